This design comes from an exercise in tuning for a short achievable clock period and few clock cycles on the open sky130 flow, not from production work. At most, simulation tests tie the RTL to the original design; equivalence was not proved. Order is by start time. A run may have started before the one above it ended, and the first run may already hold edits. The series may have gaps, and a smaller design here may also do less where the tests do not look. Function not checked in runs 2, 3 and 5 to 7: the RTL went through the layout flow alone. Power figures rest on the tool's default switching activity, not on a simulated workload.

[run.sh]
#!/bin/bash
# synth_recipe.tcl (not shown) runs the flow's synth.tcl, then flattens the netlist and writes it again
# the make line also repeats each setting of config.mk as NAME=value (left out here)
make -C /OpenROAD-flow-scripts/flow DESIGN_CONFIG=/design/flow/config.mk WORK_HOME=/design/flow/orfs CLKGATE_MAP_FILE= SYNTH_SCRIPT=/design/flow/synth_recipe.tcl finish
[config.mk]
export PLATFORM = sky130hd
export DESIGN_NAME = cpuTop
export DESIGN_NICKNAME = cpuTop
export VERILOG_FILES = /design/flow/design.v
export SDC_FILE = /design/flow/constraint.sdc
export NUM_CORES = 4
export LEC_CHECK = 0
export CAP_MARGIN = 20
export CELL_PAD_IN_SITES_DETAIL_PLACEMENT = 1
export CELL_PAD_IN_SITES_GLOBAL_PLACEMENT = 2
export CORE_MARGIN = 2
export CORE_UTILIZATION = 35
export SLEW_MARGIN = 20
[constraint.sdc]
create_clock -name core_clock -period 9.0 [get_ports {clock}]
set_input_delay 1.8000 -clock core_clock [delete_from_list [all_inputs] [get_ports {clock}]]
set_output_delay 1.8000 -clock core_clock [all_outputs]
set_load 0.01 [all_outputs]
[design.v]
package cpuPkg;
    parameter int dataWidth = 32;
    parameter int regAddrWidth = 5;
    localparam logic [4:0] opRType = 5'b00000;
    localparam logic [4:0] opJ     = 5'b00001;
    localparam logic [4:0] opBne   = 5'b00010;
    localparam logic [4:0] opJal   = 5'b00011;
    localparam logic [4:0] opJr    = 5'b00100;
    localparam logic [4:0] opAddi  = 5'b00101;
    localparam logic [4:0] opBlt   = 5'b00110;
    localparam logic [4:0] opSw    = 5'b00111;
    localparam logic [4:0] opLw    = 5'b01000;
    localparam logic [4:0] aluAdd = 5'd0;
    localparam logic [4:0] aluSub = 5'd1;
    localparam logic [4:0] aluAnd = 5'd2;
    localparam logic [4:0] aluOr  = 5'd3;
    localparam logic [4:0] aluSll = 5'd4;
    localparam logic [4:0] aluSra = 5'd5;
    localparam logic [regAddrWidth-1:0] linkReg = 5'd31;  
    typedef struct packed {
        logic [4:0] opcode;
        logic [regAddrWidth-1:0] rd;
        logic [regAddrWidth-1:0] rs;
        logic [regAddrWidth-1:0] rt;
        logic [4:0] shamt;
        logic [4:0] aluOp;
        logic [1:0] spare;
    } rFmtT;
    typedef struct packed {
        logic [4:0] opcode;
        logic [regAddrWidth-1:0] rd;
        logic [regAddrWidth-1:0] rs;
        logic [16:0] imm;
    } iFmtT;
    typedef struct packed {
        logic [4:0] opcode;
        logic [26:0] target;
    } jFmtT;
    typedef union packed {
        rFmtT rFmt;
        iFmtT iFmt;
        jFmtT jFmt;
    } instrU;
    localparam instrU nopWord = '0;  
    typedef struct packed {
        logic taken;
        logic [dataWidth-1:0] target;
    } redirectT;
    typedef struct packed {
        logic en;
        logic [regAddrWidth-1:0] addr;
        logic [dataWidth-1:0] data;
    } wbReqT;
    typedef struct packed {
        logic [regAddrWidth-1:0] dest;
        logic writesReg;
        logic isLoad;
        logic [dataWidth-1:0] value;  
    } stageTagT;
    function automatic logic [regAddrWidth-1:0] portBReg(instrU ins);
        case (ins.rFmt.opcode)
            opSw, opBne, opBlt, opJr: portBReg = ins.rFmt.rd;
            default: portBReg = ins.rFmt.rt;
        endcase
    endfunction
endpackage
`timescale 1ns/1ps
module aluUnit (
    input  logic [cpuPkg::dataWidth-1:0] a,
    input  logic [cpuPkg::dataWidth-1:0] b,
    input  logic [4:0] aluOp,
    input  logic [4:0] shamt,
    output logic [cpuPkg::dataWidth-1:0] result,
    output logic notEqual,
    output logic lessThan
);
    always_comb begin
        case (aluOp)
            cpuPkg::aluAdd: result = a + b;
            cpuPkg::aluSub: result = a - b;
            cpuPkg::aluAnd: result = a & b;
            cpuPkg::aluOr:  result = a | b;
            cpuPkg::aluSll: result = a << shamt;
            cpuPkg::aluSra: result = $signed(a) >>> shamt;  
            default:        result = a + b;
        endcase
    end
    assign notEqual = a != b;
    assign lessThan = $signed(a) < $signed(b);
endmodule
`timescale 1ns/1ps
module bypassUnit (
    input  cpuPkg::instrU decodeIns,
    input  logic [cpuPkg::dataWidth-1:0] opA,
    input  logic [cpuPkg::dataWidth-1:0] opB,
    input  cpuPkg::stageTagT exTag,
    input  cpuPkg::wbReqT wb,
    input  logic [cpuPkg::dataWidth-1:0] dmemQ,
    output logic [cpuPkg::dataWidth-1:0] aluA,
    output logic [cpuPkg::dataWidth-1:0] aluB,
    output logic [cpuPkg::dataWidth-1:0] storeData
);
    logic [cpuPkg::regAddrWidth-1:0] srcB;
    function automatic logic [cpuPkg::dataWidth-1:0] pick(
        input logic [cpuPkg::regAddrWidth-1:0] src,
        input logic [cpuPkg::dataWidth-1:0] rfVal,
        input logic takeLoad
    );
        if (src != '0 && exTag.writesReg && exTag.dest == src) begin
            if (!exTag.isLoad)
                pick = exTag.value;
            else
                pick = takeLoad ? dmemQ : rfVal;  
        end else if (src != '0 && wb.en && wb.addr == src)
            pick = wb.data;
        else
            pick = rfVal;
    endfunction
    assign srcB = cpuPkg::portBReg(decodeIns);
    always_comb begin
        aluA = pick(decodeIns.rFmt.rs, opA, 1'b1);
        aluB = pick(srcB, opB, 1'b1);
        storeData = pick(srcB, opB, 1'b0);
    end
endmodule
`timescale 1ns/1ps
module regFile (
    input  logic clock,
    input  logic rstN,
    input  logic [cpuPkg::regAddrWidth-1:0] readRegA,
    input  logic [cpuPkg::regAddrWidth-1:0] readRegB,
    input  cpuPkg::wbReqT wb,
    output logic [cpuPkg::dataWidth-1:0] readDataA,
    output logic [cpuPkg::dataWidth-1:0] readDataB
);
    logic [cpuPkg::dataWidth-1:0] regs [0:31];
    always_ff @(posedge clock or negedge rstN) begin
        if (!rstN) begin
            for (int i = 0; i < 32; i++) begin
                regs[i] <= '0;
            end
        end else if (wb.en && wb.addr != '0) begin
            regs[wb.addr] <= wb.data;
        end
    end
    assign readDataA = (readRegA == '0) ? '0 :
                       (wb.en && wb.addr == readRegA) ? wb.data : regs[readRegA];
    assign readDataB = (readRegB == '0) ? '0 :
                       (wb.en && wb.addr == readRegB) ? wb.data : regs[readRegB];
endmodule
`timescale 1ns/1ps
module fetchUnit #(
    parameter int pcBits = 32
) (
    input  logic clock,
    input  logic rstN,
    input  logic [cpuPkg::dataWidth-1:0] imemData,
    input  cpuPkg::redirectT redirect,
    output logic [cpuPkg::dataWidth-1:0] imemAddress,
    output cpuPkg::instrU fetchIns,
    output logic [pcBits-1:0] fetchPc,
    output cpuPkg::instrU decodeIns,
    output logic [pcBits-1:0] decodePc
);
    logic [pcBits-1:0] pc;
    always_comb begin
        imemAddress = '0;
        imemAddress[pcBits-1:0] = pc;  
    end
    always_ff @(posedge clock or negedge rstN) begin
        if (!rstN) begin
            pc <= '0;
            fetchIns <= cpuPkg::nopWord;
            fetchPc <= '0;
            decodeIns <= cpuPkg::nopWord;
            decodePc <= '0;
        end else begin
            pc <= redirect.taken ? redirect.target[pcBits-1:0] : pc + 1'b1;  
            fetchPc <= pc;
            decodePc <= fetchPc;
            fetchIns <= redirect.taken ? cpuPkg::nopWord : cpuPkg::instrU'(imemData);
            decodeIns <= redirect.taken ? cpuPkg::nopWord : fetchIns;
        end
    end
endmodule
`timescale 1ns/1ps
module decodeStage (
    input  logic clock,
    input  logic rstN,
    input  cpuPkg::instrU fetchIns,
    input  cpuPkg::wbReqT wb,
    output logic [cpuPkg::dataWidth-1:0] opA,
    output logic [cpuPkg::dataWidth-1:0] opB
);
    logic [cpuPkg::regAddrWidth-1:0] readRegA;
    logic [cpuPkg::regAddrWidth-1:0] readRegB;
    logic [cpuPkg::dataWidth-1:0] readDataA;
    logic [cpuPkg::dataWidth-1:0] readDataB;
    assign readRegA = fetchIns.rFmt.rs;
    assign readRegB = cpuPkg::portBReg(fetchIns);
    regFile regs (
        .clock(clock),
        .rstN(rstN),
        .readRegA(readRegA),
        .readRegB(readRegB),
        .wb(wb),
        .readDataA(readDataA),
        .readDataB(readDataB)
    );
    always_ff @(posedge clock) begin
        opA <= readDataA;
        opB <= readDataB;
    end
endmodule
`timescale 1ns/1ps
module executeStage #(
    parameter int pcBits = 32
) (
    input  logic clock,
    input  logic rstN,
    input  cpuPkg::instrU decodeIns,
    input  logic [pcBits-1:0] decodePc,
    input  logic [cpuPkg::dataWidth-1:0] opA,
    input  logic [cpuPkg::dataWidth-1:0] opB,
    input  cpuPkg::wbReqT wb,
    input  logic [cpuPkg::dataWidth-1:0] dmemQ,
    output cpuPkg::redirectT redirect,
    output cpuPkg::stageTagT exTag,
    output cpuPkg::instrU exIns,
    output logic [cpuPkg::dataWidth-1:0] exStoreData
);
    logic [4:0] opcode;
    logic [4:0] aluOp;
    logic isJal;
    logic [cpuPkg::dataWidth-1:0] aluA;
    logic [cpuPkg::dataWidth-1:0] aluB;
    logic [cpuPkg::dataWidth-1:0] storeData;
    logic [cpuPkg::dataWidth-1:0] immExt;
    logic [cpuPkg::dataWidth-1:0] aluIn2;
    logic [cpuPkg::dataWidth-1:0] aluResult;
    logic [cpuPkg::dataWidth-1:0] pcPlusOne;
    logic cmpNotEqual;
    logic cmpLess;
    cpuPkg::instrU linkIns;
    cpuPkg::stageTagT nextTag;
    assign opcode = decodeIns.rFmt.opcode;
    assign isJal = opcode == cpuPkg::opJal;
    assign immExt = {{15{decodeIns.iFmt.imm[16]}}, decodeIns.iFmt.imm};
    assign aluOp = (opcode == cpuPkg::opRType) ? decodeIns.rFmt.aluOp : cpuPkg::aluAdd;
    assign aluIn2 = (opcode == cpuPkg::opAddi || opcode == cpuPkg::opLw || opcode == cpuPkg::opSw) ? immExt : aluB;
    always_comb begin
        pcPlusOne = '0;
        pcPlusOne[pcBits-1:0] = decodePc + 1'b1;
    end
    bypassUnit bypass (
        .decodeIns(decodeIns), .opA(opA), .opB(opB), .exTag(exTag), .wb(wb),
        .dmemQ(dmemQ), .aluA(aluA), .aluB(aluB), .storeData(storeData)
    );
    aluUnit mainAlu (
        .a(aluA), .b(aluIn2), .aluOp(aluOp), .shamt(decodeIns.rFmt.shamt),
        .result(aluResult), .notEqual(), .lessThan()
    );
    aluUnit cmpAlu (
        .a(aluB), .b(aluA), .aluOp(cpuPkg::aluSub), .shamt(5'd0),
        .result(), .notEqual(cmpNotEqual), .lessThan(cmpLess)
    );
    always_comb begin
        redirect = '0;
        case (opcode)
            cpuPkg::opBne: begin
                redirect.taken = cmpNotEqual;
                redirect.target = pcPlusOne + immExt;
            end
            cpuPkg::opBlt: begin
                redirect.taken = cmpLess;
                redirect.target = pcPlusOne + immExt;
            end
            cpuPkg::opJ, cpuPkg::opJal: begin
                redirect.taken = 1'b1;
                redirect.target = {5'b0, decodeIns.jFmt.target};
            end
            cpuPkg::opJr: begin
                redirect.taken = 1'b1;
                redirect.target = aluB;  
            end
            default: ;
        endcase
    end
    always_comb begin
        linkIns = cpuPkg::nopWord;
        linkIns.rFmt.rd = cpuPkg::linkReg;  
        nextTag.dest = isJal ? cpuPkg::linkReg : decodeIns.rFmt.rd;
        nextTag.writesReg = opcode == cpuPkg::opRType || opcode == cpuPkg::opAddi ||
                            opcode == cpuPkg::opLw || opcode == cpuPkg::opJal;
        nextTag.isLoad = opcode == cpuPkg::opLw;
        nextTag.value = isJal ? pcPlusOne : aluResult;
    end
    always_ff @(posedge clock or negedge rstN) begin
        if (!rstN) begin
            exTag <= '0;
            exIns <= cpuPkg::nopWord;
        end else begin
            exTag <= nextTag;
            exIns <= isJal ? linkIns : decodeIns;
        end
    end
    always_ff @(posedge clock) begin
        exStoreData <= storeData;
    end
endmodule
`timescale 1ns/1ps
module memoryStage (
    input  logic clock,
    input  logic rstN,
    input  cpuPkg::instrU exIns,
    input  cpuPkg::stageTagT exTag,
    input  logic [cpuPkg::dataWidth-1:0] exStoreData,
    input  logic [cpuPkg::dataWidth-1:0] dmemQ,
    output logic [cpuPkg::dataWidth-1:0] dmemAddress,
    output logic [cpuPkg::dataWidth-1:0] dmemData,
    output logic dmemWren,
    output cpuPkg::wbReqT wb
);
    cpuPkg::stageTagT memTag;
    logic [cpuPkg::dataWidth-1:0] memLoad;
    logic storeFromLoad;
    assign dmemAddress = exTag.value;
    assign dmemWren = exIns.rFmt.opcode == cpuPkg::opSw;
    assign storeFromLoad = memTag.isLoad && memTag.dest != '0 &&
                           memTag.dest == exIns.iFmt.rd;
    assign dmemData = storeFromLoad ? memLoad : exStoreData;
    always_ff @(posedge clock or negedge rstN) begin
        if (!rstN) begin
            memTag <= '0;
        end else begin
            memTag <= exTag;
        end
    end
    always_ff @(posedge clock) begin
        memLoad <= dmemQ;
    end
    always_comb begin
        wb.en = memTag.writesReg;
        wb.addr = memTag.dest;
        wb.data = memTag.isLoad ? memLoad : memTag.value;
    end
endmodule
`timescale 1ns/1ps
module cpuTop #(
    parameter int pcBits = 32
) (
    input  logic clock,
    input  logic rstN,
    output logic [cpuPkg::dataWidth-1:0] imemAddress,
    input  logic [cpuPkg::dataWidth-1:0] imemData,
    output logic [cpuPkg::dataWidth-1:0] dmemAddress,
    output logic [cpuPkg::dataWidth-1:0] dmemData,
    output logic dmemWren,
    input  logic [cpuPkg::dataWidth-1:0] dmemQ
);
    cpuPkg::redirectT redirect;
    cpuPkg::wbReqT wb;
    cpuPkg::stageTagT exTag;
    cpuPkg::instrU fetchIns;
    cpuPkg::instrU decodeIns;
    cpuPkg::instrU exIns;
    logic [pcBits-1:0] fetchPc;
    logic [pcBits-1:0] decodePc;
    logic [cpuPkg::dataWidth-1:0] opA;
    logic [cpuPkg::dataWidth-1:0] opB;
    logic [cpuPkg::dataWidth-1:0] exStoreData;
    fetchUnit #(.pcBits(pcBits)) fetch (
        .clock(clock), .rstN(rstN), .imemData(imemData), .redirect(redirect),
        .imemAddress(imemAddress), .fetchIns(fetchIns), .fetchPc(fetchPc),
        .decodeIns(decodeIns), .decodePc(decodePc)
    );
    decodeStage decode (
        .clock(clock), .rstN(rstN), .fetchIns(fetchIns), .wb(wb), .opA(opA), .opB(opB)
    );
    executeStage #(.pcBits(pcBits)) execute (
        .clock(clock), .rstN(rstN), .decodeIns(decodeIns), .decodePc(decodePc),
        .opA(opA), .opB(opB), .wb(wb), .dmemQ(dmemQ), .redirect(redirect),
        .exTag(exTag), .exIns(exIns), .exStoreData(exStoreData)
    );
    memoryStage memory (
        .clock(clock), .rstN(rstN), .exIns(exIns), .exTag(exTag),
        .exStoreData(exStoreData), .dmemQ(dmemQ), .dmemAddress(dmemAddress),
        .dmemData(dmemData), .dmemWren(dmemWren), .wb(wb)
    );
endmodule
==> out/results.env, run 1 <==
CAP_VIOL_MAX_COUNT=0
FINALSETUPVIOLCOUNT=0
FMAX_GHz=0.124
SYNTH.LIB_CELLS_USED.DISTINCT=98
CTS_RESIZED=0
TRITONCTS_CLOCK_TREE='done'
INITIALDRTVIOLATIONCOUNT=8622
WORST_R2R_STARTPOINT='fetch.decodeIns[29]'
NUMBER_OF_REMAINING_DRC_ERRORS=0
TIMING.CLOCK.SKEW_NS=0.0531
SYNTH.TOP_CELLS.BY_COUNT='1235 x sky130_fd_sc_hd__dfrtp_1, 937 x sky130_fd_sc_hd__nor2_1, 780 x sky130_fd_sc_hd__a21oi_1, 633 x sky130_fd_sc_hd__nand2_1, 620 x sky130_fd_sc_hd__clkbuf_1'
CTS_BUFFER_DEPTH=3
CRITICAL_PATH_PEAK_FANOUT=19
POWER_DENSITY_RELATIVE_TO_CELL_AREA_nW_PER_UM2=448
YOSYSWARNINGS=8
CTSROOTBUFFERMASTER='sky130_fd_sc_hd__clkbuf_16'
DR_TOTAL_VIAS=70249
INTERNAL_POWER_mW=18.8
SYN_AVG_CELL_AREA_UM2=9.19
LAYOUT.CELLS.NON_FILLER=10557
GRT_MAX_DEGREE=154
CLOCK_PIN_SLEW_OF_THE_REGISTERS_ON_THE_WORST_CASE_SETUP_AND_HOLD_PATHS_NS=0.06
SYNTH.TOP_CELLS.BY_AREA='sky130_fd_sc_hd__dfrtp_1 43%, sky130_fd_sc_hd__a21oi_1 5.5%, sky130_fd_sc_hd__nor2_1 4.9%'
DIE-AREA_UM2=208000
DETAILEDPLACE.WORSTSLACK_NS=0.869
FINAL_LAYOUT_WORST_HOLD_SLACK_NS=0.337
TIMING_HOLD_VIOLATIONS_FINAL=0
RSZ0062_AT_GRT='false'
PRIMARY_FF_MASTER_SYNTH='sky130_fd_sc_hd__dfrtp_1'
POST_SYNTH_INST_COUNT=7770
CP_SLOWEST_CELL='sky130_fd_sc_hd__xnor2_2'
SYNTH_FP_NETS=7937
RATIO_OF_FINAL_MINIMUM_PERIOD_TO_CLOCK_PERIOD_PCT=89.3
DP_AREA_UM2=77600
CLOCK_SINK_COUNT=1363
ROW_COUNT=165
POSTCTSSETUPREPAIRBUFS=0
GRT_ANTENNA_BEFORE_REPAIR=20
SEQUENTIALPOWERSHARE_PCT=29.7
DR.PASS1.ITERS=10
DETAIL-ROUTE-ANTENNA-NETS=0
CRITICAL-PATH-MAX-STAGE-DELAY_NS=0.68
CORE-AREA_UM2=203000
DIE_WIDTH_UM=456
MOST_FREQUENT_CELL_AFTER_SYNTHESIS='sky130_fd_sc_hd__dfrtp_1'
NUMBER_OF_FILLER_CELLS_PLACED_IN_THE_LAYOUT=22768
SYNTH-EDFF-COUNT=0
GRT_PASS1_WL_MM=594
CRIT_START='fetch.decodeIns[29]'
SWITCHING_SHARE_PCT=49.7
ROUTE.DETAILED.VIAS_PER_INST=6.65
SETUP.WORST_PATH.CLASS='reg -> reg'
NNETSFINAL=7892
P_LEAK_nW=35.2
SHARE_COMB_OF_TOTAL_POWER_PCT=51.0
HPWL_MM=282
TOP_LEVEL_PORTS=163
PLACEMENT.IO_BUFFERS=162
DIE_HEIGHT_UM=456
CRIT_ARRIVAL_NS=8.67
CTS_MADE_BUFFERS=164
FINAL_INSTANCE_AREA_UM2=83500
WORST_PIN_SLEW_NS=1.32
PWR-SHARE-CLK_PCT=19.3
HP-CLASS='reg -> reg'
ROUTED_WIRE_LENGTH_PER_INSTANCE_UM=41.2
UTILIZATION_PCT=41.2
SYNTHDOMINANTCELLAREASHARE_PCT=43.3
SWITCHING_PWR_mW=18.6
SETUP.WORST_PATH.START_CLASS='register'
WIRELENGTH_MM=435
MIN_FROM='fetch.fetchPc[5]'
INITIAL_CORE_UTIL_PCT=35.3
PLACE_CONGESTION=0.994
AREAGROWTHSYNTHTOFINISH_PCT=17.0
POST-LAYOUT-TOTAL-POWER_mW=37.4
OVERFLOW=0
SETUP_TNS_NS=0
SYNTH.FF_LATCH_COUNT=1363
REQUIRED_TIME_AT_THE_ENDPOINT_OF_THE_CRITICAL_PATH_NS=9.63
DP_CELL_COUNT=10228
FRACTION_OF_THE_YOSYS_AREA_TAKEN_BY_SEQUENTIAL_CELLS_PCT=46.9
POST_CTS_HOLD_BUFFER_COUNT=0
PEAKVDDDROP_uV=271
POST-ROUTE-WORST-SETUP-SLACK_NS=0.960
SYNTHARSTFLOPSHARE_PCT=90.6
WORSTSKEWPAIRLATENCY_NS=0.86
SLEW_HEADROOM_PCT=11.3
MAPPEDNETLISTAREA_UM2=71400
GROUTE.USAGE.OVERALL_PCT=40.8
FIRST_GLOBAL_VIAS=69567
WORST_SETUP_PATH_END_KIND='register'
POST-SYNTH-TOP-AREA-CELL='sky130_fd_sc_hd__dfrtp_1'
DRIVE_ABOVE_1_SHARE_PCT=12.0
CTS.HTREE.LEVELS=4
SLEW_VIOLATIONS=0
STATUS='complete, no violations'
FINALCRITICALPERIOD_NS=8.04
CRIT_PATH_FREQUENT_CELL='sky130_fd_sc_hd__a21o_1'
==> worst max-delay path, delay by kind of cell (launching register included) <==
family / cells / cell delay [ns]
multiplexers: 3 / 0.94
buffers and inverters: 3 / 0.73
AND/OR/NAND/NOR: 7 / 1.25
adder cells (fa/ha/maj): 2 / 0.62
XOR/XNOR: 3 / 1.21
AO/OA/AOI/OAI: 11 / 2.50
flip-flops: 1 / 0.56
==> cells by family (layout without fill, tap and decap cells) <==
family,after synthesis,in the layout,synth area share (%)
xor gates and xnor gates,169,169,2.07
and+or+nand+nor,2264,2264,14.1
buffers and inverters,813,906,4.55
other,0,22,0
AOI/OAI and AO/OA,2741,2741,25.6
DFF,1363,1363,46.9
adders and majority gates,130,130,2.20
muxes,290,290,4.63
==> final cells by class <==
| cell class | instances | area (um^2) | share of cell area [%] |
|---|---|---|---|
| clock buffers | 245 | 4870 | 5.83 |
| diodes | 22 | 55.1 | 0.0659 |
| well taps | 2672 | 3340 | 4.00 |
| multi-input cells | 5594 | 35900 | 43.0 |
| inverters | 83 | 312 | 0.373 |
| repair buffers | 519 | 4670 | 5.59 |
| flip-flops and latches | 1363 | 33500 | 40.1 |
| clock inverters | 59 | 895 | 1.07 |
==> path summary, 6_finish.rpt <==
kind,endpoint,slack [ns],cells past startpoint
worst max-delay path,execute.exTag[31],0.96,29
worst min-delay path,fetch.decodePc[5],0.34,0
worst max register to register,execute.exTag[31],0.96,29
worst min register to register,fetch.decodePc[5],0.34,0
max in group asynchronous,decode.regs.regs[24][2],5.94,3
min in group asynchronous,execute.exTag[29],0.91,1
==> routing by layer <==
layer / GRT usage [%] / share of wire [%]
met5: 0 / 0.0085
met4: 24.5 / 7.1
met3: 10.2 / 9.3
met2: 63.5 / 45
met1: 51.1 / 39
==> registers in the layout (all words and copies together), names as in the netlist, 32 cells and up <==
signal               cells
memory.memLoad          32
decode.opA              32
fetch.fetchPc           32
decode.regs.regs       992
decode.opB              32
execute.exTag           34
fetch.decodePc          32
execute.exStoreData     32
fetch.decodeIns         32
memory.memTag           39
fetch.pc                32
fetch.fetchIns          32
==> placed cells by master (no fill, tap or decap), types with 38 or more instances in the layout <==
cell type,count
sky130_fd_sc_hd__buf_4,330
sky130_fd_sc_hd__nor3_1,93
sky130_fd_sc_hd__nor2b_1,79
sky130_fd_sc_hd__nor2_4,73
sky130_fd_sc_hd__a21o_1,51
sky130_fd_sc_hd__clkbuf_16,167
sky130_fd_sc_hd__clkbuf_1,38
sky130_fd_sc_hd__clkbuf_8,40
sky130_fd_sc_hd__nand4_1,168
sky130_fd_sc_hd__mux2_2,101
sky130_fd_sc_hd__nand3_1,127
sky130_fd_sc_hd__inv_1,79
sky130_fd_sc_hd__and3_1,80
sky130_fd_sc_hd__a21oi_1,778
sky130_fd_sc_hd__a22o_1,202
sky130_fd_sc_hd__clkdlybuf4s50_1,161
sky130_fd_sc_hd__o21ai_0,595
sky130_fd_sc_hd__dfrtp_1,1231
sky130_fd_sc_hd__a211oi_1,59
sky130_fd_sc_hd__nand2_1,623
sky130_fd_sc_hd__a31oi_1,39
sky130_fd_sc_hd__mux2i_1,134
sky130_fd_sc_hd__a221oi_1,291
sky130_fd_sc_hd__xnor2_1,104
sky130_fd_sc_hd__ha_1,99
sky130_fd_sc_hd__a22oi_1,342
sky130_fd_sc_hd__dfxtp_1,128
sky130_fd_sc_hd__a222oi_1,112
sky130_fd_sc_hd__xor2_1,64
sky130_fd_sc_hd__nor2_1,863
==> power by group through the flow <==
stage | Sequential [mW] | Clock (mW) | Combinational [mW]
2_1_floorplan | 9.91 | 0 | 10.4
3_3_place_gp | 11.1 | 0 | 18.2
3_5_place_dp | 11.2 | 0 | 18.4
4_1_cts | 11.1 | 7.30 | 18.5
5_1_grt | 11.4 | 7.53 | 20.0
6_report | 11.1 | 7.21 | 19.1
Testbench counts, summed over its fixed seeds: cycles 128,351.
==> run 2, diff against run 1 <==
==> design.v (replaced) <==
package cpuPkg;
    parameter int dataWidth = 32;
    parameter int regAddrWidth = 5;
    localparam logic [4:0] opRType = 5'b00000;
    localparam logic [4:0] opJ     = 5'b00001;
    localparam logic [4:0] opBne   = 5'b00010;
    localparam logic [4:0] opJal   = 5'b00011;
    localparam logic [4:0] opJr    = 5'b00100;
    localparam logic [4:0] opAddi  = 5'b00101;
    localparam logic [4:0] opBlt   = 5'b00110;
    localparam logic [4:0] opSw    = 5'b00111;
    localparam logic [4:0] opLw    = 5'b01000;
    localparam logic [4:0] aluAdd = 5'd0;
    localparam logic [4:0] aluSub = 5'd1;
    localparam logic [4:0] aluAnd = 5'd2;
    localparam logic [4:0] aluOr  = 5'd3;
    localparam logic [4:0] aluSll = 5'd4;
    localparam logic [4:0] aluSra = 5'd5;
    localparam logic [regAddrWidth-1:0] linkReg = 5'd31;  
    typedef struct packed {
        logic [4:0] opcode;
        logic [regAddrWidth-1:0] rd;
        logic [regAddrWidth-1:0] rs;
        logic [regAddrWidth-1:0] rt;
        logic [4:0] shamt;
        logic [4:0] aluOp;
        logic [1:0] spare;
    } rFmtT;
    typedef struct packed {
        logic [4:0] opcode;
        logic [regAddrWidth-1:0] rd;
        logic [regAddrWidth-1:0] rs;
        logic [16:0] imm;
    } iFmtT;
    typedef struct packed {
        logic [4:0] opcode;
        logic [26:0] target;
    } jFmtT;
    typedef union packed {
        rFmtT rFmt;
        iFmtT iFmt;
        jFmtT jFmt;
    } instrU;
    localparam instrU nopWord = '0;  
    typedef struct packed {
        logic taken;
        logic [dataWidth-1:0] target;
    } redirectT;
    typedef struct packed {
        logic en;
        logic [regAddrWidth-1:0] addr;
        logic [dataWidth-1:0] data;
    } wbReqT;
    typedef struct packed {
        logic [regAddrWidth-1:0] dest;
        logic writesReg;
        logic isLoad;
        logic [dataWidth-1:0] value;  
    } stageTagT;
    function automatic logic [regAddrWidth-1:0] portBReg(instrU ins);
        case (ins.rFmt.opcode)
            opSw, opBne, opBlt, opJr: portBReg = ins.rFmt.rd;
            default: portBReg = ins.rFmt.rt;
        endcase
    endfunction
endpackage
`timescale 1ns/1ps
module cpuTop (
    input  logic clock,
    input  logic rstN,
    output logic [31:0] imemAddress,
    input  logic [31:0] imemData,
    output logic [31:0] dmemAddress,
    output logic [31:0] dmemData,
    output logic dmemWren,
    input  logic [31:0] dmemQ
);
    localparam logic [4:0] opR = 5'd0, opJ = 5'd1, opBne = 5'd2, opJal = 5'd3, opJr = 5'd4,
                           opAddi = 5'd5, opBlt = 5'd6, opSw = 5'd7, opLw = 5'd8;
    localparam int bpBits = 6;
    logic [31:0] pc;
    logic [31:0] specLink, archLink;
    logic [1:0]  bpTab [0:(1<<bpBits)-1];
    logic        vD;
    logic [31:0] irD;
    logic [31:0] pcP1D;
    logic [31:0] altD;         
    logic [31:0] predTgtD;     
    logic        predTkD;
    logic [bpBits-1:0] bpIdxD;
    logic        vE;
    logic [4:0]  opE;
    logic [4:0]  fnE;
    logic [4:0]  shE;
    logic [4:0]  rdE;
    logic        weE, ldE, stE, brE, bltE, jrE, jalE, immSelE;
    logic [31:0] aE, bE, immE;
    logic        fAmE, fAwE, fBmE, fBwE, fSdLdE;
    logic [31:0] pcP1E, altE, predTgtE;
    logic        predTkE;
    logic [bpBits-1:0] bpIdxE;
    logic [31:0] resM;
    logic [4:0]  rdM;
    logic        weM, ldM;
    logic [31:0] sdM;
    logic        wrenM;
    logic [31:0] wbW;
    logic [4:0]  rdW;
    logic        weW;
    logic [31:0] regs [1:31];
    logic [4:0]  opF;
    logic        isBrF, isJF, isJrF, isJalF;
    logic [31:0] pcP1F, brTgtF, jTgtF, predTgtF, nextPc;
    logic        predTkF;
    logic [17:0] lowSum;
    logic [14:0] upP1, upM1, upSel;
    logic        stall, redirect;
    logic [31:0] redirTgt;
    assign imemAddress = pc;
    assign opF    = imemData[31:27];
    assign isBrF  = opF == opBne || opF == opBlt;
    assign isJF   = opF == opJ;
    assign isJalF = opF == opJal;
    assign isJrF  = opF == opJr;
    assign pcP1F  = pc + 32'd1;
    assign jTgtF  = {5'b0, imemData[26:0]};
    assign lowSum = {1'b0, pc[16:0]} + {1'b0, imemData[16:0]} + 18'd1;
    assign upP1 = pc[31:17] + 15'd1;
    assign upM1 = pc[31:17] - 15'd1;
    always_comb begin
        case ({lowSum[17], imemData[16]})
            2'b10:   upSel = upP1;
            2'b01:   upSel = upM1;
            default: upSel = pc[31:17];
        endcase
    end
    assign brTgtF = {upSel, lowSum[16:0]};
    assign predTkF  = isJF || isJalF || isJrF || (isBrF && bpTab[pc[bpBits-1:0]][1]);
    assign predTgtF = isJrF ? specLink : (isBrF ? brTgtF : jTgtF);
    always_comb begin
        if (redirect)     nextPc = redirTgt;
        else if (stall)   nextPc = pc;
        else if (predTkF) nextPc = predTgtF;
        else              nextPc = pcP1F;
    end
    always_ff @(posedge clock or negedge rstN) begin
        if (!rstN) begin
            pc <= '0;
            vD <= 1'b0;
            specLink <= '0;
        end else begin
            pc <= nextPc;
            if (redirect) begin
                vD <= 1'b0;
                specLink <= archLink;
            end else if (!stall) begin
                vD <= 1'b1;
                if (isJalF) specLink <= pcP1F;
            end
        end
    end
    always_ff @(posedge clock) begin
        if (!stall) begin
            irD <= imemData;
            pcP1D <= pcP1F;
            altD <= predTkF ? pcP1F : brTgtF;
            predTgtD <= specLink;
            predTkD <= predTkF;
            bpIdxD <= pc[bpBits-1:0];
        end
    end
    logic [4:0]  opD, rdD, rsD, rtD, srcBD, destD;
    logic        isRD, isAddiD, isLwD, isSwD, isBrD, isJrD, isJalD;
    logic        useAD, useBD, weD;
    logic [31:0] rA, rB, immD;
    assign opD = irD[31:27];
    assign rdD = irD[26:22];
    assign rsD = irD[21:17];
    assign rtD = irD[16:12];
    assign isRD    = opD == opR;
    assign isAddiD = opD == opAddi;
    assign isLwD   = opD == opLw;
    assign isSwD   = opD == opSw;
    assign isBrD   = opD == opBne || opD == opBlt;
    assign isJrD   = opD == opJr;
    assign isJalD  = opD == opJal;
    assign srcBD   = (isSwD || isBrD || isJrD) ? rdD : rtD;
    assign useAD   = isRD || isAddiD || isLwD || isSwD || isBrD;
    assign useBD   = isRD || isBrD || isJrD;           
    assign destD   = isJalD ? 5'd31 : rdD;
    assign weD     = (isRD || isAddiD || isLwD || isJalD) && destD != 5'd0;
    assign immD    = {{15{irD[16]}}, irD[16:0]};
    assign rA = (rsD == 5'd0) ? 32'd0 : (weW && rdW == rsD) ? wbW : regs[rsD];
    assign rB = (srcBD == 5'd0) ? 32'd0 : (weW && rdW == srcBD) ? wbW : regs[srcBD];
    assign stall = vD && vE && ldE && weE &&
                   ((useAD && rsD == rdE) || (useBD && srcBD == rdE));
    always_ff @(posedge clock or negedge rstN) begin
        if (!rstN) begin
            vE <= 1'b0;
            weE <= 1'b0; ldE <= 1'b0; stE <= 1'b0; brE <= 1'b0; jrE <= 1'b0; jalE <= 1'b0;
        end else begin
            vE  <= vD && !redirect && !stall;
            weE <= vD && !redirect && !stall && weD;
            ldE <= vD && !redirect && !stall && isLwD;
            stE <= vD && !redirect && !stall && isSwD;
            brE <= vD && !redirect && !stall && isBrD;
            jrE <= vD && !redirect && !stall && isJrD;
            jalE <= vD && !redirect && !stall && isJalD;
        end
    end
    always_ff @(posedge clock) begin
        opE <= opD;
        fnE <= isRD ? irD[6:2] : 5'd0;
        shE <= irD[11:7];
        rdE <= destD;
        bltE <= opD == opBlt;
        immSelE <= isAddiD || isLwD || isSwD;
        aE <= rA;
        bE <= rB;
        immE <= immD;
        fAmE <= weE && rdE == rsD;
        fAwE <= weM && rdM == rsD;
        fBmE <= weE && rdE == srcBD;
        fBwE <= weM && rdM == srcBD;
        fSdLdE <= weE && ldE && rdE == srcBD;
        pcP1E <= pcP1D;
        altE <= altD;
        predTgtE <= predTgtD;
        predTkE <= predTkD;
        bpIdxE <= bpIdxD;
    end
    logic [31:0] A, B, opnd2, sum, diff, res;
    logic        takenE, ne, lt;
    assign A = fAmE ? resM : fAwE ? wbW : aE;
    assign B = fBmE ? resM : fBwE ? wbW : bE;
    assign opnd2 = immSelE ? immE : B;
    assign sum  = A + opnd2;
    assign diff = A - B;
    always_comb begin
        case (fnE)
            5'd1:    res = diff;
            5'd2:    res = A & B;
            5'd3:    res = A | B;
            5'd4:    res = A << shE;
            5'd5:    res = $signed(A) >>> shE;
            default: res = sum;
        endcase
        if (jalE) res = pcP1E;
    end
    assign ne = A != B;
    assign lt = $signed(B) < $signed(A);
    assign takenE = bltE ? lt : ne;
    assign redirect = (brE && takenE != predTkE) || (jrE && B != predTgtE);
    assign redirTgt = jrE ? B : altE;
    always_ff @(posedge clock or negedge rstN) begin
        if (!rstN) begin
            archLink <= '0;
            for (int i = 0; i < (1<<bpBits); i++) bpTab[i] <= 2'd2;
        end else begin
            if (jalE) archLink <= pcP1E;
            if (brE) begin
                if (takenE && bpTab[bpIdxE] != 2'd3) bpTab[bpIdxE] <= bpTab[bpIdxE] + 2'd1;
                if (!takenE && bpTab[bpIdxE] != 2'd0) bpTab[bpIdxE] <= bpTab[bpIdxE] - 2'd1;
            end
        end
    end
    always_ff @(posedge clock or negedge rstN) begin
        if (!rstN) begin
            weM <= 1'b0; ldM <= 1'b0; wrenM <= 1'b0;
        end else begin
            weM <= weE;
            ldM <= ldE;
            wrenM <= stE;
        end
    end
    always_ff @(posedge clock) begin
        resM <= res;
        rdM <= rdE;
        sdM <= fSdLdE ? dmemQ : B;
    end
    assign dmemAddress = resM;
    assign dmemData = sdM;
    assign dmemWren = wrenM;
    always_ff @(posedge clock or negedge rstN) begin
        if (!rstN) weW <= 1'b0;
        else weW <= weM;
    end
    always_ff @(posedge clock) begin
        wbW <= ldM ? dmemQ : resM;
        rdW <= rdM;
    end
    always_ff @(posedge clock or negedge rstN) begin
        if (!rstN) begin
            for (int i = 1; i < 32; i++) regs[i] <= '0;
        end else if (weW) begin
            regs[rdW] <= wbW;
        end
    end
endmodule
--- a/config.mk
+++ b/config.mk
@@ -5,9 +5,11 @@
 export SDC_FILE = /design/flow/constraint.sdc
 export NUM_CORES = 4
 export LEC_CHECK = 0
+export ABC_CLOCK_PERIOD_IN_PS = 3500
 export CAP_MARGIN = 20
 export CELL_PAD_IN_SITES_DETAIL_PLACEMENT = 1
 export CELL_PAD_IN_SITES_GLOBAL_PLACEMENT = 2
 export CORE_MARGIN = 2
 export CORE_UTILIZATION = 35
+export SETUP_SLACK_MARGIN = 5
 export SLEW_MARGIN = 20
==> out/results.env, run 2 <==
DR_TOTAL_VIAS=82917  # +18%
POWER_DENSITY_RELATIVE_TO_CELL_AREA_nW_PER_UM2=253  # -44%
SEQUENTIALPOWERSHARE_PCT=35.5  # +5.8 points
MULTI_INPUT_AREA_UM2=50000  # +39%
SYNTHDOMINANTCELLAREASHARE_PCT=32.6  # -11 points
DRIVE_ABOVE_1_SHARE_PCT=35.7  # +24 points
CTSROOTBUFFERMASTER='sky130_fd_sc_hd__clkbuf_16'
INTERNAL_POWER_mW=17.4  # -7.4%
WORST_SETUP_PATH_END_KIND='register'
LAYOUT.CELLS.NON_FILLER=12178  # +15%
GRT_ANTENNA_BEFORE_REPAIR=42  # +110%
RSZ0062_AT_GRT='true'
POST-SYNTH-TOP-AREA-CELL='sky130_fd_sc_hd__dfrtp_1'
DIE-AREA_UM2=260000  # +25%
SLEW_HEADROOM_PCT=16.9  # +5.6 points
WIRELENGTH_MM=539  # +24%
SWITCHING_SHARE_PCT=38.0  # -12 points
NUMBER_OF_FILLER_CELLS_PLACED_IN_THE_LAYOUT=26624  # +17%
HPWL_MM=334  # +18%
SHARE_COMB_OF_TOTAL_POWER_PCT=34.9  # -16 points
PEAKVDDDROP_uV=331  # +22%
POST-ROUTE-WORST-SETUP-SLACK_NS=4.06  # +3.10 ns
FIRST_GLOBAL_VIAS=81466  # +17%
SETUP.WORST_PATH.START_CLASS='input port'
TOP_REGS='regs: 992 flops, bpTab: 65 flops'
SYNTHARSTFLOPSHARE_PCT=73.5  # -17 points
PLACE_CONGESTION=0.961  # -3.4%
PLACEMENT.IO_BUFFERS=162  # unchanged
LARGEST_REGISTER_FFS=992  # unchanged
CRIT_ARRIVAL_NS=5.72  # -2.95 ns
OVERFLOW=0  # unchanged
FMAX_GHz=0.202  # +63%
REQUIRED_TIME_AT_THE_ENDPOINT_OF_THE_CRITICAL_PATH_NS=9.78  # +0.15 ns
SETUP_TNS_NS=0  # unchanged
CLOCK_PIN_SLEW_OF_THE_REGISTERS_ON_THE_WORST_CASE_SETUP_AND_HOLD_PATHS_NS=0.07  # about the same
POST-LAYOUT-TOTAL-POWER_mW=28.1  # -25%
PWR-SHARE-CLK_PCT=29.6  # +10 points
TIMING_HOLD_VIOLATIONS_FINAL=0  # unchanged
PRIMARY_FF_MASTER_SYNTH='sky130_fd_sc_hd__dfrtp_1'
GROUTE.USAGE.OVERALL_PCT=40.1  # -0.68 points
MAPPEDNETLISTAREA_UM2=89400  # +25%
CTS.HTREE.LEVELS=4  # unchanged
DIE_WIDTH_UM=509  # +12%
NUMBER_OF_REMAINING_DRC_ERRORS=0  # unchanged
SLEW_VIOLATIONS=0  # unchanged
CAP_VIOL_MAX_COUNT=0  # unchanged
SWITCHING_PWR_mW=10.7  # -43%
CTS_BUFFER_DEPTH=3  # unchanged
SETUP.WORST_PATH.CLASS='in -> reg'
SYNTH.FF_LATCH_COUNT=1670  # +23%
POST_SYNTH_INST_COUNT=8271  # +6.4%
YOSYSWARNINGS=3  # -5
HP-CLASS='reg -> reg'
TOP_REGISTER='regs'
INITIALDRTVIOLATIONCOUNT=11602  # +35%
AREAGROWTHSYNTHTOFINISH_PCT=24.5
SYNTH_FP_NETS=8536  # +7.5%
FF_LATCH_AREA_UM2=41100  # +23%
GRT_MAX_DEGREE=163  # +5.8%
DETAILEDPLACE.WORSTSLACK_NS=2.29  # +1.42 ns
INITIAL_CORE_UTIL_PCT=35.2  # -0.074 points
WORSTSKEWPAIRLATENCY_NS=0.92  # +0.06 ns
RATIO_OF_FINAL_MINIMUM_PERIOD_TO_CLOCK_PERIOD_PCT=54.9  # -34 points
SYNTH.LIB_CELLS_USED.DISTINCT=109  # +11%
WORST_PIN_SLEW_NS=1.24  # -0.0813 ns
MOST_FREQUENT_STANDARD_CELL_IN_THE_LAYOUT_EXCLUDING_FILL_AND_TAP_CELLS='sky130_fd_sc_hd__mux2_2'
SYNTH-EDFF-COUNT=135  # +135
TRITONCTS_CLOCK_TREE='done'
CLOCK_SINK_COUNT=1670  # +23%
FINALSETUPVIOLCOUNT=0  # unchanged
NNETSFINAL=8879  # +13%
CRITICAL_PATH_PEAK_FANOUT=8  # -11
TIMING.CLOCK.SKEW_NS=0.0810  # +0.0279 ns
FRACTION_OF_THE_YOSYS_AREA_TAKEN_BY_SEQUENTIAL_CELLS_PCT=45.9  # -1.0 points
MOST_FREQUENT_CELL_AFTER_SYNTHESIS='sky130_fd_sc_hd__mux2_2'
ROUTE.DETAILED.VIAS_PER_INST=6.81  # +2.3%
CORE-AREA_UM2=254000  # +25%
P_LEAK_nW=46.9  # +33%
SYN_AVG_CELL_AREA_UM2=10.8  # +18%
DETAIL-ROUTE-ANTENNA-NETS=0  # unchanged
STATUS='complete, no violations'
COMMONEST_CELLS_AFTER_ROUTING_FILL_AND_TAPS_ASIDE='1159 x sky130_fd_sc_hd__mux2_2, 1154 x sky130_fd_sc_hd__dfrtp_1, 493 x sky130_fd_sc_hd__a22oi_1'
DIE_HEIGHT_UM=509  # +12%
SYNTH.TOP_CELLS.BY_COUNT='1212 x sky130_fd_sc_hd__mux2_2, 1164 x sky130_fd_sc_hd__dfrtp_1, 507 x sky130_fd_sc_hd__nand2_1, 496 x sky130_fd_sc_hd__a22oi_1, 486 x sky130_fd_sc_hd__clkbuf_1'
TOP_LEVEL_PORTS=163  # unchanged
SYNTH.TOP_CELLS.BY_AREA='sky130_fd_sc_hd__dfrtp_1 33%, sky130_fd_sc_hd__mux2_2 15%, sky130_fd_sc_hd__dfxtp_1 6.9%'
FINALCRITICALPERIOD_NS=4.94  # -3.10 ns
DR.PASS1.ITERS=10  # unchanged
GRT_PASS1_WL_MM=721  # +21%
ROUTED_WIRE_LENGTH_PER_INSTANCE_UM=44.2  # +7.5%
CTS_MADE_BUFFERS=196  # +20%
ROW_COUNT=185  # +12%
DP_CELL_COUNT=11410  # +12%
## run 2: cell count changes after synthesis, moves of 126 or more
cell                       before   now
sky130_fd_sc_hd__mux2_2       101  1212
sky130_fd_sc_hd__nor2_1       937   377
sky130_fd_sc_hd__a21oi_1      780   388
sky130_fd_sc_hd__o21ai_0      596   356
sky130_fd_sc_hd__dfxtp_1      128   307
sky130_fd_sc_hd__a22oi_1      342   496
sky130_fd_sc_hd__edfxtp_1       0   135
sky130_fd_sc_hd__clkbuf_1     620   486
sky130_fd_sc_hd__nand2_1      633   507
## run 2: timing repair
item	CTS	global route
hold buffers	0	0
gates resized for setup	636	564
setup endpoints to repair	370	316
pin swaps	112	168
gates cloned	36	17
setup buffers	222	97
## run 2: worst paths after layout
check,start,endpoint,slack [ns],cells past startpoint
max reg2reg,pc[0],pc[30],4.38,23
min,predTgtD[15],predTgtE[15],0.30,0
max,imemData[1],pc[30],4.06,23
min in group asynchronous,rstN,regs[19][10],0.81,1
max in group asynchronous,rstN,async pin,6.03,3
min reg2reg,predTgtD[15],predTgtE[15],0.30,0
## run 2: cells by family after synthesis
family | Yosys count | share of synthesized area (%)
fa+ha+maj | 201 | 2.84
compound gates | 2240 | 17.8
simple gates | 1686 | 9.18
buf+inv | 858 | 3.86
mux | 1458 | 18.9
xor+xnor | 158 | 1.55
flops | 1670 | 45.9
## run 2: critical path: stages
cell and delay [ns]:
sky130_fd_sc_hd__buf_8 0.10, sky130_fd_sc_hd__ha_4 0.22, sky130_fd_sc_hd__nor2b_4 0.13, sky130_fd_sc_hd__o2111ai_4 0.19, sky130_fd_sc_hd__a21oi_2 0.10, sky130_fd_sc_hd__o31a_1 0.34
sky130_fd_sc_hd__a41o_1 0.23, sky130_fd_sc_hd__nor3_2 0.15, sky130_fd_sc_hd__o21bai_1 0.10, sky130_fd_sc_hd__a21oi_2 0.18, sky130_fd_sc_hd__ha_4 0.19, sky130_fd_sc_hd__buf_12 0.14
sky130_fd_sc_hd__ha_4 0.22, sky130_fd_sc_hd__o21ai_4 0.20, sky130_fd_sc_hd__a21oi_2 0.10, sky130_fd_sc_hd__a221oi_4 0.26, sky130_fd_sc_hd__buf_4 0.17, sky130_fd_sc_hd__a21oi_4 0.05
sky130_fd_sc_hd__a31oi_2 0.22, sky130_fd_sc_hd__xnor2_1 0.09, sky130_fd_sc_hd__mux2i_1 0.18, sky130_fd_sc_hd__nor2_1 0.08, sky130_fd_sc_hd__o31a_1 0.28
## run 2: area by class of cell
type	instances	share of cell area, %
Multi-Input combinational cell	5757	44.9
Antenna cell	26	0.0584
Sequential cell	1670	36.9
Inverter	164	0.621
Clock inverter	68	0.767
Clock buffer	302	5.18
Tap cell	3366	3.78
Timing Repair Buffer	825	7.80
## run 2: routing by layer
layer / wire (um) / GRT usage [%] / part of all wire, %
met1: 214000 / 51.8 / 40
met2: 236000 / 60.9 / 44
met3: 51900 / 10.3 / 9.6
met4: 36400 / 22.8 / 6.8
met5: 252 / 0 / 0.047
## run 2: metrics by stage
step / util, % / hold WS (ns) / area [um^2]
2_1_floorplan: - / 0.323 / 89700
6_report: 43.8 / 0.303 / 111000
3_3_place_gp: 37.7 / 0.324 / 95700
3_5_place_dp: 37.7 / 0.328 / 95800
5_1_grt: 43.8 / 0.303 / 111000
4_1_cts: 42.4 / 0.291 / 108000
## run 2: power by group through the flow
stage	sequential, mW	clock [mW]	combinational [mW]
floorplan	9.43	0	3.81
global placement	10.0	0	6.24
detailed placement	10.0	0	6.30
CTS	9.90	8.41	7.96
global route	10.0	8.72	10.1
finish	9.97	8.34	9.82
==> run 3, diff against run 2 <==
==> design.v (replaced) <==
package cpuPkg;
    parameter int dataWidth = 32;
    parameter int regAddrWidth = 5;
    localparam logic [4:0] opRType = 5'b00000;
    localparam logic [4:0] opJ     = 5'b00001;
    localparam logic [4:0] opBne   = 5'b00010;
    localparam logic [4:0] opJal   = 5'b00011;
    localparam logic [4:0] opJr    = 5'b00100;
    localparam logic [4:0] opAddi  = 5'b00101;
    localparam logic [4:0] opBlt   = 5'b00110;
    localparam logic [4:0] opSw    = 5'b00111;
    localparam logic [4:0] opLw    = 5'b01000;
    localparam logic [4:0] aluAdd = 5'd0;
    localparam logic [4:0] aluSub = 5'd1;
    localparam logic [4:0] aluAnd = 5'd2;
    localparam logic [4:0] aluOr  = 5'd3;
    localparam logic [4:0] aluSll = 5'd4;
    localparam logic [4:0] aluSra = 5'd5;
    localparam logic [regAddrWidth-1:0] linkReg = 5'd31;  
    typedef struct packed {
        logic [4:0] opcode;
        logic [regAddrWidth-1:0] rd;
        logic [regAddrWidth-1:0] rs;
        logic [regAddrWidth-1:0] rt;
        logic [4:0] shamt;
        logic [4:0] aluOp;
        logic [1:0] spare;
    } rFmtT;
    typedef struct packed {
        logic [4:0] opcode;
        logic [regAddrWidth-1:0] rd;
        logic [regAddrWidth-1:0] rs;
        logic [16:0] imm;
    } iFmtT;
    typedef struct packed {
        logic [4:0] opcode;
        logic [26:0] target;
    } jFmtT;
    typedef union packed {
        rFmtT rFmt;
        iFmtT iFmt;
        jFmtT jFmt;
    } instrU;
    localparam instrU nopWord = '0;  
    typedef struct packed {
        logic taken;
        logic [dataWidth-1:0] target;
    } redirectT;
    typedef struct packed {
        logic en;
        logic [regAddrWidth-1:0] addr;
        logic [dataWidth-1:0] data;
    } wbReqT;
    typedef struct packed {
        logic [regAddrWidth-1:0] dest;
        logic writesReg;
        logic isLoad;
        logic [dataWidth-1:0] value;  
    } stageTagT;
    function automatic logic [regAddrWidth-1:0] portBReg(instrU ins);
        case (ins.rFmt.opcode)
            opSw, opBne, opBlt, opJr: portBReg = ins.rFmt.rd;
            default: portBReg = ins.rFmt.rt;
        endcase
    endfunction
endpackage
`timescale 1ns/1ps
module pfxAdd #(
    parameter int W = 32
) (
    input  logic [W-1:0] a,
    input  logic [W-1:0] b,
    input  logic cin,
    output logic [W-1:0] s,
    output logic cout
);
    localparam int L = $clog2(W);
    logic [W-1:0] g [0:L];
    logic [W-1:0] p [0:L];
    logic [W:0] c;
    assign g[0] = a & b;
    assign p[0] = a ^ b;
    for (genvar l = 0; l < L; l++) begin : lvl
        for (genvar i = 0; i < W; i++) begin : bit_
            if (i >= (1 << l)) begin : mrg
                assign g[l+1][i] = g[l][i] | (p[l][i] & g[l][i-(1<<l)]);
                assign p[l+1][i] = p[l][i] & p[l][i-(1<<l)];
            end else begin : pass
                assign g[l+1][i] = g[l][i];
                assign p[l+1][i] = p[l][i];
            end
        end
    end
    assign c[0] = cin;
    for (genvar i = 0; i < W; i++) begin : cy
        assign c[i+1] = g[L][i] | (p[L][i] & cin);
    end
    assign s = p[0] ^ c[W-1:0];
    assign cout = c[W];
endmodule
module cpuTop (
    input  logic clock,
    input  logic rstN,
    output logic [31:0] imemAddress,
    input  logic [31:0] imemData,
    output logic [31:0] dmemAddress,
    output logic [31:0] dmemData,
    output logic dmemWren,
    input  logic [31:0] dmemQ
);
    localparam logic [4:0] opR = 5'd0, opJ = 5'd1, opBne = 5'd2, opJal = 5'd3, opJr = 5'd4,
                           opAddi = 5'd5, opBlt = 5'd6, opSw = 5'd7, opLw = 5'd8;
    localparam int bpBits = 6;
    localparam int jtBits = 3;
    function automatic logic [1:0] bpNext(input logic [1:0] c, input logic t);
        if (t) bpNext = (c == 2'd3) ? c : c + 2'd1;
        else   bpNext = (c == 2'd0) ? c : c - 2'd1;
    endfunction
    logic [31:0] pc;
    logic [31:0] specLink, archLink;
    logic        redirQ;                       
    logic [1:0]  bpTab [0:(1<<bpBits)-1];
    logic        bpSeen [0:(1<<bpBits)-1];     
    logic [31:0] jtTab [0:(1<<jtBits)-1];      
    logic        bpUpd;                        
    logic [bpBits-1:0] bpUpdIdx;
    logic        bpUpdTk, bpUpdPred;
    logic        jtUpd;
    logic [jtBits-1:0] jtUpdIdx;
    logic [31:0] jtUpdTgt;
    logic        vD;
    logic [4:0]  srcAD, srcBD, destD;
    logic        isRD, isAddiD, isLwD, isSwD, isBrD, isBltD, isJrD, isJalD, weD, useAD, useBD;
    logic [4:0]  fnD, shD;
    logic [16:0] immD;
    logic [31:0] pcP1D, altD, predTgtD;
    logic        predTkD, jrLinkD;
    logic [bpBits-1:0] bpIdxD;
    logic        vE, lateE, weE, ldE, stE, brE, bltE, jrE, jalE;
    logic [4:0]  rdE, shE;
    logic [31:0] xE, yE, sE;
    logic        fXmE, fXwE, fXrE, fYmE, fYwE, fYrE, fSmE, fSwE, fSrE;
    logic        sdLdE, lXE, lYE;
    logic        selAddE, selSubE, selAndE, selOrE, selSllE, selSraE, selLinkE;
    logic [31:0] pcP1E, altE, predTgtE;
    logic        predTkE, jrLinkE;
    logic [bpBits-1:0] bpIdxE;
    logic [31:0] resM, sdM;
    logic [4:0]  rdM;
    logic        weM, ldM, wrenM;
    logic        lateM, brM, bltM, jrM, predTkM, jrLinkM;
    logic [31:0] cAM, cBM, altM, predTgtM;
    logic [bpBits-1:0] bpIdxM;
    logic [31:0] wbW;
    logic [4:0]  rdW;
    logic        weW;
    logic [31:0] regs [1:31];
    logic        stall, redirect, redirE, redirM;
    logic [31:0] redirTgt;
    logic [4:0]  opF, rdF, rsF, rtF;
    logic        isBrF, isJF, isJrF, isJalF;
    logic [31:0] pcP1F, brTgtF, jTgtF, predTgtF, jrTgtF, linkF, fetchNext, nextPc;
    logic        predTkF, bpHit;
    logic [16:0] lowSum;
    logic        lowCy;
    logic [14:0] upP1, upM1, upSel;
    logic [bpBits-1:0] bpIdxF;
    assign imemAddress = pc;
    assign opF    = imemData[31:27];
    assign rdF    = imemData[26:22];
    assign rsF    = imemData[21:17];
    assign rtF    = imemData[16:12];
    assign isBrF  = opF == opBne || opF == opBlt;
    assign isJF   = opF == opJ;
    assign isJalF = opF == opJal;
    assign isJrF  = opF == opJr;
    for (genvar i = 0; i < 32; i++) begin : incr
        if (i == 0) assign pcP1F[i] = !pc[0];
        else assign pcP1F[i] = pc[i] ^ (&pc[i-1:0]);
    end
    assign jTgtF  = {5'b0, imemData[26:0]};
    assign bpIdxF = pc[bpBits-1:0];
    pfxAdd #(.W(17)) brAdd (.a(pc[16:0]), .b(imemData[16:0]), .cin(1'b1), .s(lowSum), .cout(lowCy));
    for (genvar i = 0; i < 15; i++) begin : updn
        if (i == 0) begin : b0
            assign upP1[i] = !pc[17];
            assign upM1[i] = !pc[17];
        end else begin : bn
            assign upP1[i] = pc[17+i] ^ (&pc[17+i-1:17]);
            assign upM1[i] = pc[17+i] ^ !(|pc[17+i-1:17]);
        end
    end
    always_comb begin
        case ({lowCy, imemData[16]})
            2'b10:   upSel = upP1;
            2'b01:   upSel = upM1;
            default: upSel = pc[31:17];
        endcase
    end
    assign brTgtF = {upSel, lowSum};
    assign linkF  = redirQ ? archLink : specLink;
    assign jrTgtF = (rdF == 5'd31) ? linkF : jtTab[pc[jtBits-1:0]];
    assign bpHit  = bpSeen[bpIdxF] ? bpTab[bpIdxF][1] : (opF == opBne || imemData[16]);
    assign predTkF  = isJF || isJalF || isJrF || (isBrF && bpHit);
    assign predTgtF = isJrF ? jrTgtF : (isBrF ? brTgtF : jTgtF);
    assign fetchNext = stall ? pc : (predTkF ? predTgtF : pcP1F);
    assign nextPc = redirect ? redirTgt : fetchNext;
    always_ff @(posedge clock or negedge rstN) begin
        if (!rstN) begin
            pc <= '0;
            vD <= 1'b0;
            specLink <= '0;
            redirQ <= 1'b0;
        end else begin
            pc <= nextPc;
            vD <= !redirect;
            redirQ <= redirect;
            specLink <= (!stall && isJalF) ? pcP1F : linkF;
        end
    end
    always_ff @(posedge clock) begin
        if (!stall) begin
            srcAD <= rsF;
            srcBD <= (opF == opSw || isBrF || isJrF) ? rdF : rtF;
            destD <= isJalF ? 5'd31 : rdF;
            isRD <= opF == opR;
            isAddiD <= opF == opAddi;
            isLwD <= opF == opLw;
            isSwD <= opF == opSw;
            isBrD <= isBrF;
            isBltD <= opF == opBlt;
            isJrD <= isJrF;
            isJalD <= isJalF;
            weD <= (opF == opR || opF == opAddi || opF == opLw) ? (rdF != 5'd0) : isJalF;
            useAD <= opF == opR || opF == opAddi || opF == opLw || opF == opSw || isBrF;
            useBD <= opF == opR || isBrF || isJrF;
            fnD <= (opF == opR) ? imemData[6:2] : 5'd0;
            shD <= imemData[11:7];
            immD <= imemData[16:0];
            pcP1D <= pcP1F;
            altD <= predTkF ? pcP1F : brTgtF;
            predTgtD <= jrTgtF;
            predTkD <= predTkF;
            jrLinkD <= rdF == 5'd31;
            bpIdxD <= bpIdxF;
        end
    end
    logic [31:0] rA, rB, immExtD;
    logic        ldHazD, immSelD, fXm, fXw, fYm, fYw, fSm, fSw;
    assign immExtD = {{15{immD[16]}}, immD};
    assign immSelD = isAddiD || isLwD || isSwD;
    assign rA = (srcAD == 5'd0) ? 32'd0 : (weW && rdW == srcAD) ? wbW : regs[srcAD];
    assign rB = (srcBD == 5'd0) ? 32'd0 : (weW && rdW == srcBD) ? wbW : regs[srcBD];
    assign ldHazD = vD && ldE && ((useAD && srcAD == rdE) || (useBD && srcBD == rdE));
    assign stall = ldHazD && !(isBrD || isJrD);
    assign fXm = weE && rdE == srcAD;
    assign fXw = weM && rdM == srcAD;
    assign fYm = !immSelD && weE && rdE == srcBD;
    assign fYw = !immSelD && weM && rdM == srcBD;
    assign fSm = weE && rdE == srcBD;
    assign fSw = weM && rdM == srcBD;
    always_ff @(posedge clock or negedge rstN) begin
        if (!rstN) begin
            vE <= 1'b0; lateE <= 1'b0;
            weE <= 1'b0; ldE <= 1'b0; stE <= 1'b0; brE <= 1'b0; jrE <= 1'b0; jalE <= 1'b0;
        end else begin
            vE    <= vD && !redirect && !stall;
            lateE <= vD && !redirect && ldHazD && (isBrD || isJrD);
            weE   <= vD && !redirect && !stall && weD;
            ldE   <= vD && !redirect && !stall && isLwD && weD;
            stE   <= vD && !redirect && !stall && isSwD;
            brE   <= vD && !redirect && !stall && isBrD;
            jrE   <= vD && !redirect && !stall && isJrD;
            jalE  <= vD && !redirect && !stall && isJalD;
        end
    end
    always_ff @(posedge clock) begin
        rdE <= destD;
        shE <= shD;
        bltE <= isBltD;
        xE <= rA;
        yE <= immSelD ? immExtD : rB;
        sE <= rB;
        fXmE <= fXm;
        fXwE <= !fXm && fXw;
        fXrE <= !fXm && !fXw;
        fYmE <= fYm;
        fYwE <= !fYm && fYw;
        fYrE <= !fYm && !fYw;
        fSmE <= fSm;
        fSwE <= !fSm && fSw;
        fSrE <= !fSm && !fSw;
        sdLdE <= ldE && rdE == srcBD;
        lXE <= ldE && rdE == srcAD;
        lYE <= ldE && rdE == srcBD;
        selSubE  <= fnD == 5'd1;
        selAndE  <= fnD == 5'd2;
        selOrE   <= fnD == 5'd3;
        selSllE  <= fnD == 5'd4;
        selSraE  <= fnD == 5'd5;
        selLinkE <= isJalD;
        selAddE  <= !isJalD && !(fnD >= 5'd1 && fnD <= 5'd5);
        pcP1E <= pcP1D;
        altE <= altD;
        predTgtE <= predTgtD;
        predTkE <= predTkD;
        jrLinkE <= jrLinkD;
        bpIdxE <= bpIdxD;
    end
    logic [31:0] X, Y, S, sum, diff, res;
    logic        ltU, ne, lt, takenE, cyS, cyD;
    assign X = ({32{fXmE}} & resM) | ({32{fXwE}} & wbW) | ({32{fXrE}} & xE);
    assign Y = ({32{fYmE}} & resM) | ({32{fYwE}} & wbW) | ({32{fYrE}} & yE);
    assign S = ({32{fSmE}} & resM) | ({32{fSwE}} & wbW) | ({32{fSrE}} & sE);
    pfxAdd #(.W(32)) addU (.a(X), .b(Y), .cin(1'b0), .s(sum), .cout(cyS));
    pfxAdd #(.W(32)) subU (.a(X), .b(~Y), .cin(1'b1), .s(diff), .cout(cyD));
    logic [31:0] sraRes;
    assign sraRes = $signed(X) >>> shE;
    assign res = ({32{selAddE}} & sum) | ({32{selSubE}} & diff) |
                 ({32{selAndE}} & (X & Y)) | ({32{selOrE}} & (X | Y)) |
                 ({32{selSllE}} & (X << shE)) | ({32{selSraE}} & sraRes) |
                 ({32{selLinkE}} & pcP1E);
    logic [30:0] cmpS;
    pfxAdd #(.W(31)) cmpU (.a(Y[30:0]), .b(~X[30:0]), .cin(1'b1), .s(cmpS), .cout(ltU));
    assign lt = (X[31] != Y[31]) ? Y[31] : !ltU;
    assign ne = X != Y;
    assign takenE = bltE ? lt : ne;
    assign redirE = !lateE && ((brE && (takenE != predTkE)) || (jrE && (Y != predTgtE)));
    logic takenM;
    assign takenM = bltM ? ($signed(cBM) < $signed(cAM)) : (cAM != cBM);
    assign redirM = lateM && ((brM && (takenM != predTkM)) || (jrM && (cBM != predTgtM)));
    assign redirect = redirE || redirM;
    assign redirTgt = redirM ? (jrM ? cBM : altM) : (jrE ? Y : altE);
    always_ff @(posedge clock or negedge rstN) begin
        if (!rstN) begin
            archLink <= '0;
            bpUpd <= 1'b0;
            jtUpd <= 1'b0;
            for (int i = 0; i < (1<<bpBits); i++) begin
                bpTab[i] <= 2'd2;
                bpSeen[i] <= 1'b0;
            end
            for (int i = 0; i < (1<<jtBits); i++) jtTab[i] <= '0;
        end else begin
            if (jalE && !redirM) archLink <= pcP1E;
            bpUpd <= brE && !lateE && !redirM;
            jtUpd <= jrE && !lateE && !redirM && !jrLinkE;
            if (bpUpd) begin
                bpSeen[bpUpdIdx] <= 1'b1;
                bpTab[bpUpdIdx] <= bpNext(bpSeen[bpUpdIdx] ? bpTab[bpUpdIdx] : {bpUpdPred, !bpUpdPred}, bpUpdTk);
            end
            if (lateM && brM) begin
                bpSeen[bpIdxM] <= 1'b1;
                bpTab[bpIdxM] <= bpNext(bpSeen[bpIdxM] ? bpTab[bpIdxM] : {predTkM, !predTkM}, takenM);
            end
            if (jtUpd) jtTab[jtUpdIdx] <= jtUpdTgt;
            if (lateM && jrM && !jrLinkM) jtTab[bpIdxM[jtBits-1:0]] <= cBM;
        end
    end
    always_ff @(posedge clock) begin
        bpUpdIdx <= bpIdxE;
        bpUpdTk <= takenE;
        bpUpdPred <= predTkE;
        jtUpdIdx <= bpIdxE[jtBits-1:0];
        jtUpdTgt <= Y;
    end
    always_ff @(posedge clock or negedge rstN) begin
        if (!rstN) begin
            weM <= 1'b0; ldM <= 1'b0; wrenM <= 1'b0; lateM <= 1'b0;
        end else begin
            weM <= weE && !redirM;
            ldM <= ldE && !redirM;
            wrenM <= stE && !redirM;
            lateM <= lateE && !redirM;
        end
    end
    always_ff @(posedge clock) begin
        resM <= res;
        rdM <= rdE;
        sdM <= sdLdE ? dmemQ : S;
        cAM <= lXE ? dmemQ : X;
        cBM <= lYE ? dmemQ : Y;
        brM <= brE;
        bltM <= bltE;
        jrM <= jrE;
        predTkM <= predTkE;
        predTgtM <= predTgtE;
        altM <= altE;
        jrLinkM <= jrLinkE;
        bpIdxM <= bpIdxE;
    end
    assign dmemAddress = resM;
    assign dmemData = sdM;
    assign dmemWren = wrenM;
    always_ff @(posedge clock or negedge rstN) begin
        if (!rstN) weW <= 1'b0;
        else weW <= weM;
    end
    always_ff @(posedge clock) begin
        wbW <= ldM ? dmemQ : resM;
        rdW <= rdM;
    end
    always_ff @(posedge clock or negedge rstN) begin
        if (!rstN) begin
            for (int i = 1; i < 32; i++) regs[i] <= '0;
        end else if (weW) begin
            regs[rdW] <= wbW;
        end
    end
endmodule
==> out/results.env, run 3 <==
GROUTE.USAGE.OVERALL_PCT=38.0  # -2.2 points
SETUP.WORST_PATH.START_CLASS='register'
SYN_AVG_CELL_AREA_UM2=10.5  # -2.7%
FIRST_GLOBAL_VIAS=98604  # +21%
NUMBER_OF_REMAINING_DRC_ERRORS=0  # unchanged
SYNTHESIZED_AREA_FRACTION_OCCUPIED_BY_XOR_AND_XNOR_CELLS_PCT=1.42  # -0.13 points
MAPPEDNETLISTAREA_UM2=110000  # +23%
SYNTHDOMINANTCELLAREASHARE_PCT=33.9  # +1.3 points
ROUTED-WL-MET2_MM=289  # +22%
SYNTH.FF_LATCH_COUNT=2210  # +32%
CTSROOTBUFFERMASTER='sky130_fd_sc_hd__clkbuf_16'
FINALCRITICALPERIOD_NS=4.65  # -0.293 ns
TRITONCTS_CLOCK_TREE='done'
SYNTH.TOP_CELLS.BY_COUNT='1488 x sky130_fd_sc_hd__dfrtp_1, 1112 x sky130_fd_sc_hd__mux2_2, 784 x sky130_fd_sc_hd__clkbuf_1, 741 x sky130_fd_sc_hd__a22oi_1, 665 x sky130_fd_sc_hd__nor2_1'
DETAILED_ROUTE_WIRE_LENGTH_ON_METAL_1_MM=239  # +12%
FINALSETUPVIOLCOUNT=0  # unchanged
PRIMARY_FF_MASTER_SYNTH='sky130_fd_sc_hd__dfrtp_1'
SYNTH_COMPOUND_AREA_SHARE_PCT=17.4  # -0.44 points
HPWL_MM=395  # +18%
DETAILEDPLACE.WORSTSLACK_NS=1.91  # -0.372 ns
CTS.HTREE.LEVELS=5  # +1
YOSYSWARNINGS=14  # +11
PATH_DEPTH=18  # -22%
SYNTH.LIB_CELLS_USED.DISTINCT=96  # -12%
FMAX_GHz=0.215  # +6.3%
DIE-AREA_UM2=318000  # +23%
POST_SYNTHESIS_SIMPLE_GATE_AREA_FRACTION_PCT=10.1  # +0.87 points
ROUTED_WIRE_LENGTH_PER_INSTANCE_UM=41.7  # -5.8%
P_LEAK_nW=58.0  # +24%
NNETSFINAL=10785  # +21%
CRITICAL_PATH_PEAK_FANOUT=36  # +28
DIE_WIDTH_UM=564  # +11%
WORSTSKEWPAIRLATENCY_NS=0.94  # +0.02 ns
AMOUNT_OF_WIRE_ON_MET3_AFTER_DETAILED_ROUTING_MM=44.6  # -14%
WORST_R2R_STARTPOINT='fXmE'
GRT_PASS1_WL_MM=846  # +17%
SLEW_VIOLATIONS=0  # unchanged
WORST_SETUP_PATH_END_KIND='register'
WORST_PIN_SLEW_NS=1.29  # +0.0511 ns
TIMING.CLOCK.SKEW_NS=0.0758  # -0.00515 ns
COMBINATIONAL_FAMILY_WITH_THE_MOST_AREA_AFTER_SYNTHESIS='compound AO/OA/AOI/OAI gates'
MIN_FROM='bpIdxE[5]'
AREAGROWTHSYNTHTOFINISH_PCT=20.1
ROW_COUNT=205  # +11%
POST-ROUTE-WORST-SETUP-SLACK_NS=4.35  # +0.293 ns
PEAKVDDDROP_uV=236  # -29%
LARGEST_REGISTER_FFS=992  # unchanged
CLOCK_SINK_COUNT=2210  # +32%
WIRELENGTH_MM=622  # +15%
PLACEMENT.IO_BUFFERS=162  # unchanged
SYNTH_FP_NETS=10677  # +25%
POWER_DENSITY_RELATIVE_TO_CELL_AREA_nW_PER_UM2=249  # -1.6%
RATIO_OF_FINAL_MINIMUM_PERIOD_TO_CLOCK_PERIOD_PCT=51.7  # -3.3 points
DR.PASS1.ITERS=12  # +2
DR.MAX_LAYER_USED='met5'
REQUIRED_TIME_AT_THE_ENDPOINT_OF_THE_CRITICAL_PATH_NS=9.79  # about the same
SYNTH-EDFF-COUNT=151  # +12%
WORST_REG2REG_PATH_DEPTH=18  # -22%
SETUP.WORST_PATH.CLASS='reg -> reg'
FF_LATCH_AREA_UM2=53800  # +31%
COMMONEST_CELLS_AFTER_ROUTING_FILL_AND_TAPS_ASIDE='1469 x sky130_fd_sc_hd__dfrtp_1, 1111 x sky130_fd_sc_hd__mux2_2, 741 x sky130_fd_sc_hd__a22oi_1'
POST_CTS_HOLD_BUFFER_COUNT=0  # unchanged
TOP_REGS='regs: 992 flops, jtTab: 256 flops, bpTab: 128 flops'
CP_SLOWEST_CELL='sky130_fd_sc_hd__a2111oi_4'
DRIVE_ABOVE_1_SHARE_PCT=27.0  # -8.7 points
CTS_BUFFER_DEPTH=4  # +1
DR_TOTAL_VIAS=97373  # +17%
SLEW_HEADROOM_PCT=14.3  # -2.6 points
TIMING_HOLD_VIOLATIONS_FINAL=0  # unchanged
SYNTH.AREA.MUX_SHARE_PCT=16.1  # -2.7 points
POST_SYNTH_INST_COUNT=10443  # +26%
CRITICAL-PATH-MAX-STAGE-DELAY_NS=0.52  # +0.18 ns
MOST_FREQUENT_STANDARD_CELL_IN_THE_LAYOUT_EXCLUDING_FILL_AND_TAP_CELLS='sky130_fd_sc_hd__dfrtp_1'
POST-SYNTH-TOP-AREA-CELL='sky130_fd_sc_hd__dfrtp_1'
HOLD_DEPTH=0  # unchanged
CORE-AREA_UM2=312000  # +23%
INITIALDRTVIOLATIONCOUNT=11381  # -1.9%
CRIT_ARRIVAL_NS=5.44  # -0.28 ns
CTS_MADE_BUFFERS=272  # +39%
SETUP_TNS_NS=0  # unchanged
SYNTH_FA_HA_AREA_SHARE_PCT=2.01  # -0.83 points
MULTI_INPUT_AREA_UM2=55100  # +10%
SYNTHARSTFLOPSHARE_PCT=70.2  # -3.3 points
CAP_VIOL_MAX_COUNT=0  # unchanged
RSZ0062_AT_GRT='true'
DETAIL-ROUTE-ANTENNA-NETS=0  # unchanged
CRIT_BUF_INV=6  # +3
MOST_FREQUENT_CELL_AFTER_SYNTHESIS='sky130_fd_sc_hd__dfrtp_1'
ROUTE.DETAILED.VIAS_PER_INST=6.53  # -4.1%
GRT_ANTENNA_BEFORE_REPAIR=33  # -21%
INITIAL_CORE_UTIL_PCT=35.2  # about the same
OVERFLOW=0  # unchanged
CLOCK_PIN_SLEW_OF_THE_REGISTERS_ON_THE_WORST_CASE_SETUP_AND_HOLD_PATHS_NS=0.06  # about the same
TOP_LEVEL_PORTS=163  # unchanged
FRACTION_OF_THE_YOSYS_AREA_TAKEN_BY_SEQUENTIAL_CELLS_PCT=48.8  # +2.9 points
GRT_MAX_DEGREE=169  # +3.7%
CP_TOP_FAMILY='compound AO/OA/AOI/OAI gates'
STATUS='complete, no violations'
DIE_HEIGHT_UM=564  # +11%
PLACE_CONGESTION=0.938  # -2.3%
TOP_REGISTER='regs'
HP-CLASS='reg -> reg'
CRIT_START='fXmE'
SYNTH.TOP_CELLS.BY_AREA='sky130_fd_sc_hd__dfrtp_1 34%, sky130_fd_sc_hd__mux2_2 11%, sky130_fd_sc_hd__dfxtp_1 9.2%'
PATH_CELLS='buf_6, a222oi_1, buf_4, inv_1, ha_1, nand2_1, nor2_1, and3_1, and3_1, a2111oi_4, a21oi_2, a31oi_4, xnor2_2, o211a_4, buf_12, buf_16, buf_12, mux2i_2'
NUMBER_OF_FILLER_CELLS_PLACED_IN_THE_LAYOUT=33112  # +24%
run 3: cell types whose count changed in the layout (fill, tap and decap cells not counted), moves of 92 or more:
cell	change
sky130_fd_sc_hd__a21oi_1	+292
sky130_fd_sc_hd__a21oi_2	-92
sky130_fd_sc_hd__a22oi_1	+248
sky130_fd_sc_hd__dfrtp_1	+315
sky130_fd_sc_hd__dfxtp_1	+182
sky130_fd_sc_hd__mux2i_1	+329
sky130_fd_sc_hd__nand2_1	+111
sky130_fd_sc_hd__nand3_1	+93
sky130_fd_sc_hd__nor2_1	+249
run 3: kinds of logic after synthesis:
kind of cell,after synthesis
buf+inv,1200
xor+xnor,178
fa+ha+maj,178
compound gates,2750
mux,1624
flops,2210
simple gates,2303
run 3: cell type report:
type | instances | area share (%)
Inverter | 210 | 0.655
Clock buffer | 396 | 6.14
Clock inverter | 93 | 0.752
Timing Repair Buffer | 819 | 6.03
Multi-Input combinational cell | 7038 | 41.8
Sequential cell | 2210 | 40.7
Tap cell | 4140 | 3.93
Antenna cell | 12 | 0.0228
run 3: worst reg2reg max path, stage by stage (launching register included):
cell and delay (ns):
sky130_fd_sc_hd__dfxtp_2 0.31, sky130_fd_sc_hd__buf_6 0.20, sky130_fd_sc_hd__a222oi_1 0.45, sky130_fd_sc_hd__buf_4 0.28, sky130_fd_sc_hd__inv_1 0.18, sky130_fd_sc_hd__ha_1 0.48, sky130_fd_sc_hd__nand2_1 0.12, sky130_fd_sc_hd__nor2_1 0.06
sky130_fd_sc_hd__and3_1 0.25, sky130_fd_sc_hd__and3_1 0.24, sky130_fd_sc_hd__a2111oi_4 0.52, sky130_fd_sc_hd__a21oi_2 0.15, sky130_fd_sc_hd__a31oi_4 0.22, sky130_fd_sc_hd__xnor2_2 0.15, sky130_fd_sc_hd__o211a_4 0.22, sky130_fd_sc_hd__buf_12 0.14
sky130_fd_sc_hd__buf_16 0.16, sky130_fd_sc_hd__buf_12 0.18, sky130_fd_sc_hd__mux2i_2 0.23
run 3: where the power goes:
group / switching [mW] / internal, mW
Combinational: 5.53 / 2.90
Sequential: 1.47 / 11.5
Clock: 4.73 / 6.68
run 3: worst paths after layout:
check / endpoint / slack, ns
min in group asynchronous: jtTab[7][28] / 0.81
max reg2reg: pc[20] / 4.35
min reg2reg: bpUpdIdx[5] / 0.32
max: pc[20] / 4.35
min: bpUpdIdx[5] / 0.32
max in group asynchronous: regs[22][12] / 6.11
run 3: per-layer routing:
metal | vias to the layer above | track usage [%]
met5 | - | 0
met1 | 51186 | 46.0
met3 | 1814 | 6.92
met2 | 5209 | 61.9
met4 | 24 | 24.9
li1 | 39140 | -
run 3: stage by stage:
step	std cells	hold WS, ns	util (%)	total power [mW]	cell area (um^2)
after floorplan	10443	0.310	-	16.0	110000
after global placement	14144	0.312	37.6	19.9	117000
after detailed placement	14144	0.313	37.6	20.0	117000
after CTS	14843	0.325	41.8	32.4	130000
after global routing	14911	0.331	42.3	33.7	132000
final	14918	0.324	42.3	32.8	132000
run 3: what timing repair did:
action | 4_1_cts | 5_1_grt
cloned | 22 | 3
pin swaps | 100 | 104
setup buffers | 188 | 60
setup endpoints to repair | 409 | 221
gates resized for setup | 493 | 231
endpoints found under the hold margin | 0 | 0
==> run 4, diff against run 3 <==
--- a/design.v
+++ b/design.v
@@ -74,7 +74,7 @@
     output logic [W-1:0] s,
     output logic cout
 );
-    localparam int L = $clog2(W);
+    localparam int L = 5;              
     logic [W-1:0] g [0:L];
     logic [W-1:0] p [0:L];
     logic [W:0] c;
==> out/results.env, run 4 <==
INITIAL_CORE_UTIL_PCT=35.2  # unchanged
NNETSFINAL=10785  # unchanged
LARGEST_REGISTER_FFS=992  # unchanged
SYN_AVG_CELL_AREA_UM2=10.5  # unchanged
TRITONCTS_CLOCK_TREE='done'
NUMBER_OF_REMAINING_DRC_ERRORS=0  # unchanged
SETUP.WORST_PATH.CLASS='reg -> reg'
DIE_HEIGHT_UM=564  # unchanged
DRIVE_ABOVE_1_SHARE_PCT=27.0  # unchanged
FF_LATCH_AREA_UM2=53800  # unchanged
HOLD_PATH_ENDPOINT='bpUpdIdx[5]'
POST_SYNTH_INST_COUNT=10443  # unchanged
DETAIL-ROUTE-ANTENNA-NETS=0  # unchanged
YOSYSWARNINGS=14  # unchanged
TOP_LEVEL_PORTS=163  # unchanged
PLACEMENT.IO_BUFFERS=162  # unchanged
OVERFLOW=0  # unchanged
TOP_REGS='regs: 992 flops, jtTab: 256 flops, bpTab: 128 flops'
CTS.HTREE.LEVELS=5  # unchanged
CRITICAL_PATH_PEAK_FANOUT=36  # unchanged
MULTI_INPUT_AREA_UM2=55100  # unchanged
SYNTHARSTFLOPSHARE_PCT=70.2  # unchanged
GRT_MAX_DEGREE=169  # unchanged
SLEW_HEADROOM_PCT=14.3  # unchanged
WIRELENGTH_MM=622  # unchanged
TIMING_HOLD_VIOLATIONS_FINAL=0  # unchanged
DR.PASS1.ITERS=12  # unchanged
WORST_SETUP_PATH_END_KIND='register'
SYNTH.TOP_CELLS.BY_COUNT='1488 x sky130_fd_sc_hd__dfrtp_1, 1112 x sky130_fd_sc_hd__mux2_2, 784 x sky130_fd_sc_hd__clkbuf_1, 741 x sky130_fd_sc_hd__a22oi_1, 665 x sky130_fd_sc_hd__nor2_1'
GROUTE.USAGE.OVERALL_PCT=38.0  # unchanged
FINAL_LAYOUT_WORST_HOLD_SLACK_NS=0.324  # unchanged
GRT_ANTENNA_BEFORE_REPAIR=33  # unchanged
AREAGROWTHSYNTHTOFINISH_PCT=20.1  # unchanged
SYNTH-EDFF-COUNT=151  # unchanged
PRIMARY_FF_MASTER_SYNTH='sky130_fd_sc_hd__dfrtp_1'
R2R-END='pc[20]'
DIE_WIDTH_UM=564  # unchanged
SYNTH.TOP_CELLS.BY_AREA='sky130_fd_sc_hd__dfrtp_1 34%, sky130_fd_sc_hd__mux2_2 11%, sky130_fd_sc_hd__dfxtp_1 9.2%'
ROUTED-WL-MET2_MM=289  # unchanged
POST_CTS_HOLD_BUFFER_COUNT=0  # unchanged
SYNTHDOMINANTCELLAREASHARE_PCT=33.9  # unchanged
WORST_PIN_SLEW_NS=1.29  # unchanged
SLEW_VIOLATIONS=0  # unchanged
FINALSETUPVIOLCOUNT=0  # unchanged
SETUP.REG_TO_REG.WORST_SLACK_NS=4.35  # about the same
HOLD_DEPTH=0  # unchanged
CTS_MADE_BUFFERS=272  # unchanged
MIN_FROM='bpIdxE[5]'
ROW_COUNT=205  # unchanged
SYNTH_FP_NETS=10677  # unchanged
PLACE_CONGESTION=0.938  # unchanged
SETUP.WORST_PATH.START_CLASS='register'
DP_AREA_UM2=117000  # unchanged
CTSROOTBUFFERMASTER='sky130_fd_sc_hd__clkbuf_16'
REQUIRED_TIME_AT_THE_ENDPOINT_OF_THE_CRITICAL_PATH_NS=9.79  # about the same
CORE-AREA_UM2=312000  # unchanged
RATIO_OF_FINAL_MINIMUM_PERIOD_TO_CLOCK_PERIOD_PCT=51.7  # unchanged
INITIALDRTVIOLATIONCOUNT=11381  # unchanged
FIRST_GLOBAL_VIAS=98604  # unchanged
WORST_R2R_STARTPOINT='fXmE'
DETAILED_ROUTE_WIRE_LENGTH_ON_METAL_1_MM=239  # unchanged
FRACTION_OF_THE_YOSYS_AREA_TAKEN_BY_SEQUENTIAL_CELLS_PCT=48.8  # unchanged
FINALCRITICALPERIOD_NS=4.65  # unchanged
HPWL_MM=395  # unchanged
CLOCK_PIN_SLEW_OF_THE_REGISTERS_ON_THE_WORST_CASE_SETUP_AND_HOLD_PATHS_NS=0.06  # about the same
PEAKVDDDROP_uV=236  # unchanged
AMOUNT_OF_WIRE_ON_MET3_AFTER_DETAILED_ROUTING_MM=44.6  # unchanged
SYNTH.LIB_CELLS_USED.DISTINCT=96  # unchanged
CRIT_ARRIVAL_NS=5.44  # about the same
CTS_BUFFER_DEPTH=4  # unchanged
MOST_FREQUENT_STANDARD_CELL_IN_THE_LAYOUT_EXCLUDING_FILL_AND_TAP_CELLS='sky130_fd_sc_hd__dfrtp_1'
DIE-AREA_UM2=318000  # unchanged
CLOCK_SINK_COUNT=2210  # unchanged
POST-SYNTH-TOP-AREA-CELL='sky130_fd_sc_hd__dfrtp_1'
RSZ0062_AT_GRT='true'
MAPPEDNETLISTAREA_UM2=110000  # unchanged
FMAX_GHz=0.215  # unchanged
ROUTE.DETAILED.VIAS_PER_INST=6.53  # unchanged
TIMING.CLOCK.SKEW_NS=0.0758  # unchanged
GRT_PASS1_WL_MM=846  # unchanged
DR_TOTAL_VIAS=97373  # unchanged
SETUP_TNS_NS=0  # unchanged
DR.MAX_LAYER_USED='met5'
WORST_REG2REG_PATH_DEPTH=18  # unchanged
SYNTH.FF_LATCH_COUNT=2210  # unchanged
ROUTED_WIRE_LENGTH_PER_INSTANCE_UM=41.7  # unchanged
MOST_FREQUENT_CELL_AFTER_SYNTHESIS='sky130_fd_sc_hd__dfrtp_1'
P_LEAK_nW=58.0  # unchanged
NUMBER_OF_FILLER_CELLS_PLACED_IN_THE_LAYOUT=33112  # unchanged
FINAL_INSTANCE_AREA_UM2=132000  # unchanged
CAP_VIOL_MAX_COUNT=0  # unchanged
COMMONEST_CELLS_AFTER_ROUTING_FILL_AND_TAPS_ASIDE='1469 x sky130_fd_sc_hd__dfrtp_1, 1111 x sky130_fd_sc_hd__mux2_2, 741 x sky130_fd_sc_hd__a22oi_1'
WORSTSKEWPAIRLATENCY_NS=0.94  # about the same
POWER_DENSITY_RELATIVE_TO_CELL_AREA_nW_PER_UM2=249  # unchanged
HP-CLASS='reg -> reg'
TOP_REGISTER='regs'
STATUS='complete, no violations'
==> run 4: area by class of cell <==
type / instances / area share, %
Tap cell: 4140 / 3.93
Multi-Input combinational cell: 7038 / 41.8
Inverter: 210 / 0.655
Clock inverter: 93 / 0.752
Antenna cell: 12 / 0.0228
Timing Repair Buffer: 819 / 6.03
Clock buffer: 396 / 6.14
Sequential cell: 2210 / 40.7
==> run 4: where the power goes <==
part / internal, mW / total (mW) / switching, mW
registers: 11.5 / 13.0 / 1.47
clock network: 6.68 / 11.4 / 4.73
logic: 2.90 / 8.43 / 5.53
total: 21.1 / 32.8 / 11.7
==> run 4: stage by stage <==
step	worst slack (ns)	utilization (%)	cells	power (mW)
global placement	1.92	37.6	14144	19.9
CTS	4.42	41.8	14843	32.4
detailed placement	1.91	37.6	14144	20.0
global route	4.29	42.3	14911	33.7
finish	4.35	42.3	14918	32.8
floorplan	4.06	-	10443	16.0
==> run 4: how the worst max path moves through the flow <==
| stage | slack (ns) | start | to |
|---|---|---|---|
| floorplan | 4.06 | imemData[0] | pc[21] |
| global route | 4.29 | fYwE | pc[20] |
| global placement | 1.92 | imemData[0] | pc[21] |
| CTS | 4.42 | fXwE | pc[20] |
| detailed placement | 1.91 | imemData[0] | pc[21] |
| finish | 4.35 | fXmE | pc[20] |
==> run 4: critical path: stages (launching register included) <==
cell	delay [ns]
sky130_fd_sc_hd__dfxtp_2	0.31
sky130_fd_sc_hd__buf_6	0.20
sky130_fd_sc_hd__a222oi_1	0.41
sky130_fd_sc_hd__buf_4	0.28
sky130_fd_sc_hd__inv_1	0.18
sky130_fd_sc_hd__ha_1	0.48
sky130_fd_sc_hd__nand2_1	0.12
sky130_fd_sc_hd__nor2_1	0.06
sky130_fd_sc_hd__and3_1	0.25
sky130_fd_sc_hd__and3_1	0.24
sky130_fd_sc_hd__a2111oi_4	0.52
sky130_fd_sc_hd__a21oi_2	0.15
sky130_fd_sc_hd__a31oi_4	0.22
sky130_fd_sc_hd__xnor2_2	0.14
sky130_fd_sc_hd__o211a_4	0.22
sky130_fd_sc_hd__buf_12	0.14
sky130_fd_sc_hd__buf_16	0.15
sky130_fd_sc_hd__buf_12	0.17
sky130_fd_sc_hd__mux2i_2	0.22
==> run 4: logic make-up (layout without fill, tap and decap cells) <==
family          count (synthesis)  after routing  share of synthesized area (%)
compound gates               2750           2754                           17.4
xor+xnor                      178            178                           1.42
fa+ha+maj                     178            178                           2.01
buf+inv                      1200           1518                           4.16
flops                        2210           2210                           48.8
mux                          1624           1624                           16.1
other cells                     0             12                              0
simple gates                 2303           2304                           10.1
==> run 4: per-layer routing <==
layer  track usage [%]  vias up
li1                  -    39140
met1              46.0    51186
met2              61.9     5209
met3              6.92     1814
met4              24.9       24
met5                 0        -
==> run 4: timing repair <==
action	in CTS	in global routing
setup buffers	188	60
gates cloned	22	3
pin swaps	100	104
setup endpoints to repair	409	221
resized for setup	493	231
endpoints found under the hold margin	0	0
Testbench counts for the RTL of run 4, summed over its fixed seeds: cycles 101,277.
==> run 5, diff against run 4 <==
--- a/design.v
+++ b/design.v
@@ -122,24 +122,19 @@
     logic [1:0]  bpTab [0:(1<<bpBits)-1];
     logic        bpSeen [0:(1<<bpBits)-1];     
     logic [31:0] jtTab [0:(1<<jtBits)-1];      
-    logic        bpUpd;                        
-    logic [bpBits-1:0] bpUpdIdx;
-    logic        bpUpdTk, bpUpdPred;
-    logic        jtUpd;
-    logic [jtBits-1:0] jtUpdIdx;
-    logic [31:0] jtUpdTgt;
     logic        vD;
     logic [4:0]  srcAD, srcBD, destD;
-    logic        isRD, isAddiD, isLwD, isSwD, isBrD, isBltD, isJrD, isJalD, weD, useAD, useBD;
+    logic [31:1] ohAD, ohBD;                   
+    logic        isAddiD, isLwD, isSwD, isBrD, isBltD, isJrD, isJalD, weD, useAD, useBD;
     logic [4:0]  fnD, shD;
     logic [16:0] immD;
     logic [31:0] pcP1D, altD, predTgtD;
     logic        predTkD, jrLinkD;
     logic [bpBits-1:0] bpIdxD;
-    logic        vE, lateE, weE, ldE, stE, brE, bltE, jrE, jalE;
+    logic        vE, weE, ldE, stE, brE, bltE, jrE, jalE;
     logic [4:0]  rdE, shE;
     logic [31:0] xE, yE, sE;
-    logic        fXmE, fXwE, fXrE, fYmE, fYwE, fYrE, fSmE, fSwE, fSrE;
+    logic        fXmE, fYmE, fSmE;
     logic        sdLdE, lXE, lYE;
     logic        selAddE, selSubE, selAndE, selOrE, selSllE, selSraE, selLinkE;
     logic [31:0] pcP1E, altE, predTgtE;
@@ -148,18 +143,17 @@
     logic [31:0] resM, sdM;
     logic [4:0]  rdM;
     logic        weM, ldM, wrenM;
-    logic        lateM, brM, bltM, jrM, predTkM, jrLinkM;
-    logic [31:0] cAM, cBM, altM, predTgtM;
+    logic        misM, brM, jrM, takenM, predTkM, jrLinkM;
+    logic [31:0] tgtM, jrTgtM;
     logic [bpBits-1:0] bpIdxM;
     logic [31:0] wbW;
     logic [4:0]  rdW;
     logic        weW;
     logic [31:0] regs [1:31];
-    logic        stall, redirect, redirE, redirM;
-    logic [31:0] redirTgt;
-    logic [4:0]  opF, rdF, rsF, rtF;
+    logic        stall, redirect;
+    logic [4:0]  opF, rdF, rsF, rtF, srcBF;
     logic        isBrF, isJF, isJrF, isJalF;
-    logic [31:0] pcP1F, brTgtF, jTgtF, predTgtF, jrTgtF, linkF, fetchNext, nextPc;
+    logic [31:0] pcP1F, brTgtF, jTgtF, jrTgtF, linkF, fetchNext, nextPc;
     logic        predTkF, bpHit;
     logic [16:0] lowSum;
     logic        lowCy;
@@ -174,9 +168,13 @@
     assign isJF   = opF == opJ;
     assign isJalF = opF == opJal;
     assign isJrF  = opF == opJr;
+    assign srcBF  = (opF == opSw || isBrF || isJrF) ? rdF : rtF;
     for (genvar i = 0; i < 32; i++) begin : incr
-        if (i == 0) assign pcP1F[i] = !pc[0];
-        else assign pcP1F[i] = pc[i] ^ (&pc[i-1:0]);
+        if (i == 0) begin : b0
+            assign pcP1F[i] = !pc[0];
+        end else begin : bn
+            assign pcP1F[i] = pc[i] ^ (&pc[i-1:0]);
+        end
     end
     assign jTgtF  = {5'b0, imemData[26:0]};
     assign bpIdxF = pc[bpBits-1:0];
@@ -190,21 +188,20 @@
             assign upM1[i] = pc[17+i] ^ !(|pc[17+i-1:17]);
         end
     end
-    always_comb begin
-        case ({lowCy, imemData[16]})
-            2'b10:   upSel = upP1;
-            2'b01:   upSel = upM1;
-            default: upSel = pc[31:17];
-        endcase
-    end
-    assign brTgtF = {upSel, lowSum};
+    logic [14:0] upIfCy, upIfNoCy;
+    assign upIfCy   = imemData[16] ? pc[31:17] : upP1;
+    assign upIfNoCy = imemData[16] ? upM1 : pc[31:17];
+    assign upSel    = lowCy ? upIfCy : upIfNoCy;
+    assign brTgtF   = {upSel, lowSum};
     assign linkF  = redirQ ? archLink : specLink;
     assign jrTgtF = (rdF == 5'd31) ? linkF : jtTab[pc[jtBits-1:0]];
     assign bpHit  = bpSeen[bpIdxF] ? bpTab[bpIdxF][1] : (opF == opBne || imemData[16]);
     assign predTkF  = isJF || isJalF || isJrF || (isBrF && bpHit);
-    assign predTgtF = isJrF ? jrTgtF : (isBrF ? brTgtF : jTgtF);
-    assign fetchNext = stall ? pc : (predTkF ? predTgtF : pcP1F);
-    assign nextPc = redirect ? redirTgt : fetchNext;
+    logic selBrF;
+    assign selBrF = !redirect && !stall && isBrF && bpHit;
+    assign fetchNext = redirect ? tgtM : stall ? pc :
+                       (isJF || isJalF) ? jTgtF : isJrF ? jrTgtF : pcP1F;
+    assign nextPc = selBrF ? brTgtF : fetchNext;
     always_ff @(posedge clock or negedge rstN) begin
         if (!rstN) begin
             pc <= '0;
@@ -221,9 +218,12 @@
     always_ff @(posedge clock) begin
         if (!stall) begin
             srcAD <= rsF;
-            srcBD <= (opF == opSw || isBrF || isJrF) ? rdF : rtF;
+            srcBD <= srcBF;
+            for (int i = 1; i < 32; i++) begin
+                ohAD[i] <= rsF == 5'(i);
+                ohBD[i] <= srcBF == 5'(i);
+            end
             destD <= isJalF ? 5'd31 : rdF;
-            isRD <= opF == opR;
             isAddiD <= opF == opAddi;
             isLwD <= opF == opLw;
             isSwD <= opF == opSw;
@@ -245,27 +245,31 @@
             bpIdxD <= bpIdxF;
         end
     end
-    logic [31:0] rA, rB, immExtD;
-    logic        ldHazD, immSelD, fXm, fXw, fYm, fYw, fSm, fSw;
+    logic [31:0] rfA, rfB, rA, rB, immExtD, wbNext;
+    logic        ldHazD, immSelD, pwA, pwB;
+    always_comb begin
+        rfA = '0;
+        rfB = '0;
+        for (int i = 1; i < 32; i++) begin
+            rfA = rfA | ({32{ohAD[i]}} & regs[i]);
+            rfB = rfB | ({32{ohBD[i]}} & regs[i]);
+        end
+    end
+    assign wbNext = ldM ? dmemQ : resM;
+    assign pwA = weM && rdM == srcAD;
+    assign pwB = weM && rdM == srcBD;
+    assign rA = pwA ? wbNext : (weW && rdW == srcAD) ? wbW : rfA;
+    assign rB = pwB ? wbNext : (weW && rdW == srcBD) ? wbW : rfB;
     assign immExtD = {{15{immD[16]}}, immD};
     assign immSelD = isAddiD || isLwD || isSwD;
-    assign rA = (srcAD == 5'd0) ? 32'd0 : (weW && rdW == srcAD) ? wbW : regs[srcAD];
-    assign rB = (srcBD == 5'd0) ? 32'd0 : (weW && rdW == srcBD) ? wbW : regs[srcBD];
     assign ldHazD = vD && ldE && ((useAD && srcAD == rdE) || (useBD && srcBD == rdE));
     assign stall = ldHazD && !(isBrD || isJrD);
-    assign fXm = weE && rdE == srcAD;
-    assign fXw = weM && rdM == srcAD;
-    assign fYm = !immSelD && weE && rdE == srcBD;
-    assign fYw = !immSelD && weM && rdM == srcBD;
-    assign fSm = weE && rdE == srcBD;
-    assign fSw = weM && rdM == srcBD;
     always_ff @(posedge clock or negedge rstN) begin
         if (!rstN) begin
-            vE <= 1'b0; lateE <= 1'b0;
+            vE <= 1'b0;
             weE <= 1'b0; ldE <= 1'b0; stE <= 1'b0; brE <= 1'b0; jrE <= 1'b0; jalE <= 1'b0;
         end else begin
             vE    <= vD && !redirect && !stall;
-            lateE <= vD && !redirect && ldHazD && (isBrD || isJrD);
             weE   <= vD && !redirect && !stall && weD;
             ldE   <= vD && !redirect && !stall && isLwD && weD;
             stE   <= vD && !redirect && !stall && isSwD;
@@ -281,15 +285,9 @@
         xE <= rA;
         yE <= immSelD ? immExtD : rB;
         sE <= rB;
-        fXmE <= fXm;
-        fXwE <= !fXm && fXw;
-        fXrE <= !fXm && !fXw;
-        fYmE <= fYm;
-        fYwE <= !fYm && fYw;
-        fYrE <= !fYm && !fYw;
-        fSmE <= fSm;
-        fSwE <= !fSm && fSw;
-        fSrE <= !fSm && !fSw;
+        fXmE <= weE && rdE == srcAD;
+        fYmE <= !immSelD && weE && rdE == srcBD;
+        fSmE <= weE && rdE == srcBD;
         sdLdE <= ldE && rdE == srcBD;
         lXE <= ldE && rdE == srcAD;
         lYE <= ldE && rdE == srcBD;
@@ -307,88 +305,66 @@
         jrLinkE <= jrLinkD;
         bpIdxE <= bpIdxD;
     end
-    logic [31:0] X, Y, S, sum, diff, res;
-    logic        ltU, ne, lt, takenE, cyS, cyD;
-    assign X = ({32{fXmE}} & resM) | ({32{fXwE}} & wbW) | ({32{fXrE}} & xE);
-    assign Y = ({32{fYmE}} & resM) | ({32{fYwE}} & wbW) | ({32{fYrE}} & yE);
-    assign S = ({32{fSmE}} & resM) | ({32{fSwE}} & wbW) | ({32{fSrE}} & sE);
+    logic [31:0] X, Y, S, Xc, Yc, sum, diff, other, res, sraRes;
+    logic        ltU, ne, lt, takenE, cyS, cyD, misE;
+    assign X = fXmE ? resM : xE;
+    assign Y = fYmE ? resM : yE;
+    assign S = fSmE ? resM : sE;
     pfxAdd #(.W(32)) addU (.a(X), .b(Y), .cin(1'b0), .s(sum), .cout(cyS));
     pfxAdd #(.W(32)) subU (.a(X), .b(~Y), .cin(1'b1), .s(diff), .cout(cyD));
-    logic [31:0] sraRes;
     assign sraRes = $signed(X) >>> shE;
-    assign res = ({32{selAddE}} & sum) | ({32{selSubE}} & diff) |
-                 ({32{selAndE}} & (X & Y)) | ({32{selOrE}} & (X | Y)) |
-                 ({32{selSllE}} & (X << shE)) | ({32{selSraE}} & sraRes) |
-                 ({32{selLinkE}} & pcP1E);
+    assign other = ({32{selAndE}} & (X & Y)) | ({32{selOrE}} & (X | Y)) |
+                   ({32{selSllE}} & (X << shE)) | ({32{selSraE}} & sraRes) |
+                   ({32{selLinkE}} & pcP1E);
+    assign res = ({32{selAddE}} & sum) | ({32{selSubE}} & diff) | other;
+    assign Xc = lXE ? dmemQ : X;
+    assign Yc = lYE ? dmemQ : Y;
     logic [30:0] cmpS;
-    pfxAdd #(.W(31)) cmpU (.a(Y[30:0]), .b(~X[30:0]), .cin(1'b1), .s(cmpS), .cout(ltU));
-    assign lt = (X[31] != Y[31]) ? Y[31] : !ltU;
-    assign ne = X != Y;
+    pfxAdd #(.W(31)) cmpU (.a(Yc[30:0]), .b(~Xc[30:0]), .cin(1'b1), .s(cmpS), .cout(ltU));
+    assign lt = (Xc[31] != Yc[31]) ? Yc[31] : !ltU;
+    assign ne = Xc != Yc;
     assign takenE = bltE ? lt : ne;
-    assign redirE = !lateE && ((brE && (takenE != predTkE)) || (jrE && (Y != predTgtE)));
-    logic takenM;
-    assign takenM = bltM ? ($signed(cBM) < $signed(cAM)) : (cAM != cBM);
-    assign redirM = lateM && ((brM && (takenM != predTkM)) || (jrM && (cBM != predTgtM)));
-    assign redirect = redirE || redirM;
-    assign redirTgt = redirM ? (jrM ? cBM : altM) : (jrE ? Y : altE);
+    assign misE = (brE && (takenE != predTkE)) || (jrE && (Yc != predTgtE));
+    assign redirect = misM;
+    always_ff @(posedge clock or negedge rstN) begin
+        if (!rstN) begin
+            weM <= 1'b0; ldM <= 1'b0; wrenM <= 1'b0; misM <= 1'b0; brM <= 1'b0; jrM <= 1'b0;
+        end else begin
+            weM <= weE && !redirect;
+            ldM <= ldE && !redirect;
+            wrenM <= stE && !redirect;
+            misM <= misE && !redirect;
+            brM <= brE && !redirect;
+            jrM <= jrE && !redirect && !jrLinkE;
+        end
+    end
+    always_ff @(posedge clock) begin
+        resM <= res;
+        rdM <= rdE;
+        sdM <= sdLdE ? dmemQ : S;
+        tgtM <= jrE ? Yc : altE;
+        jrTgtM <= Yc;
+        takenM <= takenE;
+        predTkM <= predTkE;
+        bpIdxM <= bpIdxE;
+    end
     always_ff @(posedge clock or negedge rstN) begin
         if (!rstN) begin
             archLink <= '0;
-            bpUpd <= 1'b0;
-            jtUpd <= 1'b0;
             for (int i = 0; i < (1<<bpBits); i++) begin
                 bpTab[i] <= 2'd2;
                 bpSeen[i] <= 1'b0;
             end
             for (int i = 0; i < (1<<jtBits); i++) jtTab[i] <= '0;
         end else begin
-            if (jalE && !redirM) archLink <= pcP1E;
-            bpUpd <= brE && !lateE && !redirM;
-            jtUpd <= jrE && !lateE && !redirM && !jrLinkE;
-            if (bpUpd) begin
-                bpSeen[bpUpdIdx] <= 1'b1;
-                bpTab[bpUpdIdx] <= bpNext(bpSeen[bpUpdIdx] ? bpTab[bpUpdIdx] : {bpUpdPred, !bpUpdPred}, bpUpdTk);
-            end
-            if (lateM && brM) begin
+            if (jalE && !redirect) archLink <= pcP1E;
+            if (brM) begin
                 bpSeen[bpIdxM] <= 1'b1;
                 bpTab[bpIdxM] <= bpNext(bpSeen[bpIdxM] ? bpTab[bpIdxM] : {predTkM, !predTkM}, takenM);
             end
-            if (jtUpd) jtTab[jtUpdIdx] <= jtUpdTgt;
-            if (lateM && jrM && !jrLinkM) jtTab[bpIdxM[jtBits-1:0]] <= cBM;
-        end
-    end
-    always_ff @(posedge clock) begin
-        bpUpdIdx <= bpIdxE;
-        bpUpdTk <= takenE;
-        bpUpdPred <= predTkE;
-        jtUpdIdx <= bpIdxE[jtBits-1:0];
-        jtUpdTgt <= Y;
-    end
-    always_ff @(posedge clock or negedge rstN) begin
-        if (!rstN) begin
-            weM <= 1'b0; ldM <= 1'b0; wrenM <= 1'b0; lateM <= 1'b0;
-        end else begin
-            weM <= weE && !redirM;
-            ldM <= ldE && !redirM;
-            wrenM <= stE && !redirM;
-            lateM <= lateE && !redirM;
+            if (jrM) jtTab[bpIdxM[jtBits-1:0]] <= jrTgtM;
         end
     end
-    always_ff @(posedge clock) begin
-        resM <= res;
-        rdM <= rdE;
-        sdM <= sdLdE ? dmemQ : S;
-        cAM <= lXE ? dmemQ : X;
-        cBM <= lYE ? dmemQ : Y;
-        brM <= brE;
-        bltM <= bltE;
-        jrM <= jrE;
-        predTkM <= predTkE;
-        predTgtM <= predTgtE;
-        altM <= altE;
-        jrLinkM <= jrLinkE;
-        bpIdxM <= bpIdxE;
-    end
     assign dmemAddress = resM;
     assign dmemData = sdM;
     assign dmemWren = wrenM;
@@ -397,7 +373,7 @@
         else weW <= weM;
     end
     always_ff @(posedge clock) begin
-        wbW <= ldM ? dmemQ : resM;
+        wbW <= wbNext;
         rdW <= rdM;
     end
     always_ff @(posedge clock or negedge rstN) begin
==> flow/run.sh (new file) <==
#!/bin/bash
# Standard layout, with port buffers from the plain buffer family (sizable by
# repair_timing) instead of the default delay-buffer cell.
set -euo pipefail
export BUFFER_PORTS_ARGS="-buffer_cell sky130_fd_sc_hd__buf_4"
bash standard.sh > standard_flow.log 2>&1
==> standard.sh (new file) <==
#!/bin/bash
# synth_recipe.tcl (not shown) runs the flow's synth.tcl, then flattens the netlist and writes it again
# the make line also repeats each setting of config.mk as NAME=value (left out here)
make -C /OpenROAD-flow-scripts/flow DESIGN_CONFIG=/design/flow/config.mk WORK_HOME=/design/flow/orfs CLKGATE_MAP_FILE= SYNTH_SCRIPT=/design/flow/synth_recipe.tcl "${@:-finish}"
removed: run.sh
==> out/results.env, run 5 <==
CTSROOTBUFFERMASTER='sky130_fd_sc_hd__clkbuf_16'
LARGEST_REGISTER_FFS=992  # unchanged
WORST_R2R_STARTPOINT='fYmE'
OVERFLOW=0  # unchanged
GRT_ANTENNA_BEFORE_REPAIR=42  # +27%
WORST_PIN_SLEW_NS=1.28  # -0.00968 ns
COMMONEST_CELLS_AFTER_ROUTING_FILL_AND_TAPS_ASIDE='1477 x sky130_fd_sc_hd__dfrtp_1, 1460 x sky130_fd_sc_hd__mux2_2, 490 x sky130_fd_sc_hd__nor2_1'
RATIO_OF_FINAL_MINIMUM_PERIOD_TO_CLOCK_PERIOD_PCT=44.4  # -7.3 points
POST-ROUTE-WORST-SETUP-SLACK_NS=5.00  # +0.653 ns
FMAX_GHz=0.250  # +16%
GROUTE.USAGE.OVERALL_PCT=34.6  # -3.4 points
P_LEAK_nW=53.9  # -7.2%
ROW_COUNT=201  # -2.0%
SETUP.WORST_PATH.START_CLASS='register'
SLEW_HEADROOM_PCT=14.9  # +0.65 points
MAPPEDNETLISTAREA_UM2=106000  # -3.9%
SYNTH.TOP_CELLS.BY_AREA='sky130_fd_sc_hd__dfrtp_1 35%, sky130_fd_sc_hd__mux2_2 16%, sky130_fd_sc_hd__dfxtp_1 7.6%'
FINALCRITICALPERIOD_NS=4.00  # -0.653 ns
CTS.HTREE.LEVELS=5  # unchanged
AREAGROWTHSYNTHTOFINISH_PCT=16.2
CRITICAL-PATH-MAX-STAGE-DELAY_NS=0.75  # +0.23 ns
CLOCK_SINK_COUNT=2165  # -2.0%
HP-CLASS='reg -> reg'
INITIAL_CORE_UTIL_PCT=35.2  # about the same
CLOCK_PIN_SLEW_OF_THE_REGISTERS_ON_THE_WORST_CASE_SETUP_AND_HOLD_PATHS_NS=0.06  # about the same
CRIT_PATH_FREQUENT_CELL='sky130_fd_sc_hd__buf_4'
SEQUENTIALPOWERSHARE_PCT=41.1  # +1.6 points
PLACEMENT.IO_BUFFERS=162  # unchanged
REQUIRED_TIME_AT_THE_ENDPOINT_OF_THE_CRITICAL_PATH_NS=9.81  # +0.02 ns
CRIT_START='fYmE'
NUMBER_OF_FILLER_CELLS_PLACED_IN_THE_LAYOUT=31584  # -4.6%
POST_SYNTH_INST_COUNT=9301  # -11%
TOP_REGISTER='regs'
UTILIZATION_PCT=40.9  # -1.4 points
TOP_LEVEL_PORTS=163  # unchanged
FIRST_GLOBAL_VIAS=88553  # -10%
DIE_HEIGHT_UM=553  # -2.0%
GRT_MAX_DEGREE=144  # -15%
TIMING.CLOCK.SKEW_NS=0.0947  # +0.0188 ns
DETAILEDPLACE.WORSTSLACK_NS=3.53  # +1.62 ns
DIE-AREA_UM2=306000  # -3.9%
CP_TOP_FAMILY='compound AO/OA/AOI/OAI gates'
PLACE_CONGESTION=0.914  # -2.5%
PRIMARY_FF_MASTER_SYNTH='sky130_fd_sc_hd__dfrtp_1'
SYNTH-EDFF-COUNT=213  # +41%
WORST_REG2REG_PATH_DEPTH=13  # -5
WORSTSKEWPAIRLATENCY_NS=0.93  # about the same
PEAKVDDDROP_uV=148  # -37%
POST-LAYOUT-TOTAL-POWER_mW=31.7  # -3.5%
GRT_PASS1_WL_MM=748  # -12%
TIMING_HOLD_VIOLATIONS_FINAL=0  # unchanged
PWR-SHARE-CLK_PCT=34.7  # about the same
TRITONCTS_CLOCK_TREE='done'
DRIVE_ABOVE_1_SHARE_PCT=29.7  # +2.7 points
SYNTH.FF_LATCH_COUNT=2165  # -2.0%
PATH_CELLS='buf_4, bufbuf_16, mux2_2, nor2_1, nor2_2, ha_1, o21ai_1, o21ai_0, o311ai_2, buf_4, o21a_1, xor2_1, a32o_1'
CTS_MADE_BUFFERS=267  # -1.8%
NUMBER_OF_REMAINING_DRC_ERRORS=0  # unchanged
MULTI_INPUT_AREA_UM2=50000  # -9.3%
DR_TOTAL_VIAS=87437  # -10%
CRITICAL_PATH_PEAK_FANOUT=10  # -72%
WIRELENGTH_MM=546  # -12%
FF_LATCH_AREA_UM2=53400  # -0.67%
SHARE_COMB_OF_TOTAL_POWER_PCT=24.3  # -1.4 points
SETUP.WORST_PATH.CLASS='reg -> reg'
HOLD_DEPTH=0  # unchanged
STATUS='complete, no violations'
ROUTED_WIRE_LENGTH_PER_INSTANCE_UM=40.3  # -3.2%
SETUP_TNS_NS=0  # unchanged
DIE_WIDTH_UM=553  # -2.0%
CRIT_BUF_INV=3  # -3
CORE-AREA_UM2=300000  # -3.9%
FINAL_INSTANCE_AREA_UM2=123000  # -7.0%
SWITCHING_SHARE_PCT=35.4  # -0.33 points
SWITCHING_PWR_mW=11.2  # -4.4%
INTERNAL_POWER_mW=20.4  # -3.0%
DR.PASS1.ITERS=9  # -3
RSZ0062_AT_GRT='true'
R2R-END='misM'
FRACTION_OF_THE_YOSYS_AREA_TAKEN_BY_SEQUENTIAL_CELLS_PCT=50.5  # +1.7 points
SYNTHDOMINANTCELLAREASHARE_PCT=35.3  # +1.4 points
DETAIL-ROUTE-ANTENNA-NETS=0  # unchanged
CP_SLOWEST_CELL='sky130_fd_sc_hd__nor2_2'
DP_AREA_UM2=112000  # -4.7%
CTS_BUFFER_DEPTH=4  # unchanged
YOSYSWARNINGS=14  # unchanged
WORST_SETUP_PATH_ENDPOINT='misM'
CRIT_ARRIVAL_NS=4.81  # -0.63 ns
SYNTHARSTFLOPSHARE_PCT=71.6  # +1.4 points
SLEW_VIOLATIONS=0  # unchanged
MOST_FREQUENT_CELL_AFTER_SYNTHESIS='sky130_fd_sc_hd__dfrtp_1'
SETUP.REG_TO_REG.WORST_SLACK_NS=5.00  # +0.65 ns
POST-SYNTH-TOP-AREA-CELL='sky130_fd_sc_hd__dfrtp_1'
SYNTH.TOP_CELLS.BY_COUNT='1487 x sky130_fd_sc_hd__dfrtp_1, 1469 x sky130_fd_sc_hd__mux2_2, 578 x sky130_fd_sc_hd__clkbuf_1, 533 x sky130_fd_sc_hd__nor2_1, 476 x sky130_fd_sc_hd__nand2_1'
SYNTH_FP_NETS=9530  # -11%
MOST_FREQUENT_STANDARD_CELL_IN_THE_LAYOUT_EXCLUDING_FILL_AND_TAP_CELLS='sky130_fd_sc_hd__dfrtp_1'
SYN_AVG_CELL_AREA_UM2=11.3  # +7.9%
CAP_VIOL_MAX_COUNT=0  # unchanged
PATH_DEPTH=13  # -5
FINALSETUPVIOLCOUNT=0  # unchanged
WORST_SETUP_PATH_END_KIND='register'
ROUTE.DETAILED.VIAS_PER_INST=6.46  # -1.0%
POWER_DENSITY_RELATIVE_TO_CELL_AREA_nW_PER_UM2=258  # +3.8%
INITIALDRTVIOLATIONCOUNT=11079  # -2.7%
NNETSFINAL=9578  # -11%
TOP_REGS='regs: 992 flops, jtTab: 256 flops, bpTab: 128 flops'
HPWL_MM=343  # -13%
SYNTH.LIB_CELLS_USED.DISTINCT=97  # +1.0%
## run 5: kinds of logic after synthesis
logic type | synth area share [%]
flops | 50.5
fa+ha+maj | 1.94
simple gates | 8.61
xor+xnor | 1.15
mux | 18.4
compound gates | 16.0
buf+inv | 3.45
## run 5: cell type report
type                            instances  area share (%)
Tap cell                             3958            4.04
Clock buffer                          395            6.35
Antenna cell                           16          0.0326
Multi-Input combinational cell       6187            40.7
Inverter                              182           0.584
Clock inverter                         85           0.775
Timing Repair Buffer                  546            3.96
Sequential cell                      2165            43.5
## run 5: metrics by stage
stage	instances	hold slack, ns
2_1_floorplan	9301	0.310
3_3_place_gp	12946	0.313
5_1_grt	13520	0.319
3_5_place_dp	12946	0.315
4_1_cts	13487	0.313
6_report	13534	0.301
## run 5: worst reg2reg max path: cells and delay by family (launching register included)
kind / cells / cell delay [ns]
xor+xnor: 1 / 0.10
compound gates: 5 / 1.14
mux: 1 / 0.33
buf+inv: 3 / 0.70
simple gates: 2 / 0.82
fa+ha+maj: 1 / 0.39
flops: 1 / 0.40
## run 5: timing repair
item	CTS	global route
endpoints found under the setup margin	237	237
endpoints found under the hold margin	0	0
setup buffers	52	25
hold buffers	0	0
resized for setup	166	116
cloned	9	3
pin swaps	22	28
## run 5: worst min-delay path by stage
stage | to | start | slack, ns
after floorplan | bpIdxM[0] | bpIdxE[0] | 0.31
after global placement | bpIdxM[2] | bpIdxE[2] | 0.31
after detailed placement | bpIdxM[2] | bpIdxE[2] | 0.32
after CTS | bpIdxM[1] | bpIdxE[1] | 0.31
after global routing | rdE[1] | destD[1] | 0.32
final | rdE[1] | destD[1] | 0.30
## run 5: routing by layer
layer | track usage, % | wire length (um)
met2 | 52.3 | 237000
met1 | 46.7 | 230000
met5 | 0 | 197
met4 | 17.6 | 32300
met3 | 7.28 | 45500
## run 5: power groups by stage
| stage | registers, mW | clock network [mW] | logic, mW |
|---|---|---|---|
| finish | 13.0 | 11.0 | 7.68 |
| global route | 13.1 | 11.5 | 8.08 |
| CTS | 12.9 | 11.1 | 7.30 |
| detailed placement | 13.1 | 0 | 6.76 |
| global placement | 13.1 | 0 | 6.69 |
| floorplan | 12.2 | 0 | 4.03 |
==> run 6, diff against run 5 <==
==> flow/run.sh (replaced) <==
#!/bin/bash
set -euo pipefail
export BUFFER_PORTS_ARGS="-buffer_cell sky130_fd_sc_hd__buf_4"
export SETUP_SLACK_MARGIN=6.5
bash standard.sh > standard_flow.log 2>&1
--- a/config.mk
+++ b/config.mk
@@ -11,5 +11,4 @@
 export CELL_PAD_IN_SITES_GLOBAL_PLACEMENT = 2
 export CORE_MARGIN = 2
 export CORE_UTILIZATION = 35
-export SETUP_SLACK_MARGIN = 5
 export SLEW_MARGIN = 20
==> out/results.env, run 6 <==
STATUS='complete, no violations'
MOST_FREQUENT_CELL_AFTER_SYNTHESIS='sky130_fd_sc_hd__dfrtp_1'
PRIMARY_FF_MASTER_SYNTH='sky130_fd_sc_hd__dfrtp_1'
FRACTION_OF_THE_YOSYS_AREA_TAKEN_BY_SEQUENTIAL_CELLS_PCT=50.5  # unchanged
CLOCK_SINK_COUNT=2165  # unchanged
FIRST_GLOBAL_VIAS=94041  # +6.2%
TOP_REGISTER='regs'
GRT_MAX_DEGREE=128  # -11%
SLEW_VIOLATIONS=0  # unchanged
ROW_COUNT=201  # unchanged
TIMING_HOLD_VIOLATIONS_FINAL=0  # unchanged
SYNTH-EDFF-COUNT=213  # unchanged
FINALCRITICALPERIOD_NS=3.98  # -0.0233 ns
WIRELENGTH_MM=612  # +12%
CRIT_ARRIVAL_NS=4.65  # -0.16 ns
GROUTE.USAGE.OVERALL_PCT=38.4  # +3.8 points
SYNTH_FP_NETS=9530  # unchanged
SYNTH.TOP_CELLS.BY_COUNT='1487 x sky130_fd_sc_hd__dfrtp_1, 1469 x sky130_fd_sc_hd__mux2_2, 578 x sky130_fd_sc_hd__clkbuf_1, 533 x sky130_fd_sc_hd__nor2_1, 476 x sky130_fd_sc_hd__nand2_1'
ROUTE.DETAILED.VIAS_PER_INST=6.59  # +1.9%
HP-CLASS='reg -> reg'
SETUP.WORST_PATH.CLASS='in -> reg'
ROUTED_WIRE_LENGTH_PER_INSTANCE_UM=42.7  # +5.8%
MAPPEDNETLISTAREA_UM2=106000  # unchanged
DIE-AREA_UM2=306000  # unchanged
DP_AREA_UM2=113000  # +0.88%
WORST_PIN_SLEW_NS=1.12  # -0.153 ns
WORST_SETUP_PATH_END_KIND='register'
DETAILEDPLACE.WORSTSLACK_NS=3.54  # +0.0111 ns
POWER_DENSITY_RELATIVE_TO_CELL_AREA_nW_PER_UM2=255  # -1.2%
CRIT_BUF_INV=2  # -1
SETUP_TNS_NS=0  # unchanged
YOSYSWARNINGS=14  # unchanged
PEAKVDDDROP_uV=161  # +8.8%
PLACEMENT.IO_BUFFERS=162  # unchanged
AREAGROWTHSYNTHTOFINISH_PCT=34.2
POST_SYNTH_INST_COUNT=9301  # unchanged
FMAX_GHz=0.252  # +0.59%
CLOCK_PIN_SLEW_OF_THE_REGISTERS_ON_THE_WORST_CASE_SETUP_AND_HOLD_PATHS_NS=0.06  # about the same
SYNTHDOMINANTCELLAREASHARE_PCT=35.3  # unchanged
POST_CTS_HOLD_BUFFER_COUNT=0  # unchanged
FINALSETUPVIOLCOUNT=0  # unchanged
HPWL_MM=345  # +0.78%
SYN_AVG_CELL_AREA_UM2=11.3  # unchanged
CRITICAL-PATH-MAX-STAGE-DELAY_NS=0.47  # -0.28 ns
COMMONEST_CELLS_AFTER_ROUTING_FILL_AND_TAPS_ASIDE='1451 x sky130_fd_sc_hd__dfrtp_1, 1412 x sky130_fd_sc_hd__mux2_2, 637 x sky130_fd_sc_hd__buf_4'
CP_SLOWEST_CELL='sky130_fd_sc_hd__or4_4'
PATH_CELLS='buf_8, inv_8, ha_4, o21a_4, nor4_4, o31a_1, o21a_1, o211ai_1, a21o_1, or4_4, o41a_1, xor2_2, a21oi_1'
SYNTH.LIB_CELLS_USED.DISTINCT=97  # unchanged
RATIO_OF_FINAL_MINIMUM_PERIOD_TO_CLOCK_PERIOD_PCT=44.2  # -0.26 points
SETUP.WORST_PATH.START_CLASS='input port'
TIMING.CLOCK.SKEW_NS=0.106  # +0.0117 ns
POST-ROUTE-WORST-SETUP-SLACK_NS=5.02  # +0.0233 ns
WORSTSKEWPAIRLATENCY_NS=0.95  # +0.02 ns
DR.PASS1.ITERS=7  # -2
CTSROOTBUFFERMASTER='sky130_fd_sc_hd__clkbuf_16'
CTS_BUFFER_DEPTH=4  # unchanged
SYNTHARSTFLOPSHARE_PCT=71.6  # unchanged
DP_CELL_COUNT=12935  # -0.085%
REQUIRED_TIME_AT_THE_ENDPOINT_OF_THE_CRITICAL_PATH_NS=9.68  # -0.13 ns
UTILIZATION_PCT=47.2  # +6.3 points
DIE_WIDTH_UM=553  # unchanged
NNETSFINAL=10381  # +8.4%
CAP_VIOL_MAX_COUNT=0  # unchanged
RSZ0062_AT_GRT='true'
DIE_HEIGHT_UM=553  # unchanged
MOST_FREQUENT_STANDARD_CELL_IN_THE_LAYOUT_EXCLUDING_FILL_AND_TAP_CELLS='sky130_fd_sc_hd__dfrtp_1'
INITIALDRTVIOLATIONCOUNT=12739  # +15%
TOP_REGS='regs: 992 flops, jtTab: 256 flops, bpTab: 128 flops'
NUMBER_OF_REMAINING_DRC_ERRORS=0  # unchanged
P_LEAK_nW=61.7  # +14%
TOP_LEVEL_PORTS=163  # unchanged
SYNTH.FF_LATCH_COUNT=2165  # unchanged
CTS.HTREE.LEVELS=5  # unchanged
GRT_ANTENNA_BEFORE_REPAIR=48  # +14%
DR_TOTAL_VIAS=94482  # +8.1%
POST-SYNTH-TOP-AREA-CELL='sky130_fd_sc_hd__dfrtp_1'
CP_TOP_FAMILY='compound AO/OA/AOI/OAI gates'
GRT_PASS1_WL_MM=820  # +9.6%
CRITICAL_PATH_PEAK_FANOUT=3  # -7
SYNTH.TOP_CELLS.BY_AREA='sky130_fd_sc_hd__dfrtp_1 35%, sky130_fd_sc_hd__mux2_2 16%, sky130_fd_sc_hd__dfxtp_1 7.6%'
CORE-AREA_UM2=300000  # unchanged
FINAL_INSTANCE_AREA_UM2=142000  # +15%
LARGEST_REGISTER_FFS=992  # unchanged
INITIAL_CORE_UTIL_PCT=35.2  # unchanged
DETAIL-ROUTE-ANTENNA-NETS=0  # unchanged
OVERFLOW=0  # unchanged
SLEW_HEADROOM_PCT=23.0  # +8.1 points
CTS_MADE_BUFFERS=263  # -1.5%
PLACE_CONGESTION=0.900  # -1.6%
TRITONCTS_CLOCK_TREE='done'
DRIVE_ABOVE_1_SHARE_PCT=44.5  # +15 points
LAYOUT.CELLS.NON_FILLER=14346  # +6.0%
[run 6: cell count changes in the layout (fill, tap and decap cells not counted), moves of 68 or more]
cell	change
sky130_fd_sc_hd__a21oi_1	-118
sky130_fd_sc_hd__a21oi_2	+99
sky130_fd_sc_hd__a221oi_1	-128
sky130_fd_sc_hd__a221oi_2	+122
sky130_fd_sc_hd__buf_12	+168
sky130_fd_sc_hd__buf_16	+94
sky130_fd_sc_hd__buf_4	+151
sky130_fd_sc_hd__buf_6	+288
sky130_fd_sc_hd__dfxtp_1	-68
sky130_fd_sc_hd__nor2_1	-102
sky130_fd_sc_hd__o21ai_0	-171
sky130_fd_sc_hd__o21ai_2	+115
[run 6: routing by layer]
metal / vias up / track usage, % / share of wire [%]
met5: - / 0 / 0.046
met4: 24 / 22.8 / 7.4
met3: 1797 / 8.46 / 9.4
met2: 5769 / 57.1 / 43
met1: 49833 / 51.1 / 40
li1: 37059 / - / -
[run 6: layout make-up]
class                           instances  area (um^2)
Antenna cell                           24         60.1
Clock buffer                          382         7720
Clock inverter                         95         1150
Fill cell                           30476       158000
Inverter                              182          816
Multi-Input combinational cell       6206        56300
Sequential cell                      2165        53600
Tap cell                             3958         4950
Timing Repair Buffer                 1333        17100
Timing Repair inverter                  1         8.76
[run 6: power by group]
part	switching, mW	internal [mW]
clock	4.74	6.45
combinational	6.83	5.05
sequential	1.63	11.4
[run 6: what timing repair did]
| action | 4_1_cts | 5_1_grt |
|---|---|---|
| pin swaps | 413 | 376 |
| endpoints found under the setup margin | 2768 | 1695 |
| cloned | 102 | 20 |
| resized for setup | 1739 | 616 |
| setup buffers | 508 | 280 |
[run 6: path summary, 6_finish.rpt]
check / cells past startpoint / endpoint / startpoint / slack (ns)
max reg2reg: 14 / resM[30] / fXmE / 5.10
min reg2reg: 0 / predTgtE[19] / predTgtD[19] / 0.29
min in group asynchronous: 1 / regs[27][21] / rstN / 0.78
max in group asynchronous: 3 / weE / rstN / 6.58
min: 0 / predTgtE[19] / predTgtD[19] / 0.29
max: 13 / altD[31] / imemData[0] / 5.02
[run 6: kinds of logic (layout without fill, tap and decap cells)]
kind of cell / Yosys count / in the layout / synth area share, %
adder cells (fa/ha/maj): 163 / 163 / 1.94
buffers and inverters: 953 / 1993 / 3.45
flip-flops: 2165 / 2165 / 50.5
AND/OR/NAND/NOR: 1878 / 1901 / 8.61
multiplexers: 1714 / 1714 / 18.4
XOR/XNOR: 138 / 138 / 1.15
other: 0 / 24 / 0
AO/OA/AOI/OAI: 2290 / 2290 / 16.0
[run 6: worst reg2reg max path, stage by stage, from the launching register on]
cell                       delay [ns]
sky130_fd_sc_hd__dfxtp_4         0.44
sky130_fd_sc_hd__buf_12          0.14
sky130_fd_sc_hd__buf_12          0.15
sky130_fd_sc_hd__mux2i_4         0.34
sky130_fd_sc_hd__ha_4            0.33
sky130_fd_sc_hd__or4_4           0.52
sky130_fd_sc_hd__nor2_4          0.12
sky130_fd_sc_hd__a211oi_4        0.07
sky130_fd_sc_hd__buf_6           0.15
sky130_fd_sc_hd__a211o_4         0.37
sky130_fd_sc_hd__nand3_4         0.13
sky130_fd_sc_hd__a31oi_4         0.13
sky130_fd_sc_hd__o41ai_4         0.27
sky130_fd_sc_hd__mux2_4          0.33
sky130_fd_sc_hd__a211o_1         0.25
[run 6: through the flow]
| step | power, mW | hold WS [ns] |
|---|---|---|
| after global routing | 37.0 | 0.324 |
| after CTS | 34.9 | 0.309 |
| final | 36.1 | 0.293 |
| after global placement | 20.1 | 0.311 |
| after detailed placement | 20.2 | 0.313 |
| after floorplan | 16.7 | 0.310 |
==> run 7, diff against run 6 <==
--- a/design.v
+++ b/design.v
@@ -128,8 +128,9 @@
     logic        isAddiD, isLwD, isSwD, isBrD, isBltD, isJrD, isJalD, weD, useAD, useBD;
     logic [4:0]  fnD, shD;
     logic [16:0] immD;
-    logic [31:0] pcP1D, altD, predTgtD;
+    logic [31:0] pcP1D, predTgtD;
     logic        predTkD, jrLinkD;
+    logic [1:0]  bpCtrD, bpCtrE, bpCtrM;       
     logic [bpBits-1:0] bpIdxD;
     logic        vE, weE, ldE, stE, brE, bltE, jrE, jalE;
     logic [4:0]  rdE, shE;
@@ -155,11 +156,12 @@
     logic        isBrF, isJF, isJrF, isJalF;
     logic [31:0] pcP1F, brTgtF, jTgtF, jrTgtF, linkF, fetchNext, nextPc;
     logic        predTkF, bpHit;
-    logic [16:0] lowSum;
-    logic        lowCy;
-    logic [14:0] upP1, upM1, upSel;
+    logic [11:0] lowSum;
+    logic        lowCy, shortF;
+    logic [19:0] upP1, upM1, upSel;
     logic [bpBits-1:0] bpIdxF;
-    assign imemAddress = pc;
+    logic [31:0] pcOutN, resOutN;
+    assign imemAddress = ~pcOutN;
     assign opF    = imemData[31:27];
     assign rdF    = imemData[26:22];
     assign rsF    = imemData[21:17];
@@ -178,38 +180,43 @@
     end
     assign jTgtF  = {5'b0, imemData[26:0]};
     assign bpIdxF = pc[bpBits-1:0];
-    pfxAdd #(.W(17)) brAdd (.a(pc[16:0]), .b(imemData[16:0]), .cin(1'b1), .s(lowSum), .cout(lowCy));
-    for (genvar i = 0; i < 15; i++) begin : updn
+    assign shortF = (&imemData[16:11]) || !(|imemData[16:11]);
+    pfxAdd #(.W(12)) brAdd (.a(pc[11:0]), .b(imemData[11:0]), .cin(1'b1), .s(lowSum), .cout(lowCy));
+    for (genvar i = 0; i < 20; i++) begin : updn
         if (i == 0) begin : b0
-            assign upP1[i] = !pc[17];
-            assign upM1[i] = !pc[17];
+            assign upP1[i] = !pc[12];
+            assign upM1[i] = !pc[12];
         end else begin : bn
-            assign upP1[i] = pc[17+i] ^ (&pc[17+i-1:17]);
-            assign upM1[i] = pc[17+i] ^ !(|pc[17+i-1:17]);
+            assign upP1[i] = pc[12+i] ^ (&pc[12+i-1:12]);
+            assign upM1[i] = pc[12+i] ^ !(|pc[12+i-1:12]);
         end
     end
-    logic [14:0] upIfCy, upIfNoCy;
-    assign upIfCy   = imemData[16] ? pc[31:17] : upP1;
-    assign upIfNoCy = imemData[16] ? upM1 : pc[31:17];
+    logic [19:0] upIfCy, upIfNoCy;
+    assign upIfCy   = imemData[11] ? pc[31:12] : upP1;
+    assign upIfNoCy = imemData[11] ? upM1 : pc[31:12];
     assign upSel    = lowCy ? upIfCy : upIfNoCy;
     assign brTgtF   = {upSel, lowSum};
     assign linkF  = redirQ ? archLink : specLink;
     assign jrTgtF = (rdF == 5'd31) ? linkF : jtTab[pc[jtBits-1:0]];
-    assign bpHit  = bpSeen[bpIdxF] ? bpTab[bpIdxF][1] : (opF == opBne || imemData[16]);
-    assign predTkF  = isJF || isJalF || isJrF || (isBrF && bpHit);
+    logic bpStatF;
+    assign bpStatF = opF == opBne || imemData[16];
+    assign bpHit  = bpSeen[bpIdxF] ? bpTab[bpIdxF][1] : bpStatF;
+    assign predTkF  = isJF || isJalF || isJrF || (isBrF && bpHit && shortF);
     logic selBrF;
-    assign selBrF = !redirect && !stall && isBrF && bpHit;
+    assign selBrF = !redirect && !stall && isBrF && bpHit && shortF;
     assign fetchNext = redirect ? tgtM : stall ? pc :
                        (isJF || isJalF) ? jTgtF : isJrF ? jrTgtF : pcP1F;
     assign nextPc = selBrF ? brTgtF : fetchNext;
     always_ff @(posedge clock or negedge rstN) begin
         if (!rstN) begin
             pc <= '0;
+            pcOutN <= '1;
             vD <= 1'b0;
             specLink <= '0;
             redirQ <= 1'b0;
         end else begin
             pc <= nextPc;
+            pcOutN <= ~nextPc;
             vD <= !redirect;
             redirQ <= redirect;
             specLink <= (!stall && isJalF) ? pcP1F : linkF;
@@ -238,9 +245,9 @@
             shD <= imemData[11:7];
             immD <= imemData[16:0];
             pcP1D <= pcP1F;
-            altD <= predTkF ? pcP1F : brTgtF;
             predTgtD <= jrTgtF;
             predTkD <= predTkF;
+            bpCtrD <= bpSeen[bpIdxF] ? bpTab[bpIdxF] : {bpStatF, !bpStatF};
             jrLinkD <= rdF == 5'd31;
             bpIdxD <= bpIdxF;
         end
@@ -261,6 +268,8 @@
     assign rA = pwA ? wbNext : (weW && rdW == srcAD) ? wbW : rfA;
     assign rB = pwB ? wbNext : (weW && rdW == srcBD) ? wbW : rfB;
     assign immExtD = {{15{immD[16]}}, immD};
+    logic [31:0] brTgtD;
+    assign brTgtD = pcP1D + immExtD;
     assign immSelD = isAddiD || isLwD || isSwD;
     assign ldHazD = vD && ldE && ((useAD && srcAD == rdE) || (useBD && srcBD == rdE));
     assign stall = ldHazD && !(isBrD || isJrD);
@@ -299,9 +308,10 @@
         selLinkE <= isJalD;
         selAddE  <= !isJalD && !(fnD >= 5'd1 && fnD <= 5'd5);
         pcP1E <= pcP1D;
-        altE <= altD;
+        altE <= predTkD ? pcP1D : brTgtD;
         predTgtE <= predTgtD;
         predTkE <= predTkD;
+        bpCtrE <= bpCtrD;
         jrLinkE <= jrLinkD;
         bpIdxE <= bpIdxD;
     end
@@ -340,12 +350,14 @@
     end
     always_ff @(posedge clock) begin
         resM <= res;
+        resOutN <= ~res;
         rdM <= rdE;
         sdM <= sdLdE ? dmemQ : S;
         tgtM <= jrE ? Yc : altE;
         jrTgtM <= Yc;
         takenM <= takenE;
         predTkM <= predTkE;
+        bpCtrM <= bpCtrE;
         bpIdxM <= bpIdxE;
     end
     always_ff @(posedge clock or negedge rstN) begin
@@ -360,12 +372,12 @@
             if (jalE && !redirect) archLink <= pcP1E;
             if (brM) begin
                 bpSeen[bpIdxM] <= 1'b1;
-                bpTab[bpIdxM] <= bpNext(bpSeen[bpIdxM] ? bpTab[bpIdxM] : {predTkM, !predTkM}, takenM);
+                bpTab[bpIdxM] <= bpNext(bpCtrM, takenM);
             end
             if (jrM) jtTab[bpIdxM[jtBits-1:0]] <= jrTgtM;
         end
     end
-    assign dmemAddress = resM;
+    assign dmemAddress = ~resOutN;
     assign dmemData = sdM;
     assign dmemWren = wrenM;
     always_ff @(posedge clock or negedge rstN) begin
==> out/results.env, run 7 <==
REQUIRED_TIME_AT_THE_ENDPOINT_OF_THE_CRITICAL_PATH_NS=9.78  # +0.10 ns
FIRST_GLOBAL_VIAS=93980  # -0.065%
RSZ0062_AT_GRT='true'
FINALSETUPVIOLCOUNT=0  # unchanged
PLACEMENT.IO_BUFFERS=162  # unchanged
INITIAL_CORE_UTIL_PCT=35.1  # -0.070 points
TIMING_HOLD_VIOLATIONS_FINAL=0  # unchanged
POST_SYNTH_INST_COUNT=9450  # +1.6%
COMMONEST_CELLS_AFTER_ROUTING_FILL_AND_TAPS_ASIDE='1476 x sky130_fd_sc_hd__dfrtp_1, 1448 x sky130_fd_sc_hd__mux2_2, 645 x sky130_fd_sc_hd__buf_4'
PRIMARY_FF_MASTER_SYNTH='sky130_fd_sc_hd__dfrtp_1'
SYNTH_FP_NETS=9708  # +1.9%
STATUS='complete, no violations'
P_LEAK_nW=63.1  # +2.3%
CTS.HTREE.LEVELS=5  # unchanged
CTS_BUFFER_DEPTH=4  # unchanged
SLEW_HEADROOM_PCT=23.0  # -0.030 points
DIE_WIDTH_UM=557  # +0.77%
TOP_LEVEL_PORTS=163  # unchanged
RATIO_OF_FINAL_MINIMUM_PERIOD_TO_CLOCK_PERIOD_PCT=42.6  # -1.6 points
CRIT_START='fYmE'
HP-CLASS='reg -> reg'
DR_TOTAL_VIAS=93860  # -0.66%
SETUP.REG_TO_REG.WORST_SLACK_NS=5.17  # +0.07 ns
DP_AREA_UM2=114000  # +1.5%
TOP_REGISTER='regs'
SYNTH.LIB_CELLS_USED.DISTINCT=108  # +11%
MOST_FREQUENT_CELL_AFTER_SYNTHESIS='sky130_fd_sc_hd__mux2_2'
GROUTE.USAGE.OVERALL_PCT=36.6  # -1.8 points
WORST_SETUP_PATH_ENDPOINT='resM[26]'
CTSROOTBUFFERMASTER='sky130_fd_sc_hd__clkbuf_16'
WORST_REG2REG_PATH_DEPTH=17  # +3
PLACE_CONGESTION=0.924  # +2.7%
CAP_VIOL_MAX_COUNT=0  # unchanged
DETAIL-ROUTE-ANTENNA-NETS=0  # unchanged
SYNTH.TOP_CELLS.BY_AREA='sky130_fd_sc_hd__dfrtp_1 35%, sky130_fd_sc_hd__mux2_2 16%, sky130_fd_sc_hd__dfxtp_1 8.1%'
AREAGROWTHSYNTHTOFINISH_PCT=33.0
SYNTHARSTFLOPSHARE_PCT=71.9  # +0.25 points
WORST_SETUP_PATH_END_KIND='register'
MOST_FREQUENT_STANDARD_CELL_IN_THE_LAYOUT_EXCLUDING_FILL_AND_TAP_CELLS='sky130_fd_sc_hd__dfrtp_1'
LARGEST_REGISTER_FFS=992  # unchanged
WORST_PIN_SLEW_NS=1.15  # +0.0310 ns
ROW_COUNT=203  # +1.0%
MAPPEDNETLISTAREA_UM2=107000  # +1.6%
FINALCRITICALPERIOD_NS=3.83  # -0.142 ns
WORST_R2R_STARTPOINT='fYmE'
UTILIZATION_PCT=46.7  # -0.53 points
FRACTION_OF_THE_YOSYS_AREA_TAKEN_BY_SEQUENTIAL_CELLS_PCT=50.3  # -0.18 points
SYNTH.FF_LATCH_COUNT=2202  # +1.7%
HPWL_MM=346  # +0.17%
TOP_REGS='regs: 992 flops, jtTab: 256 flops, bpTab: 128 flops'
NNETSFINAL=10553  # +1.7%
DIE_HEIGHT_UM=557  # +0.77%
WIRELENGTH_MM=590  # -3.7%
CRITICAL_PATH_PEAK_FANOUT=6  # +3
DIE-AREA_UM2=311000  # +1.5%
SLEW_VIOLATIONS=0  # unchanged
TIMING.CLOCK.SKEW_NS=0.0413  # -0.0651 ns
CLOCK_PIN_SLEW_OF_THE_REGISTERS_ON_THE_WORST_CASE_SETUP_AND_HOLD_PATHS_NS=0.06  # about the same
WORSTSKEWPAIRLATENCY_NS=0.91  # -0.04 ns
CLOCK_SINK_COUNT=2202  # +1.7%
FINAL_INSTANCE_AREA_UM2=143000  # +0.61%
POST-LAYOUT-TOTAL-POWER_mW=33.5  # -7.1%
DRIVE_ABOVE_1_SHARE_PCT=44.2  # -0.32 points
GRT_MAX_DEGREE=119  # -7.0%
POST-SYNTH-TOP-AREA-CELL='sky130_fd_sc_hd__dfrtp_1'
DP_CELL_COUNT=13240  # +2.4%
SYNTHDOMINANTCELLAREASHARE_PCT=34.7  # -0.54 points
SYNTH-EDFF-COUNT=183  # -14%
LAYOUT.CELLS.NON_FILLER=14633  # +2.0%
GRT_PASS1_WL_MM=796  # -2.9%
SETUP.WORST_PATH.START_CLASS='register'
SYNTH.TOP_CELLS.BY_COUNT='1506 x sky130_fd_sc_hd__mux2_2, 1487 x sky130_fd_sc_hd__dfrtp_1, 562 x sky130_fd_sc_hd__clkbuf_1, 529 x sky130_fd_sc_hd__nand2_1, 462 x sky130_fd_sc_hd__nor2_1'
YOSYSWARNINGS=14  # unchanged
FMAX_GHz=0.261  # +3.7%
INITIALDRTVIOLATIONCOUNT=11651  # -8.5%
ROUTED_WIRE_LENGTH_PER_INSTANCE_UM=40.3  # -5.6%
OVERFLOW=0  # unchanged
SETUP.WORST_PATH.CLASS='reg -> reg'
R2R-END='resM[26]'
POWER_DENSITY_RELATIVE_TO_CELL_AREA_nW_PER_UM2=235  # -7.7%
NUMBER_OF_FILLER_CELLS_PLACED_IN_THE_LAYOUT=31139  # +2.2%
SYN_AVG_CELL_AREA_UM2=11.3  # about the same
NUMBER_OF_REMAINING_DRC_ERRORS=0  # unchanged
TRITONCTS_CLOCK_TREE='done'
CTS_MADE_BUFFERS=269  # +2.3%
CRIT_ARRIVAL_NS=4.61  # -0.04 ns
CORE-AREA_UM2=305000  # +1.8%
SETUP_TNS_NS=0  # unchanged
GRT_ANTENNA_BEFORE_REPAIR=44  # -8.3%
ROUTE.DETAILED.VIAS_PER_INST=6.41  # -2.6%
PEAKVDDDROP_uV=181  # +12%
DR.PASS1.ITERS=9  # +2
run 7: cell types whose count changed in the layout (fill, tap and decap cells not counted), sizes merged, moves of 37 or more:
cell,before,now
mux2,1470,1507
nor2,534,462
a21oi,302,191
nand2,483,536
inv,186,276
o21ai,332,382
run 7: kinds of logic (layout without fill, tap and decap cells):
logic type	after synthesis	count (layout)	synth area share (%)
AO/OA/AOI/OAI	2256	2256	15.6
flip-flops	2202	2202	50.3
AND/OR/NAND/NOR	1906	1918	8.59
multiplexers	1742	1742	18.3
buffers and inverters	1006	2053	3.65
adder cells (fa/ha/maj)	192	192	2.25
XOR/XNOR	146	146	1.19
other	0	24	0
run 7: where the power goes:
group	internal, mW	switching (mW)
clock	6.68	4.69
sequential	11.4	1.42
combinational	4.04	5.35
total	22.1	11.5
run 7: what timing repair did:
action,CTS,global route
pin swaps,420,369
setup buffers,501,283
cloned,85,15
setup endpoints to repair,2521,1207
resized for setup,1784,607
hold buffers,0,0
run 7: cell type report:
type	count	area [um^2]	area share (%)
Sequential cell	2202	54100	37.9
Tap cell	4100	5130	3.60
Inverter	255	1070	0.750
Clock inverter	94	1220	0.858
Clock buffer	391	7820	5.48
Multi-Input combinational cell	6254	57000	40.0
Timing Repair inverter	11	198	0.139
Timing Repair Buffer	1302	16000	11.2
Antenna cell	24	60.1	0.0421
run 7: worst max-delay path: stages (launching register included):
cell and delay [ns]:
sky130_fd_sc_hd__dfxtp_4 0.36, sky130_fd_sc_hd__buf_12 0.14, sky130_fd_sc_hd__buf_6 0.12, sky130_fd_sc_hd__mux2_4 0.34, sky130_fd_sc_hd__ha_4 0.18, sky130_fd_sc_hd__fa_2 0.35, sky130_fd_sc_hd__a211o_4 0.36, sky130_fd_sc_hd__a21boi_4 0.24
sky130_fd_sc_hd__o31ai_4 0.13, sky130_fd_sc_hd__o221ai_4 0.27, sky130_fd_sc_hd__o31ai_4 0.15, sky130_fd_sc_hd__buf_12 0.16, sky130_fd_sc_hd__a31oi_4 0.25, sky130_fd_sc_hd__buf_6 0.14, sky130_fd_sc_hd__a21oi_2 0.04, sky130_fd_sc_hd__a31oi_1 0.15
sky130_fd_sc_hd__nor2_1 0.09, sky130_fd_sc_hd__a211o_1 0.26
run 7: worst min path at each step:
| stage | cells after the start | to | from | slack, ns |
|---|---|---|---|---|
| after global routing | 0 | bpCtrM[1] | bpCtrE[1] | 0.34 |
| after floorplan | 0 | bpCtrM[0] | bpCtrE[0] | 0.31 |
| after CTS | 0 | jrLinkE | jrLinkD | 0.33 |
| after global placement | 0 | bpCtrM[0] | bpCtrE[0] | 0.31 |
| after detailed placement | 0 | bpIdxM[2] | bpIdxE[2] | 0.31 |
| final | 0 | jrLinkE | jrLinkD | 0.32 |
run 7: layer usage:
| layer | vias up | wire length, um | global-route usage (%) |
|---|---|---|---|
| met5 | - | 385 | 0 |
| met4 | 31 | 37300 | 19.9 |
| met3 | 1583 | 55000 | 7.92 |
| met2 | 5287 | 255000 | 54.5 |
| met1 | 49640 | 242000 | 49.5 |
| li1 | 37319 | - | - |
run 7: through the flow:
step	hold WS, ns	worst slack, ns
detailed placement	0.314	3.84
global placement	0.310	3.79
CTS	0.327	5.18
floorplan	0.310	4.74
finish	0.325	5.17
global route	0.339	5.09
==> run 8, diff against run 7 <==
--- a/design.v
+++ b/design.v
@@ -130,7 +130,6 @@
     logic [16:0] immD;
     logic [31:0] pcP1D, predTgtD;
     logic        predTkD, jrLinkD;
-    logic [1:0]  bpCtrD, bpCtrE, bpCtrM;       
     logic [bpBits-1:0] bpIdxD;
     logic        vE, weE, ldE, stE, brE, bltE, jrE, jalE;
     logic [4:0]  rdE, shE;
@@ -156,12 +155,11 @@
     logic        isBrF, isJF, isJrF, isJalF;
     logic [31:0] pcP1F, brTgtF, jTgtF, jrTgtF, linkF, fetchNext, nextPc;
     logic        predTkF, bpHit;
-    logic [11:0] lowSum;
-    logic        lowCy, shortF;
-    logic [19:0] upP1, upM1, upSel;
+    logic [16:0] lowSum;
+    logic        lowCy;
+    logic [14:0] upP1, upM1, upSel;
     logic [bpBits-1:0] bpIdxF;
-    logic [31:0] pcOutN, resOutN;
-    assign imemAddress = ~pcOutN;
+    assign imemAddress = pc;
     assign opF    = imemData[31:27];
     assign rdF    = imemData[26:22];
     assign rsF    = imemData[21:17];
@@ -180,43 +178,38 @@
     end
     assign jTgtF  = {5'b0, imemData[26:0]};
     assign bpIdxF = pc[bpBits-1:0];
-    assign shortF = (&imemData[16:11]) || !(|imemData[16:11]);
-    pfxAdd #(.W(12)) brAdd (.a(pc[11:0]), .b(imemData[11:0]), .cin(1'b1), .s(lowSum), .cout(lowCy));
-    for (genvar i = 0; i < 20; i++) begin : updn
+    pfxAdd #(.W(17)) brAdd (.a(pc[16:0]), .b(imemData[16:0]), .cin(1'b1), .s(lowSum), .cout(lowCy));
+    for (genvar i = 0; i < 15; i++) begin : updn
         if (i == 0) begin : b0
-            assign upP1[i] = !pc[12];
-            assign upM1[i] = !pc[12];
+            assign upP1[i] = !pc[17];
+            assign upM1[i] = !pc[17];
         end else begin : bn
-            assign upP1[i] = pc[12+i] ^ (&pc[12+i-1:12]);
-            assign upM1[i] = pc[12+i] ^ !(|pc[12+i-1:12]);
+            assign upP1[i] = pc[17+i] ^ (&pc[17+i-1:17]);
+            assign upM1[i] = pc[17+i] ^ !(|pc[17+i-1:17]);
         end
     end
-    logic [19:0] upIfCy, upIfNoCy;
-    assign upIfCy   = imemData[11] ? pc[31:12] : upP1;
-    assign upIfNoCy = imemData[11] ? upM1 : pc[31:12];
+    logic [14:0] upIfCy, upIfNoCy;
+    assign upIfCy   = imemData[16] ? pc[31:17] : upP1;
+    assign upIfNoCy = imemData[16] ? upM1 : pc[31:17];
     assign upSel    = lowCy ? upIfCy : upIfNoCy;
     assign brTgtF   = {upSel, lowSum};
     assign linkF  = redirQ ? archLink : specLink;
     assign jrTgtF = (rdF == 5'd31) ? linkF : jtTab[pc[jtBits-1:0]];
-    logic bpStatF;
-    assign bpStatF = opF == opBne || imemData[16];
-    assign bpHit  = bpSeen[bpIdxF] ? bpTab[bpIdxF][1] : bpStatF;
-    assign predTkF  = isJF || isJalF || isJrF || (isBrF && bpHit && shortF);
+    assign bpHit  = bpSeen[bpIdxF] ? bpTab[bpIdxF][1] : (opF == opBne || imemData[16]);
+    assign predTkF  = isJF || isJalF || isJrF || (isBrF && bpHit);
     logic selBrF;
-    assign selBrF = !redirect && !stall && isBrF && bpHit && shortF;
+    assign selBrF = !redirect && !stall && isBrF && bpHit;
     assign fetchNext = redirect ? tgtM : stall ? pc :
                        (isJF || isJalF) ? jTgtF : isJrF ? jrTgtF : pcP1F;
     assign nextPc = selBrF ? brTgtF : fetchNext;
     always_ff @(posedge clock or negedge rstN) begin
         if (!rstN) begin
             pc <= '0;
-            pcOutN <= '1;
             vD <= 1'b0;
             specLink <= '0;
             redirQ <= 1'b0;
         end else begin
             pc <= nextPc;
-            pcOutN <= ~nextPc;
             vD <= !redirect;
             redirQ <= redirect;
             specLink <= (!stall && isJalF) ? pcP1F : linkF;
@@ -247,7 +240,6 @@
             pcP1D <= pcP1F;
             predTgtD <= jrTgtF;
             predTkD <= predTkF;
-            bpCtrD <= bpSeen[bpIdxF] ? bpTab[bpIdxF] : {bpStatF, !bpStatF};
             jrLinkD <= rdF == 5'd31;
             bpIdxD <= bpIdxF;
         end
@@ -311,7 +303,6 @@
         altE <= predTkD ? pcP1D : brTgtD;
         predTgtE <= predTgtD;
         predTkE <= predTkD;
-        bpCtrE <= bpCtrD;
         jrLinkE <= jrLinkD;
         bpIdxE <= bpIdxD;
     end
@@ -350,14 +341,12 @@
     end
     always_ff @(posedge clock) begin
         resM <= res;
-        resOutN <= ~res;
         rdM <= rdE;
         sdM <= sdLdE ? dmemQ : S;
         tgtM <= jrE ? Yc : altE;
         jrTgtM <= Yc;
         takenM <= takenE;
         predTkM <= predTkE;
-        bpCtrM <= bpCtrE;
         bpIdxM <= bpIdxE;
     end
     always_ff @(posedge clock or negedge rstN) begin
@@ -372,12 +361,12 @@
             if (jalE && !redirect) archLink <= pcP1E;
             if (brM) begin
                 bpSeen[bpIdxM] <= 1'b1;
-                bpTab[bpIdxM] <= bpNext(bpCtrM, takenM);
+                bpTab[bpIdxM] <= bpNext(bpSeen[bpIdxM] ? bpTab[bpIdxM] : {predTkM, !predTkM}, takenM);
             end
             if (jrM) jtTab[bpIdxM[jtBits-1:0]] <= jrTgtM;
         end
     end
-    assign dmemAddress = ~resOutN;
+    assign dmemAddress = resM;
     assign dmemData = sdM;
     assign dmemWren = wrenM;
     always_ff @(posedge clock or negedge rstN) begin
==> out/results.env, run 8 <==
STATUS='complete, no violations'
CP_SLOWEST_CELL='sky130_fd_sc_hd__a222oi_1'
SYNTHARSTFLOPSHARE_PCT=72.7  # +0.83 points
INITIAL_CORE_UTIL_PCT=35.2  # +0.11 points
SETUP_TNS_NS=0  # unchanged
SYNTH.TOP_CELLS.BY_COUNT='1487 x sky130_fd_sc_hd__dfrtp_1, 1449 x sky130_fd_sc_hd__mux2_2, 592 x sky130_fd_sc_hd__clkbuf_1, 589 x sky130_fd_sc_hd__nand2_1, 494 x sky130_fd_sc_hd__a22oi_1'
TOP_LEVEL_PORTS=163  # unchanged
FIRST_GLOBAL_VIAS=95419  # +1.5%
PWR-SHARE-CLK_PCT=30.9  # -3.0 points
DRIVE_ABOVE_1_SHARE_PCT=45.0  # +0.82 points
DIE_WIDTH_UM=554  # -0.67%
CRITICAL_PATH_PEAK_FANOUT=6  # unchanged
SHARE_COMB_OF_TOTAL_POWER_PCT=33.9  # +5.9 points
RATIO_OF_FINAL_MINIMUM_PERIOD_TO_CLOCK_PERIOD_PCT=42.5  # -0.12 points
WORST_REG2REG_PATH_DEPTH=16  # -1
LARGEST_REGISTER_FFS=992  # unchanged
HPWL_MM=351  # +1.4%
SYNTHDOMINANTCELLAREASHARE_PCT=35.2  # +0.47 points
TRITONCTS_CLOCK_TREE='done'
DR.PASS1.ITERS=9  # unchanged
CAP_VIOL_MAX_COUNT=0  # unchanged
WORST_SETUP_PATH_END_KIND='register'
POWER_DENSITY_RELATIVE_TO_CELL_AREA_nW_PER_UM2=247  # +4.9%
MAPPEDNETLISTAREA_UM2=106000  # -1.3%
SEQUENTIALPOWERSHARE_PCT=35.2  # -2.9 points
INITIALDRTVIOLATIONCOUNT=13385  # +15%
CTS.HTREE.LEVELS=5  # unchanged
POST_SYNTH_INST_COUNT=9464  # +0.15%
PLACE_CONGESTION=0.918  # -0.64%
REQUIRED_TIME_AT_THE_ENDPOINT_OF_THE_CRITICAL_PATH_NS=9.78  # about the same
SLEW_VIOLATIONS=0  # unchanged
CTS_BUFFER_DEPTH=4  # unchanged
WIRELENGTH_MM=624  # +5.8%
GRT_PASS1_WL_MM=832  # +4.5%
CRIT_ARRIVAL_NS=4.61  # about the same
TOP_REGISTER='regs'
YOSYSWARNINGS=14  # unchanged
FINALCRITICALPERIOD_NS=3.82  # -0.0105 ns
GRT_ANTENNA_BEFORE_REPAIR=53  # +20%
TOP_REGS='regs: 992 flops, jtTab: 256 flops, bpTab: 128 flops'
INTERNAL_POWER_mW=22.4  # +1.4%
PRIMARY_FF_MASTER_SYNTH='sky130_fd_sc_hd__dfrtp_1'
P_LEAK_nW=62.7  # -0.57%
CTSROOTBUFFERMASTER='sky130_fd_sc_hd__clkbuf_16'
CORE-AREA_UM2=300000  # -1.6%
TIMING_HOLD_VIOLATIONS_FINAL=0  # unchanged
DR_TOTAL_VIAS=97197  # +3.6%
MOST_FREQUENT_CELL_AFTER_SYNTHESIS='sky130_fd_sc_hd__dfrtp_1'
SWITCHING_SHARE_PCT=36.9  # +2.7 points
NUMBER_OF_REMAINING_DRC_ERRORS=0  # unchanged
GROUTE.USAGE.OVERALL_PCT=38.8  # +2.2 points
DETAILEDPLACE.WORSTSLACK_NS=3.69  # -0.150 ns
MIN_FROM='bpIdxE[4]'
PATH_CELLS='buf_6, ha_4, buf_12, a222oi_1, o22ai_1, or4_4, nor4_4, o211ai_1, buf_4, nand3_4, nor2_4, buf_6, buf_6, buf_12, nor4b_1, a211o_1'
SYNTH-EDFF-COUNT=181  # -1.1%
CRIT_PATH_FREQUENT_CELL='sky130_fd_sc_hd__buf_6'
HP-CLASS='reg -> reg'
TIMING.CLOCK.SKEW_NS=0.0741  # +0.0328 ns
CRITICAL-PATH-MAX-STAGE-DELAY_NS=0.54  # +0.18 ns
SLEW_HEADROOM_PCT=16.5  # -6.5 points
DIE-AREA_UM2=307000  # -1.3%
R2R-END='pc[26]'
POST-ROUTE-WORST-SETUP-SLACK_NS=5.18  # +0.0105 ns
FRACTION_OF_THE_YOSYS_AREA_TAKEN_BY_SEQUENTIAL_CELLS_PCT=49.5  # -0.83 points
HOLD_DEPTH=0  # unchanged
GRT_MAX_DEGREE=156  # +31%
WORST_R2R_STARTPOINT='pc[0]'
RSZ0062_AT_GRT='true'
FMAX_GHz=0.262  # +0.27%
DIE_HEIGHT_UM=554  # -0.67%
CLOCK_SINK_COUNT=2133  # -3.1%
HOLD_PATH_ENDPOINT='bpIdxM[4]'
SYNTH_FP_NETS=9717  # +0.093%
FINALSETUPVIOLCOUNT=0  # unchanged
AREAGROWTHSYNTHTOFINISH_PCT=36.0
SYNTH.FF_LATCH_COUNT=2133  # -3.1%
POST-SYNTH-TOP-AREA-CELL='sky130_fd_sc_hd__dfrtp_1'
ROUTE.DETAILED.VIAS_PER_INST=6.63  # +3.4%
SWITCHING_PWR_mW=13.1  # +14%
SYNTH.LIB_CELLS_USED.DISTINCT=98  # -9.3%
WORST_PIN_SLEW_NS=1.25  # +0.0961 ns
DP_AREA_UM2=113000  # -1.2%
LAYOUT.CELLS.NON_FILLER=14657  # +0.16%
CTS_MADE_BUFFERS=263  # -2.2%
CLOCK_PIN_SLEW_OF_THE_REGISTERS_ON_THE_WORST_CASE_SETUP_AND_HOLD_PATHS_NS=0.07  # about the same
WORSTSKEWPAIRLATENCY_NS=0.93  # +0.02 ns
SETUP.REG_TO_REG.WORST_SLACK_NS=5.18  # about the same
UTILIZATION_PCT=47.9  # +1.2 points
MOST_FREQUENT_STANDARD_CELL_IN_THE_LAYOUT_EXCLUDING_FILL_AND_TAP_CELLS='sky130_fd_sc_hd__dfrtp_1'
NUMBER_OF_FILLER_CELLS_PLACED_IN_THE_LAYOUT=30539  # -1.9%
DETAIL-ROUTE-ANTENNA-NETS=0  # unchanged
SETUP.WORST_PATH.CLASS='reg -> reg'
NNETSFINAL=10725  # +1.6%
COMMONEST_CELLS_AFTER_ROUTING_FILL_AND_TAPS_ASIDE='1450 x sky130_fd_sc_hd__dfrtp_1, 1395 x sky130_fd_sc_hd__mux2_2, 772 x sky130_fd_sc_hd__buf_4'
ROUTED_WIRE_LENGTH_PER_INSTANCE_UM=42.6  # +5.7%
ROW_COUNT=201  # -0.99%
DP_CELL_COUNT=13091  # -1.1%
PLACEMENT.IO_BUFFERS=162  # unchanged
SETUP.WORST_PATH.START_CLASS='register'
FINAL_INSTANCE_AREA_UM2=144000  # +0.90%
OVERFLOW=0  # unchanged
PEAKVDDDROP_uV=199  # +9.9%
SYNTH.TOP_CELLS.BY_AREA='sky130_fd_sc_hd__dfrtp_1 35%, sky130_fd_sc_hd__mux2_2 15%, sky130_fd_sc_hd__dfxtp_1 7.6%'
SYN_AVG_CELL_AREA_UM2=11.2  # -1.5%
==> run 8: critical path: cells and delay by family (launching register included) <==
kind / cells / cell delay (ns)
DFF: 1 / 0.46
and+or+nand+nor: 5 / 1.08
buffers and inverters: 6 / 0.85
adders and majority gates: 1 / 0.19
AOI/OAI and AO/OA: 4 / 1.11
==> run 8: how the worst max path moves through the flow <==
stage / to / slack, ns / cells after the start / start
floorplan: pc[19] / 4.70 / 12 / imemData[3]
global placement: pc[26] / 3.80 / 14 / pc[0]
detailed placement: pc[8] / 3.69 / 14 / pc[0]
CTS: pc[21] / 5.19 / 14 / imemData[2]
global route: pc[30] / 5.15 / 14 / imemData[3]
finish: pc[26] / 5.18 / 16 / pc[0]
==> run 8: power groups by stage <==
stage                     Combinational, mW  Sequential (mW)  Clock, mW
after global routing                   12.4             12.5       11.4
after CTS                              10.7             12.4       11.1
final                                  12.0             12.5       11.0
after global placement                 6.74             12.7          0
after floorplan                        4.40             11.7          0
after detailed placement               6.79             12.7          0
==> run 8: cells by family after synthesis <==
logic type                 Yosys count  share of synthesized area (%)
muxes                             1687                           18.0
buffers and inverters              940                           3.44
adders and majority gates          188                           2.24
DFF                               2133                           49.5
xor gates and xnor gates           150                           1.24
and+or+nand+nor                   1977                           9.12
AOI/OAI and AO/OA                 2389                           16.5
==> run 8: layer usage <==
metal  up-vias  share of wire, %  track usage, %
met5         -             0.057               0
met4        35               7.2            22.5
met3      1770                10            8.73
met2      6132                42            57.0
met1     51264                40            52.3
li1      37996                 -               -
==> run 8: timing repair <==
item,CTS,global route
hold buffers,0,0
setup buffers,641,303
pin swaps,410,480
cloned,104,25
resized for setup,1849,695
setup endpoints to repair,1961,824
==> run 8: area by class of cell <==
type	instances	area [um^2]	share of cell area, %
multi-input cells	6404	57900	40.2
flip-flops and latches	2133	52600	36.6
repair buffers	1508	18900	13.2
clock buffers	371	7540	5.24
well taps	3958	4950	3.44
clock inverters	95	1120	0.780
inverters	162	713	0.496
diodes	26	65.1	0.0452
==> run 8: per-stage QoR <==
step | power [mW] | hold slack, ns
floorplan | 16.1 | 0.309
global placement | 19.4 | 0.311
detailed placement | 19.5 | 0.315
CTS | 34.1 | 0.327
global route | 36.3 | 0.332
finish | 35.5 | 0.325
Testbench counts for the RTL of run 8, summed over its fixed seeds: cycles 103,370.
==> run 9, diff against run 8 <==
--- a/design.v
+++ b/design.v
@@ -130,11 +130,12 @@
     logic [16:0] immD;
     logic [31:0] pcP1D, predTgtD;
     logic        predTkD, jrLinkD;
+    logic [1:0]  bpCtrD, bpCtrE, bpCtrM;       
     logic [bpBits-1:0] bpIdxD;
     logic        vE, weE, ldE, stE, brE, bltE, jrE, jalE;
     logic [4:0]  rdE, shE;
     logic [31:0] xE, yE, sE;
-    logic        fXmE, fYmE, fSmE;
+    logic [31:0] res;                          
     logic        sdLdE, lXE, lYE;
     logic        selAddE, selSubE, selAndE, selOrE, selSllE, selSraE, selLinkE;
     logic [31:0] pcP1E, altE, predTgtE;
@@ -155,11 +156,12 @@
     logic        isBrF, isJF, isJrF, isJalF;
     logic [31:0] pcP1F, brTgtF, jTgtF, jrTgtF, linkF, fetchNext, nextPc;
     logic        predTkF, bpHit;
-    logic [16:0] lowSum;
-    logic        lowCy;
-    logic [14:0] upP1, upM1, upSel;
+    logic [11:0] lowSum;
+    logic        lowCy, shortF;
+    logic [19:0] upP1, upM1, upSel;
     logic [bpBits-1:0] bpIdxF;
-    assign imemAddress = pc;
+    logic [31:0] pcOutN, resOutN;
+    assign imemAddress = ~pcOutN;
     assign opF    = imemData[31:27];
     assign rdF    = imemData[26:22];
     assign rsF    = imemData[21:17];
@@ -178,38 +180,43 @@
     end
     assign jTgtF  = {5'b0, imemData[26:0]};
     assign bpIdxF = pc[bpBits-1:0];
-    pfxAdd #(.W(17)) brAdd (.a(pc[16:0]), .b(imemData[16:0]), .cin(1'b1), .s(lowSum), .cout(lowCy));
-    for (genvar i = 0; i < 15; i++) begin : updn
+    assign shortF = (&imemData[16:11]) || !(|imemData[16:11]);
+    pfxAdd #(.W(12)) brAdd (.a(pc[11:0]), .b(imemData[11:0]), .cin(1'b1), .s(lowSum), .cout(lowCy));
+    for (genvar i = 0; i < 20; i++) begin : updn
         if (i == 0) begin : b0
-            assign upP1[i] = !pc[17];
-            assign upM1[i] = !pc[17];
+            assign upP1[i] = !pc[12];
+            assign upM1[i] = !pc[12];
         end else begin : bn
-            assign upP1[i] = pc[17+i] ^ (&pc[17+i-1:17]);
-            assign upM1[i] = pc[17+i] ^ !(|pc[17+i-1:17]);
+            assign upP1[i] = pc[12+i] ^ (&pc[12+i-1:12]);
+            assign upM1[i] = pc[12+i] ^ !(|pc[12+i-1:12]);
         end
     end
-    logic [14:0] upIfCy, upIfNoCy;
-    assign upIfCy   = imemData[16] ? pc[31:17] : upP1;
-    assign upIfNoCy = imemData[16] ? upM1 : pc[31:17];
+    logic [19:0] upIfCy, upIfNoCy;
+    assign upIfCy   = imemData[11] ? pc[31:12] : upP1;
+    assign upIfNoCy = imemData[11] ? upM1 : pc[31:12];
     assign upSel    = lowCy ? upIfCy : upIfNoCy;
     assign brTgtF   = {upSel, lowSum};
     assign linkF  = redirQ ? archLink : specLink;
     assign jrTgtF = (rdF == 5'd31) ? linkF : jtTab[pc[jtBits-1:0]];
-    assign bpHit  = bpSeen[bpIdxF] ? bpTab[bpIdxF][1] : (opF == opBne || imemData[16]);
-    assign predTkF  = isJF || isJalF || isJrF || (isBrF && bpHit);
+    logic bpStatF;
+    assign bpStatF = opF == opBne || imemData[16];
+    assign bpHit  = bpSeen[bpIdxF] ? bpTab[bpIdxF][1] : bpStatF;
+    assign predTkF  = isJF || isJalF || isJrF || (isBrF && bpHit && shortF);
     logic selBrF;
-    assign selBrF = !redirect && !stall && isBrF && bpHit;
+    assign selBrF = !redirect && !stall && isBrF && bpHit && shortF;
     assign fetchNext = redirect ? tgtM : stall ? pc :
                        (isJF || isJalF) ? jTgtF : isJrF ? jrTgtF : pcP1F;
     assign nextPc = selBrF ? brTgtF : fetchNext;
     always_ff @(posedge clock or negedge rstN) begin
         if (!rstN) begin
             pc <= '0;
+            pcOutN <= '1;
             vD <= 1'b0;
             specLink <= '0;
             redirQ <= 1'b0;
         end else begin
             pc <= nextPc;
+            pcOutN <= ~nextPc;
             vD <= !redirect;
             redirQ <= redirect;
             specLink <= (!stall && isJalF) ? pcP1F : linkF;
@@ -240,6 +247,7 @@
             pcP1D <= pcP1F;
             predTgtD <= jrTgtF;
             predTkD <= predTkF;
+            bpCtrD <= bpSeen[bpIdxF] ? bpTab[bpIdxF] : {bpStatF, !bpStatF};
             jrLinkD <= rdF == 5'd31;
             bpIdxD <= bpIdxF;
         end
@@ -283,12 +291,9 @@
         rdE <= destD;
         shE <= shD;
         bltE <= isBltD;
-        xE <= rA;
-        yE <= immSelD ? immExtD : rB;
-        sE <= rB;
-        fXmE <= weE && rdE == srcAD;
-        fYmE <= !immSelD && weE && rdE == srcBD;
-        fSmE <= weE && rdE == srcBD;
+        xE <= (weE && rdE == srcAD) ? res : rA;
+        yE <= immSelD ? immExtD : (weE && rdE == srcBD) ? res : rB;
+        sE <= (weE && rdE == srcBD) ? res : rB;
         sdLdE <= ldE && rdE == srcBD;
         lXE <= ldE && rdE == srcAD;
         lYE <= ldE && rdE == srcBD;
@@ -303,14 +308,15 @@
         altE <= predTkD ? pcP1D : brTgtD;
         predTgtE <= predTgtD;
         predTkE <= predTkD;
+        bpCtrE <= bpCtrD;
         jrLinkE <= jrLinkD;
         bpIdxE <= bpIdxD;
     end
-    logic [31:0] X, Y, S, Xc, Yc, sum, diff, other, res, sraRes;
+    logic [31:0] X, Y, S, Xc, Yc, sum, diff, other, sraRes;
     logic        ltU, ne, lt, takenE, cyS, cyD, misE;
-    assign X = fXmE ? resM : xE;
-    assign Y = fYmE ? resM : yE;
-    assign S = fSmE ? resM : sE;
+    assign X = xE;
+    assign Y = yE;
+    assign S = sE;
     pfxAdd #(.W(32)) addU (.a(X), .b(Y), .cin(1'b0), .s(sum), .cout(cyS));
     pfxAdd #(.W(32)) subU (.a(X), .b(~Y), .cin(1'b1), .s(diff), .cout(cyD));
     assign sraRes = $signed(X) >>> shE;
@@ -341,12 +347,14 @@
     end
     always_ff @(posedge clock) begin
         resM <= res;
+        resOutN <= ~res;
         rdM <= rdE;
         sdM <= sdLdE ? dmemQ : S;
         tgtM <= jrE ? Yc : altE;
         jrTgtM <= Yc;
         takenM <= takenE;
         predTkM <= predTkE;
+        bpCtrM <= bpCtrE;
         bpIdxM <= bpIdxE;
     end
     always_ff @(posedge clock or negedge rstN) begin
@@ -361,12 +369,12 @@
             if (jalE && !redirect) archLink <= pcP1E;
             if (brM) begin
                 bpSeen[bpIdxM] <= 1'b1;
-                bpTab[bpIdxM] <= bpNext(bpSeen[bpIdxM] ? bpTab[bpIdxM] : {predTkM, !predTkM}, takenM);
+                bpTab[bpIdxM] <= bpNext(bpCtrM, takenM);
             end
             if (jrM) jtTab[bpIdxM[jtBits-1:0]] <= jrTgtM;
         end
     end
-    assign dmemAddress = resM;
+    assign dmemAddress = ~resOutN;
     assign dmemData = sdM;
     assign dmemWren = wrenM;
     always_ff @(posedge clock or negedge rstN) begin
==> out/results.env, run 9 <==
STATUS='complete, no violations'
ROUTE.DETAILED.VIAS_PER_INST=6.48  # -2.4%
CP_SLOWEST_CELL='sky130_fd_sc_hd__a222oi_1'
FIRST_GLOBAL_VIAS=92375  # -3.2%
OVERFLOW=0  # unchanged
WORST_R2R_STARTPOINT='pc[0]'
DR.PASS1.ITERS=8  # -1
POST-SYNTH-TOP-AREA-CELL='sky130_fd_sc_hd__dfrtp_1'
CTSROOTBUFFERMASTER='sky130_fd_sc_hd__clkbuf_16'
WORSTSKEWPAIRLATENCY_NS=0.91  # -0.02 ns
SYNTH.TOP_CELLS.BY_AREA='sky130_fd_sc_hd__dfrtp_1 35%, sky130_fd_sc_hd__mux2_2 16%, sky130_fd_sc_hd__dfxtp_1 8.1%'
POST-LAYOUT-TOTAL-POWER_mW=33.6  # -5.2%
R2R-END='pc[21]'
HP-CLASS='reg -> reg'
PEAKVDDDROP_uV=178  # -10%
GRT_ANTENNA_BEFORE_REPAIR=54  # +1.9%
FMAX_GHz=0.248  # -5.1%
FINAL_INSTANCE_AREA_UM2=137000  # -4.8%
PLACEMENT.IO_BUFFERS=162  # unchanged
PATH_DEPTH=15  # -1
HOLD_DEPTH=0  # unchanged
SYNTHDOMINANTCELLAREASHARE_PCT=34.8  # -0.42 points
CRIT_ARRIVAL_NS=4.80  # +0.19 ns
DP_CELL_COUNT=13153  # +0.47%
MAPPEDNETLISTAREA_UM2=107000  # +1.2%
ROUTED_WIRE_LENGTH_PER_INSTANCE_UM=41.4  # -2.8%
NUMBER_OF_REMAINING_DRC_ERRORS=0  # unchanged
SYNTH.FF_LATCH_COUNT=2199  # +3.1%
CRITICAL_PATH_PEAK_FANOUT=25  # +19
PRIMARY_FF_MASTER_SYNTH='sky130_fd_sc_hd__dfrtp_1'
CORE-AREA_UM2=305000  # +1.6%
SETUP.WORST_PATH.START_CLASS='register'
POST_SYNTH_INST_COUNT=9363  # -1.1%
AREAGROWTHSYNTHTOFINISH_PCT=27.9
DIE-AREA_UM2=310000  # +1.2%
CRITICAL-PATH-MAX-STAGE-DELAY_NS=0.47  # -0.07 ns
YOSYSWARNINGS=14  # unchanged
HPWL_MM=364  # +3.8%
CLOCK_PIN_SLEW_OF_THE_REGISTERS_ON_THE_WORST_CASE_SETUP_AND_HOLD_PATHS_NS=0.06  # about the same
TOP_REGISTER='regs'
FRACTION_OF_THE_YOSYS_AREA_TAKEN_BY_SEQUENTIAL_CELLS_PCT=50.4  # +0.85 points
P_LEAK_nW=59.8  # -4.7%
SYNTHARSTFLOPSHARE_PCT=72.0  # -0.73 points
TRITONCTS_CLOCK_TREE='done'
INITIAL_CORE_UTIL_PCT=35.1  # -0.13 points
WORST_REG2REG_PATH_DEPTH=15  # -1
FINALCRITICALPERIOD_NS=4.03  # +0.205 ns
CP_TOP_FAMILY='compound AO/OA/AOI/OAI gates'
PATH_CELLS='inv_4, ha_4, buf_4, bufbuf_16, nand2_1, o21ai_0, a222oi_1, o2111ai_1, or4_4, nor3_4, a211o_4, nor2_8, buf_12, a21o_1, a221o_1'
FINALSETUPVIOLCOUNT=0  # unchanged
GRT_MAX_DEGREE=170  # +9.0%
CRIT_BUF_INV=4  # -2
DP_AREA_UM2=115000  # +1.5%
POWER_DENSITY_RELATIVE_TO_CELL_AREA_nW_PER_UM2=246  # -0.40%
LAYOUT.CELLS.NON_FILLER=14337  # -2.2%
CTS_BUFFER_DEPTH=4  # unchanged
DIE_WIDTH_UM=557  # +0.59%
SYNTH_FP_NETS=9621  # -0.99%
TOP_LEVEL_PORTS=163  # unchanged
SYN_AVG_CELL_AREA_UM2=11.4  # +2.3%
SLEW_VIOLATIONS=0  # unchanged
CRIT_START='pc[0]'
RSZ0062_AT_GRT='true'
SETUP_TNS_NS=0  # unchanged
REQUIRED_TIME_AT_THE_ENDPOINT_OF_THE_CRITICAL_PATH_NS=9.77  # about the same
CLOCK_SINK_COUNT=2199  # +3.1%
GRT_PASS1_WL_MM=801  # -3.6%
WORST_SETUP_PATH_ENDPOINT='pc[21]'
SYNTH.LIB_CELLS_USED.DISTINCT=97  # -1.0%
ROW_COUNT=203  # +1.0%
GROUTE.USAGE.OVERALL_PCT=37.2  # -1.6 points
DIE_HEIGHT_UM=557  # +0.59%
SYNTH.TOP_CELLS.BY_COUNT='1489 x sky130_fd_sc_hd__mux2_2, 1487 x sky130_fd_sc_hd__dfrtp_1, 579 x sky130_fd_sc_hd__clkbuf_1, 545 x sky130_fd_sc_hd__nand2_1, 433 x sky130_fd_sc_hd__dfxtp_1'
PLACE_CONGESTION=0.913  # -0.46%
INITIALDRTVIOLATIONCOUNT=11982  # -10%
TOP_REGS='regs: 992 flops, jtTab: 256 flops, bpTab: 128 flops'
CTS_MADE_BUFFERS=268  # +1.9%
SETUP.WORST_PATH.CLASS='reg -> reg'
MOST_FREQUENT_STANDARD_CELL_IN_THE_LAYOUT_EXCLUDING_FILL_AND_TAP_CELLS='sky130_fd_sc_hd__dfrtp_1'
DR_TOTAL_VIAS=92837  # -4.5%
LARGEST_REGISTER_FFS=992  # unchanged
NNETSFINAL=10255  # -4.4%
WORST_PIN_SLEW_NS=1.27  # +0.0178 ns
RATIO_OF_FINAL_MINIMUM_PERIOD_TO_CLOCK_PERIOD_PCT=44.8  # +2.3 points
DRIVE_ABOVE_1_SHARE_PCT=41.8  # -3.3 points
SYNTH-EDFF-COUNT=183  # +1.1%
SLEW_HEADROOM_PCT=15.5  # -1.0 points
WIRELENGTH_MM=593  # -4.9%
SETUP.REG_TO_REG.WORST_SLACK_NS=4.97  # -0.21 ns
MOST_FREQUENT_CELL_AFTER_SYNTHESIS='sky130_fd_sc_hd__mux2_2'
CAP_VIOL_MAX_COUNT=0  # unchanged
DETAIL-ROUTE-ANTENNA-NETS=0  # unchanged
WORST_SETUP_PATH_END_KIND='register'
TIMING.CLOCK.SKEW_NS=0.0544  # -0.0197 ns
CTS.HTREE.LEVELS=5  # unchanged
TIMING_HOLD_VIOLATIONS_FINAL=0  # unchanged
COMMONEST_CELLS_AFTER_ROUTING_FILL_AND_TAPS_ASIDE='1476 x sky130_fd_sc_hd__dfrtp_1, 1448 x sky130_fd_sc_hd__mux2_2, 588 x sky130_fd_sc_hd__buf_4'
==> run 9: changes by cell type after synthesis, sizes merged, moves of 37 or more <==
cell / before / now
a221oi: 286 / 392
a22o: 275 / 377
a22oi: 494 / 236
a31oi: 82 / 25
and3: 41 / 78
inv: 160 / 293
mux2: 1451 / 1491
nand2: 589 / 545
nand3: 210 / 112
nor2: 416 / 379
nor2b: 110 / 39
nor3: 146 / 92
o211ai: 120 / 44
o22ai: 27 / 87
==> run 9: cell type report <==
class | count | area, um^2
fill | 31242 | 168000
multi-input combinational | 6119 | 55200
sequential | 2199 | 54200
timing repair buffer | 1106 | 12000
clock buffer | 409 | 8140
tap | 4100 | 5130
inverter | 300 | 1260
clock inverter | 80 | 890
antenna | 21 | 52.6
timing repair inverter | 3 | 22.5
==> run 9: worst reg2reg max path, stage by stage (launching register included) <==
cell and delay (ns):
sky130_fd_sc_hd__dfrtp_2 0.45, sky130_fd_sc_hd__inv_4 0.08, sky130_fd_sc_hd__ha_4 0.19, sky130_fd_sc_hd__buf_4 0.15, sky130_fd_sc_hd__bufbuf_16 0.29, sky130_fd_sc_hd__nand2_1 0.09
sky130_fd_sc_hd__o21ai_0 0.13, sky130_fd_sc_hd__a222oi_1 0.47, sky130_fd_sc_hd__o2111ai_1 0.18, sky130_fd_sc_hd__or4_4 0.45, sky130_fd_sc_hd__nor3_4 0.27, sky130_fd_sc_hd__a211o_4 0.29
sky130_fd_sc_hd__nor2_8 0.09, sky130_fd_sc_hd__buf_12 0.20, sky130_fd_sc_hd__a21o_1 0.23, sky130_fd_sc_hd__a221o_1 0.32
==> run 9: power breakdown <==
group	switching [mW]	internal, mW
Clock	4.65	6.65
Sequential	1.59	11.4
Combinational	5.48	3.91
==> run 9: per-stage QoR <==
stage	setup WS [ns]	util, %	hold slack [ns]
floorplan	4.94	-	0.310
finish	4.97	44.9	0.324
detailed placement	3.28	37.6	0.313
CTS	4.99	43.9	0.326
global route	4.91	44.9	0.333
global placement	3.30	37.5	0.312
==> run 9: kinds of logic after synthesis <==
family | Yosys count | share of synthesized area, %
AO/OA/AOI/OAI | 2313 | 15.9
XOR/XNOR | 154 | 1.26
adder cells (fa/ha/maj) | 192 | 2.26
buffers and inverters | 1056 | 3.80
flip-flops | 2199 | 50.4
multiplexers | 1734 | 18.6
AND/OR/NAND/NOR | 1715 | 7.75
==> run 9: how the worst min path moves through the flow <==
stage,end,from,slack [ns]
final,bpIdxM[4],bpIdxE[4],0.32
after CTS,bpIdxM[4],bpIdxE[4],0.33
after floorplan,bpCtrM[0],bpCtrE[0],0.31
after global placement,bpCtrM[1],bpCtrE[1],0.31
after detailed placement,bpIdxM[1],bpIdxE[1],0.31
after global routing,bpIdxM[3],bpIdxE[3],0.33
==> run 9: timing repair <==
action,CTS,global route
pin swaps,261,207
gates cloned,42,5
resized for setup,1320,374
hold buffers,0,0
setup buffers,473,153
endpoints found under the setup margin,2211,1455
==> run 9: per-layer routing <==
layer / vias to the layer above / part of all wire, % / track usage [%] / routed length [um]
met2: 5481 / 42 / 54.4 / 251000
met1: 49361 / 42 / 52.0 / 251000
met3: 1312 / 9.5 / 7.72 / 56600
met5: - / 0.011 / 0 / 66
met4: 10 / 5.8 / 18.2 / 34400
li1: 36673 / - / - / -
Testbench counts for the RTL of run 9, summed over its fixed seeds: cycles 103,370.

## what the ideal ports hide
In the flow no input, the clock included, has a driving cell. The finished layouts below were timed again as built, in two steps.
Step 1, drivers: a clkbuf_16 drives clock and a buf_2 each remaining input, both assumed.
Step 2 adds t to the input delays and takes it off the output delays; t is the mean of the earliest and latest rising clock arrival at the registers after step 1. Input paths then give back, and output paths get back, about the clock's delay inside the block.
Slacks: ideal / step 1 / step 2; pairs: ideal / step 1.
run | shift t [ns] | setup WS [ns] | worst slew at a driven data input, ns
run 1 | 0.926 | 0.960 / 0.960 / 0.899 | 0.08
run 2 | 0.974 | 4.056 / 4.111 / 3.136 | 0.09
run 3 | 1.019 | 4.348 / 4.348 / 3.523 | 0.09
run 4 | 1.019 | 4.348 / 4.348 / 3.523 | 0.09
run 5 | 0.984 | 5.001 / 5.001 / 4.026 | 0.27
run 6 | 1.024 | 5.024 / 4.985 / 3.961 | 0.21
run 7 | 1.017 | 5.166 / 5.166 / 4.237 | 0.21
run 8 | 0.998 | 5.176 / 5.176 / 4.240 | 0.23
run 9 | 0.988 | 4.971 / 4.971 / 4.198 | 0.15
After both steps setup and hold are still met in every run listed. The setup slack of run 6, which loses most, moves by -0.039 ns with the drivers and by -1.063 ns with both steps.
